What follows belongs to an exercise in optimizing a design on an open flow for small area; a production flow would make more cautious choices.
In this exercise RTL edits were held to simulation tests only and were not proved equivalent to the original.
Order is by start time. A run may have started before the one above it ended, and the first run may already hold edits.
The series may have gaps, and a smaller design here may also do less where the tests do not look.
Power is estimated from default activity; no workload was simulated. No driver is modelled on the clock port, so clocking that relies on it looks cheaper here than on a real chip.

==> design.v <==
`timescale 1ns/1ps
`default_nettype none
package rv_decode_pkg;
	typedef struct packed {
		logic [32-1:0] inst;
		logic [64-1:0] pc;
		logic [64-1:0] rs1;
		logic [64-1:0] rs2;
	} fetch_pkt_t;
	typedef enum logic [3:0] {
		ALU_PASS    = 4'd0,      
		ALU_ADD     = 4'd1,
		ALU_SUB     = 4'd2,
		ALU_AND     = 4'd3,
		ALU_OR      = 4'd4,
		ALU_XOR     = 4'd5,
		ALU_SLT     = 4'd6,
		ALU_SLL     = 4'd7,
		ALU_SRL     = 4'd8,
		ALU_SRA     = 4'd9,
		ALU_COMPARE = 4'd10      
	} alu_op_e;
	typedef enum logic [2:0] {
		BR_NONE = 3'd0,
		BR_EQ   = 3'd1,
		BR_NE   = 3'd2,
		BR_LT   = 3'd3,
		BR_GE   = 3'd4
	} br_cond_e;
	typedef enum logic [2:0] {
		SRC_ZERO = 3'd0,
		SRC_RS1  = 3'd1,
		SRC_RS2  = 3'd2,
		SRC_PC   = 3'd3,
		SRC_IMM  = 3'd4,     
		SRC_LINK = 3'd5
	} opnd_src_e;
	typedef struct packed {
		fetch_pkt_t          pkt;
		alu_op_e             alu_op;
		br_cond_e            br_cond;
		logic                jump;
		opnd_src_e           ds1_src;
		opnd_src_e           ds2_src;
		opnd_src_e           as1_src;
		logic [64-1:0]    data_imm;    
		logic [64-1:0]    addr_imm;    
		logic                shamt_imm_sel;
		logic [6-1:0] shamt_imm;
		logic [3:0]          size;
		logic                is_unsigned;
		logic                word_op;
		logic                load;
		logic                store;
		logic                gpr_write;
		logic [5-1:0] rd;
		logic                illegal;
	} id_entry_t;
	typedef struct packed {
		logic [64-1:0]    pc;
		alu_op_e             alu_op;
		br_cond_e            br_cond;
		logic                jump;
		logic [64-1:0]    ds1;
		logic [64-1:0]    ds2;
		logic [64-1:0]    as1;
		logic [64-1:0]    as2;
		logic [6-1:0] shamt;
		logic [3:0]          size;
		logic                is_unsigned;
		logic                word_op;
		logic                load;
		logic                store;
		logic                gpr_write;
		logic [5-1:0] rd;
		logic                illegal;
		logic [64-1:0]    trap_value;
	} ex_uop_t;
endpackage
`default_nettype wire
`timescale 1ns/1ps
`default_nettype none
module inst_classifier (
	input  wire             clk,
	input  wire             rst,
	input  rv_decode_pkg::fetch_pkt_t      pkt_i,
	input  wire             valid_i,
	output rv_decode_pkg::id_entry_t       entry_o,
	output logic            entry_valid_o
);
	logic [32-1:0] inst;
	logic [6:0] opcode;
	logic [2:0] funct3;
	logic [6:0] funct7;
	logic [5:0] funct6;      
	logic op_lui, op_auipc, op_jal, op_jalr, op_branch;
	logic op_load, op_store, op_imm, op_imm32, op_reg, op_reg32;
	logic legal;
	logic [64-1:0] imm_i, imm_s, imm_b, imm_u, imm_j;
	rv_decode_pkg::alu_op_e alu_fn;
	rv_decode_pkg::id_entry_t dec;
	assign inst   = pkt_i.inst;
	assign opcode = inst[6:0];
	assign funct3 = inst[14:12];
	assign funct7 = inst[31:25];
	assign funct6 = inst[31:26];
	assign op_lui    = (opcode == 7'b0110111);
	assign op_auipc  = (opcode == 7'b0010111);
	assign op_jal    = (opcode == 7'b1101111);
	assign op_jalr   = (opcode == 7'b1100111);
	assign op_branch = (opcode == 7'b1100011);
	assign op_load   = (opcode == 7'b0000011);
	assign op_store  = (opcode == 7'b0100011);
	assign op_imm    = (opcode == 7'b0010011);
	assign op_imm32  = (opcode == 7'b0011011);
	assign op_reg    = (opcode == 7'b0110011);
	assign op_reg32  = (opcode == 7'b0111011);
	assign imm_i = {{(64-12){inst[31]}}, inst[31:20]};
	assign imm_s = {{(64-12){inst[31]}}, inst[31:25], inst[11:7]};
	assign imm_b = {{(64-13){inst[31]}}, inst[31], inst[7], inst[30:25], inst[11:8], 1'b0};
	assign imm_u = {{(64-32){inst[31]}}, inst[31:12], 12'b0};
	assign imm_j = {{(64-21){inst[31]}}, inst[31], inst[19:12], inst[20], inst[30:21], 1'b0};
	always_comb begin
		case (opcode)
			7'b0110111, 7'b0010111, 7'b1101111: legal = 1'b1;
			7'b1100111:   legal = (funct3 == 3'd0);
			7'b1100011: legal = (funct3[2:1] != 2'b01);    
			7'b0000011:   legal = (funct3 != 3'd7);
			7'b0100011:  legal = !funct3[2];
			7'b0010011: begin
				case (funct3)
					3'd1:    legal = (funct6 == 6'h00);
					3'd5:    legal = (funct6 == 6'h00) || (funct6 == 6'h10);
					default: legal = 1'b1;
				endcase
			end
			7'b0011011: begin
				case (funct3)
					3'd0:    legal = 1'b1;
					3'd1:    legal = (funct7 == 7'h00);
					3'd5:    legal = (funct7 == 7'h00) || (funct7 == 7'h20);
					default: legal = 1'b0;
				endcase
			end
			7'b0110011: legal = (funct7 == 7'h00) ||
				((funct7 == 7'h20) && ((funct3 == 3'd0) || (funct3 == 3'd5)));
			7'b0111011: begin
				case (funct3)
					3'd0, 3'd5: legal = (funct7 == 7'h00) || (funct7 == 7'h20);
					3'd1:       legal = (funct7 == 7'h00);
					default:    legal = 1'b0;
				endcase
			end
			default: legal = 1'b0;
		endcase
	end
	always_comb begin
		case (funct3)
			3'd0:    alu_fn = ((op_reg || op_reg32) && funct7[5]) ? rv_decode_pkg::ALU_SUB : rv_decode_pkg::ALU_ADD;
			3'd1:    alu_fn = rv_decode_pkg::ALU_SLL;
			3'd2:    alu_fn = rv_decode_pkg::ALU_SLT;
			3'd3:    alu_fn = rv_decode_pkg::ALU_SLT;    
			3'd4:    alu_fn = rv_decode_pkg::ALU_XOR;
			3'd5:    alu_fn = inst[30] ? rv_decode_pkg::ALU_SRA : rv_decode_pkg::ALU_SRL;
			3'd6:    alu_fn = rv_decode_pkg::ALU_OR;
			default: alu_fn = rv_decode_pkg::ALU_AND;
		endcase
	end
	always_comb begin
		dec = '0;
		dec.pkt = pkt_i;
		dec.rd = inst[11:7];
		dec.size = 4'b1000;
		dec.illegal = !legal;
		if (legal) begin
			dec.gpr_write = !(op_branch || op_store);
			dec.word_op = op_imm32 || op_reg32;
			dec.load = op_load;
			dec.store = op_store;
			dec.jump = op_jal || op_jalr;
			if (op_imm32 || op_reg32)
				dec.size = 4'b0100;
			if (op_load || op_store) begin
				case (funct3[1:0])
					2'd0:    dec.size = 4'b0001;
					2'd1:    dec.size = 4'b0010;
					2'd2:    dec.size = 4'b0100;
					default: dec.size = 4'b1000;
				endcase
			end
			dec.is_unsigned = ((op_imm || op_reg) && (funct3 == 3'd3)) ||
				(op_branch && (funct3[2:1] == 2'b11)) || (op_load && funct3[2]);
			dec.shamt_imm_sel = (op_imm || op_imm32) && (funct3[1:0] == 2'b01);
			dec.shamt_imm = op_imm32 ? {1'b0, inst[24:20]} : inst[25:20];
			if (op_lui || op_auipc)
				dec.data_imm = imm_u;
			else if (op_imm || op_imm32)
				dec.data_imm = imm_i;
			if (op_branch)
				dec.addr_imm = imm_b;
			else if (op_jal)
				dec.addr_imm = imm_j;
			else if (op_store)
				dec.addr_imm = imm_s;
			else if (op_jalr || op_load)
				dec.addr_imm = imm_i;
			if (op_lui)
				dec.ds1_src = rv_decode_pkg::SRC_IMM;
			else if (op_auipc || op_jal || op_jalr)
				dec.ds1_src = rv_decode_pkg::SRC_PC;
			else if (!(op_load || op_store))
				dec.ds1_src = rv_decode_pkg::SRC_RS1;
			if (op_reg || op_reg32 || op_branch || op_store)
				dec.ds2_src = rv_decode_pkg::SRC_RS2;
			else if (op_imm || op_imm32 || op_auipc)
				dec.ds2_src = rv_decode_pkg::SRC_IMM;
			else if (op_jal || op_jalr)
				dec.ds2_src = rv_decode_pkg::SRC_LINK;
			dec.as1_src = (op_branch || op_jal) ? rv_decode_pkg::SRC_PC : rv_decode_pkg::SRC_RS1;
			if (op_auipc || op_jal || op_jalr)
				dec.alu_op = rv_decode_pkg::ALU_ADD;    
			else if (op_branch)
				dec.alu_op = rv_decode_pkg::ALU_COMPARE;
			else if (op_imm || op_imm32 || op_reg || op_reg32)
				dec.alu_op = alu_fn;
			if (op_branch) begin
				case (funct3)
					3'd0:       dec.br_cond = rv_decode_pkg::BR_EQ;
					3'd1:       dec.br_cond = rv_decode_pkg::BR_NE;
					3'd4, 3'd6: dec.br_cond = rv_decode_pkg::BR_LT;
					default:    dec.br_cond = rv_decode_pkg::BR_GE;
				endcase
			end
		end
	end
	always_ff @(posedge clk) begin
		if (rst)
			entry_valid_o <= 1'b0;
		else
			entry_valid_o <= valid_i;
	end
	always_ff @(posedge clk) begin
		if (valid_i)
			entry_o <= dec;
	end
endmodule
`default_nettype wire
`timescale 1ns/1ps
`default_nettype none
module decode_fifo #(
	parameter int  WIDTH   = 1,
	parameter int  DEPTH   = 4           
) (
	input  wire         clk,
	input  wire         rst,
	input  wire         push_i,
	input  wire [WIDTH-1:0] data_i,
	input  wire         pop_i,
	output logic [WIDTH-1:0] data_o,
	output logic        not_empty_o,
	output logic        credit_o
);
	localparam int PTR_W = (DEPTH > 1) ? $clog2(DEPTH) : 1;
	localparam int CNT_W = $clog2(DEPTH + 1);
	logic [WIDTH-1:0] mem [DEPTH];
	logic [PTR_W-1:0] wr_ptr;
	logic [PTR_W-1:0] rd_ptr;
	logic [CNT_W-1:0] count;
	logic full;
	function automatic logic [PTR_W-1:0] ptr_inc(input logic [PTR_W-1:0] p);
		ptr_inc = (p == PTR_W'(DEPTH - 1)) ? '0 : p + 1'b1;
	endfunction
	assign full        = (count == CNT_W'(DEPTH));
	assign not_empty_o = (count != '0);
	assign data_o      = mem[rd_ptr];    
	always_ff @(posedge clk) begin
		if (push_i)
			mem[wr_ptr] <= data_i;
	end
	always_ff @(posedge clk) begin
		if (rst) begin
			wr_ptr   <= '0;
			rd_ptr   <= '0;
			count    <= '0;
			credit_o <= 1'b0;
		end else begin
			if (push_i)
				wr_ptr <= ptr_inc(wr_ptr);
			if (pop_i)
				rd_ptr <= ptr_inc(rd_ptr);
			count    <= count + CNT_W'(push_i) - CNT_W'(pop_i);
			credit_o <= pop_i;       
		end
	end
endmodule
`default_nettype wire
`timescale 1ns/1ps
`default_nettype none
module operand_issue (
	input  wire            clk,
	input  wire            rst,
	input  rv_decode_pkg::id_entry_t      entry_i,
	input  wire            avail_i,
	output logic           pop_o,
	input  wire            credit_i,
	output rv_decode_pkg::ex_uop_t        uop_o,
	output logic           uop_valid_o
);
	localparam int CNT_W = $clog2(2 + 2);
	logic [CNT_W-1:0] credit_cnt;
	rv_decode_pkg::ex_uop_t uop_d;
	function automatic logic [64-1:0] src_value(input rv_decode_pkg::opnd_src_e src, input rv_decode_pkg::id_entry_t e);
		logic [64-1:0] v;
		case (src)
			rv_decode_pkg::SRC_RS1:  v = e.pkt.rs1;
			rv_decode_pkg::SRC_RS2:  v = e.pkt.rs2;
			rv_decode_pkg::SRC_PC:   v = e.pkt.pc;
			rv_decode_pkg::SRC_IMM:  v = e.data_imm;
			rv_decode_pkg::SRC_LINK: v = 64'(4);
			default:  v = '0;
		endcase
		src_value = v;
	endfunction
	assign pop_o = avail_i && (credit_cnt != '0);
	always_comb begin
		uop_d = '0;
		uop_d.pc          = entry_i.pkt.pc;
		uop_d.alu_op      = entry_i.alu_op;
		uop_d.br_cond     = entry_i.br_cond;
		uop_d.jump        = entry_i.jump;
		uop_d.size        = entry_i.size;
		uop_d.is_unsigned = entry_i.is_unsigned;
		uop_d.word_op     = entry_i.word_op;
		uop_d.load        = entry_i.load;
		uop_d.store       = entry_i.store;
		uop_d.gpr_write   = entry_i.gpr_write;
		uop_d.rd          = entry_i.rd;
		uop_d.illegal     = entry_i.illegal;
		if (entry_i.illegal) begin
			uop_d.size       = 4'b0100;
			uop_d.trap_value = 64'(entry_i.pkt.inst);    
		end else begin
			uop_d.ds1 = src_value(entry_i.ds1_src, entry_i);
			uop_d.ds2 = src_value(entry_i.ds2_src, entry_i);
			uop_d.as1 = src_value(entry_i.as1_src, entry_i);
			uop_d.as2 = entry_i.addr_imm;
			uop_d.shamt = entry_i.shamt_imm_sel ? entry_i.shamt_imm :
				entry_i.pkt.rs2[6-1:0];
		end
	end
	always_ff @(posedge clk) begin
		if (rst)
			credit_cnt <= CNT_W'(2);
		else
			credit_cnt <= credit_cnt - CNT_W'(pop_o) + CNT_W'(credit_i);
	end
	always_ff @(posedge clk) begin
		if (rst) begin
			uop_valid_o <= 1'b0;
			uop_o       <= '0;
		end else begin
			uop_valid_o <= pop_o;
			if (pop_o)
				uop_o <= uop_d;
		end
	end
endmodule
`default_nettype wire
`timescale 1ns/1ps
`default_nettype none
module rv_decode_top (
	input  wire             clk,
	input  wire             rst,
	input  wire [223:0]     fetch_i,       
	input  wire             fetch_valid_i,
	output wire             in_credit_o,
	output wire [412:0]     uop_o,         
	output wire             uop_valid_o,
	input  wire             ex_credit_i
);
	rv_decode_pkg::fetch_pkt_t fetch_pkt;
	rv_decode_pkg::ex_uop_t   uop_q;
	rv_decode_pkg::id_entry_t cls_entry;    
	logic      cls_valid;
	rv_decode_pkg::id_entry_t head_entry;
	logic      head_avail;
	logic      issue_pop;
	assign fetch_pkt = fetch_i;
	assign uop_o     = uop_q;
	inst_classifier inst_classifier_i (
		.clk           (clk),
		.rst           (rst),
		.pkt_i         (fetch_pkt),
		.valid_i       (fetch_valid_i),
		.entry_o       (cls_entry),
		.entry_valid_o (cls_valid)
	);
	decode_fifo #(
		.WIDTH   (391),                  
		.DEPTH   (4)
	) decode_fifo_i (
		.clk         (clk),
		.rst         (rst),
		.push_i      (cls_valid),
		.data_i      (cls_entry),
		.pop_i       (issue_pop),
		.data_o      (head_entry),
		.not_empty_o (head_avail),
		.credit_o    (in_credit_o)
	);
	operand_issue operand_issue_i (
		.clk         (clk),
		.rst         (rst),
		.entry_i     (head_entry),
		.avail_i     (head_avail),
		.pop_o       (issue_pop),
		.credit_i    (ex_credit_i),
		.uop_o       (uop_q),
		.uop_valid_o (uop_valid_o)
	);
endmodule
`default_nettype wire
==> run.sh <==
#!/bin/bash
# synth_recipe.tcl (not shown) runs the flow's synth.tcl, then flattens the netlist and writes it again
# the make line also repeats each setting of config.mk as NAME=value (left out here)
make -C /OpenROAD-flow-scripts/flow DESIGN_CONFIG=/design/flow/config.mk WORK_HOME=/design/flow/orfs CLKGATE_MAP_FILE= SYNTH_SCRIPT=/design/flow/synth_recipe.tcl finish
==> config.mk <==
export PLATFORM = sky130hd
export DESIGN_NAME = rv_decode_top
export DESIGN_NICKNAME = rv_decode_top
export VERILOG_FILES = /design/flow/design.v
export SDC_FILE = /design/flow/constraint.sdc
export NUM_CORES = 4
export LEC_CHECK = 0
export CAP_MARGIN = 20
export CORE_MARGIN = 2
export CORE_UTILIZATION = 40
export SLEW_MARGIN = 20
==> constraint.sdc <==
create_clock -name core_clock -period 4.0 [get_ports {clk}]
set_input_delay 0.8000 -clock core_clock [delete_from_list [all_inputs] [get_ports {clk}]]
set_output_delay 0.8000 -clock core_clock [all_outputs]
set_load 0.01 [all_outputs]
==> results of run 1 <==
## registers in the layout, indices dropped and copies added, names as in the netlist, named ones only
signal and count:
decode_fifo_i.rd_ptr 2, inst_classifier_i.entry_valid_o 1, inst_classifier_i.entry_o 310, operand_issue_i.credit_cnt 2, decode_fifo_i.credit_o 1, decode_fifo_i.mem 1240
decode_fifo_i.count 3, operand_issue_i.uop_o 338, decode_fifo_i.wr_ptr 2
## worst reg2reg max path, cell delays in order, from the launching register on
cell and delay [ns]:
dfxtp_4 0.61, mux4_4 1.05, nor3b_4 0.32, nand2_2 0.39
buf_4 0.44, o221ai_1 0.21, a22o_1 0.23
## area by class of cell
type	instances	area, um^2
inverter	14	57.6
fill	15000	91600
clock inverter	112	1080
antenna	10	25.0
sequential	1901	53600
clock buffer	257	5310
multi-input combinational	1839	16800
tap	2355	2950
timing repair buffer	728	7370
## metrics by stage
stage	cell area, um^2	hold WS [ns]	worst slack [ns]	std cells	total power (W)
6_report	87200	0.378	0.624	7216	0.0585
5_1_grt	87200	0.417	0.511	7214	0.0607
4_1_cts	87100	0.376	0.342	7206	0.0589
3_5_place_dp	80700	0.444	0.503	6837	0.0411
3_3_place_gp	80700	0.441	0.194	6836	0.0409
2_1_floorplan	72200	0.454	0.841	4104	0.0339
## synth_stat cells (17+ instances only)
master | instances | area [um^2]
nand2_1 | 407 | 1530
o21ai_1 | 56 | 280
dfxtp_1 | 351 | 7030
a311oi_1 | 33 | 289
edfxtp_1 | 1550 | 46500
o21ai_0 | 29 | 145
clkbuf_1 | 144 | 541
a21o_1 | 17 | 128
nand3b_1 | 24 | 180
a22o_1 | 119 | 1040
nor2b_1 | 28 | 175
a21oi_1 | 166 | 831
mux4_2 | 309 | 6960
o2bb2ai_1 | 64 | 561
nand3_1 | 37 | 185
buf_2 | 71 | 355
nor2_1 | 100 | 375
buf_4 | 103 | 773
a221oi_1 | 49 | 429
mux2i_1 | 188 | 1880
o221ai_1 | 55 | 482
## worst paths after layout
path,to,slack [ns],cells after the start
setup reg to reg,operand_issue_i.uop_o[272],0.62,6
setup / recovery,operand_issue_i.uop_o[272],0.62,6
hold / removal,operand_issue_i.uop_o[28],0.38,2
hold reg to reg,operand_issue_i.uop_o[333],0.45,2
## per-layer routing
layer | part of all wire [%] | GRT usage (%) | wire length [um] | up-vias
li1 | - | - | - | 17300
met4 | 4.5 | 10.6 | 9480 | 4
met5 | 0.012 | 0 | 26 | -
met3 | 6.4 | 3.76 | 13400 | 401
met1 | 40 | 29.4 | 84200 | 21100
met2 | 49 | 36.2 | 102000 | 1787
## cells by family (layout without fill, tap and decap cells)
family / after synthesis / in the layout / share of synthesized area, %
and+or+nand+nor: 647 / 647 / 3.88
buffers and inverters: 364 / 1111 / 2.71
AOI/OAI and AO/OA: 639 / 639 / 6.43
muxes: 507 / 507 / 12.4
xor gates and xnor gates: 4 / 4 / 0.0486
DFF: 1901 / 1901 / 74.3
other: 1 / 42 / 0.00520
adders and majority gates: 10 / 10 / 0.184
## power by group through the flow
stage | Sequential (W) | Clock [W] | Combinational [W]
floorplan | 0.0246 | 0 | 0.00936
global placement | 0.0247 | 0 | 0.0162
detailed placement | 0.0248 | 0 | 0.0163
CTS | 0.0244 | 0.0182 | 0.0164
global route | 0.0245 | 0.0189 | 0.0172
finish | 0.0244 | 0.0178 | 0.0163
==> impl_metrics.py, run 1 <==
metrics = {
    "clock_tree": {
        "numCtsBuffers": 195,
        "post_cts_resized": 0,
        "cts_tree": "built",
        "htreeDepth": 4,
        "insertion_delay_ns": 0.86,
        "cts-root-buf": "clkbuf_16",
        "path_clk_slew_ns": 0.06,
        "clock_path_buffers": 3,
        "cts_hold_buf": 0,
        "post_cts_buffers": 0,
        "cts_sinks": 1901,
    },
    "place": {
        "port_buffers": 610,
        "place.gp.congestion": 0.864,
        "dpl.hpwl_um": 132000,
    },
    "finish": {
        "final_common_cell": "edfxtp_1",
        "final_nets": 4917,
        "area_growth_pct": 20.9,
        "layout_common_cells": "edfxtp_1 (1550), clkdlybuf4s50_1 (608), nand2_1 (406), dfxtp_1 (348), mux4_2 (305)",
        "drive_gt1_share_pct": 15.8,
        "fin_util_pct": 48.7,
    },
    "pwr": {
        "power_frac_clock_pct": 30.5,
        "p_seq_share_pct": 41.7,
        "internal_power_w": 0.0397,
        "swShare_pct": 32.1,
        "p_sw_w": 0.0188,
        "p_leak_nw": 28.4,
        "ir_drop_v": 0.000660,
        "combPwrFrac_pct": 27.8,
        "powerDensity_nw_per_um2": 671,
    },
    "setup_path": {
        "start_kind": "flop",
        "critPathMaxFanout": 33,
        "worstPathRequired_ns": 4.70,
        "criticalPathCategory": "reg2reg",
        "critical_path_arrival_ns": 4.08,
        "cp-end-kind": "flop",
        "cp_cell_sequence": "mux4_4 > nor3b_4 > nand2_2 > buf_4 > o221ai_1 > a22o_1",
        "cp_num_buf_inv": 1,
        "critPathMaxStageDelay_ns": 1.04,
        "crit_slowest_cell": "mux4_4",
        "crit_family": "multiplexers",
    },
    "timing": {
        "period_share_pct": 84.4,
        "fin_setup_tns_ns": 0,
        "slew_violations": 0,
        "skew_ns": 0.0579,
        "rsz0062_at_grt": "false",
        "hold_viol": 0,
        "slew_headroom_pct": 25.2,
        "finalSetupViolCount": 0,
        "layout_min_cycle_time_ns": 3.38,
        "max_freq_mhz": 296,
        "tightest_slew_ns": 1.12,
    },
    "floorplanning": {
        "io_pins": 643,
        "dieArea_um2": 184000,
        "rows": 155,
        "dieWidth_um": 428,
        "coreArea_um2": 179000,
        "start_util_pct": 40.3,
        "chipHeight_um": 428,
    },
    "status": {
        "status": "no timing/DRC/antenna violations",
    },
    "synth": {
        "synth.distinct_cells": 74,
        "synth_edf_count": 1550,
        "synthArstFlopShare_pct": 0,
        "ys_ff_latch": 1901,
        "ys_warn_count": 3,
        "ys.flop_type": "edfxtp_1",
        "syn_area_per_cell_um2": 17.7,
        "synth.cell_area_um2": 72100,
        "synthCells": 4073,
        "synth_seq_area_share_pct": 74.3,
    },
    "grt": {
        "antenna_found_initial": 22,
        "grt_pass1_vias": 40000,
        "grtUsageTotal_pct": 22.3,
        "grt_overflow": 0,
        "grt_start_max_net_pins": 126,
        "grt_pass1_wl_um": 296000,
    },
    "detailed_routing": {
        "drc_errors": 0,
        "viasPerCell": 5.63,
        "ant_nets": 0,
        "drt-total-wl_um": 209000,
        "num_vias": 40700,
        "first_pass_iters": 6,
        "wire_per_inst_um": 29.0,
        "drtIter0Drc": 3941,
    },
    "min_path": {
        "min-delay-start": "rst",
        "hp-class": "in2reg",
    },
    "job": {
        "drv_cap": 0,
    },
}
==> run 2: changes to the inputs <==
==> design.v (replaced) <==
`timescale 1ns/1ps
`default_nettype none
package rv_decode_pkg;
	typedef struct packed {
		logic [32-1:0] inst;
		logic [64-1:0] pc;
		logic [64-1:0] rs1;
		logic [64-1:0] rs2;
	} fetch_pkt_t;
	typedef enum logic [3:0] {
		ALU_PASS    = 4'd0,      
		ALU_ADD     = 4'd1,
		ALU_SUB     = 4'd2,
		ALU_AND     = 4'd3,
		ALU_OR      = 4'd4,
		ALU_XOR     = 4'd5,
		ALU_SLT     = 4'd6,
		ALU_SLL     = 4'd7,
		ALU_SRL     = 4'd8,
		ALU_SRA     = 4'd9,
		ALU_COMPARE = 4'd10      
	} alu_op_e;
	typedef enum logic [2:0] {
		BR_NONE = 3'd0,
		BR_EQ   = 3'd1,
		BR_NE   = 3'd2,
		BR_LT   = 3'd3,
		BR_GE   = 3'd4
	} br_cond_e;
	typedef enum logic [2:0] {
		SRC_ZERO = 3'd0,
		SRC_RS1  = 3'd1,
		SRC_RS2  = 3'd2,
		SRC_PC   = 3'd3,
		SRC_IMM  = 3'd4,     
		SRC_LINK = 3'd5
	} opnd_src_e;
	typedef struct packed {
		fetch_pkt_t          pkt;
		alu_op_e             alu_op;
		br_cond_e            br_cond;
		logic                jump;
		opnd_src_e           ds1_src;
		opnd_src_e           ds2_src;
		opnd_src_e           as1_src;
		logic [64-1:0]    data_imm;    
		logic [64-1:0]    addr_imm;    
		logic                shamt_imm_sel;
		logic [6-1:0] shamt_imm;
		logic [3:0]          size;
		logic                is_unsigned;
		logic                word_op;
		logic                load;
		logic                store;
		logic                gpr_write;
		logic [5-1:0] rd;
		logic                illegal;
	} id_entry_t;
	typedef struct packed {
		logic [64-1:0]    pc;
		alu_op_e             alu_op;
		br_cond_e            br_cond;
		logic                jump;
		logic [64-1:0]    ds1;
		logic [64-1:0]    ds2;
		logic [64-1:0]    as1;
		logic [64-1:0]    as2;
		logic [6-1:0] shamt;
		logic [3:0]          size;
		logic                is_unsigned;
		logic                word_op;
		logic                load;
		logic                store;
		logic                gpr_write;
		logic [5-1:0] rd;
		logic                illegal;
		logic [64-1:0]    trap_value;
	} ex_uop_t;
endpackage
`default_nettype wire
`timescale 1ns/1ps
`default_nettype none
module inst_classifier (
	input  wire [223:0]  pkt_i,
	output logic [412:0] uop_o
);
	rv_decode_pkg::fetch_pkt_t pkt;
	rv_decode_pkg::ex_uop_t    u;
	logic [32-1:0] inst;
	logic [6:0] opcode;
	logic [2:0] funct3;
	logic [6:0] funct7;
	logic [5:0] funct6;
	logic op_lui, op_auipc, op_jal, op_jalr, op_branch;
	logic op_load, op_store, op_imm, op_imm32, op_reg, op_reg32;
	logic legal;
	logic [64-1:0] imm_i, imm_s, imm_b, imm_u, imm_j;
	rv_decode_pkg::alu_op_e alu_fn;
	assign pkt    = pkt_i;
	assign inst   = pkt.inst;
	assign opcode = inst[6:0];
	assign funct3 = inst[14:12];
	assign funct7 = inst[31:25];
	assign funct6 = inst[31:26];
	assign op_lui    = (opcode == 7'b0110111);
	assign op_auipc  = (opcode == 7'b0010111);
	assign op_jal    = (opcode == 7'b1101111);
	assign op_jalr   = (opcode == 7'b1100111);
	assign op_branch = (opcode == 7'b1100011);
	assign op_load   = (opcode == 7'b0000011);
	assign op_store  = (opcode == 7'b0100011);
	assign op_imm    = (opcode == 7'b0010011);
	assign op_imm32  = (opcode == 7'b0011011);
	assign op_reg    = (opcode == 7'b0110011);
	assign op_reg32  = (opcode == 7'b0111011);
	assign imm_i = {{(64-12){inst[31]}}, inst[31:20]};
	assign imm_s = {{(64-12){inst[31]}}, inst[31:25], inst[11:7]};
	assign imm_b = {{(64-13){inst[31]}}, inst[31], inst[7], inst[30:25], inst[11:8], 1'b0};
	assign imm_u = {{(64-32){inst[31]}}, inst[31:12], 12'b0};
	assign imm_j = {{(64-21){inst[31]}}, inst[31], inst[19:12], inst[20], inst[30:21], 1'b0};
	always_comb begin
		case (opcode)
			7'b0110111, 7'b0010111, 7'b1101111: legal = 1'b1;
			7'b1100111:   legal = (funct3 == 3'd0);
			7'b1100011: legal = (funct3[2:1] != 2'b01);
			7'b0000011:   legal = (funct3 != 3'd7);
			7'b0100011:  legal = !funct3[2];
			7'b0010011: begin
				case (funct3)
					3'd1:    legal = (funct6 == 6'h00);
					3'd5:    legal = (funct6 == 6'h00) || (funct6 == 6'h10);
					default: legal = 1'b1;
				endcase
			end
			7'b0011011: begin
				case (funct3)
					3'd0:    legal = 1'b1;
					3'd1:    legal = (funct7 == 7'h00);
					3'd5:    legal = (funct7 == 7'h00) || (funct7 == 7'h20);
					default: legal = 1'b0;
				endcase
			end
			7'b0110011: legal = (funct7 == 7'h00) ||
				((funct7 == 7'h20) && ((funct3 == 3'd0) || (funct3 == 3'd5)));
			7'b0111011: begin
				case (funct3)
					3'd0, 3'd5: legal = (funct7 == 7'h00) || (funct7 == 7'h20);
					3'd1:       legal = (funct7 == 7'h00);
					default:    legal = 1'b0;
				endcase
			end
			default: legal = 1'b0;
		endcase
	end
	always_comb begin
		case (funct3)
			3'd0:    alu_fn = ((op_reg || op_reg32) && funct7[5]) ? rv_decode_pkg::ALU_SUB : rv_decode_pkg::ALU_ADD;
			3'd1:    alu_fn = rv_decode_pkg::ALU_SLL;
			3'd2:    alu_fn = rv_decode_pkg::ALU_SLT;
			3'd3:    alu_fn = rv_decode_pkg::ALU_SLT;
			3'd4:    alu_fn = rv_decode_pkg::ALU_XOR;
			3'd5:    alu_fn = inst[30] ? rv_decode_pkg::ALU_SRA : rv_decode_pkg::ALU_SRL;
			3'd6:    alu_fn = rv_decode_pkg::ALU_OR;
			default: alu_fn = rv_decode_pkg::ALU_AND;
		endcase
	end
	always_comb begin
		u = '0;
		u.pc      = pkt.pc;
		u.rd      = inst[11:7];
		u.size    = 4'b1000;
		u.illegal = !legal;
		if (!legal) begin
			u.size       = 4'b0100;
			u.trap_value = 64'(inst);
		end else begin
			u.gpr_write = !(op_branch || op_store);
			u.word_op   = op_imm32 || op_reg32;
			u.load      = op_load;
			u.store     = op_store;
			u.jump      = op_jal || op_jalr;
			if (op_imm32 || op_reg32)
				u.size = 4'b0100;
			if (op_load || op_store) begin
				case (funct3[1:0])
					2'd0:    u.size = 4'b0001;
					2'd1:    u.size = 4'b0010;
					2'd2:    u.size = 4'b0100;
					default: u.size = 4'b1000;
				endcase
			end
			u.is_unsigned = ((op_imm || op_reg) && (funct3 == 3'd3)) ||
				(op_branch && (funct3[2:1] == 2'b11)) || (op_load && funct3[2]);
			if ((op_imm || op_imm32) && (funct3[1:0] == 2'b01))
				u.shamt = {inst[25] && !op_imm32, inst[24:20]};
			else
				u.shamt = pkt.rs2[6-1:0];
			if (op_lui)
				u.ds1 = imm_u;
			else if (op_auipc || op_jal || op_jalr)
				u.ds1 = pkt.pc;
			else if (!(op_load || op_store))
				u.ds1 = pkt.rs1;
			if (op_reg || op_reg32 || op_branch || op_store)
				u.ds2 = pkt.rs2;
			else if (op_imm || op_imm32)
				u.ds2 = imm_i;
			else if (op_auipc)
				u.ds2 = imm_u;
			else if (op_jal || op_jalr)
				u.ds2 = 64'(4);
			u.as1 = (op_branch || op_jal) ? pkt.pc : pkt.rs1;
			if (op_branch)
				u.as2 = imm_b;
			else if (op_jal)
				u.as2 = imm_j;
			else if (op_store)
				u.as2 = imm_s;
			else if (op_jalr || op_load)
				u.as2 = imm_i;
			if (op_auipc || op_jal || op_jalr)
				u.alu_op = rv_decode_pkg::ALU_ADD;
			else if (op_branch)
				u.alu_op = rv_decode_pkg::ALU_COMPARE;
			else if (op_imm || op_imm32 || op_reg || op_reg32)
				u.alu_op = alu_fn;
			if (op_branch) begin
				case (funct3)
					3'd0:       u.br_cond = rv_decode_pkg::BR_EQ;
					3'd1:       u.br_cond = rv_decode_pkg::BR_NE;
					3'd4, 3'd6: u.br_cond = rv_decode_pkg::BR_LT;
					default:    u.br_cond = rv_decode_pkg::BR_GE;
				endcase
			end
		end
	end
	assign uop_o = u;
endmodule
`default_nettype wire
`timescale 1ns/1ps
`default_nettype none
module decode_fifo #(
	parameter int  WIDTH   = 1,
	parameter int  DEPTH   = 4
) (
	input  wire              clk,
	input  wire              rst,
	input  wire              push_i,
	input  wire [WIDTH-1:0]  data_i,
	input  wire              pop_i,
	output logic [WIDTH-1:0] data_o,
	output logic             not_empty_o
);
	logic [WIDTH-1:0] mem [DEPTH];
	logic [DEPTH-1:0] vld;
	logic [DEPTH-1:0] rdy;       
	always_comb begin
		rdy[0] = !vld[0] || pop_i;
		for (int k = 1; k < DEPTH; k++)
			rdy[k] = !vld[k] || rdy[k-1];
	end
	assign data_o      = mem[0];
	assign not_empty_o = vld[0];
	always_ff @(posedge clk) begin
		for (int k = 0; k < DEPTH - 1; k++)
			if (rdy[k])
				mem[k] <= mem[k+1];
		if (rdy[DEPTH-1])
			mem[DEPTH-1] <= data_i;
	end
	always_ff @(posedge clk) begin
		if (rst) begin
			vld <= '0;
		end else begin
			for (int k = 0; k < DEPTH - 1; k++)
				if (rdy[k])
					vld[k] <= vld[k+1];
			if (rdy[DEPTH-1])
				vld[DEPTH-1] <= push_i;
		end
	end
endmodule
`default_nettype wire
`timescale 1ns/1ps
`default_nettype none
module operand_issue (
	input  wire   clk,
	input  wire   rst,
	input  wire   avail_i,
	output logic  pop_o,
	input  wire   credit_i
);
	logic [1:0] credit_cnt;
	assign pop_o = avail_i && (credit_cnt != 2'd0);
	always_ff @(posedge clk) begin
		if (rst)
			credit_cnt <= 2'(2);
		else
			credit_cnt <= credit_cnt - 2'(pop_o) + 2'(credit_i);
	end
endmodule
`default_nettype wire
`timescale 1ns/1ps
`default_nettype none
module rv_decode_top (
	input  wire             clk,
	input  wire             rst,
	input  wire [223:0]     fetch_i,       
	input  wire             fetch_valid_i,
	output wire             in_credit_o,
	output wire [412:0]     uop_o,         
	output wire             uop_valid_o,
	input  wire             ex_credit_i
);
	logic [223:0] head_pkt;
	logic         head_avail;
	logic         issue_pop;
	decode_fifo #(
		.WIDTH   (224),
		.DEPTH   (4)
	) decode_fifo_i (
		.clk         (clk),
		.rst         (rst),
		.push_i      (fetch_valid_i),
		.data_i      (fetch_i),
		.pop_i       (issue_pop),
		.data_o      (head_pkt),
		.not_empty_o (head_avail)
	);
	operand_issue operand_issue_i (
		.clk      (clk),
		.rst      (rst),
		.avail_i  (head_avail),
		.pop_o    (issue_pop),
		.credit_i (ex_credit_i)
	);
	inst_classifier inst_classifier_i (
		.pkt_i (head_pkt),
		.uop_o (uop_o)
	);
	assign uop_valid_o = issue_pop;
	assign in_credit_o = issue_pop;
endmodule
`default_nettype wire
==> impl_metrics.py, run 2 <==
metrics = {
    "detailed_routing": {
        "first_pass_iters": 8,
        "num_vias": 17600,
        "wire_per_inst_um": 22.7,
        "routedLengthMet1_um": 29500,
        "topRoutingLayerUsed": "met5",
        "ant_nets": 0,
        "met3_length_um": 6680,
        "viasPerCell": 4.99,
        "drt-total-wl_um": 79800,
        "drc_errors": 0,
        "drtIter0Drc": 1428,
        "dr_wl_met2_um": 40900,
    },
    "timing": {
        "slew_headroom_pct": 17.9,
        "hold_viol": 0,
        "max_freq_mhz": 226,
        "rsz0062_at_grt": "true",
        "fin_ws_ns": -0.424,
        "slew_violations": 0,
        "finalSetupViolCount": 256,
        "period_share_pct": 111,
        "layout_min_cycle_time_ns": 4.42,
        "skew_ns": 0.0323,
        "tightest_slew_ns": 1.23,
        "worst_hold_slack_ns": 0.403,
    },
    "synth": {
        "synth_seq_area_share_pct": 84.3,
        "ys_ff_latch": 902,
        "synth.cell_area_um2": 32000,
        "synth.distinct_cells": 55,
        "synth_top_area_cell": "edfxtp_1",
        "synthArstFlopShare_pct": 0,
        "ys_warn_count": 4,
        "netlist.area_leader.share_pct": 84.0,
        "syn_area_per_cell_um2": 17.7,
        "yosysMostFrequentCell": "edfxtp_1",
        "ys.flop_type": "edfxtp_1",
        "synth_edf_count": 896,
        "synth.area.top_cells": "edfxtp_1 (84%), buf_4 (3.4%), nand2_1 (2.3%)",
        "synthCells": 1807,
        "synthTopCellsByCount": "edfxtp_1 (896), nand2_1 (195), buf_4 (145)",
    },
    "floorplanning": {
        "start_util_pct": 40.5,
        "rows": 103,
        "coreArea_um2": 79100,
        "dieWidth_um": 287,
        "io_pins": 643,
        "chipHeight_um": 287,
        "dieArea_um2": 82400,
    },
    "setup_path": {
        "cp.depth": 8,
        "critPathMaxStageDelay_ns": 0.56,
        "worstPathRequired_ns": 3.20,
        "reg2regPathDepth": 3,
        "r2r-start": "operand_issue_i.credit_cnt[0]",
        "critical_path_arrival_ns": 3.62,
        "crit_slowest_cell": "clkdlybuf4s50_1",
        "cp_cell_sequence": "nor2b_1 > nand2_1 > a21bo_1 > a2111o_1 > o311a_4 > buf_12 > nor2_1 > clkdlybuf4s50_1",
        "crit_family": "simple AND/OR/NAND/NOR gates",
        "r2r-end": "decode_fifo_i.mem[3][54]",
        "criticalPathCategory": "reg2out",
        "critPathMaxFanout": 67,
        "cp-end-kind": "primary output",
        "cp_num_buf_inv": 2,
        "start_kind": "flop",
        "r2r_setup_slack_ns": 1.47,
    },
    "grt": {
        "grt_pass1_vias": 17600,
        "grt_overflow": 0,
        "antenna_found_initial": 16,
        "grt_pass1_wl_um": 113000,
        "grt_start_max_net_pins": 151,
        "grtUsageTotal_pct": 18.7,
    },
    "min_path": {
        "whs_path_depth": 0,
        "min-delay-start": "decode_fifo_i.mem[3][194]",
        "hp-class": "reg2reg",
        "min_to": "decode_fifo_i.mem[2][194]",
    },
    "finish": {
        "top_register": "decode_fifo_i.mem",
        "nFillCells": 6336,
        "instances_no_fill": 3520,
        "finalInstanceArea_um2": 42200,
        "final_common_cell": "edfxtp_1",
        "final_nets": 2621,
        "area_growth_pct": 31.8,
        "layout_common_cells": "edfxtp_1 (896), clkdlybuf4s50_1 (353), nand2_1 (192), nor2_1 (120), a21oi_1 (108)",
        "largest_reg_flops": 896,
        "largestRegisters": "decode_fifo_i.mem: 896 flops, decode_fifo_i.vld: 4 flops, operand_issue_i.credit_cnt: 2 flops",
        "fin_util_pct": 53.4,
        "drive_gt1_share_pct": 17.7,
    },
    "clock_tree": {
        "cts_sinks": 902,
        "cts-root-buf": "clkbuf_16",
        "htreeDepth": 3,
        "path_clk_slew_ns": 0.06,
        "cts_hold_buf": 0,
        "numCtsBuffers": 89,
        "clock_path_buffers": 3,
        "insertion_delay_ns": 0.63,
        "cts_tree": "built",
    },
    "pwr": {
        "ir_drop_v": 0.000370,
        "powerDensity_nw_per_um2": 484,
        "p_leak_nw": 15.9,
    },
    "status": {
        "status": "complete, but fails checks",
        "violations": "setup timing",
    },
    "place": {
        "port_buffers": 610,
        "placed_area_um2": 39000,
        "placed_cells": 3335,
        "place.gp.congestion": 0.940,
        "dpl.hpwl_um": 52400,
        "pre_cts_slack_ns": -0.0116,
    },
    "job": {
        "drv_cap": 0,
    },
}
## run 2: worst max path at each step
| stage | startpoint | end | slack [ns] |
|---|---|---|---|
| global route | decode_fifo_i.mem[0][219] | uop_o[323] | -0.54 |
| floorplan | operand_issue_i.credit_cnt[0] | decode_fifo_i.mem[3][0] | -5.47 |
| global placement | decode_fifo_i.mem[0][219] | uop_o[219] | 0.03 |
| CTS | decode_fifo_i.mem[0][219] | uop_o[286] | -0.43 |
| finish | decode_fifo_i.mem[0][205] | uop_o[323] | -0.42 |
| detailed placement | decode_fifo_i.mem[0][220] | uop_o[219] | -0.01 |
## run 2: timing repair
action,CTS,global route
cloned,3,1
pin swaps,2,1
endpoints found under the setup margin,307,308
gates resized for setup,395,179
setup buffers,3,8
## run 2: power by group
group | internal, W | switching [W]
combinational | 0.000442 | 0.000336
clock | 0.00504 | 0.00352
sequential | 0.0109 | 0.000219
total | 0.0164 | 0.00407
## run 2: per-layer routing
metal | track usage, % | vias to the layer above
met5 | 0 | -
met4 | 7.36 | 10
met3 | 4.39 | 196
met2 | 32.8 | 850
met1 | 22.2 | 8637
li1 | - | 7860
## run 2: per-stage QoR
step	total power (W)	TNS [ns]
floorplan	0.0115	-2898.04
global placement	0.0120	0
detailed placement	0.0121	-0.0116
CTS	0.0207	-68.90
global route	0.0211	-82.73
finish	0.0204	-43.38
## run 2: final cells by class
cell class                      count  area, um^2  share of cell area, %
Inverter                            7        33.8                 0.0800
Sequential cell                   902       27000                   64.0
Antenna cell                        6        15.0                 0.0356
Multi-Input combinational cell    694        3870                   9.18
Clock buffer                       98        2260                   5.35
Clock inverter                     66         781                   1.85
Timing Repair Buffer              697        6920                   16.4
Tap cell                         1050        1310                   3.11
## run 2: kinds of logic (layout without fill, tap and decap cells)
family	count (synthesis)	in the layout	share of synthesized area, %
flops	902	902	84.3
other cells	1	38	0.0117
simple gates	410	410	5.56
mux	6	6	0.191
compound gates	242	242	5.09
fa+ha+maj	2	2	0.0781
buf+inv	242	868	4.68
xor+xnor	2	2	0.0547
==> run 3: changes to the inputs <==
==> flow/run.sh (new file) <==
#!/bin/bash
# Standard layout with small port buffers and a clock tree without dummy loads.
set -euo pipefail
export BUFFER_PORTS_ARGS="-buffer_cell sky130_fd_sc_hd__buf_1"
export CTS_ARGS="-sink_clustering_enable -repair_clock_nets -dont_use_dummy_load"
bash standard.sh > make_flow.log 2>&1
==> standard.sh (new file) <==
#!/bin/bash
# synth_recipe.tcl (not shown) runs the flow's synth.tcl, then flattens the netlist and writes it again
# the make line also repeats each setting of config.mk as NAME=value (left out here)
make -C /OpenROAD-flow-scripts/flow DESIGN_CONFIG=/design/flow/config.mk WORK_HOME=/design/flow/orfs CLKGATE_MAP_FILE= SYNTH_SCRIPT=/design/flow/synth_recipe.tcl "${@:-finish}"
removed: run.sh
==> impl_metrics.py, run 3 <==
metrics = {
    "setup_path": {
        "r2r_setup_slack_ns": 1.71,
        "criticalPathCategory": "reg2out",
        "crit_family": "simple AND/OR/NAND/NOR gates",
        "reg2regPathDepth": 3,
        "r2r-end": "decode_fifo_i.mem[0][29]",
        "r2r-start": "operand_issue_i.credit_cnt[0]",
        "critPathMaxStageDelay_ns": 0.57,
        "critical_path_arrival_ns": 3.33,
        "cp_cell_sequence": "or4_4 > nor3_4 > a21bo_1 > a2111o_1 > o311a_4 > buf_16 > nor2_1 > buf_1",
        "cp_num_buf_inv": 2,
        "cp-end-kind": "primary output",
        "critPathMaxFanout": 15,
        "worstPathRequired_ns": 3.20,
        "crit_slowest_cell": "or4_4",
        "start_kind": "flop",
    },
    "grt": {
        "top_usage_layer": "met2",
        "grt_pass1_wl_um": 108000,
        "antenna_found_initial": 12,
        "grt_overflow": 0,
        "grt_use_met2_pct": 30.1,
        "grt_start_max_net_pins": 128,
        "grt_pass1_vias": 17200,
        "use_met1_pct": 22.2,
        "grtUsageTotal_pct": 18.0,
        "grt_use_met3_pct": 3.93,
    },
    "synth": {
        "synth.distinct_cells": 55,
        "synth_seq_area_share_pct": 84.3,
        "synthArstFlopShare_pct": 0,
        "ys.flop_type": "edfxtp_1",
        "synth.cell_area_um2": 32000,
        "synth_edf_count": 896,
        "netlist.area_leader.share_pct": 84.0,
        "synth.area.top_cells": "edfxtp_1 (84%), buf_4 (3.4%), nand2_1 (2.3%)",
        "synth_top_area_cell": "edfxtp_1",
        "ys_warn_count": 4,
        "ys_ff_latch": 902,
        "syn_area_per_cell_um2": 17.7,
        "synthCells": 1807,
        "synthTopCellsByCount": "edfxtp_1 (896), nand2_1 (195), buf_4 (145)",
        "yosysMostFrequentCell": "edfxtp_1",
    },
    "timing": {
        "fin_setup_tns_ns": -10.32,
        "worst_hold_slack_ns": 0.334,
        "max_freq_mhz": 242,
        "finalSetupViolCount": 215,
        "tightest_slew_ns": 1.02,
        "skew_ns": 0.0715,
        "layout_min_cycle_time_ns": 4.13,
        "hold_viol": 0,
        "rsz0062_at_grt": "true",
        "slew_headroom_pct": 32.0,
        "fin_ws_ns": -0.132,
        "period_share_pct": 103,
        "slew_violations": 0,
    },
    "place": {
        "place.gp.congestion": 0.908,
        "dpl.hpwl_um": 50100,
        "placed_area_um2": 35100,
        "port_buffers": 610,
        "placed_cells": 3325,
    },
    "clock_tree": {
        "cts-root-buf": "clkbuf_16",
        "cts_hold_buf": 0,
        "clock_path_buffers": 3,
        "cts_tree": "built",
        "path_clk_slew_ns": 0.06,
        "cts_sinks": 902,
        "numCtsBuffers": 90,
        "htreeDepth": 3,
        "insertion_delay_ns": 0.63,
    },
    "finish": {
        "finalInstanceArea_um2": 39100,
        "multi_input_area_um2": 4220,
        "drive_gt1_share_pct": 24.3,
        "largest_reg_flops": 896,
        "largestRegisters": "decode_fifo_i.mem: 896 flops, decode_fifo_i.vld: 4 flops, operand_issue_i.credit_cnt: 2 flops",
        "final_common_cell": "edfxtp_1",
        "instances_no_fill": 3467,
        "fin_util_pct": 49.4,
        "layout_common_cells": "edfxtp_1 (896), buf_1 (348), buf_2 (208), nand2_1 (189), clkbuf_16 (96)",
        "top_register": "decode_fifo_i.mem",
        "area_growth_pct": 22.0,
        "final_nets": 2642,
        "regArea_um2": 27000,
        "nFillCells": 6558,
    },
    "pwr": {
        "power_frac_clock_pct": 37.3,
        "internal_power_w": 0.0151,
        "p_sw_w": 0.00365,
        "p_leak_nw": 14.5,
        "powerDensity_nw_per_um2": 479,
        "ir_drop_v": 0.000315,
        "swShare_pct": 19.5,
        "p_seq_share_pct": 59.3,
        "combPwrFrac_pct": 3.4,
    },
    "status": {
        "status": "complete, but fails checks",
        "violations": "setup timing",
    },
    "min_path": {
        "whs_path_depth": 1,
        "min_to": "decode_fifo_i.mem[3][80]",
        "min-delay-start": "fetch_i[80]",
        "hp-class": "in2reg",
    },
    "floorplanning": {
        "dieArea_um2": 82400,
        "io_pins": 643,
        "chipHeight_um": 287,
        "coreArea_um2": 79100,
        "dieWidth_um": 287,
        "start_util_pct": 40.5,
        "rows": 103,
    },
    "detailed_routing": {
        "ant_nets": 0,
        "first_pass_iters": 6,
        "viasPerCell": 5.12,
        "num_vias": 17800,
        "drt-total-wl_um": 79600,
        "drtIter0Drc": 1486,
        "drc_errors": 0,
        "wire_per_inst_um": 23.0,
    },
    "job": {
        "drv_cap": 0,
    },
}
## run 3: layer usage
metal	vias up	wire length [um]	share of wire, %
met5	-	48	0.060
met1	8761	30000	38
met4	8	3300	4.1
met3	215	6350	8.0
li1	7823	-	-
met2	949	39900	50
## run 3: area by class of cell
type | count | area share (%)
antenna | 7 | 0.0448
clock buffer | 90 | 5.76
inverter | 7 | 0.0864
multi-input combinational | 694 | 10.8
sequential | 902 | 69.1
tap | 1050 | 3.36
timing repair buffer | 717 | 10.8
## run 3: cells by family after synthesis
| logic type | count (synthesis) | synth area share, % |
|---|---|---|
| AO/OA/AOI/OAI | 242 | 5.09 |
| XOR/XNOR | 2 | 0.0547 |
| adder cells (fa/ha/maj) | 2 | 0.0781 |
| buffers and inverters | 242 | 4.68 |
| flip-flops | 902 | 84.3 |
| multiplexers | 6 | 0.191 |
| other | 1 | 0.0117 |
| AND/OR/NAND/NOR | 410 | 5.56 |
## run 3: worst max path at each step
| stage | start | endpoint | cells past startpoint |
|---|---|---|---|
| 2_1_floorplan | operand_issue_i.credit_cnt[0] | decode_fifo_i.mem[3][0] | 2 |
| 3_3_place_gp | decode_fifo_i.mem[0][196] | uop_o[302] | 8 |
| 3_5_place_dp | decode_fifo_i.mem[0][196] | uop_o[302] | 8 |
| 4_1_cts | decode_fifo_i.mem[0][221] | uop_o[19] | 9 |
| 5_1_grt | decode_fifo_i.mem[0][221] | uop_o[14] | 9 |
| 6_report | decode_fifo_i.mem[0][221] | uop_o[221] | 8 |
## run 3: repair_timing
action / CTS / global route
hold endpoints to repair: 0 / 0
pin swaps: 6 / 27
setup buffers: 21 / 12
resized for setup: 271 / 194
gates cloned: 6 / 7
setup endpoints to repair: 202 / 292
## run 3: per-stage QoR
stage	worst slack (ns)	power (W)
6_report	-0.132	0.0187
5_1_grt	-0.182	0.0194
4_1_cts	-0.107	0.0189
3_5_place_dp	0.144	0.0118
3_3_place_gp	0.181	0.0118
2_1_floorplan	-5.47	0.0115
## run 3: worst register-to-register path: cells and delay by family (launching register included)
family	cells	cell delay [ns]
and+or+nand+nor	1	0.50
DFF	1	0.34
buffers and inverters	2	0.80
## run 3: power by group through the flow
stage	Clock, W	Combinational [W]	Sequential [W]
6_report	0.00698	0.000640	0.0111
5_1_grt	0.00758	0.000682	0.0112
4_1_cts	0.00719	0.000566	0.0111
3_5_place_dp	0	0.000506	0.0113
3_3_place_gp	0	0.000499	0.0113
2_1_floorplan	0	0.000330	0.0112
==> run 4: changes to the inputs <==
==> flow/run.sh (replaced) <==
#!/bin/bash
# Standard layout with small port buffers, one tie cell for all constant outputs and a
# clock tree of clkbuf_8 without dummy loads.
set -euo pipefail
export BUFFER_PORTS_ARGS="-buffer_cell sky130_fd_sc_hd__buf_1"
export CTS_ARGS="-sink_clustering_enable -repair_clock_nets -dont_use_dummy_load -buf_list sky130_fd_sc_hd__clkbuf_8"
export SKIP_REPAIR_TIE_FANOUT=1
bash standard.sh > make_flow.log 2>&1
--- a/config.mk
+++ b/config.mk
@@ -7,5 +7,5 @@
 export LEC_CHECK = 0
 export CAP_MARGIN = 20
 export CORE_MARGIN = 2
-export CORE_UTILIZATION = 40
+export CORE_UTILIZATION = 65
 export SLEW_MARGIN = 20
==> impl_metrics.py, run 4 <==
metrics = {
    "status": {
        "status": "complete, but fails checks",
        "violations": "setup timing",
    },
    "place": {
        "placed_cells": 2902,
        "dpl.hpwl_um": 50400,
        "place.gp.congestion": 0.971,
        "port_buffers": 610,
        "pre_cts_slack_ns": 0.311,
    },
    "detailed_routing": {
        "num_vias": 17900,
        "drc_errors": 0,
        "drt-total-wl_um": 77100,
        "first_pass_iters": 9,
        "viasPerCell": 5.80,
        "drtIter0Drc": 1884,
        "ant_nets": 0,
        "wire_per_inst_um": 25.0,
    },
    "setup_path": {
        "reg2regPathDepth": 3,
        "cp-end-kind": "primary output",
        "start_kind": "flop",
        "r2r-start": "operand_issue_i.credit_cnt[0]",
        "r2r_setup_slack_ns": 1.51,
        "worstPathRequired_ns": 3.20,
        "critPathMaxFanout": 61,
        "r2r-end": "decode_fifo_i.mem[1][182]",
        "critical_path_arrival_ns": 3.41,
        "criticalPathCategory": "reg2out",
    },
    "job": {
        "drv_cap": 0,
    },
    "pwr": {
        "powerDensity_nw_per_um2": 473,
        "combPwrFrac_pct": 3.2,
        "p_seq_share_pct": 62.8,
        "swShare_pct": 19.9,
        "internal_power_w": 0.0142,
        "power_frac_clock_pct": 33.9,
        "ir_drop_v": 0.000366,
        "p_leak_nw": 13.6,
        "p_sw_w": 0.00352,
    },
    "timing": {
        "max_freq_mhz": 237,
        "skew_ns": 0.0627,
        "slew_violations": 0,
        "finalSetupViolCount": 306,
        "tightest_slew_ns": 1.03,
        "period_share_pct": 105,
        "rsz0062_at_grt": "true",
        "layout_min_cycle_time_ns": 4.21,
        "slew_headroom_pct": 31.5,
        "fin_ws_ns": -0.211,
        "hold_viol": 0,
    },
    "clock_tree": {
        "numCtsBuffers": 139,
        "cts-root-buf": "clkbuf_8",
        "cts_tree": "built",
        "cts_sinks": 902,
        "htreeDepth": 4,
        "clock_path_buffers": 3,
        "path_clk_slew_ns": 0.05,
        "cts_hold_buf": 0,
        "insertion_delay_ns": 0.76,
    },
    "grt": {
        "grt_use_met2_pct": 47.1,
        "top_usage_layer": "met2",
        "grt_start_max_net_pins": 162,
        "grt_use_met3_pct": 10.8,
        "grt_overflow": 0,
        "antenna_found_initial": 25,
        "use_met1_pct": 38.0,
        "grt_pass1_wl_um": 108000,
        "grtUsageTotal_pct": 30.1,
        "grt_pass1_vias": 16900,
    },
    "floorplanning": {
        "dieArea_um2": 51100,
        "start_util_pct": 65.6,
        "io_pins": 643,
        "coreArea_um2": 48800,
        "dieWidth_um": 226,
        "rows": 81,
        "chipHeight_um": 226,
    },
    "min_path": {
        "min_to": "decode_fifo_i.mem[3][217]",
        "hp-class": "in2reg",
        "whs_path_depth": 1,
        "min-delay-start": "fetch_i[217]",
    },
    "synth": {
        "synthCells": 1807,
        "ys_warn_count": 4,
        "synth_edf_count": 896,
        "synth.area.top_cells": "edfxtp_1 (84%), buf_4 (3.4%), nand2_1 (2.3%)",
        "ys.flop_type": "edfxtp_1",
        "ys_ff_latch": 902,
        "syn_area_per_cell_um2": 17.7,
        "synth.cell_area_um2": 32000,
        "netlist.area_leader.share_pct": 84.0,
        "synthArstFlopShare_pct": 0,
        "synthTopCellsByCount": "edfxtp_1 (896), nand2_1 (195), buf_4 (145)",
        "synth_seq_area_share_pct": 84.3,
        "yosysMostFrequentCell": "edfxtp_1",
        "synth_top_area_cell": "edfxtp_1",
        "synth.distinct_cells": 55,
    },
    "finish": {
        "layout_common_cells": "edfxtp_1 (896), buf_1 (439), nand2_1 (191), clkbuf_8 (139), nor2_1 (106)",
        "nFillCells": 2849,
        "regArea_um2": 27000,
        "largest_reg_flops": 896,
        "instances_no_fill": 3083,
        "top_register": "decode_fifo_i.mem",
        "fin_util_pct": 76.6,
        "drive_gt1_share_pct": 19.7,
        "multi_input_area_um2": 4010,
        "largestRegisters": "decode_fifo_i.mem: 896 flops, decode_fifo_i.vld: 4 flops, operand_issue_i.credit_cnt: 2 flops",
        "final_nets": 2634,
        "final_common_cell": "edfxtp_1",
        "area_growth_pct": 16.8,
    },
}
## run 4: cell counts after synthesis
Identical to the previous run, type by type.
## run 4: cell type report
| cell class | count | area share [%] |
|---|---|---|
| clock buffers | 139 | 5.11 |
| inverters | 7 | 0.0902 |
| repair buffers | 689 | 9.56 |
| well taps | 664 | 2.22 |
| diodes | 17 | 0.114 |
| flip-flops and latches | 902 | 72.2 |
| multi-input cells | 665 | 10.7 |
## run 4: worst max path at each step
stage          cells after the start  slack (ns)                      end                     startpoint
2_1_floorplan                      2       -5.47  decode_fifo_i.mem[3][0]  operand_issue_i.credit_cnt[0]
3_3_place_gp                       8        0.36               uop_o[172]      decode_fifo_i.mem[0][197]
3_5_place_dp                       8        0.31               uop_o[200]      decode_fifo_i.mem[0][219]
4_1_cts                           10       -0.26               uop_o[137]      decode_fifo_i.mem[0][223]
5_1_grt                           10       -0.34               uop_o[105]      decode_fifo_i.mem[0][223]
6_report                           8       -0.21                uop_o[77]      decode_fifo_i.mem[0][223]
## run 4: metrics by stage
| stage | area (um^2) | hold slack (ns) | total power (W) | TNS (ns) |
|---|---|---|---|---|
| 2_1_floorplan | 32100 | 0.400 | 0.0115 | -2898.04 |
| 3_3_place_gp | 34400 | 0.400 | 0.0118 | 0 |
| 3_5_place_dp | 34400 | 0.405 | 0.0118 | 0 |
| 4_1_cts | 37100 | 0.126 | 0.0178 | -50.55 |
| 5_1_grt | 37400 | 0.157 | 0.0183 | -69.04 |
| 6_report | 37400 | 0.205 | 0.0177 | -31.45 |
## run 4: power groups by stage
stage / Combinational, W / Sequential, W / Clock, W
global placement: 0.000502 / 0.0113 / 0
finish: 0.000568 / 0.0111 / 0.00601
CTS: 0.000545 / 0.0111 / 0.00616
global route: 0.000610 / 0.0112 / 0.00652
floorplan: 0.000330 / 0.0112 / 0
detailed placement: 0.000507 / 0.0113 / 0
## run 4: logic make-up (layout without fill, tap and decap cells)
| logic type | count (synthesis) | count (layout) | share of synthesized area (%) |
|---|---|---|---|
| flip-flops | 902 | 902 | 84.3 |
| AND/OR/NAND/NOR | 410 | 410 | 5.56 |
| AO/OA/AOI/OAI | 242 | 244 | 5.09 |
| buffers and inverters | 242 | 835 | 4.68 |
| multiplexers | 6 | 6 | 0.191 |
| adder cells (fa/ha/maj) | 2 | 2 | 0.0781 |
| XOR/XNOR | 2 | 2 | 0.0547 |
| other | 1 | 18 | 0.0117 |
## run 4: worst max-delay path, stage by stage, from the launching register on
cell and delay (ns):
edfxtp_1 0.40, or4_4 0.59, nor3_4 0.13, a21bo_1 0.22
a2111o_1 0.40, o311a_4 0.20, buf_12 0.22, a221o_1 0.29
buf_1 0.16
## run 4: what timing repair did
item / 4_1_cts / 5_1_grt
setup buffers: 12 / 5
cloned: 7 / 2
setup endpoints to repair: 307 / 308
pin swaps: 16 / 5
resized for setup: 198 / 101
## run 4: routing by layer
layer  vias up  part of all wire [%]
met4        22                   3.9
met1      8737                    37
met2      1077                    49
met5         -                  0.19
met3       213                    10
li1       7832                     -
==> run 5: changes to the inputs <==
--- a/design.v
+++ b/design.v
@@ -87,152 +87,120 @@
 	rv_decode_pkg::fetch_pkt_t pkt;
 	rv_decode_pkg::ex_uop_t    u;
 	logic [32-1:0] inst;
+	logic [64-1:0] pc, rs1, rs2;
 	logic [6:0] opcode;
-	logic [2:0] funct3;
-	logic [6:0] funct7;
-	logic [5:0] funct6;
-	logic op_lui, op_auipc, op_jal, op_jalr, op_branch;
-	logic op_load, op_store, op_imm, op_imm32, op_reg, op_reg32;
-	logic legal;
+	logic [2:0] f3;
+	logic f7z, f7s, f6z, f6s;
+	logic f3_0, f3_1, f3_5;
+	logic c_lui, c_auipc, c_jal, c_jalr, c_br, c_ld, c_st, c_imm, c_imm32, c_reg, c_reg32;
+	logic v_lui, v_auipc, v_jal, v_jalr, v_br, v_ld, v_st, v_imm, v_imm32, v_reg, v_reg32;
+	logic legal, v_ldst, v_w32, v_opi, v_op;
 	logic [64-1:0] imm_i, imm_s, imm_b, imm_u, imm_j;
-	rv_decode_pkg::alu_op_e alu_fn;
+	logic [3:0] alu_fn;
+	logic [2:0] br_fn;
 	assign pkt    = pkt_i;
 	assign inst   = pkt.inst;
+	assign pc     = pkt.pc;
+	assign rs1    = pkt.rs1;
+	assign rs2    = pkt.rs2;
 	assign opcode = inst[6:0];
-	assign funct3 = inst[14:12];
-	assign funct7 = inst[31:25];
-	assign funct6 = inst[31:26];
-	assign op_lui    = (opcode == 7'b0110111);
-	assign op_auipc  = (opcode == 7'b0010111);
-	assign op_jal    = (opcode == 7'b1101111);
-	assign op_jalr   = (opcode == 7'b1100111);
-	assign op_branch = (opcode == 7'b1100011);
-	assign op_load   = (opcode == 7'b0000011);
-	assign op_store  = (opcode == 7'b0100011);
-	assign op_imm    = (opcode == 7'b0010011);
-	assign op_imm32  = (opcode == 7'b0011011);
-	assign op_reg    = (opcode == 7'b0110011);
-	assign op_reg32  = (opcode == 7'b0111011);
+	assign f3     = inst[14:12];
+	assign f7z    = (inst[31:25] == 7'h00);
+	assign f7s    = (inst[31:25] == 7'h20);
+	assign f6z    = (inst[31:26] == 6'h00);
+	assign f6s    = (inst[31:26] == 6'h10);
+	assign f3_0   = (f3 == 3'd0);
+	assign f3_1   = (f3 == 3'd1);
+	assign f3_5   = (f3 == 3'd5);
+	assign c_lui   = (opcode == 7'b0110111);
+	assign c_auipc = (opcode == 7'b0010111);
+	assign c_jal   = (opcode == 7'b1101111);
+	assign c_jalr  = (opcode == 7'b1100111);
+	assign c_br    = (opcode == 7'b1100011);
+	assign c_ld    = (opcode == 7'b0000011);
+	assign c_st    = (opcode == 7'b0100011);
+	assign c_imm   = (opcode == 7'b0010011);
+	assign c_imm32 = (opcode == 7'b0011011);
+	assign c_reg   = (opcode == 7'b0110011);
+	assign c_reg32 = (opcode == 7'b0111011);
+	assign v_lui   = c_lui;
+	assign v_auipc = c_auipc;
+	assign v_jal   = c_jal;
+	assign v_jalr  = c_jalr && f3_0;
+	assign v_br    = c_br && (f3[2:1] != 2'b01);
+	assign v_ld    = c_ld && (f3 != 3'd7);
+	assign v_st    = c_st && !f3[2];
+	assign v_imm   = c_imm && (f3_1 ? f6z : f3_5 ? (f6z || f6s) : 1'b1);
+	assign v_imm32 = c_imm32 && (f3_0 || (f3_1 && f7z) || (f3_5 && (f7z || f7s)));
+	assign v_reg   = c_reg && (f7z || (f7s && (f3_0 || f3_5)));
+	assign v_reg32 = c_reg32 && (((f3_0 || f3_5) && (f7z || f7s)) || (f3_1 && f7z));
+	assign legal  = v_lui || v_auipc || v_jal || v_jalr || v_br || v_ld || v_st ||
+		v_imm || v_imm32 || v_reg || v_reg32;
+	assign v_ldst = v_ld || v_st;
+	assign v_w32  = v_imm32 || v_reg32;
+	assign v_opi  = v_imm || v_imm32;
+	assign v_op   = v_opi || v_reg || v_reg32;
 	assign imm_i = {{(64-12){inst[31]}}, inst[31:20]};
 	assign imm_s = {{(64-12){inst[31]}}, inst[31:25], inst[11:7]};
 	assign imm_b = {{(64-13){inst[31]}}, inst[31], inst[7], inst[30:25], inst[11:8], 1'b0};
 	assign imm_u = {{(64-32){inst[31]}}, inst[31:12], 12'b0};
 	assign imm_j = {{(64-21){inst[31]}}, inst[31], inst[19:12], inst[20], inst[30:21], 1'b0};
 	always_comb begin
-		case (opcode)
-			7'b0110111, 7'b0010111, 7'b1101111: legal = 1'b1;
-			7'b1100111:   legal = (funct3 == 3'd0);
-			7'b1100011: legal = (funct3[2:1] != 2'b01);
-			7'b0000011:   legal = (funct3 != 3'd7);
-			7'b0100011:  legal = !funct3[2];
-			7'b0010011: begin
-				case (funct3)
-					3'd1:    legal = (funct6 == 6'h00);
-					3'd5:    legal = (funct6 == 6'h00) || (funct6 == 6'h10);
-					default: legal = 1'b1;
-				endcase
-			end
-			7'b0011011: begin
-				case (funct3)
-					3'd0:    legal = 1'b1;
-					3'd1:    legal = (funct7 == 7'h00);
-					3'd5:    legal = (funct7 == 7'h00) || (funct7 == 7'h20);
-					default: legal = 1'b0;
-				endcase
-			end
-			7'b0110011: legal = (funct7 == 7'h00) ||
-				((funct7 == 7'h20) && ((funct3 == 3'd0) || (funct3 == 3'd5)));
-			7'b0111011: begin
-				case (funct3)
-					3'd0, 3'd5: legal = (funct7 == 7'h00) || (funct7 == 7'h20);
-					3'd1:       legal = (funct7 == 7'h00);
-					default:    legal = 1'b0;
-				endcase
-			end
-			default: legal = 1'b0;
+		case (f3)
+			3'd0:    alu_fn = ((c_reg || c_reg32) && inst[30]) ? 4'd2 : 4'd1;
+			3'd1:    alu_fn = 4'd7;
+			3'd2:    alu_fn = 4'd6;
+			3'd3:    alu_fn = 4'd6;
+			3'd4:    alu_fn = 4'd5;
+			3'd5:    alu_fn = inst[30] ? 4'd9 : 4'd8;
+			3'd6:    alu_fn = 4'd4;
+			default: alu_fn = 4'd3;
 		endcase
-	end
-	always_comb begin
-		case (funct3)
-			3'd0:    alu_fn = ((op_reg || op_reg32) && funct7[5]) ? rv_decode_pkg::ALU_SUB : rv_decode_pkg::ALU_ADD;
-			3'd1:    alu_fn = rv_decode_pkg::ALU_SLL;
-			3'd2:    alu_fn = rv_decode_pkg::ALU_SLT;
-			3'd3:    alu_fn = rv_decode_pkg::ALU_SLT;
-			3'd4:    alu_fn = rv_decode_pkg::ALU_XOR;
-			3'd5:    alu_fn = inst[30] ? rv_decode_pkg::ALU_SRA : rv_decode_pkg::ALU_SRL;
-			3'd6:    alu_fn = rv_decode_pkg::ALU_OR;
-			default: alu_fn = rv_decode_pkg::ALU_AND;
+		case (f3)
+			3'd0:       br_fn = 3'd1;
+			3'd1:       br_fn = 3'd2;
+			3'd4, 3'd6: br_fn = 3'd3;
+			default:    br_fn = 3'd4;
 		endcase
 	end
 	always_comb begin
 		u = '0;
-		u.pc      = pkt.pc;
-		u.rd      = inst[11:7];
-		u.size    = 4'b1000;
-		u.illegal = !legal;
-		if (!legal) begin
-			u.size       = 4'b0100;
-			u.trap_value = 64'(inst);
-		end else begin
-			u.gpr_write = !(op_branch || op_store);
-			u.word_op   = op_imm32 || op_reg32;
-			u.load      = op_load;
-			u.store     = op_store;
-			u.jump      = op_jal || op_jalr;
-			if (op_imm32 || op_reg32)
-				u.size = 4'b0100;
-			if (op_load || op_store) begin
-				case (funct3[1:0])
-					2'd0:    u.size = 4'b0001;
-					2'd1:    u.size = 4'b0010;
-					2'd2:    u.size = 4'b0100;
-					default: u.size = 4'b1000;
-				endcase
-			end
-			u.is_unsigned = ((op_imm || op_reg) && (funct3 == 3'd3)) ||
-				(op_branch && (funct3[2:1] == 2'b11)) || (op_load && funct3[2]);
-			if ((op_imm || op_imm32) && (funct3[1:0] == 2'b01))
-				u.shamt = {inst[25] && !op_imm32, inst[24:20]};
-			else
-				u.shamt = pkt.rs2[6-1:0];
-			if (op_lui)
-				u.ds1 = imm_u;
-			else if (op_auipc || op_jal || op_jalr)
-				u.ds1 = pkt.pc;
-			else if (!(op_load || op_store))
-				u.ds1 = pkt.rs1;
-			if (op_reg || op_reg32 || op_branch || op_store)
-				u.ds2 = pkt.rs2;
-			else if (op_imm || op_imm32)
-				u.ds2 = imm_i;
-			else if (op_auipc)
-				u.ds2 = imm_u;
-			else if (op_jal || op_jalr)
-				u.ds2 = 64'(4);
-			u.as1 = (op_branch || op_jal) ? pkt.pc : pkt.rs1;
-			if (op_branch)
-				u.as2 = imm_b;
-			else if (op_jal)
-				u.as2 = imm_j;
-			else if (op_store)
-				u.as2 = imm_s;
-			else if (op_jalr || op_load)
-				u.as2 = imm_i;
-			if (op_auipc || op_jal || op_jalr)
-				u.alu_op = rv_decode_pkg::ALU_ADD;
-			else if (op_branch)
-				u.alu_op = rv_decode_pkg::ALU_COMPARE;
-			else if (op_imm || op_imm32 || op_reg || op_reg32)
-				u.alu_op = alu_fn;
-			if (op_branch) begin
-				case (funct3)
-					3'd0:       u.br_cond = rv_decode_pkg::BR_EQ;
-					3'd1:       u.br_cond = rv_decode_pkg::BR_NE;
-					3'd4, 3'd6: u.br_cond = rv_decode_pkg::BR_LT;
-					default:    u.br_cond = rv_decode_pkg::BR_GE;
-				endcase
-			end
-		end
+		u.pc          = pc;
+		u.rd          = inst[11:7];
+		u.illegal     = !legal;
+		u.trap_value  = {32'd0, inst & {32{!legal}}};
+		u.gpr_write   = legal && !v_br && !v_st;
+		u.word_op     = v_w32;
+		u.load        = v_ld;
+		u.store       = v_st;
+		u.jump        = v_jal || v_jalr;
+		u.size[0]     = v_ldst && (f3[1:0] == 2'd0);
+		u.size[1]     = v_ldst && (f3[1:0] == 2'd1);
+		u.size[2]     = !legal || v_w32 || (v_ldst && (f3[1:0] == 2'd2));
+		u.size[3]     = (legal && !v_ldst && !v_w32) || (v_ldst && (f3[1:0] == 2'd3));
+		u.is_unsigned = ((v_imm || v_reg) && (f3 == 3'd3)) ||
+			(v_br && f3[2] && f3[1]) || (v_ld && f3[2]);
+		if (v_opi && (f3[1:0] == 2'b01))
+			u.shamt = {inst[25] && !c_imm32, inst[24:20]};
+		else
+			u.shamt = rs2[6-1:0] & {6{legal}};
+		u.ds1 = ({64{v_lui}} & imm_u) |
+			({64{v_auipc || v_jal || v_jalr}} & pc) |
+			({64{v_br || v_op}} & rs1);
+		u.ds2 = ({64{v_reg || v_reg32 || v_br || v_st}} & rs2) |
+			({64{v_opi}} & imm_i) |
+			({64{v_auipc}} & imm_u) |
+			({64{v_jal || v_jalr}} & 64'(4));
+		u.as1 = ({64{v_br || v_jal}} & pc) |
+			({64{legal && !c_br && !c_jal}} & rs1);
+		u.as2 = ({64{v_br}} & imm_b) |
+			({64{v_jal}} & imm_j) |
+			({64{v_st}} & imm_s) |
+			({64{v_jalr || v_ld}} & imm_i);
+		u.alu_op = rv_decode_pkg::alu_op_e'(({4{v_auipc || v_jal || v_jalr}} & 4'd1) |
+			({4{v_br}} & 4'd10) |
+			({4{v_op}} & alu_fn));
+		u.br_cond = rv_decode_pkg::br_cond_e'({3{v_br}} & br_fn);
 	end
 	assign uop_o = u;
 endmodule
==> flow/run.sh (replaced) <==
#!/bin/bash
# Standard layout with small port buffers, one tie cell for all constant outputs and a
# clock tree without dummy loads.
set -euo pipefail
export BUFFER_PORTS_ARGS="-buffer_cell sky130_fd_sc_hd__buf_1"
export CTS_ARGS="-sink_clustering_enable -repair_clock_nets -dont_use_dummy_load -buf_list sky130_fd_sc_hd__clkbuf_16"
export SKIP_REPAIR_TIE_FANOUT=1
bash standard.sh > make_flow.log 2>&1
==> impl_metrics.py, run 5 <==
metrics = {
    "status": {
        "status": "no timing/DRC/antenna violations",
    },
    "setup_path": {
        "r2r-start": "decode_fifo_i.vld[0]",
        "cp_cell_sequence": "or3_4 > a211oi_4 > a311oi_2 > a31oi_4 > buf_4 > buf_12 > a22o_1 > buf_1",
        "cp_num_buf_inv": 3,
        "critical_path_arrival_ns": 3.12,
        "setup.worst_path.start": "decode_fifo_i.mem[0][204]",
        "start_kind": "flop",
        "criticalPathCategory": "reg2out",
        "reg2regPathDepth": 3,
        "critPathMaxStageDelay_ns": 0.56,
        "crit_family": "compound AO/OA/AOI/OAI gates",
        "critPathMaxFanout": 21,
        "worstPathRequired_ns": 3.20,
        "r2r_setup_slack_ns": 1.46,
        "cp-end-kind": "primary output",
        "r2r-end": "decode_fifo_i.mem[2][86]",
        "crit_slowest_cell": "edfxtp_1",
    },
    "synth": {
        "ys_ff_latch": 902,
        "synth.distinct_cells": 58,
        "ys_warn_count": 4,
        "synth.cell_area_um2": 31600,
        "netlist.area_leader.share_pct": 85.1,
        "syn_area_per_cell_um2": 20.8,
        "synthArstFlopShare_pct": 0,
        "synth.area.top_cells": "edfxtp_1 (85%), buf_4 (3.6%), a22o_1 (3.2%)",
        "synth_edf_count": 896,
        "synth_seq_area_share_pct": 85.5,
        "synthCells": 1521,
        "synthTopCellsByCount": "edfxtp_1 (896), buf_4 (150), a22o_1 (115)",
        "ys.flop_type": "edfxtp_1",
        "yosysMostFrequentCell": "edfxtp_1",
        "synth_top_area_cell": "edfxtp_1",
    },
    "min_path": {
        "hp-class": "in2reg",
        "min-delay-start": "fetch_i[12]",
        "min_to": "decode_fifo_i.mem[3][12]",
        "whs_path_depth": 1,
    },
    "detailed_routing": {
        "wire_per_inst_um": 26.4,
        "viasPerCell": 5.90,
        "ant_nets": 0,
        "num_vias": 16000,
        "drc_errors": 0,
        "drt-total-wl_um": 71300,
        "drtIter0Drc": 1445,
        "first_pass_iters": 5,
    },
    "grt": {
        "grt_overflow": 0,
        "grt_pass1_wl_um": 99400,
        "grt_pass1_vias": 15200,
        "grt_start_max_net_pins": 161,
        "antenna_found_initial": 24,
        "grtUsageTotal_pct": 27.9,
    },
    "timing": {
        "rsz0062_at_grt": "false",
        "layout_min_cycle_time_ns": 3.92,
        "slew_violations": 0,
        "worst_hold_slack_ns": 0.342,
        "skew_ns": 0.0625,
        "period_share_pct": 97.9,
        "slew_headroom_pct": 25.8,
        "tightest_slew_ns": 1.11,
        "max_freq_mhz": 255,
        "hold_viol": 0,
        "finalSetupViolCount": 0,
    },
    "clock_tree": {
        "cts_hold_buf": 0,
        "insertion_delay_ns": 0.61,
        "clock_path_buffers": 3,
        "cts_tree": "built",
        "path_clk_slew_ns": 0.06,
        "htreeDepth": 3,
        "cts-root-buf": "clkbuf_16",
        "numCtsBuffers": 85,
        "cts_sinks": 902,
    },
    "pwr": {
        "ir_drop_v": 0.000402,
        "p_leak_nw": 13.4,
        "powerDensity_nw_per_um2": 504,
    },
    "finish": {
        "instances_no_fill": 2704,
        "nFillCells": 2788,
        "layout_common_cells": "edfxtp_1 (896), buf_1 (607), a22o_1 (115), clkbuf_16 (86), a21o_1 (61)",
        "final_nets": 2305,
        "drive_gt1_share_pct": 8.97,
        "top_register": "decode_fifo_i.mem",
        "largest_reg_flops": 896,
        "final_common_cell": "edfxtp_1",
        "area_growth_pct": 14.6,
        "largestRegisters": "decode_fifo_i.mem: 896 flops, decode_fifo_i.vld: 4 flops, operand_issue_i.credit_cnt: 2 flops",
    },
    "place": {
        "placed_cells": 2579,
        "dpl.hpwl_um": 47400,
        "port_buffers": 610,
        "place.gp.congestion": 0.901,
    },
    "floorplanning": {
        "coreArea_um2": 47800,
        "chipHeight_um": 225,
        "rows": 80,
        "io_pins": 643,
        "dieWidth_um": 225,
        "start_util_pct": 66.1,
        "dieArea_um2": 50400,
    },
    "job": {
        "drv_cap": 0,
    },
}
==> run 5: changes by cell type after synthesis, moves of 35 or more <==
cell,delta
a221oi_1,-52
a21o_1,+61
a21oi_1,-121
nor2_1,-108
a22o_1,+115
a221o_1,+52
nand2_1,-182
clkbuf_1,-35
==> run 5: final cells by class <==
| type | instances | area [um^2] | area share [%] |
|---|---|---|---|
| diodes | 16 | 40.0 | 0.111 |
| clock buffers | 85 | 2130 | 5.87 |
| inverters | 11 | 48.8 | 0.135 |
| multi-input cells | 398 | 3230 | 8.92 |
| flip-flops and latches | 902 | 27000 | 74.6 |
| well taps | 615 | 769 | 2.12 |
| repair buffers | 677 | 2980 | 8.22 |
==> run 5: cells by family (layout without fill, tap and decap cells) <==
logic type               count (synthesis)  in the layout  share of synthesized area (%)
other                                    1             17                         0.0119
AND/OR/NAND/NOR                        124            124                           2.36
XOR/XNOR                                 4              4                          0.111
AO/OA/AOI/OAI                          267            267                           7.28
adder cells (fa/ha/maj)                  2              2                         0.0791
flip-flops                             902            902                           85.5
buffers and inverters                  221            773                           4.68
==> run 5: how the worst max path moves through the flow <==
| stage | endpoint | cells past startpoint |
|---|---|---|
| after floorplan | decode_fifo_i.mem[3][0] | 2 |
| after global placement | uop_o[173] | 7 |
| after detailed placement | uop_o[173] | 7 |
| after CTS | uop_o[246] | 8 |
| after global routing | uop_o[226] | 6 |
| final | uop_o[173] | 8 |
==> run 5: metal layers <==
| metal | track usage (%) | wire (um) | vias up |
|---|---|---|---|
| li1 | - | - | 6962 |
| met1 | 35.8 | 25900 | 7965 |
| met2 | 45.5 | 35600 | 856 |
| met3 | 7.72 | 6810 | 163 |
| met4 | 11.9 | 2820 | 20 |
| met5 | 0 | 125 | - |
==> run 5: metrics by stage <==
step	power (W)	util, %	cell area, um^2	setup WS (ns)	setup TNS [ns]
after floorplan	0.0115	-	31600	-5.47	-2862.67
after global placement	0.0117	70.5	33700	0.296	0
after detailed placement	0.0117	70.5	33700	0.352	0
after CTS	0.0184	75.2	36000	-0.0297	-0.0573
after global routing	0.0188	75.7	36200	0.0169	0
final	0.0182	75.7	36200	0.0823	0
==> run 5: where the power goes <==
group / internal [W] / leakage [nW] / switching [W] / total [W]
combinational: 0.000187 / 2.83 / 0.000286 / 0.000473
clock: 0.00372 / 1.05 / 0.00293 / 0.00665
sequential: 0.0109 / 9.54 / 0.000224 / 0.0111
==> run 5: repair_timing <==
| item | 4_1_cts | 5_1_grt |
|---|---|---|
| pin swaps | 0 | 3 |
| cloned | 0 | 1 |
| setup endpoints to repair | 246 | 218 |
| resized for setup | 9 | 10 |
| setup buffers | 9 | 14 |
==> run 6: changes to the inputs <==
==> flow/run.sh (replaced) <==
#!/bin/bash
# Standard layout with small port buffers, one tie cell for all constant outputs and a
# clock tree without dummy loads.
set -euo pipefail
export BUFFER_PORTS_ARGS="-buffer_cell sky130_fd_sc_hd__buf_1"
export CTS_ARGS="-sink_clustering_enable -repair_clock_nets -dont_use_dummy_load -buf_list sky130_fd_sc_hd__clkbuf_16 -sink_clustering_size 24 -sink_clustering_max_diameter 60"
export SKIP_REPAIR_TIE_FANOUT=1
bash standard.sh > make_flow.log 2>&1
--- a/config.mk
+++ b/config.mk
@@ -5,7 +5,8 @@
 export SDC_FILE = /design/flow/constraint.sdc
 export NUM_CORES = 4
 export LEC_CHECK = 0
+export ABC_CLOCK_PERIOD_IN_PS = 2500
 export CAP_MARGIN = 20
 export CORE_MARGIN = 2
-export CORE_UTILIZATION = 65
+export CORE_UTILIZATION = 75
 export SLEW_MARGIN = 20
==> impl_metrics.py, run 6 <==
metrics = {
    "timing": {
        "tightest_slew_ns": 1.06,
        "layout_min_cycle_time_ns": 3.95,
        "slew_violations": 0,
        "period_share_pct": 98.8,
        "skew_ns": 0.0562,
        "slew_headroom_pct": 29.6,
        "max_freq_mhz": 253,
        "finalSetupViolCount": 0,
        "fin_ws_ns": 0.0483,
        "hold_viol": 0,
    },
    "finish": {
        "final_common_cell": "edfxtp_1",
        "largestRegisters": "decode_fifo_i.mem: 896 flops, decode_fifo_i.vld: 4 flops, operand_issue_i.credit_cnt: 2 flops",
        "layout_common_cells": "edfxtp_1 (896), buf_1 (610), a22o_1 (115), a21o_1 (61), a221o_1 (53)",
        "final_nets": 2260,
        "fin_util_pct": 84.1,
        "area_growth_pct": 11.0,
        "top_register": "decode_fifo_i.mem",
        "drive_gt1_share_pct": 7.00,
        "largest_reg_flops": 896,
    },
    "grt": {
        "grt_overflow": 0,
        "grt_start_max_net_pins": 154,
        "grtUsageTotal_pct": 33.0,
        "grt_pass1_wl_um": 103000,
        "antenna_found_initial": 26,
        "grt_pass1_vias": 15700,
    },
    "synth": {
        "ys.flop_type": "edfxtp_1",
        "ys_warn_count": 4,
        "synth_seq_area_share_pct": 85.5,
        "netlist.area_leader.share_pct": 85.1,
        "synthCells": 1521,
        "synth.area.top_cells": "edfxtp_1 (85%), buf_4 (3.6%), a22o_1 (3.2%)",
        "synthArstFlopShare_pct": 0,
        "synthTopCellsByCount": "edfxtp_1 (896), buf_4 (150), a22o_1 (115)",
        "synth.distinct_cells": 58,
        "ys_ff_latch": 902,
        "syn_area_per_cell_um2": 20.8,
        "synth_edf_count": 896,
        "synth.cell_area_um2": 31600,
        "yosysMostFrequentCell": "edfxtp_1",
        "synth_top_area_cell": "edfxtp_1",
    },
    "place": {
        "dpl.hpwl_um": 46700,
        "port_buffers": 610,
        "pre_cts_slack_ns": 0.263,
        "place.gp.congestion": 0.900,
    },
    "setup_path": {
        "cp-end-kind": "primary output",
        "criticalPathCategory": "reg2out",
        "worstPathRequired_ns": 3.20,
        "critPathMaxFanout": 64,
        "start_kind": "flop",
        "critical_path_arrival_ns": 3.15,
    },
    "clock_tree": {
        "htreeDepth": 2,
        "insertion_delay_ns": 0.61,
        "cts-root-buf": "clkbuf_16",
        "numCtsBuffers": 47,
        "clock_path_buffers": 3,
        "cts_hold_buf": 0,
        "cts_sinks": 902,
        "cts_tree": "built",
        "path_clk_slew_ns": 0.10,
    },
    "floorplanning": {
        "coreArea_um2": 41800,
        "start_util_pct": 75.7,
        "dieArea_um2": 43800,
        "dieWidth_um": 209,
        "io_pins": 643,
        "rows": 75,
        "chipHeight_um": 209,
    },
    "detailed_routing": {
        "ant_nets": 0,
        "routedLengthMet1_um": 24600,
        "met3_length_um": 7850,
        "drtIter0Drc": 1832,
        "viasPerCell": 6.33,
        "topRoutingLayerUsed": "met5",
        "drt-total-wl_um": 74000,
        "first_pass_iters": 5,
        "wire_per_inst_um": 28.6,
        "num_vias": 16400,
        "dr_wl_met2_um": 37500,
        "drc_errors": 0,
    },
    "job": {
        "drv_cap": 0,
    },
    "pwr": {
        "p_leak_nw": 12.9,
        "powerDensity_nw_per_um2": 466,
        "ir_drop_v": 0.000422,
    },
    "status": {
        "status": "no timing/DRC/antenna violations",
    },
    "min_path": {
        "hp-class": "in2reg",
    },
}
## run 6: cell counts after synthesis
Identical to the previous run, type by type.
## run 6: path summary, 6_finish.rpt
path | start | end | slack, ns | cells after the start
max | decode_fifo_i.mem[0][194] | uop_o[207] | 0.05 | 8
min | fetch_i[15] | decode_fifo_i.mem[3][15] | 0.35 | 1
max reg2reg | decode_fifo_i.vld[0] | decode_fifo_i.mem[3][166] | 1.25 | 4
min reg2reg | decode_fifo_i.mem[3][158] | decode_fifo_i.mem[2][158] | 0.40 | 0
## run 6: per-stage QoR
step	total power, W	cell area [um^2]	cells	TNS (ns)	hold WS, ns
after floorplan	0.0115	31600	1521	-2862.67	0.400
after global placement	0.0117	33600	2501	0	0.400
after detailed placement	0.0117	33600	2501	0	0.405
after CTS	0.0163	34900	2555	0	0.320
after global routing	0.0167	35100	2585	-0.109	0.319
final	0.0164	35100	2586	0	0.347
## run 6: kinds of logic (layout without fill, tap and decap cells)
| family | after synthesis | in the layout | share of synthesized area (%) |
|---|---|---|---|
| AOI/OAI and AO/OA | 267 | 267 | 7.28 |
| other | 1 | 20 | 0.0119 |
| xor gates and xnor gates | 4 | 4 | 0.111 |
| buffers and inverters | 221 | 728 | 4.68 |
| DFF | 902 | 902 | 85.5 |
| and+or+nand+nor | 124 | 124 | 2.36 |
| adders and majority gates | 2 | 2 | 0.0791 |
## run 6: report_power, final
part | internal, W | total (W) | leakage [nW] | switching, W
Sequential | 0.0109 | 0.0111 | 9.54 | 0.000258
Clock | 0.00209 | 0.00477 | 0.579 | 0.00267
Combinational | 0.000178 | 0.000460 | 2.78 | 0.000282
Total | 0.0131 | 0.0164 | 12.9 | 0.00321
## run 6: metal layers
| metal | GRT usage (%) | vias up |
|---|---|---|
| met5 | 0 | - |
| met4 | 16.1 | 16 |
| met3 | 7.86 | 206 |
| met2 | 54.9 | 1204 |
| met1 | 41.9 | 8088 |
| li1 | - | 6858 |
## run 6: layout make-up
| cell class | count | area (um^2) |
|---|---|---|
| antenna | 19 | 47.5 |
| clock buffer | 47 | 1180 |
| fill | 1807 | 6660 |
| timing repair buffer | 670 | 2870 |
| tap | 539 | 674 |
| sequential | 902 | 27000 |
| multi-input combinational | 398 | 3260 |
| inverter | 11 | 48.8 |
## run 6: worst max-delay path, stage by stage, from the launching register on
cell and delay [ns]:
edfxtp_1 0.50, and4bb_2 0.41, nand4b_1 0.21, buf_4 0.22, a2bb2oi_4 0.20, a31oi_4 0.23
buf_12 0.27, a22o_1 0.24, buf_1 0.21
## run 6: repair_timing
item | in CTS | in global routing
gates resized for setup | 8 | 12
pin swaps | 0 | 3
setup buffers | 7 | 12
endpoints found under the hold margin | 0 | 0
setup endpoints to repair | 236 | 235
gates cloned | 0 | 0
==> run 7: changes to the inputs <==
==> flow/run.sh (replaced) <==
#!/bin/bash
# Standard layout with small port buffers, one tie cell for all constant outputs and a
# clock tree without dummy loads.
set -euo pipefail
export BUFFER_PORTS_ARGS="-buffer_cell sky130_fd_sc_hd__buf_1"
export CTS_ARGS="-sink_clustering_enable -repair_clock_nets -dont_use_dummy_load -buf_list sky130_fd_sc_hd__clkbuf_16 -sink_clustering_size 28 -sink_clustering_max_diameter 45"
export SKIP_REPAIR_TIE_FANOUT=1
bash standard.sh > make_flow.log 2>&1
--- a/config.mk
+++ b/config.mk
@@ -8,5 +8,6 @@
 export ABC_CLOCK_PERIOD_IN_PS = 2500
 export CAP_MARGIN = 20
 export CORE_MARGIN = 2
-export CORE_UTILIZATION = 75
+export CORE_UTILIZATION = 82
+export PLACE_DENSITY = 0.86
 export SLEW_MARGIN = 20
==> impl_metrics.py, run 7 <==
metrics = {
    "status": {
        "status": "aborted with a tool error",
        "stop_stage": "5_1_grt",
        "firstError": "[ERROR GRT-0232] Routing congestion too high. Check the congestion heatmap in the GUI.",
    },
    "timing": {
        "crit_endpoint": "uop_o[151]",
        "worst-ep-kind": "output port",
    },
    "floorplanning": {
        "io_pins": 643,
        "start_util_pct": 83.5,
        "dieWidth_um": 200,
        "rows": 71,
        "chipHeight_um": 200,
    },
    "synth": {
        "synth_seq_area_share_pct": 85.5,
        "synthTopCellsByCount": "edfxtp_1 (896), buf_4 (150), a22o_1 (115)",
        "ys.flop_type": "edfxtp_1",
        "synth.area.top_cells": "edfxtp_1 (85%), buf_4 (3.6%), a22o_1 (3.2%)",
        "synthCells": 1521,
        "syn_area_per_cell_um2": 20.8,
        "ys_warn_count": 4,
        "yosysMostFrequentCell": "edfxtp_1",
        "synth_top_area_cell": "edfxtp_1",
        "synthArstFlopShare_pct": 0,
        "netlist.area_leader.share_pct": 85.1,
        "ys_ff_latch": 902,
        "synth.cell_area_um2": 31600,
        "synth_edf_count": 896,
        "synth.distinct_cells": 58,
    },
    "place": {
        "dpl.hpwl_um": 53500,
        "port_buffers": 610,
        "placed_cells": 2472,
        "place.gp.congestion": 0.916,
    },
    "clock_tree": {
        "clock_path_buffers": 3,
        "cts-root-buf": "clkbuf_16",
        "numCtsBuffers": 56,
        "cts_sinks": 902,
        "htreeDepth": 2,
    },
    "grt": {
        "grt_start_max_net_pins": 159,
        "grt_overflow": 1403,
        "antenna_found_initial": 62,
        "grtUsageTotal_pct": 97.4,
    },
}
run 7: cell counts after synthesis:
Identical to the previous run, type by type.
run 7: power groups by stage:
stage | combinational, W | clock, W | sequential, W
floorplan | 0.000293 | 0 | 0.0112
global placement | 0.000425 | 0 | 0.0113
detailed placement | 0.000450 | 0 | 0.0113
CTS | 0.000507 | 0.00536 | 0.0112
run 7: repair_timing:
action	in CTS
setup buffers	14
setup endpoints to repair	288
hold buffers	0
pin swaps	3
gates resized for setup	31
run 7: through the flow:
stage                     total power (W)  setup WS, ns  area, um^2
after floorplan                    0.0115         -5.47       31600
after global placement             0.0117         0.500       33600
after detailed placement           0.0118         0.290       33600
after CTS                          0.0170       -0.0337       35200
run 7: cells by family after synthesis:
kind of cell | after synthesis | synth area share, %
other | 1 | 0.0119
XOR/XNOR | 4 | 0.111
AO/OA/AOI/OAI | 267 | 7.28
adder cells (fa/ha/maj) | 2 | 0.0791
flip-flops | 902 | 85.5
AND/OR/NAND/NOR | 124 | 2.36
buffers and inverters | 221 | 4.68
run 7: worst max-delay path by stage:
stage	from	endpoint	cells after the start
4_1_cts	decode_fifo_i.mem[0][206]	uop_o[339]	8
3_5_place_dp	decode_fifo_i.mem[0][205]	uop_o[203]	8
3_3_place_gp	decode_fifo_i.mem[0][205]	uop_o[117]	6
2_1_floorplan	operand_issue_i.credit_cnt[0]	decode_fifo_i.mem[3][0]	2
run 7: metal layers:
layer  overflow  GRT usage (%)
met3         58           88.9
met5          8           61.0
met1         78           92.9
met4        407            104
met2        852            109
==> run 8: changes to the inputs <==
==> flow/run.sh (replaced) <==
#!/bin/bash
# Standard layout with small port buffers, one tie cell for all constant outputs and a
# clock tree without dummy loads.
set -euo pipefail
export BUFFER_PORTS_ARGS="-buffer_cell sky130_fd_sc_hd__buf_1"
export CTS_ARGS="-sink_clustering_enable -repair_clock_nets -dont_use_dummy_load -buf_list sky130_fd_sc_hd__clkbuf_16 -sink_clustering_size 24 -sink_clustering_max_diameter 60"
export SKIP_REPAIR_TIE_FANOUT=1
bash standard.sh > make_flow.log 2>&1
==> config.mk (replaced) <==
export PLATFORM = sky130hd
export DESIGN_NAME = rv_decode_top
export DESIGN_NICKNAME = rv_decode_top
export VERILOG_FILES = /design/flow/design.v
export SDC_FILE = /design/flow/constraint.sdc
export NUM_CORES = 4
export LEC_CHECK = 0
export ABC_CLOCK_PERIOD_IN_PS = 1800
export CAP_MARGIN = 10
export CORE_MARGIN = 2
export CORE_UTILIZATION = 75
export SLEW_MARGIN = 10
==> impl_metrics.py, run 8 <==
metrics = {
    "status": {
        "status": "no timing/DRC/antenna violations",
    },
    "clock_tree": {
        "cts_sinks": 902,
        "cts-root-buf": "clkbuf_16",
        "path_clk_slew_ns": 0.10,
        "cts_hold_buf": 0,
        "cts_tree": "built",
        "clock_path_buffers": 3,
        "numCtsBuffers": 47,
        "htreeDepth": 2,
        "insertion_delay_ns": 0.61,
    },
    "detailed_routing": {
        "drc_errors": 0,
        "num_vias": 16400,
        "ant_nets": 0,
        "wire_per_inst_um": 28.6,
        "drt-total-wl_um": 74000,
        "first_pass_iters": 5,
        "drtIter0Drc": 1832,
        "viasPerCell": 6.33,
    },
    "grt": {
        "grt_start_max_net_pins": 154,
        "grt_pass1_wl_um": 103000,
        "antenna_found_initial": 26,
        "grtUsageTotal_pct": 33.0,
        "grt_pass1_vias": 15700,
        "grt_overflow": 0,
    },
    "pwr": {
        "p_leak_nw": 12.9,
        "powerDensity_nw_per_um2": 466,
        "ir_drop_v": 0.000422,
    },
    "place": {
        "placed_cells": 2501,
        "placed_area_um2": 33600,
        "port_buffers": 610,
        "pre_cts_slack_ns": 0.263,
        "dpl.hpwl_um": 46700,
        "place.gp.congestion": 0.900,
    },
    "setup_path": {
        "critPathMaxFanout": 64,
        "cp-end-kind": "primary output",
        "cp_cell_sequence": "and4bb_2 > nand4b_1 > buf_4 > a2bb2oi_4 > a31oi_4 > buf_12 > a22o_1 > buf_1",
        "start_kind": "flop",
        "critical_path_arrival_ns": 3.15,
        "criticalPathCategory": "reg2out",
        "worstPathRequired_ns": 3.20,
        "crit_slowest_cell": "edfxtp_1",
        "critPathMaxStageDelay_ns": 0.50,
    },
    "synth": {
        "ys_ff_latch": 902,
        "synthCells": 1521,
        "synth.area.top_cells": "edfxtp_1 (85%), buf_4 (3.6%), a22o_1 (3.2%)",
        "synth.cell_area_um2": 31600,
        "synth.distinct_cells": 58,
        "synthTopCellsByCount": "edfxtp_1 (896), buf_4 (150), a22o_1 (115)",
        "ys.flop_type": "edfxtp_1",
        "synth_top_area_cell": "edfxtp_1",
        "yosysMostFrequentCell": "edfxtp_1",
        "netlist.area_leader.share_pct": 85.1,
        "syn_area_per_cell_um2": 20.8,
        "ys_warn_count": 4,
        "synth_seq_area_share_pct": 85.5,
        "synth_edf_count": 896,
        "synthArstFlopShare_pct": 0,
    },
    "floorplanning": {
        "io_pins": 643,
        "coreArea_um2": 41800,
        "start_util_pct": 75.7,
        "dieWidth_um": 209,
        "dieArea_um2": 43800,
        "chipHeight_um": 209,
        "rows": 75,
    },
    "timing": {
        "tightest_slew_ns": 1.06,
        "slew_headroom_pct": 29.6,
        "slew_violations": 0,
        "skew_ns": 0.0562,
        "fin_ws_ns": 0.0483,
        "finalSetupViolCount": 0,
        "max_freq_mhz": 253,
        "hold_viol": 0,
        "layout_min_cycle_time_ns": 3.95,
        "worst_hold_slack_ns": 0.347,
        "period_share_pct": 98.8,
    },
    "finish": {
        "layout_common_cells": "edfxtp_1 (896), buf_1 (610), a22o_1 (115), a21o_1 (61), a221o_1 (53)",
        "final_nets": 2260,
        "final_common_cell": "edfxtp_1",
        "drive_gt1_share_pct": 7.00,
        "instances_no_fill": 2586,
        "finalInstanceArea_um2": 35100,
        "area_growth_pct": 11.0,
        "top_register": "decode_fifo_i.mem",
        "largestRegisters": "decode_fifo_i.mem: 896 flops, decode_fifo_i.vld: 4 flops, operand_issue_i.credit_cnt: 2 flops",
        "largest_reg_flops": 896,
    },
    "min_path": {
        "hp-class": "in2reg",
    },
    "job": {
        "drv_cap": 0,
    },
}
-- run 8: worst paths after layout --
| path | slack (ns) | cells past startpoint | start | to |
|---|---|---|---|---|
| max | 0.05 | 8 | decode_fifo_i.mem[0][194] | uop_o[207] |
| min | 0.35 | 1 | fetch_i[15] | decode_fifo_i.mem[3][15] |
| max reg2reg | 1.25 | 4 | decode_fifo_i.vld[0] | decode_fifo_i.mem[3][166] |
| min reg2reg | 0.40 | 0 | decode_fifo_i.mem[3][158] | decode_fifo_i.mem[2][158] |
-- run 8: critical path: cells and delay by family (launching register included) --
kind                   cells  cell delay (ns)
AND/OR/NAND/NOR            2             0.62
AO/OA/AOI/OAI              3             0.67
flip-flops                 1             0.50
buffers and inverters      3             0.70
-- run 8: layout make-up --
class | count | area [um^2]
flip-flops and latches | 902 | 27000
repair buffers | 670 | 2870
diodes | 19 | 47.5
multi-input cells | 398 | 3260
clock buffers | 47 | 1180
well taps | 539 | 674
fillers | 1807 | 6660
inverters | 11 | 48.8
-- run 8: logic make-up after synthesis --
group | share of synthesized area, %
flops | 85.5
compound gates | 7.28
buf+inv | 4.68
simple gates | 2.36
xor+xnor | 0.111
fa+ha+maj | 0.0791
other cells | 0.0119
-- run 8: power by group --
part	switching (W)	internal [W]
clock network	0.00267	0.00209
registers	0.000258	0.0109
logic	0.000282	0.000178
total	0.00321	0.0131
-- run 8: per-layer routing --
metal | track usage, % | vias to the layer above | part of all wire (%)
met2 | 54.9 | 1204 | 51
li1 | - | 6858 | -
met1 | 41.9 | 8088 | 33
met4 | 16.1 | 16 | 5.3
met5 | 0 | - | 0.15
met3 | 7.86 | 206 | 11
-- run 8: stage by stage --
| stage | utilization, % | TNS (ns) | total power [W] |
|---|---|---|---|
| 2_1_floorplan | - | -2862.67 | 0.0115 |
| 3_3_place_gp | 80.5 | 0 | 0.0117 |
| 3_5_place_dp | 80.5 | 0 | 0.0117 |
| 4_1_cts | 83.5 | 0 | 0.0163 |
| 5_1_grt | 84.1 | -0.109 | 0.0167 |
| 6_report | 84.1 | 0 | 0.0164 |
-- run 8: repair_timing --
action,4_1_cts,5_1_grt
setup buffers,7,12
resized for setup,8,12
setup endpoints to repair,236,235
hold endpoints to repair,0,0
pin swaps,0,3
==> run 9: changes to the inputs <==
--- a/design.v
+++ b/design.v
@@ -80,8 +80,39 @@
 `default_nettype wire
 `timescale 1ns/1ps
 `default_nettype none
+module inst_legal (
+	input  wire [32-1:0] inst_i,
+	output logic            legal_o
+);
+	logic [6:0] opcode;
+	logic [2:0] f3;
+	logic f7z, f7s, f6z, f6s;
+	assign opcode = inst_i[6:0];
+	assign f3     = inst_i[14:12];
+	assign f7z    = (inst_i[31:25] == 7'h00);
+	assign f7s    = (inst_i[31:25] == 7'h20);
+	assign f6z    = (inst_i[31:26] == 6'h00);
+	assign f6s    = (inst_i[31:26] == 6'h10);
+	always_comb begin
+		case (opcode)
+			7'b0110111, 7'b0010111, 7'b1101111: legal_o = 1'b1;
+			7'b1100111:   legal_o = (f3 == 3'd0);
+			7'b1100011: legal_o = (f3[2:1] != 2'b01);
+			7'b0000011:   legal_o = (f3 != 3'd7);
+			7'b0100011:  legal_o = !f3[2];
+			7'b0010011:    legal_o = (f3 == 3'd1) ? f6z : (f3 == 3'd5) ? (f6z || f6s) : 1'b1;
+			7'b0011011:  legal_o = (f3 == 3'd0) || ((f3 == 3'd1) && f7z) ||
+				((f3 == 3'd5) && (f7z || f7s));
+			7'b0110011:    legal_o = f7z || (f7s && ((f3 == 3'd0) || (f3 == 3'd5)));
+			7'b0111011:  legal_o = (((f3 == 3'd0) || (f3 == 3'd5)) && (f7z || f7s)) ||
+				((f3 == 3'd1) && f7z);
+			default:     legal_o = 1'b0;
+		endcase
+	end
+endmodule
 module inst_classifier (
 	input  wire [223:0]  pkt_i,
+	input  wire          legal_i,
 	output logic [412:0] uop_o
 );
 	rv_decode_pkg::fetch_pkt_t pkt;
@@ -90,8 +121,6 @@
 	logic [64-1:0] pc, rs1, rs2;
 	logic [6:0] opcode;
 	logic [2:0] f3;
-	logic f7z, f7s, f6z, f6s;
-	logic f3_0, f3_1, f3_5;
 	logic c_lui, c_auipc, c_jal, c_jalr, c_br, c_ld, c_st, c_imm, c_imm32, c_reg, c_reg32;
 	logic v_lui, v_auipc, v_jal, v_jalr, v_br, v_ld, v_st, v_imm, v_imm32, v_reg, v_reg32;
 	logic legal, v_ldst, v_w32, v_opi, v_op;
@@ -105,13 +134,6 @@
 	assign rs2    = pkt.rs2;
 	assign opcode = inst[6:0];
 	assign f3     = inst[14:12];
-	assign f7z    = (inst[31:25] == 7'h00);
-	assign f7s    = (inst[31:25] == 7'h20);
-	assign f6z    = (inst[31:26] == 6'h00);
-	assign f6s    = (inst[31:26] == 6'h10);
-	assign f3_0   = (f3 == 3'd0);
-	assign f3_1   = (f3 == 3'd1);
-	assign f3_5   = (f3 == 3'd5);
 	assign c_lui   = (opcode == 7'b0110111);
 	assign c_auipc = (opcode == 7'b0010111);
 	assign c_jal   = (opcode == 7'b1101111);
@@ -123,19 +145,18 @@
 	assign c_imm32 = (opcode == 7'b0011011);
 	assign c_reg   = (opcode == 7'b0110011);
 	assign c_reg32 = (opcode == 7'b0111011);
+	assign legal   = legal_i;
 	assign v_lui   = c_lui;
 	assign v_auipc = c_auipc;
 	assign v_jal   = c_jal;
-	assign v_jalr  = c_jalr && f3_0;
-	assign v_br    = c_br && (f3[2:1] != 2'b01);
-	assign v_ld    = c_ld && (f3 != 3'd7);
-	assign v_st    = c_st && !f3[2];
-	assign v_imm   = c_imm && (f3_1 ? f6z : f3_5 ? (f6z || f6s) : 1'b1);
-	assign v_imm32 = c_imm32 && (f3_0 || (f3_1 && f7z) || (f3_5 && (f7z || f7s)));
-	assign v_reg   = c_reg && (f7z || (f7s && (f3_0 || f3_5)));
-	assign v_reg32 = c_reg32 && (((f3_0 || f3_5) && (f7z || f7s)) || (f3_1 && f7z));
-	assign legal  = v_lui || v_auipc || v_jal || v_jalr || v_br || v_ld || v_st ||
-		v_imm || v_imm32 || v_reg || v_reg32;
+	assign v_jalr  = c_jalr && legal;
+	assign v_br    = c_br && legal;
+	assign v_ld    = c_ld && legal;
+	assign v_st    = c_st && legal;
+	assign v_imm   = c_imm && legal;
+	assign v_imm32 = c_imm32 && legal;
+	assign v_reg   = c_reg && legal;
+	assign v_reg32 = c_reg32 && legal;
 	assign v_ldst = v_ld || v_st;
 	assign v_w32  = v_imm32 || v_reg32;
 	assign v_opi  = v_imm || v_imm32;
@@ -217,7 +238,9 @@
 	input  wire [WIDTH-1:0]  data_i,
 	input  wire              pop_i,
 	output logic [WIDTH-1:0] data_o,
-	output logic             not_empty_o
+	output logic             not_empty_o,
+	output logic [WIDTH-1:0] next_o,      
+	output logic             load_o
 );
 	logic [WIDTH-1:0] mem [DEPTH];
 	logic [DEPTH-1:0] vld;
@@ -229,6 +252,8 @@
 	end
 	assign data_o      = mem[0];
 	assign not_empty_o = vld[0];
+	assign next_o      = (DEPTH > 1) ? mem[1] : data_i;
+	assign load_o      = rdy[0];
 	always_ff @(posedge clk) begin
 		for (int k = 0; k < DEPTH - 1; k++)
 			if (rdy[k])
@@ -283,6 +308,10 @@
 	logic [223:0] head_pkt;
 	logic         head_avail;
 	logic         issue_pop;
+	logic [223:0] next_pkt;
+	logic         head_load;
+	logic         next_legal;
+	logic         head_legal;
 	decode_fifo #(
 		.WIDTH   (224),
 		.DEPTH   (4)
@@ -293,8 +322,18 @@
 		.data_i      (fetch_i),
 		.pop_i       (issue_pop),
 		.data_o      (head_pkt),
-		.not_empty_o (head_avail)
+		.not_empty_o (head_avail),
+		.next_o      (next_pkt),
+		.load_o      (head_load)
 	);
+	inst_legal inst_legal_i (
+		.inst_i  (next_pkt[223:192]),
+		.legal_o (next_legal)
+	);
+	always_ff @(posedge clk) begin
+		if (head_load)
+			head_legal <= next_legal;
+	end
 	operand_issue operand_issue_i (
 		.clk      (clk),
 		.rst      (rst),
@@ -303,8 +342,9 @@
 		.credit_i (ex_credit_i)
 	);
 	inst_classifier inst_classifier_i (
-		.pkt_i (head_pkt),
-		.uop_o (uop_o)
+		.pkt_i   (head_pkt),
+		.legal_i (head_legal),
+		.uop_o   (uop_o)
 	);
 	assign uop_valid_o = issue_pop;
 	assign in_credit_o = issue_pop;
--- a/config.mk
+++ b/config.mk
@@ -5,8 +5,8 @@
 export SDC_FILE = /design/flow/constraint.sdc
 export NUM_CORES = 4
 export LEC_CHECK = 0
-export ABC_CLOCK_PERIOD_IN_PS = 1800
-export CAP_MARGIN = 10
+export ABC_CLOCK_PERIOD_IN_PS = 2500
+export CAP_MARGIN = 20
 export CORE_MARGIN = 2
 export CORE_UTILIZATION = 75
-export SLEW_MARGIN = 10
+export SLEW_MARGIN = 20
==> impl_metrics.py, run 9 <==
metrics = {
    "timing": {
        "worst_hold_slack_ns": 0.355,
        "rsz0062_at_grt": "false",
        "finalSetupViolCount": 0,
        "slew_violations": 0,
        "tightest_slew_ns": 0.951,
        "skew_ns": 0.0522,
        "slew_headroom_pct": 36.6,
        "period_share_pct": 97.5,
        "max_freq_mhz": 256,
        "hold_viol": 0,
        "layout_min_cycle_time_ns": 3.90,
    },
    "clock_tree": {
        "cts_hold_buf": 0,
        "path_clk_slew_ns": 0.09,
        "cts_tree": "built",
        "htreeDepth": 2,
        "numCtsBuffers": 47,
        "cts-root-buf": "clkbuf_16",
        "cts_sinks": 903,
        "insertion_delay_ns": 0.61,
        "clock_path_buffers": 3,
    },
    "grt": {
        "grt_overflow": 0,
        "grt_start_max_net_pins": 161,
        "grt_pass1_wl_um": 102000,
        "grt_pass1_vias": 15500,
        "antenna_found_initial": 27,
        "grtUsageTotal_pct": 32.8,
    },
    "pwr": {
        "powerDensity_nw_per_um2": 465,
        "ir_drop_v": 0.000615,
        "p_leak_nw": 12.8,
        "p_total_w": 0.0163,
    },
    "place": {
        "placed_cells": 2505,
        "dpl.hpwl_um": 46500,
        "place.gp.congestion": 1.01,
        "port_buffers": 610,
    },
    "setup_path": {
        "crit_slowest_cell": "or3b_1",
        "critical_path_arrival_ns": 3.10,
        "start_kind": "flop",
        "critPathMaxFanout": 58,
        "crit_family": "compound AO/OA/AOI/OAI gates",
        "cp-end-kind": "primary output",
        "cp_num_buf_inv": 2,
        "critPathMaxStageDelay_ns": 0.63,
        "cp_cell_sequence": "or3b_1 > o32ai_4 > buf_12 > a221o_1 > buf_1",
        "worstPathRequired_ns": 3.20,
        "criticalPathCategory": "reg2out",
    },
    "floorplanning": {
        "rows": 75,
        "dieArea_um2": 44000,
        "dieWidth_um": 210,
        "chipHeight_um": 210,
        "io_pins": 643,
        "coreArea_um2": 41900,
        "start_util_pct": 75.9,
    },
    "finish": {
        "multi_input_area_um2": 3300,
        "area_growth_pct": 10.2,
        "largestRegisters": "decode_fifo_i.mem: 896 flops, decode_fifo_i.vld: 4 flops, operand_issue_i.credit_cnt: 2 flops",
        "final_nets": 2253,
        "top_register": "decode_fifo_i.mem",
        "instances_no_fill": 2587,
        "final_common_cell": "edfxtp_1",
        "fin_util_pct": 83.6,
        "drive_gt1_share_pct": 5.29,
        "layout_common_cells": "edfxtp_1 (897), buf_1 (610), a22o_1 (111), a21o_1 (64), a221o_1 (54)",
        "largest_reg_flops": 896,
        "nFillCells": 1839,
        "regArea_um2": 27100,
    },
    "synth": {
        "synthCells": 1539,
        "ys_ff_latch": 903,
        "synth_edf_count": 897,
        "ys_warn_count": 6,
        "synth-simple-area-share_pct": 2.70,
        "synth.area.top_cells": "edfxtp_1 (85%), buf_4 (3.6%), a22o_1 (3.1%)",
        "synth-xor-area-share_pct": 0.0828,
        "synthArstFlopShare_pct": 0,
        "synth_top_area_cell": "edfxtp_1",
        "synth.cell_area_um2": 31800,
        "synth_fa_ha_area_share_pct": 0.0788,
        "synthTopCellsByCount": "edfxtp_1 (897), buf_4 (151), a22o_1 (111)",
        "synth.distinct_cells": 59,
        "syn_area_per_cell_um2": 20.6,
        "ys.flop_type": "edfxtp_1",
        "synth_compound_area_share_pct": 7.20,
        "synth_comb_area_leader": "compound AO/OA/AOI/OAI gates",
        "yosysMostFrequentCell": "edfxtp_1",
        "synth_mux_area_share_pct": 0.0355,
        "netlist.area_leader.share_pct": 84.8,
        "synth_seq_area_share_pct": 85.2,
    },
    "detailed_routing": {
        "drc_errors": 0,
        "ant_nets": 0,
        "viasPerCell": 6.31,
        "first_pass_iters": 5,
        "drt-total-wl_um": 73500,
        "drtIter0Drc": 1985,
        "num_vias": 16300,
        "wire_per_inst_um": 28.4,
    },
    "job": {
        "drv_cap": 0,
    },
    "status": {
        "status": "no timing/DRC/antenna violations",
    },
    "min_path": {
        "hp-class": "in2reg",
    },
}
## run 9: power by group
group / internal (W) / total, W / switching [W]
sequential: 0.0109 / 0.0112 / 0.000283
combinational: 0.000150 / 0.000393 / 0.000243
clock: 0.00209 / 0.00472 / 0.00263
## run 9: repair_timing
| item | in CTS | in global routing |
|---|---|---|
| gates cloned | 0 | 1 |
| endpoints found under the setup margin | 58 | 47 |
| pin swaps | 0 | 1 |
| resized for setup | 1 | 4 |
| setup buffers | 0 | 7 |
## run 9: kinds of logic after synthesis
| kind of cell | after synthesis |
|---|---|
| AOI/OAI and AO/OA | 269 |
| xor gates and xnor gates | 3 |
| adders and majority gates | 2 |
| buffers and inverters | 221 |
| DFF | 903 |
| muxes | 1 |
| other | 1 |
| and+or+nand+nor | 139 |
## run 9: per-layer routing
layer | up-vias | share of wire, % | track usage [%]
met5 | - | 0.056 | 0
met4 | 6 | 4.8 | 16.3
met3 | 206 | 10 | 6.81
met2 | 1181 | 51 | 54.7
met1 | 8021 | 34 | 41.9
li1 | 6909 | - | -
## run 9: final cells by class
class                           count  share of cell area, %
Multi-Input combinational cell    416                   9.43
Antenna cell                       27                  0.193
Clock buffer                       47                   3.36
Tap cell                          539                   1.93
Timing Repair Buffer              640                   7.54
Inverter                           15                  0.197
Sequential cell                   903                   77.3
## run 9: path summary, 6_finish.rpt
path                             start                   endpoint  slack [ns]  cells past startpoint
min reg2reg   decode_fifo_i.mem[2][41]   decode_fifo_i.mem[1][41]        0.39                      0
max          decode_fifo_i.mem[0][197]                 uop_o[310]        0.10                      5
min                       fetch_i[172]  decode_fifo_i.mem[3][172]        0.35                      1
max reg2reg       decode_fifo_i.vld[0]  decode_fifo_i.mem[0][128]        1.39                      3
## run 9: stage by stage
step                      TNS [ns]  instance area (um^2)  setup WS, ns
after floorplan           -2880.83                 31800         -5.49
after global placement           0                 33600         0.712
after detailed placement         0                 33600         0.520
after CTS                        0                 34800        0.0672
after global routing             0                 35000        0.0312
final                            0                 35000         0.100
==> run 10: changes to the inputs <==
==> flow/run.sh (replaced) <==
#!/bin/bash
# Standard layout with small port buffers, one tie cell for all constant outputs and a
# clock tree without dummy loads.
set -euo pipefail
export BUFFER_PORTS_ARGS="-buffer_cell sky130_fd_sc_hd__buf_1"
export CTS_ARGS="-sink_clustering_enable -repair_clock_nets -dont_use_dummy_load -buf_list sky130_fd_sc_hd__clkbuf_16 -sink_clustering_size 27 -sink_clustering_max_diameter 80"
export SKIP_REPAIR_TIE_FANOUT=1
bash standard.sh > make_flow.log 2>&1
==> impl_metrics.py, run 10 <==
metrics = {
    "status": {
        "status": "no timing/DRC/antenna violations",
    },
    "clock_tree": {
        "cts-root-buf": "clkbuf_16",
        "path_clk_slew_ns": 0.10,
        "numCtsBuffers": 39,
        "cts_tree": "built",
        "insertion_delay_ns": 0.58,
        "post_cts_buffers": 0,
        "clock_path_buffers": 3,
        "cts_sinks": 903,
        "htreeDepth": 2,
    },
    "timing": {
        "max_freq_mhz": 254,
        "skew_ns": 0.0307,
        "finalSetupViolCount": 0,
        "slew_headroom_pct": 35.7,
        "tightest_slew_ns": 0.957,
        "slew_violations": 0,
        "layout_min_cycle_time_ns": 3.94,
        "fin_ws_ns": 0.0625,
        "hold_viol": 0,
        "period_share_pct": 98.4,
    },
    "synth": {
        "synth_edf_count": 897,
        "synthCells": 1539,
        "netlist.area_leader.share_pct": 84.8,
        "synth_fa_ha_area_share_pct": 0.0788,
        "synth.cell_area_um2": 31800,
        "synth_comb_area_leader": "compound AO/OA/AOI/OAI gates",
        "synth-xor-area-share_pct": 0.0828,
        "synth_compound_area_share_pct": 7.20,
        "ys.flop_type": "edfxtp_1",
        "synth.area.top_cells": "edfxtp_1 (85%), buf_4 (3.6%), a22o_1 (3.1%)",
        "synth-simple-area-share_pct": 2.70,
        "synth_seq_area_share_pct": 85.2,
        "synth.distinct_cells": 59,
        "synth_top_area_cell": "edfxtp_1",
        "syn_area_per_cell_um2": 20.6,
        "yosysMostFrequentCell": "edfxtp_1",
        "ys_ff_latch": 903,
        "synthTopCellsByCount": "edfxtp_1 (897), buf_4 (151), a22o_1 (111)",
        "synthArstFlopShare_pct": 0,
        "ys_warn_count": 6,
        "synth_mux_area_share_pct": 0.0355,
    },
    "finish": {
        "area_growth_pct": 9.32,
        "layout_common_cells": "edfxtp_1 (897), buf_1 (610), a22o_1 (111), a21o_1 (64), a221o_1 (54)",
        "final_nets": 2238,
        "top_register": "decode_fifo_i.mem",
        "drive_gt1_share_pct": 4.59,
        "largestRegisters": "decode_fifo_i.mem: 896 flops, decode_fifo_i.vld: 4 flops, operand_issue_i.credit_cnt: 2 flops",
        "largest_reg_flops": 896,
        "final_common_cell": "edfxtp_1",
        "fin_util_pct": 82.9,
    },
    "setup_path": {
        "cp-end-kind": "primary output",
        "crit_slowest_cell": "edfxtp_1",
        "critPathMaxStageDelay_ns": 0.57,
        "worstPathRequired_ns": 3.20,
        "cp_cell_sequence": "inv_1 > nor3_4 > a211oi_4 > buf_8 > a22o_1 > buf_1",
        "critPathMaxFanout": 58,
        "criticalPathCategory": "reg2out",
        "critical_path_arrival_ns": 3.14,
        "start_kind": "flop",
    },
    "place": {
        "port_buffers": 610,
        "dpl.hpwl_um": 46500,
        "place.gp.congestion": 1.01,
        "pre_cts_slack_ns": 0.520,
    },
    "floorplanning": {
        "start_util_pct": 75.9,
        "dieArea_um2": 44000,
        "coreArea_um2": 41900,
        "rows": 75,
        "dieWidth_um": 210,
        "io_pins": 643,
        "chipHeight_um": 210,
    },
    "pwr": {
        "ir_drop_v": 0.000627,
        "p_leak_nw": 12.6,
        "powerDensity_nw_per_um2": 457,
    },
    "grt": {
        "use_met1_pct": 42.4,
        "grt_pass1_vias": 15600,
        "grt_overflow": 0,
        "grtUsageTotal_pct": 32.5,
        "antenna_found_initial": 31,
        "grt_use_met3_pct": 6.21,
        "grt_pass1_wl_um": 101000,
        "grt_start_max_net_pins": 161,
        "grt_use_met2_pct": 53.2,
        "top_usage_layer": "met2",
    },
    "detailed_routing": {
        "wire_per_inst_um": 28.2,
        "drt-total-wl_um": 72500,
        "drc_errors": 0,
        "num_vias": 16300,
        "drtIter0Drc": 2018,
        "ant_nets": 0,
        "viasPerCell": 6.34,
        "first_pass_iters": 8,
    },
    "job": {
        "drv_cap": 0,
    },
    "min_path": {
        "hp-class": "in2reg",
    },
}
[run 10: repair_timing]
action                                  CTS  global route
endpoints found under the setup margin   58            36
pin swaps                                 0             1
hold buffers                              0             0
gates resized for setup                   1             4
gates cloned                              0             1
endpoints found under the hold margin     0             0
[run 10: logic make-up (layout without fill, tap and decap cells)]
family	Yosys count	after routing
AO/OA/AOI/OAI	269	269
buffers and inverters	221	687
other	1	26
AND/OR/NAND/NOR	139	140
XOR/XNOR	3	3
flip-flops	903	903
multiplexers	1	1
adder cells (fa/ha/maj)	2	2
[run 10: worst max-delay path: cells and delay by family, from the launching register on]
kind,cells,cell delay (ns)
DFF,1,0.57
AOI/OAI and AO/OA,2,0.82
and+or+nand+nor,1,0.15
buffers and inverters,3,0.89
[run 10: area by class of cell]
| class | count | area, um^2 |
|---|---|---|
| fill | 1900 | 7140 |
| timing repair buffer | 633 | 2570 |
| sequential | 903 | 27100 |
| inverter | 15 | 68.8 |
| multi-input combinational | 416 | 3300 |
| clock buffer | 39 | 976 |
| tap | 539 | 674 |
| antenna | 25 | 62.6 |
[run 10: worst paths after layout]
check / depth (start not counted) / from / slack [ns] / end
setup / recovery: 6 / decode_fifo_i.mem[0][195] / 0.06 / uop_o[192]
hold / removal: 1 / fetch_i[138] / 0.37 / decode_fifo_i.mem[3][138]
setup reg to reg: 3 / operand_issue_i.credit_cnt[0] / 1.42 / decode_fifo_i.mem[0][205]
hold reg to reg: 0 / decode_fifo_i.mem[3][33] / 0.41 / decode_fifo_i.mem[2][33]
[run 10: power breakdown]
group	leakage (nW)	total [W]	switching, W	internal (W)
sequential	9.55	0.0112	0.000284	0.0109
combinational	2.62	0.000389	0.000239	0.000150
clock	0.481	0.00431	0.00255	0.00176
total	12.6	0.0159	0.00308	0.0128
[run 10: layer usage]
metal / vias up / share of wire (%)
li1: 6866 / -
met1: 7956 / 34
met2: 1234 / 50
met3: 221 / 10
met4: 12 / 5.6
met5: - / 0.12
[run 10: per-stage QoR]
step           setup TNS (ns)  instances  cell area (um^2)  power, W  hold slack (ns)
2_1_floorplan        -2880.83       1539             31800    0.0115            0.400
3_3_place_gp                0       2505             33600    0.0117            0.400
3_5_place_dp                0       2505             33600    0.0117            0.405
4_1_cts                     0       2544             34600    0.0159            0.343
5_1_grt              -0.00563       2568             34700    0.0163            0.358
6_report                    0       2570             34700    0.0159            0.369
==> run 11: changes to the inputs <==
==> flow/run.sh (replaced) <==
#!/bin/bash
# Standard layout with small port buffers, one tie cell for all constant outputs and a
# clock tree without dummy loads.
set -euo pipefail
export BUFFER_PORTS_ARGS="-buffer_cell sky130_fd_sc_hd__buf_1"
export CTS_ARGS="-sink_clustering_enable -repair_clock_nets -dont_use_dummy_load -buf_list {sky130_fd_sc_hd__clkbuf_8 sky130_fd_sc_hd__clkbuf_16} -sink_clustering_size 18 -sink_clustering_max_diameter 60"
export SKIP_REPAIR_TIE_FANOUT=1
bash standard.sh > make_flow.log 2>&1
==> impl_metrics.py, run 11 <==
metrics = {
    "status": {
        "status": "no timing/DRC/antenna violations",
    },
    "finish": {
        "instances_no_fill": 2596,
        "largest_reg_flops": 896,
        "layout_common_cells": "edfxtp_1 (897), buf_1 (610), a22o_1 (111), a21o_1 (64), clkbuf_16 (56)",
        "drive_gt1_share_pct": 5.71,
        "regArea_um2": 27100,
        "largestRegisters": "decode_fifo_i.mem: 896 flops, decode_fifo_i.vld: 4 flops, operand_issue_i.credit_cnt: 2 flops",
        "nFillCells": 1786,
        "area_growth_pct": 10.9,
        "final_common_cell": "edfxtp_1",
        "final_nets": 2262,
        "top_register": "decode_fifo_i.mem",
        "multi_input_area_um2": 3300,
    },
    "grt": {
        "grt_use_met2_pct": 55.4,
        "grt_overflow": 0,
        "grtUsageTotal_pct": 33.3,
        "use_met1_pct": 41.8,
        "grt_use_met3_pct": 6.72,
        "grt_pass1_vias": 15800,
        "grt_start_max_net_pins": 161,
        "top_usage_layer": "met2",
        "antenna_found_initial": 27,
        "grt_pass1_wl_um": 104000,
    },
    "synth": {
        "synth_mux_area_share_pct": 0.0355,
        "synthTopCellsByCount": "edfxtp_1 (897), buf_4 (151), a22o_1 (111)",
        "synth.cell_area_um2": 31800,
        "synthCells": 1539,
        "synth_comb_area_leader": "compound AO/OA/AOI/OAI gates",
        "synth_top_area_cell": "edfxtp_1",
        "ys_ff_latch": 903,
        "synth_fa_ha_area_share_pct": 0.0788,
        "synth.area.top_cells": "edfxtp_1 (85%), buf_4 (3.6%), a22o_1 (3.1%)",
        "ys.flop_type": "edfxtp_1",
        "synth_edf_count": 897,
        "synth-simple-area-share_pct": 2.70,
        "synth_compound_area_share_pct": 7.20,
        "synth.distinct_cells": 59,
        "syn_area_per_cell_um2": 20.6,
        "ys_warn_count": 6,
        "synthArstFlopShare_pct": 0,
        "synth_seq_area_share_pct": 85.2,
        "synth-xor-area-share_pct": 0.0828,
        "netlist.area_leader.share_pct": 84.8,
        "yosysMostFrequentCell": "edfxtp_1",
    },
    "place": {
        "port_buffers": 610,
        "dpl.hpwl_um": 46500,
        "place.gp.congestion": 1.01,
        "placed_cells": 2505,
        "pre_cts_slack_ns": 0.520,
    },
    "timing": {
        "finalSetupViolCount": 0,
        "fin_ws_ns": 0.0786,
        "period_share_pct": 98.0,
        "slew_violations": 0,
        "tightest_slew_ns": 0.969,
        "hold_viol": 0,
        "skew_ns": 0.0468,
        "slew_headroom_pct": 35.4,
        "layout_min_cycle_time_ns": 3.92,
        "worst_hold_slack_ns": 0.336,
        "max_freq_mhz": 255,
    },
    "setup_path": {
        "cp_num_buf_inv": 3,
        "critPathMaxStageDelay_ns": 0.56,
        "r2r-start": "decode_fifo_i.vld[0]",
        "start_kind": "flop",
        "endpoint": "uop_o[189]",
        "worstPathRequired_ns": 3.20,
        "r2r-end": "decode_fifo_i.mem[0][122]",
        "setup.worst_path.start": "decode_fifo_i.mem[0][195]",
        "r2r_setup_slack_ns": 1.28,
        "criticalPathCategory": "reg2out",
        "reg2regPathDepth": 3,
        "cp_cell_sequence": "inv_1 > nor3_4 > a211oi_4 > buf_8 > a22o_1 > buf_1",
        "cp-end-kind": "primary output",
        "critPathMaxFanout": 58,
        "critical_path_arrival_ns": 3.12,
        "crit_slowest_cell": "edfxtp_1",
        "cp.depth": 6,
        "crit_family": "buffers and inverters",
    },
    "min_path": {
        "whs_path_depth": 1,
        "min-delay-start": "fetch_i[26]",
        "hp-class": "in2reg",
    },
    "detailed_routing": {
        "ant_nets": 0,
        "viasPerCell": 6.47,
        "drtIter0Drc": 2337,
        "first_pass_iters": 5,
        "drc_errors": 0,
        "wire_per_inst_um": 29.6,
        "drt-total-wl_um": 76800,
        "num_vias": 16800,
    },
    "floorplanning": {
        "io_pins": 643,
        "chipHeight_um": 210,
        "start_util_pct": 75.9,
        "dieArea_um2": 44000,
        "rows": 75,
        "coreArea_um2": 41900,
        "dieWidth_um": 210,
    },
    "job": {
        "drv_cap": 0,
    },
    "pwr": {
        "ir_drop_v": 0.000455,
        "p_leak_nw": 12.9,
        "powerDensity_nw_per_um2": 479,
    },
    "clock_tree": {
        "numCtsBuffers": 56,
        "cts-root-buf": "clkbuf_16",
        "path_clk_slew_ns": 0.08,
        "cts_tree": "built",
        "clock_path_buffers": 3,
        "cts_hold_buf": 0,
        "htreeDepth": 2,
        "cts_sinks": 903,
        "insertion_delay_ns": 0.62,
    },
}
-- run 11: logic make-up (layout without fill, tap and decap cells) --
kind of cell,after synthesis,after routing
adders and majority gates,2,2
other,1,28
AOI/OAI and AO/OA,269,269
DFF,903,903
muxes,1,1
xor gates and xnor gates,3,3
and+or+nand+nor,139,140
buffers and inverters,221,711
-- run 11: layer usage --
layer | wire length (um) | up-vias
met4 | 4360 | 10
li1 | - | 6930
met5 | 69 | -
met3 | 7800 | 236
met1 | 25300 | 8265
met2 | 39300 | 1345
-- run 11: what timing repair did --
item                                    4_1_cts  5_1_grt
pin swaps                                     0        3
endpoints found under the setup margin       58       72
gates resized for setup                       1        4
setup buffers                                 0        7
gates cloned                                  0        1
-- run 11: worst register-to-register path, delay by kind of cell, from the launching register on --
kind,cells,cell delay [ns]
simple gates,1,0.57
flops,1,0.36
buf+inv,2,1.46
-- run 11: where the power goes --
group / total, W / internal [W] / leakage (nW) / switching [W]
combinational: 0.000392 / 0.000151 / 2.66 / 0.000242
clock: 0.00529 / 0.00247 / 0.690 / 0.00282
sequential: 0.0112 / 0.0109 / 9.55 / 0.000302
-- run 11: final cells by class --
cell class | instances | area share (%)
clock buffer | 56 | 3.98
tap | 539 | 1.92
multi-input combinational | 416 | 9.37
sequential | 903 | 76.9
antenna | 27 | 0.192
timing repair buffer | 640 | 7.49
inverter | 15 | 0.195
-- run 11: through the flow --
step | area [um^2] | utilization [%] | power (W) | setup TNS [ns]
after global placement | 33600 | 80.4 | 0.0117 | 0
after floorplan | 31800 | - | 0.0115 | -2880.83
final | 35200 | 84.1 | 0.0169 | 0
after global routing | 35200 | 84.1 | 0.0172 | -0.0216
after detailed placement | 33600 | 80.4 | 0.0117 | 0
after CTS | 35000 | 83.7 | 0.0168 | 0
-- run 11: how the worst min path moves through the flow --
| stage | end | slack (ns) |
|---|---|---|
| detailed placement | decode_fifo_i.mem[0][123] | 0.40 |
| floorplan | decode_fifo_i.mem[0][0] | 0.40 |
| global placement | decode_fifo_i.mem[2][157] | 0.40 |
| CTS | decode_fifo_i.mem[3][26] | 0.30 |
| global route | decode_fifo_i.mem[3][25] | 0.32 |
| finish | decode_fifo_i.mem[3][26] | 0.34 |
==> run 12: changes to the inputs <==
==> flow/run.sh (replaced) <==
#!/bin/bash
# Standard layout with small port buffers, one tie cell for all constant outputs and a
# clock tree without dummy loads.
set -euo pipefail
export BUFFER_PORTS_ARGS="-buffer_cell sky130_fd_sc_hd__buf_1"
export CTS_ARGS="-sink_clustering_enable -repair_clock_nets -dont_use_dummy_load -buf_list sky130_fd_sc_hd__clkbuf_16 -sink_clustering_size 27 -sink_clustering_max_diameter 80"
export SKIP_REPAIR_TIE_FANOUT=1
bash standard.sh > make_flow.log 2>&1
--- a/config.mk
+++ b/config.mk
@@ -9,4 +9,5 @@
 export CAP_MARGIN = 20
 export CORE_MARGIN = 2
 export CORE_UTILIZATION = 75
+export SETUP_SLACK_MARGIN = 0.1
 export SLEW_MARGIN = 20
==> impl_metrics.py, run 12 <==
metrics = {
    "timing": {
        "max_freq_mhz": 264,
        "hold_viol": 0,
        "layout_min_cycle_time_ns": 3.79,
        "skew_ns": 0.0239,
        "slew_headroom_pct": 34.1,
        "fin_ws_ns": 0.207,
        "finalSetupViolCount": 0,
        "worst_hold_slack_ns": 0.369,
        "tightest_slew_ns": 0.981,
        "slew_violations": 0,
        "rsz0062_at_grt": "false",
        "period_share_pct": 94.8,
    },
    "floorplanning": {
        "io_pins": 643,
        "coreArea_um2": 41900,
        "rows": 75,
        "start_util_pct": 75.9,
        "dieArea_um2": 44000,
        "chipHeight_um": 210,
        "dieWidth_um": 210,
    },
    "place": {
        "placed_area_um2": 33600,
        "pre_cts_slack_ns": 0.520,
        "dpl.hpwl_um": 46500,
        "port_buffers": 610,
        "place.gp.congestion": 1.01,
    },
    "setup_path": {
        "critPathMaxFanout": 58,
        "start_kind": "flop",
        "crit_slowest_cell": "edfxtp_1",
        "cp-end-kind": "primary output",
        "cp_cell_sequence": "nand3b_2 > nor3_4 > a211oi_4 > buf_8 > a22o_1 > buf_1",
        "worstPathRequired_ns": 3.20,
        "critPathMaxStageDelay_ns": 0.55,
        "critical_path_arrival_ns": 2.99,
        "criticalPathCategory": "reg2out",
    },
    "detailed_routing": {
        "first_pass_iters": 6,
        "drtIter0Drc": 2118,
        "drc_errors": 0,
        "ant_nets": 0,
        "viasPerCell": 6.35,
        "drt-total-wl_um": 72700,
        "num_vias": 16400,
        "wire_per_inst_um": 28.2,
    },
    "finish": {
        "largestRegisters": "decode_fifo_i.mem: 896 flops, decode_fifo_i.vld: 4 flops, operand_issue_i.credit_cnt: 2 flops",
        "layout_common_cells": "edfxtp_1 (897), buf_1 (610), a22o_1 (111), a21o_1 (64), a221o_1 (54)",
        "multi_input_area_um2": 3300,
        "area_growth_pct": 9.69,
        "finalInstanceArea_um2": 34800,
        "regArea_um2": 27100,
        "top_register": "decode_fifo_i.mem",
        "nFillCells": 1889,
        "fin_util_pct": 83.2,
        "final_nets": 2252,
        "final_common_cell": "edfxtp_1",
        "drive_gt1_share_pct": 5.25,
        "largest_reg_flops": 896,
    },
    "synth": {
        "ys.flop_type": "edfxtp_1",
        "synth.area.top_cells": "edfxtp_1 (85%), buf_4 (3.6%), a22o_1 (3.1%)",
        "ys_warn_count": 6,
        "synthArstFlopShare_pct": 0,
        "synth_top_area_cell": "edfxtp_1",
        "synth.distinct_cells": 59,
        "synth.cell_area_um2": 31800,
        "synth_seq_area_share_pct": 85.2,
        "synthCells": 1539,
        "synthTopCellsByCount": "edfxtp_1 (897), buf_4 (151), a22o_1 (111)",
        "yosysMostFrequentCell": "edfxtp_1",
        "syn_area_per_cell_um2": 20.6,
        "netlist.area_leader.share_pct": 84.8,
        "ys_ff_latch": 903,
        "synth_edf_count": 897,
    },
    "pwr": {
        "ir_drop_v": 0.000629,
        "p_leak_nw": 12.7,
        "powerDensity_nw_per_um2": 456,
        "p_total_w": 0.0159,
    },
    "clock_tree": {
        "insertion_delay_ns": 0.58,
        "cts_tree": "built",
        "cts_hold_buf": 0,
        "cts_sinks": 903,
        "clock_path_buffers": 3,
        "numCtsBuffers": 39,
        "htreeDepth": 2,
        "path_clk_slew_ns": 0.10,
        "cts-root-buf": "clkbuf_16",
    },
    "grt": {
        "grt_start_max_net_pins": 161,
        "grt_pass1_vias": 15500,
        "grtUsageTotal_pct": 32.5,
        "antenna_found_initial": 30,
        "grt_overflow": 0,
        "grt_pass1_wl_um": 101000,
    },
    "status": {
        "status": "no timing/DRC/antenna violations",
    },
    "job": {
        "drv_cap": 0,
    },
    "min_path": {
        "hp-class": "in2reg",
    },
}
run 12: cell counts after synthesis:
No cell type changed its count.
run 12: cell type report:
type                       count  share of cell area, %
antenna                       24                  0.172
clock buffer                  39                   2.80
inverter                      15                  0.198
multi-input combinational    416                   9.47
sequential                   903                   77.7
tap                          539                   1.94
timing repair buffer         647                   7.73
run 12: logic make-up after synthesis:
| family | after synthesis | share of synthesized area (%) |
|---|---|---|
| AOI/OAI and AO/OA | 269 | 7.20 |
| xor gates and xnor gates | 3 | 0.0828 |
| adders and majority gates | 2 | 0.0788 |
| buffers and inverters | 221 | 4.69 |
| DFF | 903 | 85.2 |
| muxes | 1 | 0.0355 |
| other | 1 | 0.0118 |
| and+or+nand+nor | 139 | 2.70 |
run 12: stage by stage:
stage	cells	setup TNS, ns
finish	2583	0
global route	2581	0
CTS	2544	0
detailed placement	2505	0
global placement	2505	0
floorplan	1539	-2880.83
run 12: timing repair:
item | in CTS | in global routing
setup buffers | 0 | 14
endpoints found under the setup margin | 58 | 113
gates cloned | 0 | 1
pin swaps | 0 | 3
gates resized for setup | 2 | 2
run 12: power breakdown:
group | internal (W) | switching, W | total, W
Combinational | 0.000155 | 0.000242 | 0.000397
Sequential | 0.0109 | 0.000284 | 0.0112
Clock | 0.00176 | 0.00257 | 0.00433
run 12: layer usage:
metal | up-vias | track usage (%) | share of wire, %
met2 | 1218 | 53.3 | 50
li1 | 6899 | - | -
met5 | - | 0 | 0.12
met1 | 8065 | 42.2 | 34
met4 | 12 | 17.3 | 5.6
met3 | 214 | 6.30 | 11
run 12: critical path: cells and delay by family, from the launching register on:
kind / cells / cell delay (ns)
compound gates: 2 / 0.75
flops: 1 / 0.55
buf+inv: 2 / 0.61
simple gates: 2 / 0.39
run 12: worst paths after layout:
kind              slack (ns)                   endpoint  depth (start not counted)                     startpoint
setup reg to reg        1.42  decode_fifo_i.mem[0][206]                          3  operand_issue_i.credit_cnt[0]
hold / removal          0.37  decode_fifo_i.mem[3][138]                          1                   fetch_i[138]
hold reg to reg         0.41  decode_fifo_i.mem[2][179]                          0      decode_fifo_i.mem[3][179]
setup / recovery        0.21                 uop_o[192]                          6      decode_fifo_i.mem[0][196]
==> run 13: changes to the inputs <==
--- a/config.mk
+++ b/config.mk
@@ -9,5 +9,5 @@
 export CAP_MARGIN = 20
 export CORE_MARGIN = 2
 export CORE_UTILIZATION = 75
-export SETUP_SLACK_MARGIN = 0.1
+export SETUP_SLACK_MARGIN = 0.05
 export SLEW_MARGIN = 20
==> impl_metrics.py, run 13 <==
metrics = {
    "place": {
        "place.gp.congestion": 1.01,
        "placed_area_um2": 33600,
        "port_buffers": 610,
        "dpl.hpwl_um": 46500,
    },
    "timing": {
        "rsz0062_at_grt": "true",
        "layout_min_cycle_time_ns": 3.86,
        "skew_ns": 0.0224,
        "slew_headroom_pct": 36.0,
        "finalSetupViolCount": 0,
        "tightest_slew_ns": 0.952,
        "slew_violations": 0,
        "hold_viol": 0,
        "max_freq_mhz": 259,
        "period_share_pct": 96.6,
    },
    "detailed_routing": {
        "first_pass_iters": 6,
        "drc_errors": 0,
        "wire_per_inst_um": 28.1,
        "num_vias": 16400,
        "viasPerCell": 6.35,
        "drtIter0Drc": 2057,
        "ant_nets": 0,
        "drt-total-wl_um": 72400,
    },
    "pwr": {
        "combPwrFrac_pct": 2.5,
        "p_leak_nw": 12.7,
        "ir_drop_v": 0.000627,
        "powerDensity_nw_per_um2": 457,
        "p_total_w": 0.0159,
        "power_frac_clock_pct": 27.2,
        "p_seq_share_pct": 70.3,
        "p_sw_w": 0.00308,
        "internal_power_w": 0.0128,
        "swShare_pct": 19.4,
    },
    "finish": {
        "finalInstanceArea_um2": 34800,
        "top_register": "decode_fifo_i.mem",
        "layout_common_cells": "edfxtp_1 (897), buf_1 (610), a22o_1 (111), a21o_1 (64), a221o_1 (54)",
        "area_growth_pct": 9.52,
        "final_nets": 2245,
        "drive_gt1_share_pct": 4.92,
        "fin_util_pct": 83.1,
        "largestRegisters": "decode_fifo_i.mem: 896 flops, decode_fifo_i.vld: 4 flops, operand_issue_i.credit_cnt: 2 flops",
        "nFillCells": 1888,
        "largest_reg_flops": 896,
        "final_common_cell": "edfxtp_1",
    },
    "clock_tree": {
        "path_clk_slew_ns": 0.10,
        "insertion_delay_ns": 0.58,
        "clock_path_buffers": 3,
        "numCtsBuffers": 39,
        "cts_sinks": 903,
        "cts-root-buf": "clkbuf_16",
        "htreeDepth": 2,
        "cts_tree": "built",
    },
    "min_path": {
        "hp-class": "in2reg",
    },
    "synth": {
        "synth.cell_area_um2": 31800,
        "synth_edf_count": 897,
        "synthTopCellsByCount": "edfxtp_1 (897), buf_4 (151), a22o_1 (111)",
        "yosysMostFrequentCell": "edfxtp_1",
        "synth_seq_area_share_pct": 85.2,
        "ys_warn_count": 6,
        "synthCells": 1539,
        "synth.distinct_cells": 59,
        "ys.flop_type": "edfxtp_1",
        "synth.area.top_cells": "edfxtp_1 (85%), buf_4 (3.6%), a22o_1 (3.1%)",
        "ys_ff_latch": 903,
        "syn_area_per_cell_um2": 20.6,
        "netlist.area_leader.share_pct": 84.8,
        "synthArstFlopShare_pct": 0,
        "synth_top_area_cell": "edfxtp_1",
    },
    "floorplanning": {
        "coreArea_um2": 41900,
        "io_pins": 643,
        "dieWidth_um": 210,
        "rows": 75,
        "chipHeight_um": 210,
        "start_util_pct": 75.9,
        "dieArea_um2": 44000,
    },
    "grt": {
        "grt_start_max_net_pins": 161,
        "grt_pass1_wl_um": 101000,
        "grt_pass1_vias": 15600,
        "grt_overflow": 0,
        "antenna_found_initial": 30,
        "grtUsageTotal_pct": 32.5,
    },
    "setup_path": {
        "critPathMaxFanout": 58,
        "criticalPathCategory": "reg2out",
        "start_kind": "flop",
        "worstPathRequired_ns": 3.20,
        "cp-end-kind": "primary output",
        "critical_path_arrival_ns": 3.06,
    },
    "status": {
        "status": "no timing/DRC/antenna violations",
    },
    "job": {
        "drv_cap": 0,
    },
}
## run 13: cell counts after synthesis
No cell type changed its count.
## run 13: metal layers
metal,global-route usage [%],vias up,part of all wire [%]
met1,42.4,8007,34
met3,6.21,216,11
met2,53.2,1241,50
met4,17.3,12,5.4
met5,0,-,0.11
li1,-,6884,-
## run 13: final timing paths
| check | startpoint | to | slack (ns) | cells past startpoint |
|---|---|---|---|---|
| worst max-delay path | decode_fifo_i.mem[0][195] | uop_o[192] | 0.14 | 6 |
| worst min-delay path | fetch_i[138] | decode_fifo_i.mem[3][138] | 0.37 | 1 |
| worst max register to register | operand_issue_i.credit_cnt[0] | decode_fifo_i.mem[0][206] | 1.42 | 3 |
| worst min register to register | decode_fifo_i.mem[3][126] | decode_fifo_i.mem[2][126] | 0.41 | 0 |
## run 13: what timing repair did
action | in CTS | in global routing
pin swaps | 0 | 3
hold buffers | 0 | 0
gates resized for setup | 1 | 4
setup buffers | 0 | 7
hold endpoints to repair | 0 | 0
endpoints found under the setup margin | 58 | 93
cloned | 0 | 1
## run 13: per-stage QoR
| stage | instances | worst slack [ns] | hold slack [ns] | TNS (ns) |
|---|---|---|---|---|
| 6_report | 2576 | 0.136 | 0.370 | 0 |
| 3_5_place_dp | 2505 | 0.520 | 0.405 | 0 |
| 2_1_floorplan | 1539 | -5.49 | 0.400 | -2880.83 |
| 4_1_cts | 2544 | 0.0807 | 0.343 | 0 |
| 5_1_grt | 2574 | 0.0405 | 0.358 | 0 |
| 3_3_place_gp | 2505 | 0.712 | 0.400 | 0 |
## run 13: critical path, stage by stage, from the launching register on
cell      delay (ns)
edfxtp_1        0.57
inv_1           0.29
nor3_4          0.15
a211oi_4        0.51
buf_8           0.40
a22o_1          0.25
buf_1           0.19
## run 13: logic make-up (layout without fill, tap and decap cells)
group	count (synthesis)	after routing	synth area share (%)
xor gates and xnor gates	3	3	0.0828
and+or+nand+nor	139	140	2.70
adders and majority gates	2	2	0.0788
AOI/OAI and AO/OA	269	269	7.20
DFF	903	903	85.2
other	1	25	0.0118
muxes	1	1	0.0355
buffers and inverters	221	694	4.69
## run 13: power groups by stage
stage / Sequential [W] / Combinational (W) / Clock (W)
floorplan: 0.0112 / 0.000281 / 0
global placement: 0.0113 / 0.000368 / 0
detailed placement: 0.0114 / 0.000377 / 0
CTS: 0.0112 / 0.000386 / 0.00438
global route: 0.0112 / 0.000417 / 0.00464
finish: 0.0112 / 0.000390 / 0.00432
## run 13: area by class of cell
type                            count  area [um^2]  share of cell area, %
Sequential cell                   903        27100                   77.8
Multi-Input combinational cell    416         3300                   9.48
Timing Repair Buffer              640         2640                   7.59
Clock buffer                       39          976                   2.81
Tap cell                          539          674                   1.94
Inverter                           15         68.8                  0.198
Antenna cell                       24         60.1                  0.173
==> run 14: changes to the inputs <==
==> flow/run.sh (replaced) <==
#!/bin/bash
# Standard layout with small port buffers, one tie cell for all constant outputs and a
# clock tree without dummy loads.
set -euo pipefail
export BUFFER_PORTS_ARGS="-buffer_cell sky130_fd_sc_hd__buf_1"
export CTS_ARGS="-sink_clustering_enable -repair_clock_nets -dont_use_dummy_load -buf_list sky130_fd_sc_hd__clkbuf_16 -sink_clustering_size 30 -sink_clustering_max_diameter 80"
export SKIP_REPAIR_TIE_FANOUT=1
bash standard.sh > make_flow.log 2>&1
--- a/config.mk
+++ b/config.mk
@@ -9,5 +9,5 @@
 export CAP_MARGIN = 20
 export CORE_MARGIN = 2
 export CORE_UTILIZATION = 75
-export SETUP_SLACK_MARGIN = 0.05
+export SETUP_SLACK_MARGIN = 0.1
 export SLEW_MARGIN = 20
==> impl_metrics.py, run 14 <==
metrics = {
    "setup_path": {
        "cp_cell_sequence": "inv_1 > nor3_4 > a211oi_4 > buf_8 > a22o_1 > buf_1",
        "critical_path_arrival_ns": 3.02,
        "start_kind": "flop",
        "crit_slowest_cell": "edfxtp_1",
        "critPathMaxFanout": 58,
        "criticalPathCategory": "reg2out",
        "cp-end-kind": "primary output",
        "worstPathRequired_ns": 3.20,
        "critPathMaxStageDelay_ns": 0.57,
    },
    "timing": {
        "slew_violations": 0,
        "finalSetupViolCount": 0,
        "hold_viol": 0,
        "slew_headroom_pct": 36.1,
        "tightest_slew_ns": 0.950,
        "max_freq_mhz": 262,
        "skew_ns": 0.0290,
        "fin_ws_ns": 0.178,
        "period_share_pct": 95.5,
        "worst_hold_slack_ns": 0.383,
        "rsz0062_at_grt": "true",
        "layout_min_cycle_time_ns": 3.82,
    },
    "synth": {
        "ys_warn_count": 6,
        "yosysMostFrequentCell": "edfxtp_1",
        "synth.distinct_cells": 59,
        "ys.flop_type": "edfxtp_1",
        "synth.area.top_cells": "edfxtp_1 (85%), buf_4 (3.6%), a22o_1 (3.1%)",
        "synthTopCellsByCount": "edfxtp_1 (897), buf_4 (151), a22o_1 (111)",
        "synth_top_area_cell": "edfxtp_1",
        "ys_ff_latch": 903,
        "synth_edf_count": 897,
        "netlist.area_leader.share_pct": 84.8,
        "syn_area_per_cell_um2": 20.6,
        "synthArstFlopShare_pct": 0,
        "synth_seq_area_share_pct": 85.2,
        "synthCells": 1539,
        "synth.cell_area_um2": 31800,
    },
    "detailed_routing": {
        "num_vias": 16300,
        "first_pass_iters": 5,
        "wire_per_inst_um": 28.0,
        "ant_nets": 0,
        "drc_errors": 0,
        "drt-total-wl_um": 72300,
        "viasPerCell": 6.32,
        "drtIter0Drc": 2162,
    },
    "finish": {
        "instances_no_fill": 2578,
        "finalInstanceArea_um2": 34700,
        "largestRegisters": "decode_fifo_i.mem: 896 flops, decode_fifo_i.vld: 4 flops, operand_issue_i.credit_cnt: 2 flops",
        "final_nets": 2244,
        "layout_common_cells": "edfxtp_1 (897), buf_1 (610), a22o_1 (111), a21o_1 (64), a221o_1 (54)",
        "fin_util_pct": 83.0,
        "largest_reg_flops": 896,
        "area_growth_pct": 9.37,
        "drive_gt1_share_pct": 4.92,
        "final_common_cell": "edfxtp_1",
        "top_register": "decode_fifo_i.mem",
    },
    "floorplanning": {
        "start_util_pct": 75.9,
        "dieArea_um2": 44000,
        "chipHeight_um": 210,
        "coreArea_um2": 41900,
        "io_pins": 643,
        "rows": 75,
        "dieWidth_um": 210,
    },
    "clock_tree": {
        "cts_sinks": 903,
        "numCtsBuffers": 36,
        "cts-root-buf": "clkbuf_16",
        "htreeDepth": 2,
        "cts_tree": "built",
        "insertion_delay_ns": 0.57,
        "clock_path_buffers": 3,
        "path_clk_slew_ns": 0.11,
    },
    "place": {
        "place.gp.congestion": 1.01,
        "pre_cts_slack_ns": 0.520,
        "dpl.hpwl_um": 46500,
        "port_buffers": 610,
        "placed_area_um2": 33600,
        "placed_cells": 2505,
    },
    "grt": {
        "grt_pass1_vias": 15400,
        "grt_start_max_net_pins": 161,
        "grt_overflow": 0,
        "grt_pass1_wl_um": 99700,
        "antenna_found_initial": 27,
        "grtUsageTotal_pct": 32.0,
    },
    "min_path": {
        "hp-class": "in2reg",
    },
    "pwr": {
        "p_leak_nw": 12.7,
        "ir_drop_v": 0.000509,
        "powerDensity_nw_per_um2": 452,
    },
    "status": {
        "status": "no timing/DRC/antenna violations",
    },
    "job": {
        "drv_cap": 0,
    },
}
==> run 14: changes by cell type in the layout (fill, tap and decap cells not counted) <==
cell       delta
buf_16        +1
buf_4         +3
buf_12        -1
buf_6         -1
clkbuf_16     -3
or3b_1        -1
diode_2       +3
or3b_4        +1
==> run 14: layout make-up <==
class	count	area, um^2
Tap cell	539	674
Antenna cell	27	67.6
Sequential cell	903	27100
Clock buffer	36	901
Timing Repair Buffer	642	2660
Multi-Input combinational cell	416	3300
Inverter	15	68.8
Fill cell	1952	7120
==> run 14: metal layers <==
layer	vias to the layer above	GRT usage, %	routed length (um)
met5	-	0	56
met4	8	16.2	3530
met3	196	6.06	7320
met2	1212	53.7	36800
met1	7992	40.9	24600
li1	6876	-	-
==> run 14: timing repair <==
action | in CTS | in global routing
resized for setup | 1 | 5
setup endpoints to repair | 58 | 104
gates cloned | 0 | 1
endpoints found under the hold margin | 0 | 0
hold buffers | 0 | 0
pin swaps | 0 | 3
setup buffers | 0 | 8
==> run 14: where the power goes <==
part / internal, W / switching, W / leakage (nW)
Clock: 0.00163 / 0.00251 / 0.444
Sequential: 0.0109 / 0.000286 / 9.55
Combinational: 0.000151 / 0.000240 / 2.67
==> run 14: path summary, 6_finish.rpt <==
kind / start / to / slack, ns / depth (start not counted)
worst min-delay path: fetch_i[30] / decode_fifo_i.mem[3][30] / 0.38 / 1
worst max-delay path: decode_fifo_i.mem[0][195] / uop_o[201] / 0.18 / 6
worst min register to register: decode_fifo_i.mem[3][198] / decode_fifo_i.mem[2][198] / 0.41 / 0
worst max register to register: decode_fifo_i.vld[0] / decode_fifo_i.mem[0][200] / 1.40 / 3
==> run 14: kinds of logic (layout without fill, tap and decap cells) <==
group	count (synthesis)	after routing	synth area share (%)
XOR/XNOR	3	3	0.0828
AND/OR/NAND/NOR	139	140	2.70
buffers and inverters	221	693	4.69
other	1	28	0.0118
AO/OA/AOI/OAI	269	269	7.20
flip-flops	903	903	85.2
multiplexers	1	1	0.0355
adder cells (fa/ha/maj)	2	2	0.0788
==> run 14: worst max-delay path: cells and delay by family, from the launching register on <==
family,cells,cell delay [ns]
buffers and inverters,3,0.87
AO/OA/AOI/OAI,2,0.74
flip-flops,1,0.57
AND/OR/NAND/NOR,1,0.15
==> run 14: stage by stage <==
step	power (W)	TNS, ns
floorplan	0.0115	-2880.83
global placement	0.0117	0
detailed placement	0.0117	0
CTS	0.0157	0
global route	0.0161	0
finish	0.0157	0
==> run 15: changes to the inputs <==
==> flow/run.sh (replaced) <==
#!/bin/bash
# Standard layout with small port buffers, one tie cell for all constant outputs and a
# clock tree without dummy loads.
set -euo pipefail
export BUFFER_PORTS_ARGS="-buffer_cell sky130_fd_sc_hd__buf_1"
export CTS_ARGS="-sink_clustering_enable -repair_clock_nets -dont_use_dummy_load -buf_list sky130_fd_sc_hd__clkbuf_16 -sink_clustering_size 34 -sink_clustering_max_diameter 80"
export SKIP_REPAIR_TIE_FANOUT=1
bash standard.sh > make_flow.log 2>&1
==> impl_metrics.py, run 15 <==
metrics = {
    "synth": {
        "synth_top_area_cell": "edfxtp_1",
        "ys_ff_latch": 903,
        "ys_warn_count": 6,
        "ys.flop_type": "edfxtp_1",
        "synthTopCellsByCount": "edfxtp_1 (897), buf_4 (151), a22o_1 (111)",
        "synthArstFlopShare_pct": 0,
        "synth.distinct_cells": 59,
        "syn_area_per_cell_um2": 20.6,
        "synth.cell_area_um2": 31800,
        "synth_seq_area_share_pct": 85.2,
        "synthCells": 1539,
        "synth.area.top_cells": "edfxtp_1 (85%), buf_4 (3.6%), a22o_1 (3.1%)",
        "yosysMostFrequentCell": "edfxtp_1",
        "synth_edf_count": 897,
        "netlist.area_leader.share_pct": 84.8,
    },
    "detailed_routing": {
        "viasPerCell": 6.30,
        "drc_errors": 0,
        "first_pass_iters": 5,
        "ant_nets": 0,
        "num_vias": 16200,
        "drt-total-wl_um": 70200,
        "wire_per_inst_um": 27.3,
        "drtIter0Drc": 2063,
    },
    "finish": {
        "regArea_um2": 27100,
        "drive_gt1_share_pct": 5.06,
        "nFillCells": 1928,
        "area_growth_pct": 9.24,
        "layout_common_cells": "edfxtp_1 (897), buf_1 (610), a22o_1 (111), a21o_1 (64), a221o_1 (54)",
        "largestRegisters": "decode_fifo_i.mem: 896 flops, decode_fifo_i.vld: 4 flops, operand_issue_i.credit_cnt: 2 flops",
        "finalInstanceArea_um2": 34700,
        "final_common_cell": "edfxtp_1",
        "top_register": "decode_fifo_i.mem",
        "final_nets": 2248,
        "multi_input_area_um2": 3300,
        "instances_no_fill": 2574,
        "largest_reg_flops": 896,
    },
    "pwr": {
        "p_sw_w": 0.00298,
        "p_leak_nw": 12.7,
        "p_seq_share_pct": 71.7,
        "p_total_w": 0.0156,
        "power_frac_clock_pct": 25.8,
        "internal_power_w": 0.0126,
        "ir_drop_v": 0.000513,
        "combPwrFrac_pct": 2.5,
        "powerDensity_nw_per_um2": 449,
        "swShare_pct": 19.2,
    },
    "floorplanning": {
        "dieWidth_um": 210,
        "start_util_pct": 75.9,
        "chipHeight_um": 210,
        "rows": 75,
        "dieArea_um2": 44000,
        "coreArea_um2": 41900,
        "io_pins": 643,
    },
    "grt": {
        "antenna_found_initial": 22,
        "grt_pass1_wl_um": 97800,
        "grtUsageTotal_pct": 31.3,
        "grt_overflow": 0,
        "grt_pass1_vias": 15200,
        "grt_start_max_net_pins": 161,
    },
    "timing": {
        "finalSetupViolCount": 0,
        "max_freq_mhz": 265,
        "hold_viol": 0,
        "rsz0062_at_grt": "false",
        "period_share_pct": 94.3,
        "slew_headroom_pct": 36.4,
        "worst_hold_slack_ns": 0.357,
        "skew_ns": 0.0778,
        "slew_violations": 0,
        "layout_min_cycle_time_ns": 3.77,
        "tightest_slew_ns": 0.946,
    },
    "setup_path": {
        "r2r-start": "decode_fifo_i.vld[0]",
        "start_kind": "flop",
        "worstPathRequired_ns": 3.20,
        "r2r-end": "decode_fifo_i.mem[0][192]",
        "cp-end-kind": "primary output",
        "r2r_setup_slack_ns": 1.27,
        "criticalPathCategory": "reg2out",
        "critPathMaxFanout": 58,
        "critical_path_arrival_ns": 2.97,
        "setup.worst_path.start": "decode_fifo_i.mem[0][197]",
        "reg2regPathDepth": 3,
    },
    "min_path": {
        "min-delay-start": "fetch_i[121]",
        "whs_path_depth": 1,
        "hp-class": "in2reg",
        "min_to": "decode_fifo_i.mem[3][121]",
    },
    "clock_tree": {
        "cts-root-buf": "clkbuf_16",
        "insertion_delay_ns": 0.60,
        "clock_path_buffers": 3,
        "cts_sinks": 903,
        "path_clk_slew_ns": 0.11,
        "cts_hold_buf": 0,
        "numCtsBuffers": 34,
        "cts_tree": "built",
        "htreeDepth": 2,
    },
    "place": {
        "placed_area_um2": 33600,
        "dpl.hpwl_um": 46500,
        "place.gp.congestion": 1.01,
        "port_buffers": 610,
        "placed_cells": 2505,
    },
    "status": {
        "status": "no timing/DRC/antenna violations",
    },
    "job": {
        "drv_cap": 0,
    },
}
-- run 15: cell counts after synthesis --
Identical to the previous run, type by type.
-- run 15: stage by stage --
stage           TNS, ns  worst slack, ns  util, %
2_1_floorplan  -2880.83            -5.49        -
3_3_place_gp          0            0.712     80.4
3_5_place_dp          0            0.520     80.4
4_1_cts               0            0.128     82.4
5_1_grt               0            0.151     82.8
6_report              0            0.226     82.9
-- run 15: timing repair --
item / in CTS / in global routing
setup buffers: 0 / 15
endpoints found under the hold margin: 0 / 0
resized for setup: 1 / 4
pin swaps: 0 / 3
endpoints found under the setup margin: 58 / 102
gates cloned: 0 / 1
-- run 15: power groups by stage --
stage / clock, W / sequential [W] / combinational (W)
3_5_place_dp: 0 / 0.0114 / 0.000377
2_1_floorplan: 0 / 0.0112 / 0.000281
5_1_grt: 0.00432 / 0.0112 / 0.000419
3_3_place_gp: 0 / 0.0113 / 0.000368
6_report: 0.00401 / 0.0112 / 0.000393
4_1_cts: 0.00408 / 0.0112 / 0.000382
-- run 15: logic make-up after synthesis --
family	share of synthesized area, %
AOI/OAI and AO/OA	7.20
xor gates and xnor gates	0.0828
adders and majority gates	0.0788
buffers and inverters	4.69
DFF	85.2
muxes	0.0355
other	0.0118
and+or+nand+nor	2.70
-- run 15: layout make-up --
type                            instances  share of cell area (%)
Timing Repair Buffer                  648                    7.75
Multi-Input combinational cell        416                    9.51
Tap cell                              539                    1.94
Sequential cell                       903                    78.0
Clock buffer                           34                    2.45
Antenna cell                           19                   0.137
Inverter                               15                   0.198
-- run 15: worst max-delay path, stage by stage (launching register included) --
cell and delay (ns):
edfxtp_1 0.60, or3b_1 0.63, o32ai_4 0.32, buf_12 0.31, a221o_1 0.28, buf_1 0.17
-- run 15: how the worst max path moves through the flow --
stage | endpoint | cells after the start
floorplan | decode_fifo_i.mem[3][0] | 2
global placement | uop_o[202] | 6
detailed placement | uop_o[192] | 6
CTS | uop_o[192] | 6
global route | uop_o[310] | 5
finish | uop_o[310] | 5
-- run 15: metal layers --
metal,track usage (%),up-vias,wire (um)
li1,-,6884,-
met1,40.3,7909,24200
met2,51.8,1204,35400
met3,6.49,201,7160
met4,16.0,10,3350
met5,0,-,80

[static timing again, ports no longer ideal]
The results above use ideal ports. As a check the final layouts listed here were re-extracted and re-timed, cells and wires unchanged.
Step 1 assumes that a clkbuf_16 drives the clock port and a buf_2 every other input.
Step 2 moves the port delays by t, midway between the first and last clock arrival at a register: inputs arrive t later, outputs are due t later. That takes back most of the time a late clock gives input paths.
Three values: ideal, step 1, step 2; two values: the first two.
| run | t (ns) | slack for setup (ns) | worst hold slack (ns) | worst setup path after step 2 |
|---|---|---|---|---|
| run 1 | 0.912 | 0.624 / 0.624 / 0.454 | 0.378 / 0.327 / 0.450 | input to register |
| run 2 | 0.677 | -0.424 / -0.484 / 0.193 | 0.403 / 0.403 / 0.403 | register to output |
| run 3 | 0.651 | -0.132 / -0.191 / 0.461 | 0.334 / 0.303 / 0.368 | register to output |
| run 4 | 0.784 | -0.211 / -0.265 / 0.520 | 0.205 / 0.182 / 0.375 | register to output |
| run 5 | 0.647 | 0.082 / 0.022 / 0.669 | 0.342 / 0.309 / 0.387 | register to output |
| run 6 | 0.645 | 0.048 / -0.014 / 0.631 | 0.347 / 0.314 / 0.404 | register to output |
| run 8 | 0.645 | 0.048 / -0.014 / 0.631 | 0.347 / 0.314 / 0.404 | register to output |
| run 9 | 0.641 | 0.100 / 0.040 / 0.681 | 0.355 / 0.320 / 0.395 | register to output |
| run 10 | 0.631 | 0.062 / 0.002 / 0.633 | 0.369 / 0.344 / 0.414 | register to output |
| run 11 | 0.664 | 0.079 / 0.017 / 0.681 | 0.336 / 0.305 / 0.406 | register to output |
| run 12 | 0.634 | 0.207 / 0.148 / 0.782 | 0.369 / 0.343 / 0.414 | register to output |
| run 13 | 0.631 | 0.136 / 0.077 / 0.708 | 0.370 / 0.349 / 0.408 | register to output |
| run 14 | 0.621 | 0.178 / 0.118 / 0.739 | 0.383 / 0.350 / 0.411 | register to output |
| run 15 | 0.623 | 0.226 / 0.168 / 0.791 | 0.357 / 0.326 / 0.391 | register to output |
The setup slack of run 1, which loses most, moves by 0.000 ns with the drivers and by -0.170 ns with both steps.
